What follows belongs to an exercise in optimizing a design on an open flow for small area, a short achievable clock period and few clock cycles per item; a production flow would make more cautious choices.
Where RTL was checked, it was by simulation tests only, not by an equivalence proof against the original.
Order is by start time. A run may have started before the one above it ended, and the first run may already hold edits.
The series may have gaps, and a smaller design here may also do less where the tests do not look.
Only the layout flow was run in run 13; the RTL was not checked for function there.
Power is estimated from default activity; no workload was simulated.

--- flow/config.mk ---
export PLATFORM = sky130hd
export DESIGN_NAME = matmult_result_serializer
export DESIGN_NICKNAME = matmult_result_serializer
export VERILOG_FILES = /design/flow/design.v
export SDC_FILE = /design/flow/constraint.sdc
export NUM_CORES = 4
export LEC_CHECK = 0
export CAP_MARGIN = 20
export CORE_AREA = 10 10 630 630
export DIE_AREA = 0 0 640 640
export SLEW_MARGIN = 20
--- flow/constraint.sdc ---
create_clock -name core_clock -period 7.0 [get_ports {clk}]
set_input_delay 1.4000 -clock core_clock [delete_from_list [all_inputs] [get_ports {clk}]]
set_output_delay 1.4000 -clock core_clock [all_outputs]
set_load 0.01 [all_outputs]
--- flow/design.v ---
module matmult_result_serializer #(
  parameter int DATA_W = 64,
  parameter int N_ELEM = 25
) (
  input  logic                       clk,
  input  logic                       rst,
  input  logic                       in_valid,
  output logic                       in_accept,
  input  logic [N_ELEM*DATA_W-1:0]   in_c,
  output logic                       out_valid,
  input  logic                       out_ready,
  output logic [DATA_W-1:0]          out_data,
  output logic [4:0]                 out_index,
  output logic                       out_last,
  output logic [DATA_W-1:0]          out_sum,
  output logic                       out_sum_valid
);
  typedef enum logic [1:0] {
    IDLE = 2'b00,
    ACK  = 2'b01,
    SEND = 2'b10
  } state_t;
  localparam logic [4:0] LAST_IDX = 5'(N_ELEM - 1);
  state_t                   state_q, state_d;
  logic [4:0]               index_q, index_d;
  logic signed [DATA_W-1:0] buf_q [N_ELEM];
  logic                     capture;
  logic                     accept;
  logic                     send;
  always_ff @(posedge clk) begin
    if (rst) begin
      state_q <= IDLE;
      index_q <= '0;
    end else begin
      state_q <= state_d;
      index_q <= index_d;
    end
  end
  always_comb begin
    state_d = state_q;
    index_d = index_q;
    capture = 1'b0;
    accept  = 1'b0;
    send    = 1'b0;
    case (state_q)
      IDLE: begin
        if (in_valid) begin
          capture = 1'b1;
          state_d = ACK;
        end
      end
      ACK: begin
        accept  = 1'b1;
        state_d = SEND;
        index_d = '0;
      end
      SEND: begin
        send = 1'b1;
        if (out_ready) begin
          if (index_q == LAST_IDX) begin
            state_d = IDLE;
            index_d = '0;
          end else begin
            index_d = index_q + 5'd1;
          end
        end
      end
      default: begin
        state_d = IDLE;
        index_d = '0;
      end
    endcase
  end
  always_ff @(posedge clk) begin
    if (rst) begin
      for (int i = 0; i < N_ELEM; i++) buf_q[i] <= '0;
    end else if (capture) begin
      for (int i = 0; i < N_ELEM; i++) buf_q[i] <= in_c[i*DATA_W +: DATA_W];
    end
  end
  assign in_accept = accept;
  assign out_valid = send;
  assign out_data  = send ? buf_q[index_q] : '0;
  assign out_index = send ? index_q : 5'd0;
  assign out_last  = send && (index_q == LAST_IDX);
  logic                     xfer;
  logic signed [DATA_W-1:0] sum_q;
  logic                     sum_valid_q;
  assign xfer = (state_q == SEND) && out_ready;
  always_ff @(posedge clk) begin
    if (rst) begin
      sum_q       <= '0;
      sum_valid_q <= 1'b0;
    end else begin
      sum_valid_q <= xfer && (index_q == LAST_IDX);
      if (accept)    sum_q <= '0;
      else if (xfer) sum_q <= sum_q + buf_q[index_q];
    end
  end
  assign out_sum       = sum_q;
  assign out_sum_valid = sum_valid_q;
endmodule
--- flow/run.sh ---
#!/bin/bash
# synth_recipe.tcl (not shown) runs the flow's synth.tcl, then flattens the netlist and writes it again
# the make line also repeats each setting of config.mk as NAME=value (left out here)
make -C /OpenROAD-flow-scripts/flow DESIGN_CONFIG=/design/flow/config.mk WORK_HOME=/design/flow/orfs CLKGATE_MAP_FILE= SYNTH_SCRIPT=/design/flow/synth_recipe.tcl finish
==> results.txt, run 1 <==
The core region is ~0.38 mm². In the post-synthesis netlist, the biggest area contributors are sky130_fd_sc_hd__dfxtp_1 (48%), sky130_fd_sc_hd__nand2_1 (18%), sky130_fd_sc_hd__a21oi_1 (13%). The instance area after placement came out at 0.0935 mm². The worst relative slew slack came out at 0.0708. In this run the power density over the cells is 254 mW/mm². The number of primary I/O pins is 1741. The global placement routability congestion is 0.981. The number of clock buffers added by TritonCTS is 209. The final net count came out at approximately 12000.

The overall die width came out at 640 µm. The met3 layer usage reported by global route came out at 0.0877. TritonCTS built the clock tree. sky130_fd_sc_hd__nand2_1 is the most common cell in the netlist. The die covers 0.410 mm². The kind of capture point of the worst setup path is an output port. The number of max-slew violations in the final report is 0.

After synthesis, the most frequently instantiated cells are sky130_fd_sc_hd__nand2_1 (3342), sky130_fd_sc_hd__a21oi_1 (1783), sky130_fd_sc_hd__dfxtp_1 (1672). Before CTS, the worst setup slack after placement is -0.111 ns. Of all cell types, the one taking the most synthesized area is sky130_fd_sc_hd__dfxtp_1.

Setup repair after global routing left no endpoint under its margin. The placed wire-length estimate after detailed placement is 442 mm. The register bit total from synthesis came out at 1672. The number of optimization iterations in the first detailed-route pass came out at 9. The number of sinks on the clock net came out at between 1500 and 2000. After detailed routing, the number of vias per cell comes to 4.91. The total standard cell area after synthesis came out at 0.0693 mm².

For this run, design rule violations remaining after detail routing come to 0. For this design, the CTS-stage hold fixing added 0 buffers. The tool flagged a number of max-cap violations equal to 0. The number of antenna violations at the first check in global routing was 334. The post-route clock skew is 0.103 ns.

Of the post-synthesis cell area, the dominant cell type holds 0.483. Setup slack closes at 0.125 ns. The die boundary height came out at 640 µm. The distinct cell type count after synthesis came out at 77. Based on the critical path, the design can be clocked at up to about 150 MHz. In this run the critical register-to-register path is captured at sum_q[62]$_SDFFE_PP0P_.

The number of global-route vias before repair is 73300. For the pin with the worst max-slew slack, the measured transition is 1.39 ns. The maximum fanout count along the critical path is 24. The number of failing hold endpoints at the final stage came out at 0. The yosys synthesis warning count is 2.

Entering global routing, the biggest net connects 233 pins. The analysis attributes to cell leakage a power of 36.2 nW. Once detail routing completed, the nets flagged for antenna violations numbered 0. The violation count after the first detailed-routing iteration is 11300. The clock latency reported for the late side of the worst-skew pair is roughly 0.94 ns. After layout, the minimum clock period comes to roughly 6.9 ns. The flow ran to the end and the layout has no timing, DRC or antenna violations. Clock-pin slew was measured on the worst setup and hold paths at 0.07 ns. The mean cell area of the mapped netlist is 7.56 µm². The layer flagged by global routing as most heavily used is met2.

At the worst endpoint, the arrival time is 5.48 ns. The total setup violations reported at the end of the flow came out at 0. The worst register-to-register path begins at index_q[0]$_SDFFE_PP0P_.

The area of the multi-input gates came out at 0.0332 mm². The hold-critical path depth came out at 2. The startpoint identified for the worst hold timing path is buf_q[16][61]$_SDFFE_PP0P_. Of the available clock period, the critical path in the final layout requires 0.982. The share of post-route cells with drive strength above 1 is 0.0717. The global routing usage summed across all routing layers is 0.253.

Of the total power, the clock network draws 0.460. The number of synthesized flops with an enable pin is 0. For met2 alone, demand over resource in global routing was 0.375. The initial utilization of the core area, before any placement, comes to 0.181. For this run, the leading register cell type out of synthesis is sky130_fd_sc_hd__dfxtp_1. The quantity of I/O buffers inserted on ports came out at 1740. The area of all placed cells without fillers came out at 0.102 mm².

The path class of the tightest hold or removal check is reg2reg. The total congestion overflow is 0. The share of total power in combinational logic came out at 0.122. Internal power comes to 18.5 mW. The path with the worst hold slack has its endpoint at buf_q[16][61]$_SDFFE_PP0P_.

Of the total power, the share spent switching nets is 0.285. The synthesis-to-finish area growth came out at 46.7%. After detailed routing, the average wire length per cell comes to approximately 34 µm. The row count came out at 227.

The worst voltage drop across the vdd grid came out at 0.219 mV. The detailed router placed around 79000 vias in this run. The register area is 0.0335 mm². The worst setup path is of the reg2out kind. The level count of the clock H-tree is 4. The reg-to-reg setup timing slack came out at 0.22 ns.

The number of nets handed over by synthesis was 10800. Synthesis produced 9163 cells. The data required time of the worst path came out at 5.60 ns. In the global route stage, met1 resource usage came out at 0.322. For this run, the register share of the synthesized area comes to 0.483. The worst setup path is launched from a flip-flop.

The number of cells traversed by the worst register-to-register path came out at 23. The switching component of the power is 7.36 mW. The cell at the root of the clock tree is sky130_fd_sc_hd__clkbuf_16.

The proportion of synthesized flip-flops having asynchronous set or reset is 0. The filler cell count is 41900. Of the total power, registers draw 0.418. The first global-routing pass estimated about 710 mm of wire. The final wirelength came out at ~550 mm. The maximum number of buffers from clock root to sink came out at 4.
worst max path at each step:
stage,startpoint,slack [ns],endpoint
final,index_q[0]$_SDFFE_PP0P_,0.12,out_data[58]
after global routing,index_q[1]$_SDFFE_PP0P_,0.008,sum_q[62]$_SDFFE_PP0P_
after CTS,index_q[4]$_SDFFE_PP0P_,0.02,sum_q[52]$_SDFFE_PP0P_
after detailed placement,index_q[3]$_SDFFE_PP0P_,-0.11,sum_q[52]$_SDFFE_PP0P_
after global placement,index_q[3]$_SDFFE_PP0P_,-0.14,sum_q[52]$_SDFFE_PP0P_
after floorplan,index_q[2]$_SDFFE_PP0P_,2.07,sum_q[52]$_SDFFE_PP0P_
power groups by stage:
stage          sequential, mW  clock [mW]  combinational, mW
3_3_place_gp             11.0           0               3.11
3_5_place_dp             11.0           0               3.13
6_report                 10.8        11.9               3.16
2_1_floorplan            10.6           0               1.47
5_1_grt                  10.8        12.4               3.41
4_1_cts                  10.8        12.0               3.14
layout make-up:
| class | instances | share of cell area |
|---|---|---|
| clock inverters | 94 | 0.0126 |
| flip-flops and latches | 1672 | 0.330 |
| diodes | 221 | 0.00544 |
| inverters | 26 | 0.000961 |
| multi-input cells | 6708 | 0.327 |
| well taps | 5038 | 0.0620 |
| clock buffers | 289 | 0.0599 |
| repair buffers | 2059 | 0.203 |
worst max-delay path: stages (launching register included):
cell and delay, ns:
sky130_fd_sc_hd__dfxtp_1 0.46, sky130_fd_sc_hd__inv_1 0.11, sky130_fd_sc_hd__ha_1 0.31, sky130_fd_sc_hd__and3_4 0.31
sky130_fd_sc_hd__buf_6 0.23, sky130_fd_sc_hd__a222oi_1 0.65, sky130_fd_sc_hd__nand4_1 0.36, sky130_fd_sc_hd__nor3_1 0.89
sky130_fd_sc_hd__a21oi_2 0.38, sky130_fd_sc_hd__and2_1 0.26, sky130_fd_sc_hd__clkdlybuf4s50_1 0.49
placed cells by master (no fill, tap or decap), types with 12 or more instances in the layout:
cell,count
sky130_fd_sc_hd__clkinv_2,37
sky130_fd_sc_hd__clkdlybuf4s50_1,1738
sky130_fd_sc_hd__diode_2,221
sky130_fd_sc_hd__nor3_1,53
sky130_fd_sc_hd__nand2b_1,12
sky130_fd_sc_hd__clkbuf_8,51
sky130_fd_sc_hd__ha_1,66
sky130_fd_sc_hd__a222oi_1,127
sky130_fd_sc_hd__o21ai_0,60
sky130_fd_sc_hd__xnor2_1,36
sky130_fd_sc_hd__nor2_1,116
sky130_fd_sc_hd__nand2_1,3340
sky130_fd_sc_hd__nand4_1,139
sky130_fd_sc_hd__a22o_1,17
sky130_fd_sc_hd__and2_1,71
sky130_fd_sc_hd__nand3_1,90
sky130_fd_sc_hd__a22oi_1,540
sky130_fd_sc_hd__a221oi_1,17
sky130_fd_sc_hd__a21oi_1,1778
sky130_fd_sc_hd__buf_12,58
sky130_fd_sc_hd__bufinv_16,23
sky130_fd_sc_hd__dfxtp_1,1670
sky130_fd_sc_hd__xor2_1,17
sky130_fd_sc_hd__a21o_1,26
sky130_fd_sc_hd__clkbuf_1,27
sky130_fd_sc_hd__clkbuf_16,211
sky130_fd_sc_hd__nor3_2,30
sky130_fd_sc_hd__nor2_4,14
sky130_fd_sc_hd__buf_4,258
sky130_fd_sc_hd__inv_1,25
metrics by stage:
step                      cells   util  hold WS [ns]  setup TNS (ns)  power (mW)
after global routing      16100  0.265         0.467               0        26.6
after floorplan            9163      -         0.436               0        12.0
after global placement    15500  0.244         0.442          -0.249        14.1
after detailed placement  15500  0.244         0.446          -0.127        14.1
after CTS                 15900  0.264         0.454               0        25.9
final                     16100  0.266         0.453               0        25.8
routing by layer:
metal  wire (µm)  part of all wire
met1      225000              0.41
met2      235000              0.43
met3       61000              0.11
met4       30400             0.055
met5         978            0.0018
repair_timing:
action / in CTS / in global routing
setup buffers: 1 / 7
setup endpoints to repair: 15 / 8
pin swaps: 3 / 5
gates resized for setup: 10 / 11
gates cloned: 1 / 0
endpoints found under the hold margin: 0 / 0
flip-flops by register name, indices dropped and copies added, names as in the netlist:
| name | flops |
|---|---|
| sum_q | 64 |
| state_q | 2 |
| buf_q | 1600 |
| sum_valid_q | 1 |
| index_q | 5 |
cell families (layout without fill, tap and decap cells):
logic type      after synthesis  count (layout)  synth area share
mux                           3               3          0.000434
flops                      1672            1672             0.483
fa+ha+maj                    69              69            0.0126
simple gates               3926            3927             0.227
buf+inv                     784            2468            0.0434
compound gates             2656            2656             0.227
other cells                   0             221                 0
xor+xnor                     53              53           0.00670
Testbench counts, summed over its fixed seeds: cycles 8,648, items 320.
==> run 2, diff against run 1 <==
==> flow/design.v (replaced) <==
module matmult_result_serializer #(
  parameter int DATA_W = 64,
  parameter int N_ELEM = 25
) (
  input  logic                       clk,
  input  logic                       rst,
  input  logic                       in_valid,
  output logic                       in_accept,
  input  logic [N_ELEM*DATA_W-1:0]   in_c,
  output logic                       out_valid,
  input  logic                       out_ready,
  output logic [DATA_W-1:0]          out_data,
  output logic [4:0]                 out_index,
  output logic                       out_last,
  output logic [DATA_W-1:0]          out_sum,
  output logic                       out_sum_valid
);
  localparam logic [4:0] LAST_IDX = 5'(N_ELEM - 1);
  logic              bfree_q;              
  logic [DATA_W-1:0] buf_q [N_ELEM];
  logic [N_ELEM-1:0] bsel_q;               
  logic [DATA_W-1:0] r_q;                  
  logic              rv_q;
  logic [4:0]        ridx_q;
  logic              rlast_q;
  logic              rfirst_q;
  logic [DATA_W-1:0] sum_q;
  logic              sum_valid_q;
  logic              take;                 
  logic              rfree;                
  logic              rload;
  logic              xfer;
  logic [DATA_W-1:0] next_elem;
  logic [4:0]        ridx_d;
  assign take  = bfree_q & in_valid;
  assign rfree = ~rv_q | out_ready;
  assign rload = rfree & (~bfree_q | in_valid);
  assign xfer  = rv_q & out_ready;
  always_comb begin
    next_elem = in_c[DATA_W-1:0] & {DATA_W{bfree_q}};
    for (int i = 0; i < N_ELEM; i++) next_elem |= buf_q[i] & {DATA_W{bsel_q[i]}};
  end
  assign ridx_d = (bfree_q || rlast_q) ? 5'd0 : ridx_q + 5'd1;
  always_ff @(posedge clk) begin
    if (bfree_q) begin
      for (int i = 0; i < N_ELEM; i++) buf_q[i] <= in_c[i*DATA_W +: DATA_W];
    end
  end
  always_ff @(posedge clk) begin
    if (rst) begin
      bfree_q <= 1'b1;
      bsel_q  <= '0;
      rv_q    <= 1'b0;
    end else begin
      if (rload) rv_q <= 1'b1;
      else if (xfer) rv_q <= 1'b0;
      if (bfree_q) begin
        if (in_valid) begin
          bfree_q <= 1'b0;
          bsel_q  <= rfree ? N_ELEM'(2) : N_ELEM'(1);
        end
      end else if (rfree) begin
        bsel_q  <= bsel_q << 1;
        if (bsel_q[N_ELEM-1]) bfree_q <= 1'b1;
      end
    end
  end
  always_ff @(posedge clk) begin
    if (rload) begin
      r_q      <= next_elem;
      ridx_q   <= ridx_d;
      rlast_q  <= (ridx_d == LAST_IDX);
      rfirst_q <= (ridx_d == 5'd0);
    end
  end
  always_ff @(posedge clk) begin
    if (rst) begin
      sum_valid_q <= 1'b0;
    end else begin
      sum_valid_q <= xfer & rlast_q;
    end
    if (xfer) sum_q <= (sum_q & {DATA_W{~rfirst_q}}) + r_q;
  end
  assign in_accept     = bfree_q;
  assign out_valid     = rv_q;
  assign out_data      = r_q;
  assign out_index     = ridx_q;
  assign out_last      = rlast_q;
  assign out_sum       = sum_q;
  assign out_sum_valid = sum_valid_q;
endmodule
==> run 2 against run 1 <==
  * Synthesized cell count shrank 59%
  * Register-to-register slack gained 2.2 ns
  * Clock skew decreased by 0.033 ns
  * Non-clock buffer count shrank 177
  * Sequential cell count rose by 91
==> results.txt, run 2 <==
The flow ran to the end and the layout has no timing, DRC or antenna violations. The number of antenna violations at the first check in global routing came out at 346 (+3.6%). The flip-flop count of the largest register after layout is 1600 (unchanged). The number of synthesized flops with an enable pin came out at 1735 (+1735). TritonCTS built the clock tree. The largest stage delay on the critical path is 0.64 ns (-0.25 ns). The number of max-cap violations came out at 0 (unchanged). The net count after synthesis came out at 5414 (-50%). The leading cell type in the layout, fill and taps excluded is sky130_fd_sc_hd__clkdlybuf4s50_1.

The yosys synthesis warning count came out at 2 (unchanged). By area, the combinational part of the netlist is dominated by compound AO/OA/AOI/OAI gates. The remaining antenna violation count came out at 0 (unchanged). The number of buffers created by CTS is 209 (unchanged). The slowest cell on the critical path is sky130_fd_sc_hd__a2111oi_2. The shortest clock period the worst path allows after layout came out at 4.59 ns (-2.29 ns). The overall die width is 640 µm (unchanged). The final wirelength came to 480 mm (-13%). The part of the Yosys area used for sequential elements came to 0.796 (+0.313). The leakage power figure came to 32.8 nW (-9.3%). The post-route clock skew came out at 0.0702 ns (-0.0328 ns). The number of optimization iterations in the first detailed-route pass came out at 8 (-1). The placed wire-length estimate after detailed placement is 391 mm (-12%). The proportion of synthesized flip-flops having asynchronous set or reset is 0 (unchanged). The number of global-route vias before repair came to 48700 (-34%).

The number of buffers and inverters on the critical path came out at 2 (-1). The proportion of synthesized area in mux cells is 0 (-0.000434). The largest register by flop count is buf_q. The die boundary height is 640 µm (unchanged). The worst path arrival time is 5.22 ns (-0.26 ns). The power per cell area is 282 mW/mm² (+11%). The maximum fanout count along the critical path is 42 (+75%). The critical path is of the reg2reg type. The mean cell area of the mapped netlist is 17.7 µm² (+130%). The number of failing hold endpoints at the final stage is 0 (unchanged). The post-synthesis share of cell area spent on full adders, half adders and majority gates came out at 0.0124 (-0.000164). Among all flip-flop cells after synthesis, the most frequent one is sky130_fd_sc_hd__edfxtp_1. The final hold slack came out at 0.559 ns (+0.106 ns). The maximum number of pins on one net before global-route repair is 172 (-26%).

The floorplan core area came out at 0.383 mm² (unchanged). The data required time of the worst path came out at 7.63 ns (+2.03 ns). The final net count was 7276 (-41%). In this design, the largest share of critical-path delay is due to compound AO/OA/AOI/OAI gates. The total standard cell area after synthesis is 0.0661 mm² (-4.5%).

The cell total after placement was 10400 (-33%). After synthesis, the cell types taking the most area are sky130_fd_sc_hd__edfxtp_1 (79%), sky130_fd_sc_hd__a22oi_1 (5.3%), sky130_fd_sc_hd__a221oi_1 (2.6%). The clock latency reported for the late side of the worst-skew pair came out at 0.93 ns (about the same). The library cells used most frequently in the layout, excluding fill and tap cells, are sky130_fd_sc_hd__clkdlybuf4s50_1 (1739), sky130_fd_sc_hd__edfxtp_1 (1735), sky130_fd_sc_hd__a22oi_1 (471), sky130_fd_sc_hd__clkbuf_16 (211), sky130_fd_sc_hd__a22o_1 (193). The global-route wire length before repair is 586 mm (-17%). In the synthesized netlist, the cells that appear most often are sky130_fd_sc_hd__edfxtp_1 (1735), sky130_fd_sc_hd__a22oi_1 (471), sky130_fd_sc_hd__a221oi_1 (193), sky130_fd_sc_hd__a22o_1 (193), sky130_fd_sc_hd__clkbuf_1 (176). The largest registers in the layout are buf_q: 1600 flops, r_q: 64 flops, sum_q: 64 flops. The basic-gate share of the synthesized area counting and, or, nand and nor cells came to 0.0411 (-0.185). The number of vias per cell after detailed routing is 4.58 (-6.5%). The row count came to 227 (unchanged).

The distinct cell type count after synthesis was 64 (-17%). The transition time at the pin with the least slew margin came out at 1.24 ns (-0.156 ns). The number of sinks on the clock net was 1763 (+5.4%).

The number of primary I/O pins is 1741 (unchanged). The clock-pin slew on the worst setup and hold paths is 0.06 ns (about the same). Setup repair after global routing left no endpoint under its margin. The starting utilization of the core area came out at 0.173 (-0.00816). The register bit total from synthesis came out at 1763 (+5.4%).

The total setup violations reported at the end of the flow is 0 (unchanged). The number of buffers added to fix hold violations after cts was 0 (unchanged). The number of max-slew violations in the final report is 0 (unchanged). The critical path goes through buf_4 > nor2b_1 > ha_1 > inv_1 > fa_1 > nor2b_1 > o31a_1 > o31ai_1 > a21oi_1 > o211ai_1 > a2111oi_2 > o21ai_1 > o21ai_1 > a31oi_1 > xnor2_1. In this run the clock root is driven by a sky130_fd_sc_hd__clkbuf_16.

The xor and xnor area share after synthesis came to 0.00834 (+0.00164). The share of post-route cells with drive strength above 1 came out at 0.0898 (+0.0181). The count of non-filler cells in the finished layout is 10900 (-32%). The die area is 0.410 mm² (unchanged). Relative to the synthesized area, the layout overhead comes to 47.8%.

The peak clock frequency supported by timing is 218 MHz (+50%). The worst voltage drop across the vdd grid came out at 0.215 mV (-2.0%). The global placement routability congestion is 0.950 (-3.1%). The portion of synthesized cell area occupied by the leading cell type is 0.788 (+0.304).

The post-CTS setup buffer count is 0 (-1). The number of remaining DRC errors is 0 (unchanged). The total number of vias came out at 50200 (-36%). The worst relative slew slack came out at 0.175 (+0.104). STA classifies the critical path endpoint as a flip-flop.

By instance count, the leading cell after synthesis is sky130_fd_sc_hd__edfxtp_1. The total congestion overflow came to 0 (unchanged). The average detailed-routed wire length per instance came out at 43.9 µm (+28%). The cell count after synthesis came out at 3745 (-59%).

The worst hold path class is reg2reg. The post-route total power is 27.5 mW (+6.6%). The post-synthesis compound-gate area fraction is 0.128 (-0.0994).

The category of the worst setup path launch point is a flip-flop. The violation count after the first detailed-routing iteration came out at 7312 (-35%). The count of cells resized by post-cts repair is 0 (-10). The quantity of I/O buffers inserted on ports is 1740 (unchanged). The final worst-path cycle share came out at 0.655 (-0.327). The global routing usage summed across all routing layers came out at 0.223 (-0.0303). The maximum number of buffers from clock root to sink is 4 (unchanged).

Of all cell types, the one taking the most synthesized area is sky130_fd_sc_hd__edfxtp_1. The level count of the clock H-tree is 4 (unchanged).
run 2: cell count changes after synthesis, moves of 30 or more:
cell,previous run,this run
sky130_fd_sc_hd__a21oi_1,1783,81
sky130_fd_sc_hd__nand2_1,3342,41
sky130_fd_sc_hd__a22oi_1,544,471
sky130_fd_sc_hd__a22o_1,17,193
sky130_fd_sc_hd__edfxtp_1,0,1735
sky130_fd_sc_hd__nor2b_1,10,69
sky130_fd_sc_hd__nor3_1,86,16
sky130_fd_sc_hd__clkbuf_1,713,176
sky130_fd_sc_hd__o21ai_0,62,32
sky130_fd_sc_hd__dfxtp_1,1672,28
sky130_fd_sc_hd__and2_1,73,3
sky130_fd_sc_hd__a221oi_1,17,193
sky130_fd_sc_hd__a222oi_1,127,0
run 2: final cells by class:
cell class                 instances  area, µm²
fill                           39000     285000
antenna                          129        323
timing repair buffer            1882      18600
sequential                      1763      52800
clock buffer                     231       5380
tap                             5038       6300
clock inverter                   153       1700
inverter                          17       63.8
multi-input combinational       1734      12600
run 2: logic make-up after synthesis:
family,count (synthesis)
flip-flops,1763
AO/OA/AOI/OAI,1090
AND/OR/NAND/NOR,516
buffers and inverters,248
adder cells (fa/ha/maj),65
XOR/XNOR,63
run 2: metal layers:
layer | part of all wire | wire length, µm | track usage
met2 | 0.47 | 224000 | 0.361
met5 | 0.0019 | 936 | 0
met3 | 0.12 | 56100 | 0.0862
met4 | 0.034 | 16200 | 0.0698
met1 | 0.38 | 183000 | 0.273
run 2: path summary, 6_finish.rpt:
path                      startpoint                  end  slack (ns)  depth (start not counted)
min          buf_q[12][24]$_DFFE_PP_    r_q[24]$_DFFE_PP_        0.56                          2
max reg2reg       rfirst_q$_DFFE_PP_  sum_q[60]$_DFFE_PP_        2.41                         15
min reg2reg  buf_q[12][24]$_DFFE_PP_    r_q[24]$_DFFE_PP_        0.56                          2
max               rfirst_q$_DFFE_PP_  sum_q[60]$_DFFE_PP_        2.41                         15
run 2: power breakdown:
part | switching (mW) | total [mW] | leakage (nW) | internal, mW
sequential | 0.487 | 13.1 | 17.6 | 12.6
combinational | 1.59 | 2.95 | 11.8 | 1.36
clock | 4.95 | 11.5 | 3.40 | 6.57
run 2: stage by stage:
step | utilization | setup slack [ns] | setup TNS, ns | area, µm²
floorplan | - | -5.59 | -8490.18 | 66200
detailed placement | 0.236 | 2.37 | 0 | 90300
finish | 0.256 | 2.41 | 0 | 97700
global route | 0.255 | 2.14 | 0 | 97600
global placement | 0.236 | 2.21 | 0 | 90300
CTS | 0.255 | 2.35 | 0 | 97400
run 2: worst reg2reg max path: stages (launching register included):
cell	delay, ns
sky130_fd_sc_hd__edfxtp_1	0.40
sky130_fd_sc_hd__buf_4	0.32
sky130_fd_sc_hd__nor2b_1	0.21
sky130_fd_sc_hd__ha_1	0.23
sky130_fd_sc_hd__inv_1	0.08
sky130_fd_sc_hd__fa_1	0.44
sky130_fd_sc_hd__nor2b_1	0.17
sky130_fd_sc_hd__o31a_1	0.26
sky130_fd_sc_hd__o31ai_1	0.16
sky130_fd_sc_hd__a21oi_1	0.35
sky130_fd_sc_hd__o211ai_1	0.27
sky130_fd_sc_hd__a2111oi_2	0.65
sky130_fd_sc_hd__o21ai_1	0.19
sky130_fd_sc_hd__o21ai_1	0.33
sky130_fd_sc_hd__a31oi_1	0.17
sky130_fd_sc_hd__xnor2_1	0.15
Testbench counts for the RTL of run 2, summed over its fixed seeds: cycles 8,016, items 320.
==> run 3, diff against run 2 <==
--- a/flow/config.mk
+++ b/flow/config.mk
@@ -8,4 +8,5 @@
 export CAP_MARGIN = 20
 export CORE_AREA = 10 10 630 630
 export DIE_AREA = 0 0 640 640
+export SETUP_SLACK_MARGIN = 4.0
 export SLEW_MARGIN = 20
==> run 3 against run 2 <==
  * Still clean on timing, DRC and antenna
  * Sequential share of layout area decreased by 1.9 points
  * Setup slack better by 0.93 ns
  * Via count increased by 2.6%
  * Non-clock buffer count increased by 199
  * Worst hold slack gained 0.0019 ns
  * Core utilization rose by 0.95 points
  * Sequential power about the same
  * Clock skew decreased by 0.0018 ns
  * Combinational power grew 21%
  * Fmax is 25% higher
  * Largest power group unchanged
==> results.txt, run 3 <==
Counting stages on the worst path, the most repeated cell is sky130_fd_sc_hd__buf_6. The register bit total from synthesis came out at 1763 (unchanged). The proportion of synthesized flip-flops having asynchronous set or reset came out at 0 (unchanged). The number of max-cap violations is 0 (unchanged). The die area came out at 0.410 mm² (unchanged).

The worst setup path is captured at a flip-flop. The transition time at the pin with the least slew margin came out at 1.08 ns (-0.153 ns). Relative to the synthesized area, the layout overhead comes to 53.3%. The worst path arrival time is 4.30 ns (-0.92 ns).

The largest registers in the layout are buf_q: 1600 flops, r_q: 64 flops, sum_q: 64 flops. The total congestion overflow came out at 0 (unchanged). The number of synthesized flops with an enable pin came out at 1735 (unchanged). After synthesis, the cell types taking the most area are sky130_fd_sc_hd__edfxtp_1 (79%), sky130_fd_sc_hd__a22oi_1 (5.3%), sky130_fd_sc_hd__a221oi_1 (2.6%). The average detailed-routed wire length per instance came out at 44.1 µm (+0.40%). The routed metal-1 wire length is 187 mm (+2.1%). The instance area after placement came out at 0.0903 mm² (unchanged).

The total setup violations reported at the end of the flow is 0 (unchanged). The clock latency reported for the late side of the worst-skew pair is 0.93 ns (about the same). The leading cell type in the layout, fill and taps excluded is sky130_fd_sc_hd__edfxtp_1. The violation count after the first detailed-routing iteration came out at 7501 (+2.6%). The part of the Yosys area used for sequential elements came to 0.796 (unchanged). The number of remaining DRC errors came out at 0 (unchanged). The number of vias per cell after detailed routing came out at 4.62 (+0.69%). Summed over all instances, the cell type with the most area after synthesis is sky130_fd_sc_hd__edfxtp_1. The global-route wire length before repair is 597 mm (+1.9%).

The share of post-route cells with drive strength above 1 is 0.178 (+0.0878). The leakage power figure was 34.6 nW (+5.5%). The length of routed met3 wiring came out at 56.9 mm (+1.3%). buf_q holds more flip-flops than any other register. The floorplan core area came out at 0.383 mm² (unchanged). Setup repair after global routing could not meet its margin everywhere. The dominant register cell in the synthesized netlist is sky130_fd_sc_hd__edfxtp_1. The maximum number of buffers from clock root to sink came out at 4 (unchanged). The number of global-route vias before repair came out at 49700 (+2.0%). The largest stage delay on the critical path is 0.42 ns (-0.22 ns). The number of buffers created by CTS came out at 209 (unchanged).

The yosys synthesis warning count came out at 2 (unchanged). The maximum fanout count along the critical path came out at 5 (-88%). The number of antenna violations at the first check in global routing is 337 (-2.6%). The post-route clock skew is 0.0684 ns (-0.00185 ns). The distinct cell type count after synthesis is 64 (unchanged). In this run the worst hold path is classified as reg2reg. The portion of synthesized cell area occupied by the leading cell type is 0.788 (unchanged). The number of sinks on the clock net is 1763 (unchanged).

The area of all placed cells without fillers came to 0.101 mm² (+3.7%). The starting utilization of the core area came to 0.173 (unchanged). The number of optimization iterations in the first detailed-route pass is 5 (-3). The tree is rooted in a sky130_fd_sc_hd__clkbuf_16.

The number of primary I/O pins was 1741 (unchanged). The global placement routability congestion came to 0.950 (unchanged). The cell count after synthesis came out at 3745 (unchanged). The number of failing hold endpoints at the final stage is 0 (unchanged). The peak clock frequency supported by timing came out at 273 MHz (+25%).

The worst relative slew slack came out at 0.277 (+0.102). The number of buffers added to fix hold violations after cts came to 0 (unchanged). The global routing usage summed across all routing layers is 0.227 (+0.00463).

The most frequent cell after synthesis is sky130_fd_sc_hd__edfxtp_1. The total number of vias is 51500 (+2.6%). The final wirelength is 491 mm (+2.3%). The row count came out at 227 (unchanged).

The slowest cell on the critical path is sky130_fd_sc_hd__edfxtp_1. The final hold slack was 0.561 ns (+0.00190 ns). The mean cell area of the mapped netlist came out at 17.7 µm² (unchanged). The data required time of the worst path was 7.64 ns (about the same). The worst voltage drop across the vdd grid is 0.216 mV (+0.34%). The number of max-slew violations in the final report is 0 (unchanged). The placed wire-length estimate after detailed placement came to 391 mm (unchanged).

The remaining antenna violation count came out at 0 (unchanged). The maximum number of pins on one net before global-route repair came out at 87 (-49%). The flip-flop count of the largest register after layout came out at 1600 (unchanged). The shortest clock period the worst path allows after layout came out at 3.66 ns (-0.927 ns). The top cell types in the final layout, fill and taps aside, are sky130_fd_sc_hd__edfxtp_1 (1735), sky130_fd_sc_hd__clkdlybuf4s50_1 (1602), sky130_fd_sc_hd__a22oi_1 (441), sky130_fd_sc_hd__buf_4 (242), sky130_fd_sc_hd__clkbuf_16 (214). TritonCTS built the clock tree. The register area is 0.0528 mm² (about the same). The run finished with no timing, DRC or antenna violations.

The net count after synthesis is 5414 (unchanged). In the synthesized netlist, the cells that appear most often are sky130_fd_sc_hd__edfxtp_1 (1735), sky130_fd_sc_hd__a22oi_1 (471), sky130_fd_sc_hd__a221oi_1 (193), sky130_fd_sc_hd__a22o_1 (193), sky130_fd_sc_hd__clkbuf_1 (176). The level count of the clock H-tree came out at 4 (unchanged). The total met2 wirelength after detailed routing came out at 225 mm (+0.70%). The power per cell area came out at 277 mW/mm² (-1.7%). The final worst-path cycle share came out at 0.523 (-0.132). Traced cell by cell, the critical path runs through buf_6 > buf_12 > nor2b_4 > ha_4 > inv_2 > fa_2 > nor2b_2 > o31a_1 > o31ai_4 > a21oi_4 > o211ai_1 > a2111oi_4 > buf_6 > o21ai_4 > o21ai_4 > buf_4 > buf_6 > xor2_1. The overall die width came to 640 µm (unchanged).

The die boundary height is 640 µm (unchanged). The filler cell count is 38700 (-0.59%). The highest metal layer carrying signal wires in the routed design is met5.

STA classifies the critical path startpoint as a flip-flop. The clock-pin slew on the worst setup and hold paths was 0.06 ns (about the same). The final net count is 7475 (+2.7%). The worst setup path is of the reg2reg kind. The area of the multi-input gates is 0.0141 mm² (+12%). The quantity of I/O buffers inserted on ports came to 1740 (unchanged). The total standard cell area after synthesis was 0.0661 mm² (unchanged).
==> run 3: cell counts after synthesis <==
No cell type changed its count.
==> run 3: repair_timing <==
action,4_1_cts,5_1_grt
gates cloned,9,3
setup endpoints to repair,460,135
setup buffers,140,48
pin swaps,76,65
resized for setup,992,168
==> run 3: layer usage <==
metal	track usage	vias to the layer above
met3	0.0880	902
met5	0	-
met4	0.0812	148
li1	-	20100
met1	0.278	26400
met2	0.365	3990
==> run 3: cell type report <==
| type | instances | share of cell area |
|---|---|---|
| inverters | 17 | 0.000629 |
| clock inverters | 153 | 0.0168 |
| flip-flops and latches | 1763 | 0.520 |
| multi-input cells | 1734 | 0.139 |
| well taps | 5038 | 0.0622 |
| diodes | 134 | 0.00331 |
| clock buffers | 231 | 0.0530 |
| repair buffers | 2081 | 0.204 |
==> run 3: logic make-up (layout without fill, tap and decap cells) <==
logic type	Yosys count	count (layout)	share of synthesized area
xor+xnor	63	63	0.00834
fa+ha+maj	65	65	0.0124
compound gates	1090	1090	0.128
flops	1763	1763	0.796
simple gates	516	516	0.0411
buf+inv	248	2482	0.0143
other cells	0	134	0
==> run 3: final timing paths <==
path | start | endpoint | slack (ns) | cells after the start
worst max-delay path | rfirst_q$_DFFE_PP_ | sum_q[52]$_DFFE_PP_ | 3.34 | 18
worst min-delay path | buf_q[12][24]$_DFFE_PP_ | r_q[24]$_DFFE_PP_ | 0.56 | 2
worst max register to register | rfirst_q$_DFFE_PP_ | sum_q[52]$_DFFE_PP_ | 3.34 | 18
worst min register to register | buf_q[12][24]$_DFFE_PP_ | r_q[24]$_DFFE_PP_ | 0.56 | 2
==> run 3: worst max-delay path: cells and delay by family, from the launching register on <==
| family | cells | cell delay (ns) |
|---|---|---|
| AO/OA/AOI/OAI | 7 | 1.44 |
| buffers and inverters | 6 | 0.72 |
| adder cells (fa/ha/maj) | 2 | 0.52 |
| flip-flops | 1 | 0.42 |
| AND/OR/NAND/NOR | 2 | 0.26 |
| XOR/XNOR | 1 | 0.05 |
==> run 3: metrics by stage <==
| step | utilization | instances | setup TNS, ns | worst slack [ns] | total power [mW] |
|---|---|---|---|---|---|
| after floorplan | - | 3745 | -8490.18 | -5.59 | 14.2 |
| after global placement | 0.236 | 10400 | 0 | 2.21 | 16.2 |
| after detailed placement | 0.236 | 10400 | 0 | 2.37 | 16.2 |
| after CTS | 0.261 | 11000 | 0 | 3.22 | 28.1 |
| after global routing | 0.265 | 11100 | 0 | 3.23 | 28.9 |
| final | 0.265 | 11200 | 0 | 3.34 | 28.1 |
==> run 3: where the power goes <==
group / total (mW) / internal (mW) / switching (mW)
sequential: 13.0 / 12.6 / 0.417
clock: 11.5 / 6.57 / 4.95
combinational: 3.57 / 1.68 / 1.88
==> run 4, diff against run 3 <==
==> flow/flow/run.sh (new file) <==
#!/bin/bash
# Standard ORFS layout (standard.sh), with the port buffers made from
# sky130_fd_sc_hd__buf_1 instead of the delay-buffer cell buffer_ports picks by default.
set -euo pipefail
export BUFFER_PORTS_ARGS="-buffer_cell sky130_fd_sc_hd__buf_1"
bash standard.sh > standard_make.log 2>&1
==> flow/standard.sh (new file) <==
#!/bin/bash
# synth_recipe.tcl (not shown) runs the flow's synth.tcl, then flattens the netlist and writes it again
# the make line also repeats each setting of config.mk as NAME=value (left out here)
make -C /OpenROAD-flow-scripts/flow DESIGN_CONFIG=/design/flow/config.mk WORK_HOME=/design/flow/orfs CLKGATE_MAP_FILE= SYNTH_SCRIPT=/design/flow/synth_recipe.tcl "${@:-finish}"
removed: flow/run.sh
==> run 4 against run 3 <==
  * Largest power group unchanged
  * Core utilization decreased by 2.6 points
  * Register-to-register slack lost 0.12 ns
  * Worst hold slack improved by 0.023 ns
  * Total power down 4.1%
  * Sequential cell count unchanged
  * First-iteration DRC count up 8.8%
  * Still clean on timing, DRC and antenna
  * Combinational power is 19% lower
  * Clock power is 3% lower
  * Via count shrank 0.69%
  * Clock-buffer cell count grew 20
  * Cell count about the same
  * Non-clock buffer count increased by 8
==> results.txt, run 4 <==
The register area is 0.0528 mm² (about the same). The flip-flop count of the largest register after layout is 1600 (unchanged). The worst setup margin came out at 3.22 ns (-0.117 ns). Summed over all instances, the cell type with the most area after synthesis is sky130_fd_sc_hd__edfxtp_1.

The maximum number of pins on one net before global-route repair came to 131 (+51%). The floorplan core area came out at 0.383 mm² (unchanged). The worst relative slew slack is 0.326 (+0.0492).

The number of max-cap violations is 0 (unchanged). The critical path goes through buf_12 > buf_12 > nor2b_2 > ha_4 > a21oi_4 > o22ai_2 > o41ai_4 > nor3_2 > a2111oi_4 > a2111oi_4 > buf_6 > buf_6 > o211ai_1 > nand3_1 > a21oi_2 > xnor2_1. The cell total after placement came out at 10400 (-0.048%). The number of sinks on the clock net is 1763 (unchanged). The die area is 0.410 mm² (unchanged). The number of primary I/O pins came out at 1741 (unchanged). The number of cells traversed by the worst register-to-register path came to 16 (-2). The library cell used most frequently in the layout, excluding fill and tap cells, is sky130_fd_sc_hd__edfxtp_1. The peak clock frequency supported by timing came out at 265 MHz (-3.1%).

The largest individual stage delay along the critical path comes from the cell sky130_fd_sc_hd__o41ai_4. The data required time of the worst path came to 7.62 ns (-0.02 ns). The placed wire-length estimate after detailed placement is 383 mm (-1.9%). The largest stage delay on the critical path is 0.47 ns (+0.05 ns). The total number of vias was 51100 (-0.69%). The reg-to-reg setup timing slack is 3.22 ns (-0.12 ns). The number of failing hold endpoints at the final stage came out at 0 (unchanged). The shortest clock period the worst path allows after layout came to 3.78 ns (+0.117 ns). The maximum fanout count along the critical path came out at 13 (+8). The worst setup path is captured at a flip-flop. The count of non-filler cells in the finished layout is 11200 (+0.054%).

The portion of synthesized cell area occupied by the leading cell type came to 0.788 (unchanged). The number of remaining DRC errors came out at 0 (unchanged). The total standard cell area after synthesis is 0.0661 mm² (unchanged).

The global placement routability congestion came to 0.932 (-1.9%). Ranked by total cell area, the synthesized netlist is headed by sky130_fd_sc_hd__edfxtp_1 (79%), sky130_fd_sc_hd__a22oi_1 (5.3%), sky130_fd_sc_hd__a221oi_1 (2.6%). The net count after synthesis came out at 5414 (unchanged). The post-route clock skew is 0.105 ns (+0.0362 ns). The dominant register cell in the synthesized netlist is sky130_fd_sc_hd__edfxtp_1.

The global routing usage summed across all routing layers came out at 0.223 (-0.00467). The min-delay analysis places its worst path in the category reg2reg. The proportion of synthesized flip-flops having asynchronous set or reset is 0 (unchanged). The filler cell count is 40000 (+3.3%). The number of buffers and inverters on the critical path is 4 (-2). The number of optimization iterations in the first detailed-route pass is 6 (+1). The number of vias per cell after detailed routing came to 4.58 (-0.74%).

The number of gates on the worst path with buffers counted is 16 (-2). The number of max-slew violations in the final report is 0 (unchanged). The transition time at the pin with the least slew margin is 1.01 ns (-0.0768 ns).

The run finished with no timing, DRC or antenna violations. In this run the critical register-to-register path is captured at sum_q[58]$_DFFE_PP_. The number of buffers created by CTS is 208 (-0.48%).

In this run the clock root is driven by a sky130_fd_sc_hd__clkbuf_16. The clock-pin slew on the worst setup and hold paths was 0.06 ns (about the same). The category of the worst setup path launch point is a flip-flop. By count the netlist is led by sky130_fd_sc_hd__edfxtp_1 (1735), sky130_fd_sc_hd__a22oi_1 (471), sky130_fd_sc_hd__a221oi_1 (193), sky130_fd_sc_hd__a22o_1 (193), sky130_fd_sc_hd__clkbuf_1 (176). The power per cell area is 295 mW/mm² (+6.4%). The synthesis-to-finish area growth is 38.1%. The distinct cell type count after synthesis came out at 64 (unchanged). The yosys synthesis warning count was 2 (unchanged). sky130_fd_sc_hd__edfxtp_1 is the most common cell in the netlist.

More flip-flops sit in one register than any other, and that register is buf_q. The mean cell area of the mapped netlist is 17.7 µm² (unchanged). The total congestion overflow was 0 (unchanged). The global-route wire length before repair is 580 mm (-2.9%). The start point of the critical path is rfirst_q$_DFFE_PP_. The maximum number of buffers from clock root to sink came out at 4 (unchanged).

The last element of the critical path is sum_q[58]$_DFFE_PP_. The worst register-to-register path begins at rfirst_q$_DFFE_PP_. The level count of the clock H-tree is 4 (unchanged). The number of synthesized flops with an enable pin is 1735 (unchanged). The final wirelength is 482 mm (-1.9%). The register bit total from synthesis came to 1763 (unchanged). The worst path arrival time is 4.39 ns (+0.09 ns).

The cell count after synthesis is 3745 (unchanged). The share of post-route cells with drive strength above 1 is 0.169 (-0.00878). The overall die width came out at 640 µm (unchanged). Leaving out fill and tap cells, the most frequent cells in the layout are sky130_fd_sc_hd__edfxtp_1 (1735), sky130_fd_sc_hd__buf_1 (1653), sky130_fd_sc_hd__a22oi_1 (424), sky130_fd_sc_hd__buf_4 (225), sky130_fd_sc_hd__clkbuf_16 (212). The part of the Yosys area used for sequential elements came out at 0.796 (unchanged). The worst voltage drop across the vdd grid came out at 0.237 mV (+9.8%). The row count is 227 (unchanged). The number of buffers added to fix hold violations after cts came out at 0 (unchanged). The violation count after the first detailed-routing iteration is 8164 (+8.8%). On the critical path the largest part of the delay comes from compound AO/OA/AOI/OAI gates. The starting utilization of the core area came out at 0.173 (unchanged). The final worst-path cycle share came out at 0.539 (+0.0167). The remaining antenna violation count came out at 0 (unchanged). The number of antenna violations at the first check in global routing was 398 (+18%). The total setup violations reported at the end of the flow was 0 (unchanged).

The leakage power figure is 30.1 nW (-13%). The quantity of I/O buffers inserted on ports was 1740 (unchanged). The number of global-route vias before repair came out at 48500 (-2.4%).

The worst setup slack after placement came out at 1.80 ns (-0.570 ns). The kind of critical path is reg2reg. TritonCTS built the clock tree. Setup repair after global routing could not meet its margin everywhere.

The final net count was 7482 (+0.094%). The die boundary height came out at 640 µm (unchanged). The area of the multi-input gates came out at 0.0141 mm² (about the same). The clock latency reported for the late side of the worst-skew pair came out at 0.95 ns (+0.02 ns). The average detailed-routed wire length per instance came out at 43.2 µm (-1.9%). In the final layout, the registers with the most flip-flops are buf_q: 1600 flops, r_q: 64 flops, sum_q: 64 flops.
run 4: power breakdown:
| part | leakage (nW) | switching [mW] | internal [mW] | total (mW) |
|---|---|---|---|---|
| clock network | 3.21 | 4.91 | 6.17 | 11.1 |
| registers | 17.6 | 0.392 | 12.6 | 13.0 |
| logic | 9.27 | 1.83 | 1.05 | 2.88 |
run 4: kinds of logic (layout without fill, tap and decap cells):
| group | Yosys count | after routing | synth area share |
|---|---|---|---|
| compound gates | 1090 | 1090 | 0.128 |
| xor+xnor | 63 | 63 | 0.00834 |
| fa+ha+maj | 65 | 65 | 0.0124 |
| buf+inv | 248 | 2479 | 0.0143 |
| flops | 1763 | 1763 | 0.796 |
| other cells | 0 | 143 | 0 |
| simple gates | 516 | 516 | 0.0411 |
run 4: final cells by class:
type	instances	share of cell area
diodes	143	0.00392
clock inverters	122	0.0142
repair buffers	2089	0.121
well taps	5038	0.0690
multi-input cells	1734	0.155
inverters	17	0.000699
clock buffers	251	0.0590
flip-flops and latches	1763	0.578
run 4: how the worst min path moves through the flow:
stage,from,endpoint,slack (ns),depth (start not counted)
2_1_floorplan,buf_q[22][0]$_DFFE_PP_,r_q[0]$_DFFE_PP_,0.52,2
3_3_place_gp,buf_q[22][58]$_DFFE_PP_,r_q[58]$_DFFE_PP_,0.54,2
3_5_place_dp,buf_q[14][42]$_DFFE_PP_,r_q[42]$_DFFE_PP_,0.56,2
4_1_cts,in_c[1217],buf_q[19][1]$_DFFE_PP_,0.50,1
5_1_grt,in_c[183],buf_q[2][55]$_DFFE_PP_,0.56,1
6_report,buf_q[22][58]$_DFFE_PP_,r_q[58]$_DFFE_PP_,0.58,2
run 4: worst register-to-register path: cells and delay by family (launching register included):
kind                       cells  cell delay, ns
DFF                            1            0.42
AOI/OAI and AO/OA              7            1.69
adders and majority gates      1            0.25
and+or+nand+nor                3            0.42
buffers and inverters          4            0.64
xor gates and xnor gates       1            0.09
run 4: layer usage:
| metal | up-vias | GRT usage | share of wire |
|---|---|---|---|
| met3 | 1044 | 0.0987 | 0.13 |
| met5 | - | 0 | 0.0024 |
| met4 | 170 | 0.0787 | 0.044 |
| met1 | 25700 | 0.268 | 0.37 |
| li1 | 20100 | - | - |
| met2 | 4121 | 0.353 | 0.45 |
run 4: what timing repair did:
item	in CTS	in global routing
setup buffers	151	45
gates resized for setup	535	122
cloned	15	3
pin swaps	108	93
endpoints found under the setup margin	502	113
run 4: through the flow:
step | hold slack [ns] | setup TNS (ns) | total power [mW] | util | cell area [µm²]
after floorplan | 0.520 | -8490.18 | 14.2 | - | 66200
after global placement | 0.545 | 0 | 15.5 | 0.208 | 79400
after detailed placement | 0.557 | 0 | 15.5 | 0.208 | 79400
after CTS | 0.498 | 0 | 26.9 | 0.235 | 90000
after global routing | 0.559 | 0 | 27.7 | 0.238 | 91100
final | 0.583 | 0 | 26.9 | 0.239 | 91300
==> run 5, diff against run 4 <==
--- a/flow/design.v
+++ b/flow/design.v
@@ -79,7 +79,7 @@
     end else begin
       sum_valid_q <= xfer & rlast_q;
     end
-    if (xfer) sum_q <= (sum_q & {DATA_W{~rfirst_q}}) + r_q;
+    if (xfer) sum_q <= rfirst_q ? r_q : sum_q + r_q;
   end
   assign in_accept     = bfree_q;
   assign out_valid     = rv_q;
--- a/flow/config.mk
+++ b/flow/config.mk
@@ -6,7 +6,7 @@
 export NUM_CORES = 4
 export LEC_CHECK = 0
 export CAP_MARGIN = 20
-export CORE_AREA = 10 10 630 630
-export DIE_AREA = 0 0 640 640
+export CORE_AREA = 5 5 475 475
+export DIE_AREA = 0 0 480 480
 export SETUP_SLACK_MARGIN = 4.0
 export SLEW_MARGIN = 20
==> run 5 against run 4 <==
  * The flow now stops in I/O pin placement (3_2_place_iop)
  * Synthesized area grew 0.47%
  * Synthesized cell count grew 2.4%
==> results.txt, run 5 <==
The overall die width came out at 480 µm (-25%). The terminating stage of the flow is I/O pin placement (3_2_place_iop). The most used flip-flop cell after synthesis is sky130_fd_sc_hd__edfxtp_1. The proportion of synthesized flip-flops having asynchronous set or reset came out at 0 (unchanged). The number of synthesized flops with an enable pin is 1735 (unchanged). The cell count after synthesis is 3836 (+2.4%). The row count came out at 172 (-24%). The die boundary height came out at 480 µm (-25%).

The part of the Yosys area used for sequential elements is 0.792 (-0.00369). The mean cell area of the mapped netlist came to 17.3 µm² (-1.9%). The starting utilization of the core area was 0.302 (+0.130).

The first error in the log reads "[ERROR PPL-0024] Number of IO pins (1741) exceeds maximum number of available positions (1738). Increase the die perimeter from 1920.00um to 2367.76um". The distinct cell type count after synthesis came out at 76 (+19%). The yosys synthesis warning count came to 2 (unchanged). The total standard cell area after synthesis came out at 0.0665 mm² (+0.47%).

The synthesized design spends more area on one cell type than any other, namely sky130_fd_sc_hd__edfxtp_1. In the post-synthesis netlist, the biggest area contributors are sky130_fd_sc_hd__edfxtp_1 (78%), sky130_fd_sc_hd__a22oi_1 (5.3%), sky130_fd_sc_hd__a221oi_1 (2.6%). The run stopped with a tool error. The register bit total from synthesis is 1763 (unchanged).

Sorting the synthesized cells by how often they occur yields sky130_fd_sc_hd__edfxtp_1 (1735), sky130_fd_sc_hd__a22oi_1 (472), sky130_fd_sc_hd__a221oi_1 (195). By instance count, the leading cell after synthesis is sky130_fd_sc_hd__edfxtp_1. The net count after synthesis is 5505 (+1.7%). The portion of synthesized cell area occupied by the leading cell type is 0.784 (-0.00365).
## run 5: cell types whose count changed after synthesis, moves of 6 or more
cell	delta
sky130_fd_sc_hd__a21o_1	-7
sky130_fd_sc_hd__buf_2	-6
sky130_fd_sc_hd__nand2_1	+74
sky130_fd_sc_hd__nand4_1	-7
sky130_fd_sc_hd__nor2_1	+27
sky130_fd_sc_hd__nor2b_1	-62
sky130_fd_sc_hd__o21ai_0	+51
sky130_fd_sc_hd__xnor2_1	-8
## run 5: kinds of logic after synthesis
logic type,Yosys count,synth area share
compound gates,1143,0.132
xor+xnor,53,0.00699
buf+inv,249,0.0144
simple gates,559,0.0415
fa+ha+maj,65,0.0124
mux,4,0.000659
flops,1763,0.792
Testbench counts for the RTL of run 5, summed over its fixed seeds: cycles 8,016, items 320.
==> run 6, diff against run 5 <==
==> flow/flow/run.sh (replaced) <==
#!/bin/bash
# Standard ORFS layout (standard.sh), with the port buffers made from
# sky130_fd_sc_hd__buf_1 instead of the delay-buffer cell buffer_ports picks by default,
# and IO pins allowed one routing track apart so a smaller die holds all 1741 of them.
set -euo pipefail
export BUFFER_PORTS_ARGS="-buffer_cell sky130_fd_sc_hd__buf_1"
export PLACE_PINS_ARGS="-min_distance 1 -min_distance_in_tracks"
bash standard.sh > standard_make.log 2>&1
--- a/flow/config.mk
+++ b/flow/config.mk
@@ -6,7 +6,9 @@
 export NUM_CORES = 4
 export LEC_CHECK = 0
 export CAP_MARGIN = 20
-export CORE_AREA = 5 5 475 475
-export DIE_AREA = 0 0 480 480
+export CORE_AREA = 5 5 435 435
+export CTS_BUF_LIST = sky130_fd_sc_hd__clkbuf_8
+export CTS_CLUSTER_SIZE = 24
+export DIE_AREA = 0 0 440 440
 export SETUP_SLACK_MARGIN = 4.0
 export SLEW_MARGIN = 20
==> run 6 against run 5 <==
  * Now clean on timing, DRC and antenna
  * Synthesized cell count unchanged
  * Synthesized area did not move
==> results.txt, run 6 <==
The maximum fanout count along the critical path is 3. The critical path in this run is classified as reg2out. TritonCTS built the clock tree. The largest individual stage delay along the critical path comes from the cell sky130_fd_sc_hd__edfxtp_1. The worst voltage drop across the vdd grid came out at 0.177 mV. The die boundary height was 440 µm (-8.3%). The number of remaining DRC errors is 0. The average detailed-routed wire length per instance came out at around 37 µm.

The placed wire-length estimate after detailed placement came out at 243 mm. The largest registers in the layout are buf_q: 1600 flops, r_q: 64 flops, sum_q: 64 flops. The biggest area consumer among synthesized cells is sky130_fd_sc_hd__edfxtp_1. The floorplan step defined a core boundary enclosing 0.183 mm². The cell count after synthesis is 3836 (unchanged).

The register area is 0.0528 mm². Pin placement for this block handled around 1700 I/O pins. The signal on the critical path passes through buf_6 > buf_8. The maximum number of pins on one net before global-route repair is 187. The dominant register cell in the synthesized netlist is sky130_fd_sc_hd__edfxtp_1. The number of sinks on the clock net is roughly 1800. The worst register-to-register path has a depth of 13.

The mean cell area of the mapped netlist is 17.3 µm² (unchanged). The worst setup margin is 3.80 ns. Among all cell types in the netlist, the one instantiated most often is sky130_fd_sc_hd__edfxtp_1. Ranked by instance count, the synthesized netlist is headed by sky130_fd_sc_hd__edfxtp_1 (1735), sky130_fd_sc_hd__a22oi_1 (472), sky130_fd_sc_hd__a221oi_1 (195).

The count of buffers added on input and output ports is 1740. Setup violations remaining at the end of the flow were counted as 0. The number of max-cap violations came out at 0.

For the pin with the worst max-slew slack, the measured transition is approximately 1.3 ns. The number of failing hold endpoints at the final stage came out at 0. Along the worst hold path, the cell count comes to 1. The global routing usage summed across all routing layers is 0.325. The library cells used most frequently in the layout, excluding fill and tap cells, are sky130_fd_sc_hd__edfxtp_1 (1735), sky130_fd_sc_hd__buf_1 (1614), sky130_fd_sc_hd__a22oi_1 (472), sky130_fd_sc_hd__clkbuf_8 (318), sky130_fd_sc_hd__a22o_1 (192). Dividing the detail-routed via count by the number of cells gives about 5.8. The analysis attributes to cell leakage a power of 28.8 nW.

The first global-routing pass estimated 420 mm of wire. After detailed placement, the total cell area comes to about 0.076 mm². The worst setup path is launched from a flip-flop. The number of buffers created by CTS is 315.

The maximum number of buffers from clock root to sink is 4. The leading cell type in the layout, fill and taps excluded is sky130_fd_sc_hd__edfxtp_1. The post-synthesis share of cell area spent on full adders, half adders and majority gates came out at 0.0124 (unchanged). The violation count after the first detailed-routing iteration is approximately 7300.

The die covers around 0.19 mm². The total number of vias is a little over 50000. In this run, post-CTS hold repair placed 0 buffers. The number of optimization iterations in the first detailed-route pass is 8. The share of post-route cells with drive strength above 1 is 0.140. The area of the multi-input gates came out at between 0.01 and 0.015 mm². The total congestion overflow is 0.

The worst path arrival time came out at between 1.5 and 2 ns. The flow ran to the end and the layout has no timing, DRC or antenna violations. The final net count is 7540. Counting the fill cells in the layout gives about 17000. After routing the design area is 0.0848 mm². Once detail routing completed, the nets flagged for antenna violations numbered 0. Clock tree synthesis selected as its root buffer the cell sky130_fd_sc_hd__clkbuf_8. The overall die width was 440 µm (-8.3%). The clock arrives with 0.0999 ns of skew.

The net count after synthesis is 5505 (unchanged). The row count is 157 (-8.7%). The worst setup slack after placement is 3.20 ns. The worst hold path class is in2reg. The total standard cell area after synthesis is 0.0665 mm² (unchanged). Setup repair after global routing could not meet its margin everywhere.

The final worst-path cycle share came out at 0.458. The clock latency reported for the late side of the worst-skew pair is 1.08 ns. The portion of synthesized cell area occupied by the leading cell type is 0.784 (unchanged). The largest register by flop count is buf_q. The number of global-route vias before repair is 49100. The level count of the clock H-tree is 5.

The shortest clock period the worst path allows after layout came out at 3.20 ns. The proportion of synthesized area in mux cells came out at 0.000659 (unchanged). The distinct cell type count after synthesis is 76 (unchanged).

STA puts the critical path data required time at 5.60 ns. Summed over all layers, the routed wires come to around 330 mm. The number of max-slew violations in the final report came out at 0. The part of the Yosys area used for sequential elements is 0.792 (unchanged). Static timing analysis puts the maximum clock frequency at 312 MHz. The main combinational cell family by area after synthesis is compound AO/OA/AOI/OAI gates. STA classifies the critical path endpoint as an output port. The largest stage delay on the critical path came out at around 0.47 ns. After clock tree synthesis, the clock-pin slew on the worst setup and hold paths is 0.07 ns.

The number of synthesized flops with an enable pin is 1735 (unchanged). The basic-gate share of the synthesized area counting and, or, nand and nor cells is 0.0415 (unchanged). The xor and xnor area share after synthesis came out at 0.00699 (unchanged). The register bit total from synthesis is 1763 (unchanged). The sum of negative setup slack is 0 ns.

The post-route total power came out at approximately 24 mW. The register with the most flip-flops in the layout has 1600 of them. The power per cell area is 285 mW/mm².

Measured against its own limit, the worst slew margin works out to 0.141. The number of antenna violations at the first check in global routing is between 300 and 400. The proportion of synthesized flip-flops having asynchronous set or reset is 0 (unchanged). The post-synthesis compound-gate area fraction came out at 0.132 (unchanged). The starting utilization of the core area came to 0.362 (+0.0598). After synthesis, the cell types taking the most area are sky130_fd_sc_hd__edfxtp_1 (78%), sky130_fd_sc_hd__a22oi_1 (5.3%), sky130_fd_sc_hd__a221oi_1 (2.6%). Relative to the synthesized area, the layout overhead comes to 27.6%.

The yosys synthesis warning count is 2 (unchanged). The global placement routability congestion came out at 1.00.
-- run 6: cell counts after synthesis --
Identical to the previous run, type by type.
-- run 6: path summary, 6_finish.rpt --
check                           slack [ns]                      to               from
worst max register to register        3.80     sum_q[62]$_DFFE_PP_   r_q[0]$_DFFE_PP_
worst min-delay path                  0.49  buf_q[4][34]$_DFFE_PP_          in_c[290]
worst min register to register        0.57       rv_q$_SDFFE_PP0P_  rv_q$_SDFFE_PP0P_
worst max-delay path                  3.80             out_data[8]   r_q[8]$_DFFE_PP_
-- run 6: critical path, delay by kind of cell, from the launching register on --
kind	cells	cell delay (ns)
buffers and inverters	2	0.29
flip-flops	1	0.47
-- run 6: through the flow --
stage / hold WS (ns) / std cells / utilization
after floorplan: 0.520 / 3836 / -
after global placement: 0.542 / 7886 / 0.414
after detailed placement: 0.560 / 7887 / 0.414
after CTS: 0.411 / 8506 / 0.454
after global routing: 0.440 / 8779 / 0.461
final: 0.489 / 8885 / 0.462
-- run 6: power breakdown --
part           switching, mW  internal [mW]
clock                   4.38           4.38
sequential             0.319           12.5
combinational           1.56          0.946
total                   6.26           17.9
-- run 6: cells by family (layout without fill, tap and decap cells) --
group / count (synthesis) / in the layout
buf+inv: 249 / 2490
flops: 1763 / 1763
other cells: 0 / 344
simple gates: 559 / 559
compound gates: 1143 / 1143
xor+xnor: 53 / 53
mux: 4 / 4
fa+ha+maj: 65 / 65
-- run 6: layout make-up --
type                            instances  area share
Sequential cell                      1763       0.622
Multi-Input combinational cell       1824       0.160
Timing Repair Buffer                 1947       0.108
Clock buffer                          318      0.0516
Tap cell                             2464      0.0364
Clock inverter                        205      0.0116
Antenna cell                          344      0.0102
Inverter                               20    0.000885
-- run 6: repair_timing --
item                       CTS  global route
gates resized for setup    367           140
setup buffers               96            35
setup endpoints to repair  199           183
pin swaps                   30            51
-- run 6: routing by layer --
layer / share of wire / routed length, µm / vias up / GRT usage
li1: - / - / 20500 / -
met1: 0.33 / 110000 / 25600 / 0.361
met2: 0.44 / 147000 / 4187 / 0.483
met3: 0.12 / 41100 / 1360 / 0.134
met4: 0.10 / 33200 / 146 / 0.279
met5: 0.0033 / 1100 / - / 0.0103
==> run 7, diff against run 6 <==
--- a/flow/config.mk
+++ b/flow/config.mk
@@ -7,8 +7,6 @@
 export LEC_CHECK = 0
 export CAP_MARGIN = 20
 export CORE_AREA = 5 5 435 435
-export CTS_BUF_LIST = sky130_fd_sc_hd__clkbuf_8
-export CTS_CLUSTER_SIZE = 24
 export DIE_AREA = 0 0 440 440
 export SETUP_SLACK_MARGIN = 4.0
 export SLEW_MARGIN = 20
==> run 7 against run 6 <==
  * Non-clock buffer count fell by 51
  * Die area did not move
  * Sequential share of layout area is 0.17 points higher
  * Global-route usage down 0.090 points
  * Clock skew fell by 0.043 ns
  * Sequential cell count unchanged
  * Clock-buffer cell count fell by 91
  * Combinational power down 6%
  * Setup slack better by 0.047 ns
  * Sequential power about the same
  * Largest power group unchanged
  * Highest routed layer unchanged
==> results.txt, run 7 <==
The die area came out at 0.194 mm² (unchanged). The quantity of I/O buffers inserted on ports came out at 1740 (unchanged). The number of buffers created by CTS is 187 (-41%). The sequential power share came out at 0.507 (-0.026). The final wirelength is 328 mm (-1.2%).

The cell total after placement came out at 7887 (unchanged). The average detailed-routed wire length per instance was 37.8 µm (+1.1%). The flip-flop count of the largest register after layout came out at 1600 (unchanged).

The total number of vias came to 50700 (-2.2%). The worst setup slack after placement is 3.20 ns (unchanged). The yosys synthesis warning count is 2 (unchanged).

The number of max-slew violations in the final report was 0 (unchanged). The cell with the most instances on the worst path is sky130_fd_sc_hd__a211oi_2. The critical path ends at sum_q[63]$_DFFE_PP_. The slowest stage of the critical path belongs to the cell sky130_fd_sc_hd__edfxtp_1. The peak clock frequency supported by timing is 317 MHz (+1.5%).

The maximum number of pins on one net before global-route repair came out at 187 (unchanged). The level count of the clock H-tree is 4 (-1). The worst hold path class is reg2reg. The violation count after the first detailed-routing iteration is 7426 (+2.3%). The die boundary height came out at 440 µm (unchanged).

The maximum fanout count along the critical path is 3 (unchanged). The net count after synthesis is 5505 (unchanged). The total setup violations reported at the end of the flow is 0 (unchanged). The final net count is 7361 (-2.4%).

The total congestion overflow is 0 (unchanged). The number of sinks on the clock net came out at 1763 (unchanged). The total standard cell area after synthesis came out at 0.0665 mm² (unchanged).

The post-route clock skew came out at 0.0572 ns (-0.0427 ns). The switching power share of the total is 0.247 (-0.0121). The mean cell area of the mapped netlist came out at 17.3 µm² (unchanged). The kind of critical path is reg2reg.

STA classifies the critical path startpoint as a flip-flop. After synthesis, the most frequently instantiated cells are sky130_fd_sc_hd__edfxtp_1 (1735), sky130_fd_sc_hd__a22oi_1 (472), sky130_fd_sc_hd__a221oi_1 (195). The capture instance of the worst register-to-register path is sum_q[63]$_DFFE_PP_.

Setup repair after global routing could not meet its margin everywhere. The most critical setup path has its startpoint at r_q[10]$_DFFE_PP_. The global routing usage summed across all routing layers came out at 0.324 (-0.000904). The register bit total from synthesis came out at 1763 (unchanged). The part of the Yosys area used for sequential elements came out at 0.792 (unchanged). The number of failing hold endpoints at the final stage came out at 0 (unchanged). The top cell types in the final layout, fill and taps aside, are sky130_fd_sc_hd__edfxtp_1 (1735), sky130_fd_sc_hd__buf_1 (1704), sky130_fd_sc_hd__a22oi_1 (472), sky130_fd_sc_hd__a22o_1 (192), sky130_fd_sc_hd__a221oi_1 (189). The share of post-route cells with drive strength above 1 came out at 0.105 (-0.0351). The global placement routability congestion is 1.00 (unchanged). The distinct cell type count after synthesis is 76 (unchanged). TritonCTS built the clock tree. The largest register by flop count is buf_q. Yosys instantiated no cell more often than sky130_fd_sc_hd__edfxtp_1.

The final hold slack came out at 0.570 ns (+0.0804 ns). The placed wire-length estimate after detailed placement was 243 mm (unchanged). The overall die width is 440 µm (unchanged).

The worst setup margin came out at 3.84 ns (+0.0472 ns). The floorplan core area came to 0.183 mm² (unchanged). The number of vias per cell after detailed routing came out at 5.84 (+0.10%). The number of max-cap violations came out at 0 (unchanged).

The post-route total power came to 25.4 mW (+5.1%). The transition time at the pin with the least slew margin came out at 1.23 ns (-0.0551 ns). The worst voltage drop across the vdd grid is 0.242 mV (+36%). The row count is 157 (unchanged).

The number of synthesized flops with an enable pin came out at 1735 (unchanged). The biggest area consumer among synthesized cells is sky130_fd_sc_hd__edfxtp_1. The number of cells traversed by the worst register-to-register path came to 13 (unchanged).

The number of remaining DRC errors came out at 0 (unchanged). The clock share of power came out at 0.400 (+0.037). The clock-pin slew on the worst setup and hold paths came out at 0.07 ns (about the same). The portion of synthesized cell area occupied by the leading cell type is 0.784 (unchanged).

The number of optimization iterations in the first detailed-route pass came out at 8 (unchanged). The number of buffers added to fix hold violations after cts was 0 (unchanged). The starting utilization of the core area is 0.362 (unchanged).

The largest registers in the layout are buf_q: 1600 flops, r_q: 64 flops, sum_q: 64 flops. The dominant register cell in the synthesized netlist is sky130_fd_sc_hd__edfxtp_1. The leakage power figure is 27.9 nW (-3.0%). The synthesis-to-finish area growth came out at 27.3%. Sorting the synthesized cells by area gives the leading types as sky130_fd_sc_hd__edfxtp_1 (78%), sky130_fd_sc_hd__a22oi_1 (5.3%), sky130_fd_sc_hd__a221oi_1 (2.6%). The final worst-path cycle share came out at 0.451 (-0.00674). The worst relative slew slack came out at 0.178 (+0.0367). The clock latency reported for the late side of the worst-skew pair came out at 0.86 ns (-0.22 ns). The cell count after synthesis came out at 3836 (unchanged). The largest stage delay on the critical path is 0.44 ns (-0.03 ns). The share of total power in combinational logic is 0.094 (-0.010). The area of all placed cells without fillers is 0.0846 mm² (-0.27%). The count of non-filler cells in the finished layout is 8684 (-2.3%). The worst setup path is captured at a flip-flop.

The worst register-to-register path begins at r_q[10]$_DFFE_PP_. The switching component of the power is 6.27 mW (+0.23%). The power per cell area came out at 300 mW/mm² (+5.4%). The proportion of synthesized flip-flops having asynchronous set or reset came out at 0 (unchanged). The remaining antenna violation count came out at 0 (unchanged).

The data required time of the worst path is 7.59 ns (+1.99 ns). The filler cell count is 16500 (-1.1%). The worst path arrival time came to 3.75 ns (+1.95 ns). The leading cell type in the layout, fill and taps excluded is sky130_fd_sc_hd__edfxtp_1. The maximum number of buffers from clock root to sink is 3 (-1). The reg-to-reg setup timing slack is 3.84 ns (+0.05 ns). Walking the worst path, the cells encountered are ha_4 > nand4_1 > o22ai_2 > a211oi_2 > buf_4 > a2111oi_4 > buf_6 > o2111ai_4 > a21oi_4 > o31ai_4 > a211oi_2 > a21boi_2 > nor3_1. The number of global-route vias before repair came out at 47600 (-3.0%). The root buffer cell chosen for the clock tree is sky130_fd_sc_hd__clkbuf_16. The shortest clock period the worst path allows after layout came to 3.16 ns (-0.0472 ns). The instance area after placement came out at 0.0760 mm² (unchanged). The number of primary I/O pins is 1741 (unchanged). The cell-internal power is 19.1 mW (+6.8%).

The number of antenna violations at the first check in global routing came to 404 (+3.9%). The flow ran to the end and the layout has no timing, DRC or antenna violations. The global-route wire length before repair came out at 418 mm (-0.59%).
[run 7: final cells by class]
cell class | instances | area, µm² | share of cell area
Clock inverter | 123 | 1320 | 0.0156
Sequential cell | 1763 | 52800 | 0.624
Tap cell | 2464 | 3080 | 0.0365
Timing Repair Buffer | 1896 | 8030 | 0.0949
Inverter | 20 | 75.1 | 0.000888
Clock buffer | 227 | 4850 | 0.0574
Multi-Input combinational cell | 1824 | 13500 | 0.160
Antenna cell | 367 | 918 | 0.0109
[run 7: cells by family after synthesis]
group / synth area share
muxes: 0.000659
xor gates and xnor gates: 0.00699
DFF: 0.792
adders and majority gates: 0.0124
buffers and inverters: 0.0144
AOI/OAI and AO/OA: 0.132
and+or+nand+nor: 0.0415
[run 7: power groups by stage]
stage	registers [mW]	clock network [mW]	logic, mW
finish	12.9	10.1	2.37
global route	12.9	10.7	2.51
CTS	12.9	10.2	2.23
detailed placement	13.1	0	2.05
global placement	13.1	0	2.04
floorplan	13.4	0	0.831
[run 7: what timing repair did]
item,in CTS,in global routing
resized for setup,141,86
setup buffers,50,29
setup endpoints to repair,100,45
pin swaps,29,56
endpoints found under the hold margin,0,0
[run 7: metrics by stage]
step | util | setup TNS [ns]
after floorplan | - | -8492.63
final | 0.461 | 0
after detailed placement | 0.414 | 0
after CTS | 0.453 | 0
after global placement | 0.414 | 0
after global routing | 0.459 | 0
[run 7: worst min-delay path by stage]
| stage | start | to | cells after the start |
|---|---|---|---|
| after detailed placement | rv_q$_SDFFE_PP0P_ | rv_q$_SDFFE_PP0P_ | 2 |
| after global routing | rv_q$_SDFFE_PP0P_ | rv_q$_SDFFE_PP0P_ | 2 |
| final | r_q[26]$_DFFE_PP_ | sum_q[26]$_DFFE_PP_ | 2 |
| after global placement | rv_q$_SDFFE_PP0P_ | rv_q$_SDFFE_PP0P_ | 2 |
| after floorplan | buf_q[22][0]$_DFFE_PP_ | r_q[0]$_DFFE_PP_ | 2 |
| after CTS | rv_q$_SDFFE_PP0P_ | rv_q$_SDFFE_PP0P_ | 2 |
[run 7: layer usage]
metal	GRT usage	wire (µm)	vias to the layer above
met5	0.00806	786	-
met4	0.277	33000	132
met3	0.131	39500	1303
met2	0.480	146000	4040
met1	0.363	109000	25000
li1	-	-	20200
[run 7: critical path: cells and delay by family (launching register included)]
| family | cells | cell delay (ns) |
|---|---|---|
| AOI/OAI and AO/OA | 8 | 1.58 |
| DFF | 1 | 0.44 |
| adders and majority gates | 1 | 0.32 |
| buffers and inverters | 2 | 0.32 |
| and+or+nand+nor | 2 | 0.22 |
==> run 8, diff against run 7 <==
--- a/flow/config.mk
+++ b/flow/config.mk
@@ -6,7 +6,7 @@
 export NUM_CORES = 4
 export LEC_CHECK = 0
 export CAP_MARGIN = 20
-export CORE_AREA = 5 5 435 435
-export DIE_AREA = 0 0 440 440
-export SETUP_SLACK_MARGIN = 4.0
+export CORE_AREA = 5 5 395 395
+export DIE_AREA = 0 0 400 400
+export SETUP_SLACK_MARGIN = 3.8
 export SLEW_MARGIN = 20
==> run 8 against run 7 <==
  * The flow now stops in global routing (5_1_grt)
  * Synthesized cell count unchanged
  * Synthesized area unchanged
==> results.txt, run 8 <==
The commonest cells after synthesis are sky130_fd_sc_hd__edfxtp_1 (1735), sky130_fd_sc_hd__a22oi_1 (472), sky130_fd_sc_hd__a221oi_1 (195). The number of buffers added to fix hold violations after cts came out at 0 (unchanged). The starting utilization of the core area is 0.438 (+0.0763). The global placement routability congestion is 1.03 (+2.7%). The number of global-route vias before repair is 50300. The run ended at global routing (5_1_grt). After global routing the overflow that remains totals 5.

The number of primary I/O pins is 1741 (unchanged). The portion of synthesized cell area occupied by the leading cell type came out at 0.784 (unchanged). The root buffer cell chosen for the clock tree is sky130_fd_sc_hd__clkbuf_16. The register bit total from synthesis came out at 1763 (unchanged).

The mean cell area of the mapped netlist came out at 17.3 µm² (unchanged). The worst setup slack after placement is 3.31 ns (+0.116 ns). The dominant register cell in the synthesized netlist is sky130_fd_sc_hd__edfxtp_1.

The biggest area contributor in the post-synthesis netlist is sky130_fd_sc_hd__edfxtp_1. The level count of the clock H-tree came to 4 (unchanged). The part of the Yosys area used for sequential elements is 0.792 (unchanged). The first error in the log reads "[ERROR GRT-0116] Global routing finished with congestion. Check the congestion regions in the DRC Viewer". The number of sinks on the clock net came out at 1763 (unchanged). The distinct cell type count after synthesis came out at 76 (unchanged). The net count after synthesis is 5505 (unchanged). Yosys attributes the largest share of cell area to sky130_fd_sc_hd__edfxtp_1 (78%), sky130_fd_sc_hd__a22oi_1 (5.3%), sky130_fd_sc_hd__a221oi_1 (2.6%).

The global-route wire length before repair is approximately 430 mm. sky130_fd_sc_hd__edfxtp_1 is the most common cell in the netlist. The die boundary height came out at 400 µm (-9.1%).

The overall die width is 400 µm (-9.1%). The cell total after placement is 7448 (-5.6%). The proportion of synthesized flip-flops having asynchronous set or reset is 0 (unchanged). The flow did not finish. The maximum number of pins on one net before global-route repair is approximately 160. The global routing usage summed across all routing layers is 0.403. The number of synthesized flops with an enable pin came out at 1735 (unchanged). The maximum number of buffers from clock root to sink is 3 (unchanged). The number of buffers created by CTS is 182 (-2.7%). The instance area after placement came to 0.0754 mm² (-0.75%).

The row count is 143 (-8.9%). The total standard cell area after synthesis is 0.0665 mm² (unchanged). The yosys synthesis warning count is 2 (unchanged). The cell count after synthesis is 3836 (unchanged). The quantity of I/O buffers inserted on ports is 1740 (unchanged). The placed wire-length estimate after detailed placement is 242 mm (-0.75%).
## run 8: cell counts after synthesis
Identical to the previous run, type by type.
## run 8: worst max-delay path by stage
stage                                   from                endpoint  slack (ns)  cells after the start
after CTS                   r_q[0]$_DFFE_PP_     sum_q[52]$_DFFE_PP_        3.66                     13
after detailed placement            in_c[24]       r_q[24]$_DFFE_PP_        3.31                      5
after global placement              in_c[24]       r_q[24]$_DFFE_PP_        3.28                      5
after floorplan           bfree_q$_SDFF_PP1_  bsel_q[1]$_SDFFE_PP0P_       -5.59                      4
## run 8: power groups by stage
stage | sequential (mW) | clock, mW | combinational, mW
2_1_floorplan | 13.4 | 0 | 0.831
3_3_place_gp | 13.1 | 0 | 1.99
3_5_place_dp | 13.1 | 0 | 2.00
4_1_cts | 12.9 | 9.78 | 2.07
## run 8: metal layers
layer  GRT usage  GRT overflow
met1       0.429             0
met2       0.604             4
met3       0.190             0
met4       0.345             1
met5      0.0175             0
## run 8: cell families after synthesis
| group | share of synthesized area |
|---|---|
| adders and majority gates | 0.0124 |
| AOI/OAI and AO/OA | 0.132 |
| DFF | 0.792 |
| and+or+nand+nor | 0.0415 |
| muxes | 0.000659 |
| buffers and inverters | 0.0144 |
| xor gates and xnor gates | 0.00699 |
## run 8: metrics by stage
stage	util	total power, mW
after CTS	0.538	24.7
after detailed placement	0.497	15.1
after global placement	0.497	15.0
after floorplan	-	14.2
## run 8: what timing repair did
action,CTS
endpoints found under the setup margin,31
gates cloned,0
setup buffers,13
gates resized for setup,37
pin swaps,22
==> run 9, diff against run 8 <==
--- a/flow/config.mk
+++ b/flow/config.mk
@@ -6,7 +6,9 @@
 export NUM_CORES = 4
 export LEC_CHECK = 0
 export CAP_MARGIN = 20
-export CORE_AREA = 5 5 395 395
-export DIE_AREA = 0 0 400 400
-export SETUP_SLACK_MARGIN = 3.8
+export CORE_AREA = 5 5 435 435
+export CTS_CLUSTER_DIAMETER = 60
+export CTS_CLUSTER_SIZE = 30
+export DIE_AREA = 0 0 440 440
+export SETUP_SLACK_MARGIN = 4.0
 export SLEW_MARGIN = 20
==> run 9 against run 8 <==
  * Now clean on timing, DRC and antenna
  * Synthesized cell count unchanged
  * Synthesized area is the same
==> results.txt, run 9 <==
The register area is 0.0528 mm². Measured against its own limit, the worst slew margin works out to 0.174. The kind of critical path is reg2reg.

The most used flip-flop cell after synthesis is sky130_fd_sc_hd__edfxtp_1. The starting utilization of the core area is 0.362 (-0.0763). The net count after synthesis is 5505 (unchanged). The proportion of synthesized flip-flops having asynchronous set or reset was 0 (unchanged). The number of buffers and inverters on the critical path is 1. The leading cell type in the layout, fill and taps excluded is sky130_fd_sc_hd__edfxtp_1. The clock latency reported for the late side of the worst-skew pair came out at 0.84 ns.

The cell class contributing the biggest share of worst-path delay is compound AO/OA/AOI/OAI gates. STA classifies the critical path endpoint as a flip-flop. The sequential power share is 0.531. The register bit total from synthesis was 1763 (unchanged). The number of failing hold endpoints at the final stage came out at 0. The routed layout has roughly 50000 vias. The clock-pin slew on the worst setup and hold paths is roughly 0.090 ns. The transition time at the pin with the least slew margin came out at 1.23 ns. Setup violations remaining at the end of the flow were counted as 0.

Max-cap violations in this run came to 0. The largest registers in the layout are buf_q: 1600 flops, r_q: 64 flops, sum_q: 64 flops. buf_q holds more flip-flops than any other register. The utilization after layout came out at 0.456. The cell count after synthesis came to 3836 (unchanged). The row count came out at 157 (+9.8%).

The number of global-route vias before repair came to approximately 47000. The number of antenna violations at the first check in global routing is 398. The shortest clock period the worst path allows after layout came out at 3.20 ns. The post-route total power is approximately 24 mW. The most frequent cell after synthesis is sky130_fd_sc_hd__edfxtp_1. The number of sinks on the clock net came out at 1763 (unchanged). After routing the design area is ~0.084 mm².

The level count of the clock H-tree came out at 4 (unchanged). The overall die width came out at 440 µm (+10%). The instance area after placement is 0.0760 mm² (+0.76%). The global routing usage summed across all routing layers came out at 0.320. The signal on the critical path passes through ha_2 > inv_2 > fa_2 > nor2b_4 > o31a_1 > o31a_1 > a21oi_4 > o211ai_4 > a311o_1 > nand4_4 > o211ai_4 > mux2i_1 > a32o_1. Counting instances, the worst hold path has a depth of 2.

Sorting the synthesized cells by area gives the leading types as sky130_fd_sc_hd__edfxtp_1 (78%), sky130_fd_sc_hd__a22oi_1 (5.3%), sky130_fd_sc_hd__a221oi_1 (2.6%). The global placement routability congestion is 1.00 (-2.7%). The placed wire-length estimate after detailed placement is 243 mm (+0.76%). After the first detailed-routing iteration, the DRC count stood at between 7000 and 8000. The sum of negative setup slack came out at 0 ns.

The share of total power in combinational logic came out at 0.098. The final net count is 7307. The distinct cell type count after synthesis came out at 76 (unchanged).

The worst register-to-register path has a depth of 13. The slowest cell on the critical path is sky130_fd_sc_hd__fa_2. The number of optimization iterations in the first detailed-route pass is 8. The worst path arrival time is between 3 and 4 ns.

The first global-routing pass estimated 412 mm of wire. The number of remaining DRC errors came out at 0. The quantity of I/O buffers inserted on ports is 1740 (unchanged). In the final layout, the multi-input gates occupy between 0.01 and 0.015 mm².

The number of buffers created by CTS came out at 141 (-23%). The routed metal-1 wire length is 108 mm. The mean cell area of the mapped netlist came out at 17.3 µm² (unchanged). On the worst path, the slowest cell contributes a delay of 0.38 ns. CTS placed an instance of sky130_fd_sc_hd__clkbuf_16 at the clock tree root. The filler cells instantiated in the layout total 16600. The die boundary height is 440 µm (+10%).

The part of the Yosys area used for sequential elements came out at 0.792 (unchanged). The leakage power figure is around 27 nW. The largest total area in the synthesized netlist belongs to sky130_fd_sc_hd__edfxtp_1. The number of primary I/O pins is 1741 (unchanged). The number of gates on the worst path with buffers counted came out at 13. The number of synthesized flops with an enable pin is 1735 (unchanged). The worst voltage drop across the vdd grid came out at 0.200 mV.

The total congestion overflow came out at 0. The clock share of power came out at 0.371. The die area is 0.194 mm². The worst setup margin came out at 3.80 ns.

The power per cell area is around 290 mW/mm². After detailed routing, the average wire length per cell comes to 37.9 µm. The total area inside the core boundary comes to 0.183 mm².

Setup repair after global routing could not meet its margin everywhere. The internal power of the cells totals 17.8 mW. The number of buffers added to fix hold violations after cts came to 0 (unchanged). The flow ran to the end and the layout has no timing, DRC or antenna violations. The yosys synthesis warning count is 2 (unchanged). The synthesis-to-finish area growth came out at 25.8%. The peak clock frequency supported by timing came out at 313 MHz. The post-route clock skew came out at 0.0739 ns. The flip-flop count of the largest register after layout came out at 1600.

By count the netlist is led by sky130_fd_sc_hd__edfxtp_1 (1735), sky130_fd_sc_hd__a22oi_1 (472), sky130_fd_sc_hd__a221oi_1 (195). The highest layer used for signal routing is met5. The portion of synthesized cell area occupied by the leading cell type came to 0.784 (unchanged). The number of max-slew violations in the final report came out at 0.

The CTS tree is done. The number of vias per cell after detailed routing came out at 5.85. The worst setup path is launched from a flip-flop. The final worst-path cycle share came out at 0.457.

The switching power share of the total came out at 0.264. The maximum number of buffers from clock root to sink came out at 3 (unchanged). STA puts the critical path data required time at 7.56 ns.

The worst hold path class is reg2reg. The switching component of the power is 6.39 mW. The library cells used most frequently in the layout, excluding fill and tap cells, are sky130_fd_sc_hd__edfxtp_1 (1735), sky130_fd_sc_hd__buf_1 (1706), sky130_fd_sc_hd__a22oi_1 (472), sky130_fd_sc_hd__a22o_1 (192), sky130_fd_sc_hd__a221oi_1 (189).

The total met2 wirelength after detailed routing is between 100 and 150 mm. The maximum fanout count along the critical path came out at 3. In this run the remaining antenna-violating nets after routing total 0. The routed design has 325 mm of wire.

The total standard cell area after synthesis is 0.0665 mm² (unchanged). The share of post-route cells with drive strength above 1 came out at 0.104. The length of routed met3 wiring came out at between 30 and 40 mm.

Entering global routing, the biggest net connects between 150 and 200 pins. The worst setup slack after placement came to 3.20 ns (-0.116 ns).
==> run 9: path summary, 6_finish.rpt <==
kind,slack (ns),startpoint,end
max,3.80,r_q[0]$_DFFE_PP_,sum_q[62]$_DFFE_PP_
min,0.57,rv_q$_SDFFE_PP0P_,rv_q$_SDFFE_PP0P_
max reg2reg,3.80,r_q[0]$_DFFE_PP_,sum_q[62]$_DFFE_PP_
min reg2reg,0.57,rv_q$_SDFFE_PP0P_,rv_q$_SDFFE_PP0P_
==> run 9: cells by family (layout without fill, tap and decap cells) <==
kind of cell    count (synthesis)  count (layout)  share of synthesized area
fa+ha+maj                      65              65                     0.0124
flops                        1763            1763                      0.792
simple gates                  559             559                     0.0415
xor+xnor                       53              53                    0.00699
compound gates               1143            1143                      0.132
buf+inv                       249            2172                     0.0144
other cells                     0             363                          0
mux                             4               4                   0.000659
==> run 9: worst register-to-register path, stage by stage, from the launching register on <==
cell and delay, ns:
sky130_fd_sc_hd__edfxtp_1 0.37, sky130_fd_sc_hd__ha_2 0.19, sky130_fd_sc_hd__inv_2 0.04, sky130_fd_sc_hd__fa_2 0.38, sky130_fd_sc_hd__nor2b_4 0.13, sky130_fd_sc_hd__o31a_1 0.14
sky130_fd_sc_hd__o31a_1 0.25, sky130_fd_sc_hd__a21oi_4 0.12, sky130_fd_sc_hd__o211ai_4 0.24, sky130_fd_sc_hd__a311o_1 0.29, sky130_fd_sc_hd__nand4_4 0.17, sky130_fd_sc_hd__o211ai_4 0.29
sky130_fd_sc_hd__mux2i_1 0.12, sky130_fd_sc_hd__a32o_1 0.22
==> run 9: cell type report <==
type                            instances  share of cell area
Clock buffer                          150              0.0439
Sequential cell                      1763               0.631
Multi-Input combinational cell       1824               0.163
Inverter                               20            0.000898
Clock inverter                        114              0.0188
Timing Repair Buffer                 1888              0.0948
Tap cell                             2464              0.0369
Antenna cell                          363              0.0109
==> run 9: metrics by stage <==
stage	hold slack (ns)	std cells
finish	0.571	8586
global route	0.601	8484
CTS	0.569	8200
detailed placement	0.560	7887
global placement	0.542	7886
floorplan	0.520	3836
==> run 9: power by group through the flow <==
stage,clock network (mW),registers (mW),logic (mW)
after floorplan,0,13.4,0.831
after global placement,0,13.1,2.04
after detailed placement,0,13.1,2.05
after CTS,9.09,12.8,2.23
after global routing,9.51,12.9,2.51
final,8.99,12.8,2.37
==> run 9: what timing repair did <==
action | CTS | global route
pin swaps | 24 | 41
gates resized for setup | 125 | 98
setup buffers | 49 | 23
endpoints found under the setup margin | 91 | 48
==> run 9: routing by layer <==
metal / track usage / up-vias
met5: 0.00454 / -
met4: 0.284 / 126
met3: 0.129 / 1232
met2: 0.471 / 3960
met1: 0.358 / 24800
li1: - / 20100
==> run 10, diff against run 9 <==
--- a/flow/config.mk
+++ b/flow/config.mk
@@ -7,8 +7,6 @@
 export LEC_CHECK = 0
 export CAP_MARGIN = 20
 export CORE_AREA = 5 5 435 435
-export CTS_CLUSTER_DIAMETER = 60
-export CTS_CLUSTER_SIZE = 30
 export DIE_AREA = 0 0 440 440
-export SETUP_SLACK_MARGIN = 4.0
+export SETUP_SLACK_MARGIN = 3.8
 export SLEW_MARGIN = 20
==> run 10 against run 9 <==
  * Still clean
  * Combinational power shrank 6%
  * Fmax fell by 2.7%
  * Clock-buffer cell count up 77
  * Design area grew 0.10%
  * Clock power increased by 13%
  * Clock skew is 0.0080 ns lower
  * Critical path depth fell by 8
  * Routed wire length grew 1.1%
  * Critical endpoint is now r_q[40]$_DFFE_PP_
  * Highest routed layer unchanged
==> results.txt, run 10 <==
The level count of the clock H-tree was 4 (unchanged). The die boundary height was 440 µm (unchanged). The library cell used most frequently in the layout, excluding fill and tap cells, is sky130_fd_sc_hd__buf_1. The maximum number of buffers from clock root to sink is 3 (unchanged). The share of total power in combinational logic came out at 0.088 (-0.010). Traced cell by cell, the critical path runs through buf_4 > a22oi_1 > nand4_1 > nor2_2 > nand4_1. The total standard cell area after synthesis was 0.0665 mm² (unchanged).

For this design, the slowest cell found on the critical path is sky130_fd_sc_hd__nand4_1. The cell-internal power came out at 19.0 mW (+6.7%). The global-route wire length before repair is 416 mm (+0.95%). The number of synthesized flops with an enable pin is 1735 (unchanged).

The placed wire-length estimate after detailed placement is 243 mm (unchanged). The average detailed-routed wire length per instance came to 38.1 µm (+0.68%). The proportion of synthesized flip-flops having asynchronous set or reset is 0 (unchanged). The final net count was 7312 (+0.068%).

The post-route clock skew is 0.0659 ns (-0.00796 ns). The global placement routability congestion is 1.00 (unchanged). The filler cell count is 16600 (+0.12%). The min-delay analysis places its worst path in the category reg2reg. The floorplan core area is 0.183 mm² (unchanged). The net count after synthesis came to 5505 (unchanged). The data required time of the worst path is 7.31 ns (-0.25 ns). Ranked by total cell area, the synthesized netlist is headed by sky130_fd_sc_hd__edfxtp_1 (78%), sky130_fd_sc_hd__a22oi_1 (5.3%), sky130_fd_sc_hd__a221oi_1 (2.6%). The number of primary I/O pins is 1741 (unchanged). The most numerous cell type found on the critical path is sky130_fd_sc_hd__nand4_1. TritonCTS built the clock tree.

The part of the Yosys area used for sequential elements is 0.792 (unchanged). The final wirelength is 329 mm (+1.1%). Setup repair after global routing could not meet its margin everywhere. The distinct cell type count after synthesis is 76 (unchanged). The final hold slack came to 0.573 ns (+0.00204 ns). The sequential power share came out at 0.510 (-0.021). The share of post-route cells with drive strength above 1 was 0.0849 (-0.0191).

The total congestion overflow was 0 (unchanged). The synthesis-to-finish area growth came out at 25.9%. The clock-pin slew on the worst setup and hold paths came to 0.06 ns (-0.03 ns). The number of antenna violations at the first check in global routing was 388 (-2.5%). In the post-synthesis netlist, the cell with the most instances is sky130_fd_sc_hd__edfxtp_1. The cell sitting at the root of the clock tree is a sky130_fd_sc_hd__clkbuf_16. The clock latency reported for the late side of the worst-skew pair came out at 0.87 ns (+0.03 ns). The worst setup path is captured at a flip-flop. The post-route total power is 25.3 mW (+4.4%). The clock share of power was 0.402 (+0.031).

The number of max-slew violations in the final report is 0 (unchanged). The peak clock frequency supported by timing is 304 MHz (-2.7%). The number of vias per cell after detailed routing came to 5.84 (-0.14%).

The biggest area consumer among synthesized cells is sky130_fd_sc_hd__edfxtp_1. The worst relative slew slack came out at 0.167 (-0.00767). The switching component of the power came out at 6.26 mW (-2.1%). The portion of synthesized cell area occupied by the leading cell type is 0.784 (unchanged). The number of max-cap violations is 0 (unchanged). The register with the most flip-flops in the final layout is buf_q. The number of global-route vias before repair came out at 47500 (+1.1%).

The transition time at the pin with the least slew margin came out at 1.25 ns (+0.0161 ns). The row count came out at 157 (unchanged). The number of optimization iterations in the first detailed-route pass came out at 8 (unchanged). The number of buffers created by CTS was 187 (+33%). In the final layout, the registers with the most flip-flops are buf_q: 1600 flops, r_q: 64 flops, sum_q: 64 flops. The yosys synthesis warning count came out at 2 (unchanged). The remaining antenna violation count is 0 (unchanged).

The most used flip-flop cell after synthesis is sky130_fd_sc_hd__edfxtp_1. By count the netlist is led by sky130_fd_sc_hd__edfxtp_1 (1735), sky130_fd_sc_hd__a22oi_1 (472), sky130_fd_sc_hd__a221oi_1 (195). The total setup violations reported at the end of the flow came out at 0 (unchanged).

In the layout the commonest cells are sky130_fd_sc_hd__buf_1 (1739), sky130_fd_sc_hd__edfxtp_1 (1735), sky130_fd_sc_hd__a22oi_1 (472), sky130_fd_sc_hd__a221oi_1 (192), sky130_fd_sc_hd__a22o_1 (192). The total number of vias came out at 50300 (+0.23%). The power per cell area is 302 mW/mm² (+4.3%). The kind of critical path is reg2reg. The register bit total from synthesis came to 1763 (unchanged).

The global routing usage summed across all routing layers came out at 0.323 (+0.00297). The shortest clock period the worst path allows after layout came out at 3.29 ns (+0.0877 ns). The maximum number of pins on one net before global-route repair came to 187 (unchanged). The starting utilization of the core area is 0.362 (unchanged). The worst path arrival time is 3.60 ns (-0.16 ns). The violation count after the first detailed-routing iteration came out at 7339 (-0.98%). The quantity of I/O buffers inserted on ports is 1740 (unchanged).

The final worst-path cycle share came out at 0.470 (+0.0125). The number of remaining DRC errors is 0 (unchanged). The number of failing hold endpoints at the final stage is 0 (unchanged). The cell count after synthesis is 3836 (unchanged). The flow ran to the end and the layout has no timing, DRC or antenna violations.

STA classifies the critical path startpoint as a flip-flop. The maximum fanout count along the critical path was 43 (+40). The switching power share of the total is 0.248 (-0.0165). The largest stage delay on the critical path was 0.72 ns (+0.34 ns).

The worst voltage drop across the vdd grid is 0.241 mV (+20%). The flip-flop count of the largest register after layout came out at 1600 (unchanged). The overall die width came out at 440 µm (unchanged). The die area is 0.194 mm² (unchanged). The number of sinks on the clock net is 1763 (unchanged). The mean cell area of the mapped netlist is 17.3 µm² (unchanged). The leakage power figure is 27.5 nW (+0.18%).
-- run 10: cells by family after synthesis --
| kind of cell | share of synthesized area |
|---|---|
| flip-flops | 0.792 |
| AO/OA/AOI/OAI | 0.132 |
| AND/OR/NAND/NOR | 0.0415 |
| buffers and inverters | 0.0144 |
| adder cells (fa/ha/maj) | 0.0124 |
| XOR/XNOR | 0.00699 |
| multiplexers | 0.000659 |
-- run 10: final timing paths --
check | start | endpoint | slack [ns] | cells past startpoint
hold reg to reg | rv_q$_SDFFE_PP0P_ | rv_q$_SDFFE_PP0P_ | 0.57 | 2
setup / recovery | bsel_q[6]$_SDFFE_PP0P_ | r_q[40]$_DFFE_PP_ | 3.71 | 5
hold / removal | rv_q$_SDFFE_PP0P_ | rv_q$_SDFFE_PP0P_ | 0.57 | 2
setup reg to reg | bsel_q[6]$_SDFFE_PP0P_ | r_q[40]$_DFFE_PP_ | 3.71 | 5
-- run 10: worst max-delay path: cells and delay by family, from the launching register on --
family	cells	cell delay, ns
flip-flops	1	0.51
AO/OA/AOI/OAI	1	0.32
AND/OR/NAND/NOR	3	1.36
buffers and inverters	1	0.45
-- run 10: through the flow --
stage                util   TNS, ns  instance area [µm²]  std cells  setup WS (ns)
floorplan               -  -8492.63                66500       3836          -5.59
global placement    0.414         0                75900       7886           3.23
detailed placement  0.414         0                76000       7887           3.20
CTS                 0.449         0                82400       8253           3.70
global route        0.455         0                83400       8504           3.74
finish              0.456         0                83700       8618           3.71
-- run 10: layer usage --
layer / global-route usage / share of wire / up-vias
met2: 0.480 / 0.44 / 3985
met5: 0.00832 / 0.0026 / -
met4: 0.275 / 0.099 / 128
met3: 0.131 / 0.12 / 1223
met1: 0.362 / 0.34 / 24900
li1: - / - / 20100
-- run 10: power by group through the flow --
| stage | Clock [mW] | Sequential [mW] | Combinational [mW] |
|---|---|---|---|
| 3_3_place_gp | 0 | 13.1 | 2.04 |
| 2_1_floorplan | 0 | 13.4 | 0.831 |
| 4_1_cts | 10.2 | 12.9 | 2.12 |
| 3_5_place_dp | 0 | 13.1 | 2.05 |
| 6_report | 10.2 | 12.9 | 2.22 |
| 5_1_grt | 10.7 | 12.9 | 2.35 |
-- run 10: area by class of cell --
class | count | area (µm²) | area share
Antenna cell | 350 | 876 | 0.0105
Clock buffer | 227 | 4850 | 0.0580
Clock inverter | 123 | 1320 | 0.0158
Inverter | 20 | 75.1 | 0.000897
Multi-Input combinational cell | 1824 | 13300 | 0.159
Sequential cell | 1763 | 52800 | 0.630
Tap cell | 2464 | 3080 | 0.0368
Timing Repair Buffer | 1847 | 7440 | 0.0889
-- run 10: timing repair --
item                                    CTS  global route
pin swaps                                12            24
endpoints found under the hold margin     0             0
resized for setup                        34            57
setup buffers                            16            14
endpoints found under the setup margin   28            31
hold buffers                              0             0
==> run 11, diff against run 10 <==
--- a/flow/config.mk
+++ b/flow/config.mk
@@ -8,5 +8,5 @@
 export CAP_MARGIN = 20
 export CORE_AREA = 5 5 435 435
 export DIE_AREA = 0 0 440 440
-export SETUP_SLACK_MARGIN = 3.8
+export SETUP_SLACK_MARGIN = 4.5
 export SLEW_MARGIN = 20
==> run 11 against run 10 <==
  * Setup slack improved by 0.082 ns
  * Die area did not move
  * Sequential cell count did not move
  * Synthesized area did not move
  * Total power rose by 2.0%
  * Clock power barely moved
  * Worst hold slack got worse by 0.0029 ns
  * Critical endpoint is now sum_q[62]$_DFFE_PP_
  * Still clean
  * Design area rose by 5.2%
==> results.txt, run 11 <==
Setup repair after global routing could not meet its margin everywhere. The final net count is 7502 (+2.6%). The number of global-route vias before repair was 48600 (+2.3%).

The area of all placed cells without fillers came out at 0.0880 mm² (+5.2%). The yosys synthesis warning count came out at 2 (unchanged). The reg-to-reg setup timing slack is 3.79 ns (+0.08 ns). The global placement routability congestion is 1.00 (unchanged). The peak clock frequency supported by timing came to 312 MHz (+2.6%). The final worst-path cycle share came out at 0.458 (-0.0118). For this run, the leading register cell type out of synthesis is sky130_fd_sc_hd__edfxtp_1.

The area of the multi-input gates came to 0.0142 mm² (+6.7%). The quantity of I/O buffers inserted on ports came to 1740 (unchanged). The proportion of synthesized flip-flops having asynchronous set or reset is 0 (unchanged). The worst relative slew slack is 0.243 (+0.0768). Walking the worst path, the cells encountered are ha_2 > inv_2 > fa_2 > nor2b_4 > o31a_1 > o31a_1 > a21oi_4 > o211ai_4 > a311o_1 > nand4_4 > o211ai_4 > mux2i_1 > a32o_1.

The share of post-route cells with drive strength above 1 came to 0.155 (+0.0697). The final wirelength came out at 341 mm (+3.8%). The number of buffers created by CTS is 187 (unchanged).

The post-route clock skew is 0.0704 ns (+0.00444 ns). The clock-pin slew on the worst setup and hold paths is 0.06 ns (about the same). The flip-flop count of the largest register after layout is 1600 (unchanged).

The synthesis-to-finish area growth came out at 32.4%. The number of sinks on the clock net is 1763 (unchanged). The overall die width is 440 µm (unchanged). In the post-synthesis netlist, the biggest area contributors are sky130_fd_sc_hd__edfxtp_1 (78%), sky130_fd_sc_hd__a22oi_1 (5.3%), sky130_fd_sc_hd__a221oi_1 (2.6%). The number of max-slew violations in the final report came to 0 (unchanged). The mean cell area of the mapped netlist is 17.3 µm² (unchanged).

The remaining antenna violation count is 0 (unchanged). The part of the Yosys area used for sequential elements is 0.792 (unchanged). The maximum number of pins on one net before global-route repair came out at 187 (unchanged).

The maximum number of buffers from clock root to sink came out at 3 (unchanged). The violation count after the first detailed-routing iteration came out at 7948 (+8.3%). The routed metal-1 wire length is 112 mm (+1.5%).

The average detailed-routed wire length per instance is 38.7 µm (+1.4%). The global-route wire length before repair is 429 mm (+3.2%). The floorplan core area came out at 0.183 mm² (unchanged).

The worst setup slack after placement is 3.20 ns (unchanged). The total standard cell area after synthesis was 0.0665 mm² (unchanged). The largest registers in the layout are buf_q: 1600 flops, r_q: 64 flops, sum_q: 64 flops.

The most frequent cell after synthesis is sky130_fd_sc_hd__edfxtp_1. The register bit total from synthesis is 1763 (unchanged). The category of the worst setup path launch point is a flip-flop. The utilization after layout came out at 0.480 (+0.0235). The highest layer touched by signal routing is met5.

The number of primary I/O pins is 1741 (unchanged). The level count of the clock H-tree came to 4 (unchanged). Ranked by flip-flop count, first place goes to buf_q.

The total setup violations reported at the end of the flow came out at 0 (unchanged). The transition time at the pin with the least slew margin is 1.13 ns (-0.115 ns). The portion of synthesized cell area occupied by the leading cell type is 0.784 (unchanged).

The worst hold path belongs to the class reg2reg. The die boundary height is 440 µm (unchanged). For this design, the slowest cell found on the critical path is sky130_fd_sc_hd__fa_2. The power per cell area came out at 293 mW/mm² (-3.0%).

The number of failing hold endpoints at the final stage is 0 (unchanged). TritonCTS built the clock tree. The clock latency reported for the late side of the worst-skew pair came out at 0.87 ns (about the same). The number of vias per cell after detailed routing came out at 5.89 (+0.76%). The global routing usage summed across all routing layers came out at 0.335 (+0.0117). The register area came out at 0.0528 mm² (about the same). The data required time of the worst path came out at 7.58 ns (+0.27 ns).

The maximum fanout count along the critical path came out at 3 (-93%). The number of optimization iterations in the first detailed-route pass is 8 (unchanged). Leaving out fill and tap cells, the most frequent cell in the layout is sky130_fd_sc_hd__edfxtp_1. The shortest clock period the worst path allows after layout is 3.21 ns (-0.0823 ns). The number of synthesized flops with an enable pin came out at 1735 (unchanged). The worst path arrival time is 3.78 ns (+0.18 ns).

The sum of negative setup slack came out at 0 ns (unchanged). The cell count after synthesis came out at 3836 (unchanged). The worst setup path is captured at a flip-flop. Counting instances in the post-synthesis netlist gives the leading cell types as sky130_fd_sc_hd__edfxtp_1 (1735), sky130_fd_sc_hd__a22oi_1 (472), sky130_fd_sc_hd__a221oi_1 (195). The worst voltage drop across the vdd grid is 0.240 mV (-0.51%). The total met2 wirelength after detailed routing is 151 mm (+4.1%).

The number of remaining DRC errors was 0 (unchanged). The net count after synthesis came to 5505 (unchanged). The distinct cell type count after synthesis is 76 (unchanged). The die area came out at 0.194 mm² (unchanged). The worst setup margin came to 3.79 ns (+0.0823 ns). The number of max-cap violations is 0 (unchanged). The biggest area consumer among synthesized cells is sky130_fd_sc_hd__edfxtp_1. The kind of critical path is reg2reg.

The length of routed met3 wiring was 42.9 mm (+8.8%). The total number of vias came out at 51900 (+3.1%). In the layout the commonest cells are sky130_fd_sc_hd__edfxtp_1 (1735), sky130_fd_sc_hd__buf_1 (1617), sky130_fd_sc_hd__a22oi_1 (461), sky130_fd_sc_hd__clkbuf_16 (194), sky130_fd_sc_hd__a22o_1 (192). The row count was 157 (unchanged). The instance area after placement is 0.0760 mm² (unchanged). The placed wire-length estimate after detailed placement is 243 mm (unchanged).

The filler cell count came out at 16100 (-2.8%). The cell at the root of the clock tree is sky130_fd_sc_hd__clkbuf_16. The largest stage delay on the critical path is 0.38 ns (-0.34 ns). The run finished with no timing, DRC or antenna violations. The number of antenna violations at the first check in global routing came out at 395 (+1.8%). The leakage power figure came out at 29.6 nW (+7.9%). The total congestion overflow came out at 0 (unchanged).

The starting utilization of the core area came to 0.362 (unchanged).
==> run 11: cell counts after synthesis <==
No cell type changed its count.
==> run 11: path summary, 6_finish.rpt <==
check	cells past startpoint	end	from
max	13	sum_q[62]$_DFFE_PP_	r_q[0]$_DFFE_PP_
min	2	rv_q$_SDFFE_PP0P_	rv_q$_SDFFE_PP0P_
max reg2reg	13	sum_q[62]$_DFFE_PP_	r_q[0]$_DFFE_PP_
min reg2reg	2	rv_q$_SDFFE_PP0P_	rv_q$_SDFFE_PP0P_
==> run 11: final cells by class <==
type | count | share of cell area
Timing Repair Buffer | 2036 | 0.123
Multi-Input combinational cell | 1825 | 0.161
Sequential cell | 1763 | 0.599
Inverter | 20 | 0.000853
Antenna cell | 361 | 0.0103
Clock inverter | 123 | 0.0150
Clock buffer | 227 | 0.0551
Tap cell | 2464 | 0.0350
==> run 11: worst max-delay path: cells and delay by family, from the launching register on <==
| kind | cells | cell delay, ns |
|---|---|---|
| AOI/OAI and AO/OA | 7 | 1.55 |
| adders and majority gates | 2 | 0.57 |
| DFF | 1 | 0.37 |
| and+or+nand+nor | 2 | 0.30 |
| muxes | 1 | 0.12 |
| buffers and inverters | 1 | 0.04 |
==> run 11: cells by family after synthesis <==
group,after synthesis,synth area share
flops,1763,0.792
compound gates,1143,0.132
simple gates,559,0.0415
buf+inv,249,0.0144
fa+ha+maj,65,0.0124
xor+xnor,53,0.00699
mux,4,0.000659
==> run 11: metrics by stage <==
| step | power [mW] | hold WS (ns) | instances |
|---|---|---|---|
| 2_1_floorplan | 14.2 | 0.520 | 3836 |
| 3_3_place_gp | 15.1 | 0.542 | 7886 |
| 3_5_place_dp | 15.1 | 0.560 | 7887 |
| 4_1_cts | 25.5 | 0.561 | 8377 |
| 5_1_grt | 26.5 | 0.590 | 8704 |
| 6_report | 25.8 | 0.570 | 8819 |
==> run 11: power breakdown <==
| group | leakage (nW) | switching, mW | internal [mW] | total [mW] |
|---|---|---|---|---|
| clock | 2.98 | 4.46 | 5.72 | 10.2 |
| sequential | 17.6 | 0.321 | 12.5 | 12.9 |
| combinational | 9.03 | 1.65 | 1.08 | 2.73 |
| total | 29.6 | 6.43 | 19.3 | 25.8 |
==> run 11: per-layer routing <==
layer  vias to the layer above  track usage
met3                      1329        0.136
met5                         -       0.0136
met1                     25700        0.376
li1                      20500            -
met4                       128        0.283
met2                      4276        0.496
==> run 11: timing repair <==
action,CTS,global route
endpoints found under the hold margin,0,0
endpoints found under the setup margin,827,286
pin swaps,86,71
setup buffers,128,74
cloned,12,7
hold buffers,0,0
resized for setup,528,198
==> run 12, diff against run 11 <==
--- a/flow/config.mk
+++ b/flow/config.mk
@@ -6,7 +6,7 @@
 export NUM_CORES = 4
 export LEC_CHECK = 0
 export CAP_MARGIN = 20
-export CORE_AREA = 5 5 435 435
-export DIE_AREA = 0 0 440 440
-export SETUP_SLACK_MARGIN = 4.5
+export CORE_AREA = 5 5 415 415
+export DIE_AREA = 0 0 420 420
+export SETUP_SLACK_MARGIN = 4.0
 export SLEW_MARGIN = 20
==> run 12 against run 11 <==
  * Still clean on timing, DRC and antenna
  * Routed wire length shrank 3.6%
  * Setup slack gained 0.013 ns
  * Worst hold slack lost 0.0059 ns
  * Combinational power shrank 14%
  * Non-clock buffer count shrank 145
  * First-iteration DRC count shrank 5.4%
  * Design area shrank 4.4%
  * Die area shrank 8.9%
  * Clock skew shrank 0.012 ns
  * Sequential power is essentially flat
  * Total power shrank 2.2%
  * Register-to-register slack is essentially flat
==> results.txt, run 12 <==
The run finished with no timing, DRC or antenna violations. The power per cell area came out at 299 mW/mm² (+2.3%). STA classifies the critical path startpoint as a flip-flop.

The commonest cells after synthesis are sky130_fd_sc_hd__edfxtp_1 (1735), sky130_fd_sc_hd__a22oi_1 (472), sky130_fd_sc_hd__a221oi_1 (195). The reg-to-reg setup timing slack came out at 3.81 ns (about the same). The number of synthesized flops with an enable pin came out at 1735 (unchanged). The number of global-route vias before repair came to 47600 (-2.1%). The global-route wire length before repair came to 418 mm (-2.7%). The total congestion overflow came to 0 (unchanged).

The worst hold path class is reg2reg. The post-route clock skew came to 0.0582 ns (-0.0122 ns). The launch point of the worst reg-to-reg path is r_q[0]$_DFFE_PP_. The global routing usage summed across all routing layers came to 0.358 (+0.0228).

The leading cell type in the layout, fill and taps excluded is sky130_fd_sc_hd__edfxtp_1. The die area came out at 0.176 mm² (-8.9%). The die boundary height was 420 µm (-4.5%). TritonCTS built the clock tree. The most critical setup path has its endpoint at sum_q[62]$_DFFE_PP_.

The transition time at the pin with the least slew margin is 1.18 ns (+0.0444 ns). The level count of the clock H-tree is 4 (unchanged). More flip-flops sit in one register than any other, and that register is buf_q. The number of remaining DRC errors is 0 (unchanged). The top cell types in the final layout, fill and taps aside, are sky130_fd_sc_hd__edfxtp_1 (1735), sky130_fd_sc_hd__buf_1 (1693), sky130_fd_sc_hd__a22oi_1 (472), sky130_fd_sc_hd__a22o_1 (192), sky130_fd_sc_hd__a221oi_1 (187). The total setup violations reported at the end of the flow is 0 (unchanged). The clock latency reported for the late side of the worst-skew pair came out at 0.86 ns (about the same). The floorplan core area is 0.167 mm² (-8.9%). The worst voltage drop across the vdd grid is 0.264 mV (+10%).

The maximum number of pins on one net before global-route repair came out at 172 (-8.0%). The cell count after synthesis came out at 3836 (unchanged). The number of vias per cell after detailed routing is 6.04 (+2.6%).

The worst register-to-register path ends at sum_q[62]$_DFFE_PP_. The worst path arrival time is 3.78 ns (about the same). The violation count after the first detailed-routing iteration came out at 7522 (-5.4%).

The number of buffers created by CTS is 186 (-0.53%). sky130_fd_sc_hd__edfxtp_1 is the most common cell in the netlist. The final hold slack is 0.564 ns (-0.00586 ns). The row count is 150 (-4.5%). In this run the clock root is driven by a sky130_fd_sc_hd__clkbuf_16. The number of cells traversed by the worst register-to-register path came out at 13 (unchanged). The share of post-route cells with drive strength above 1 was 0.106 (-0.0486). The final worst-path cycle share came out at 0.456 (-0.00181).

The net count after synthesis is 5505 (unchanged). The final net count came out at 7355 (-2.0%). The maximum number of buffers from clock root to sink is 3 (unchanged). The register bit total from synthesis is 1763 (unchanged).

The number of buffers added to fix hold violations after cts came to 0 (unchanged). The instance area after placement is 0.0756 mm² (-0.52%). The number of max-cap violations was 0 (unchanged). The clock-pin slew on the worst setup and hold paths came out at 0.06 ns (about the same). The mean cell area of the mapped netlist is 17.3 µm² (unchanged). Tracing the worst setup path back leads to its startpoint at r_q[0]$_DFFE_PP_. The synthesis-to-finish area growth came out at 26.6%. The part of the Yosys area used for sequential elements was 0.792 (unchanged). The number of optimization iterations in the first detailed-route pass came to 8 (unchanged). In the post-synthesis netlist, the biggest area contributors are sky130_fd_sc_hd__edfxtp_1 (78%), sky130_fd_sc_hd__a22oi_1 (5.3%), sky130_fd_sc_hd__a221oi_1 (2.6%). The largest registers in the layout are buf_q: 1600 flops, r_q: 64 flops, sum_q: 64 flops. The worst setup path is captured at a flip-flop.

Setup repair after global routing could not meet its margin everywhere. The placed wire-length estimate after detailed placement came to 241 mm (-0.80%). The average detailed-routed wire length per instance is 39.1 µm (+1.1%).

The quantity of I/O buffers inserted on ports came out at 1740 (unchanged). The worst setup slack after placement is 3.23 ns (+0.0283 ns). The shortest clock period the worst path allows after layout came out at 3.19 ns (-0.0127 ns).

The number of sinks on the clock net came to 1763 (unchanged). The number of failing hold endpoints at the final stage came out at 0 (unchanged). The flip-flop count of the largest register after layout is 1600 (unchanged). The final wirelength came out at 329 mm (-3.6%). The worst setup margin was 3.81 ns (+0.0127 ns). The portion of synthesized cell area occupied by the leading cell type came out at 0.784 (unchanged). The count of non-filler cells in the finished layout is 8410 (-4.6%). The starting utilization of the core area is 0.397 (+0.0352).

The worst setup path is of the reg2reg kind. The data required time of the worst path came out at 7.59 ns (about the same). The number of antenna violations at the first check in global routing came out at 407 (+3.0%). The global placement routability congestion came to 0.997 (-0.77%). The proportion of synthesized flip-flops having asynchronous set or reset came out at 0 (unchanged). The cell total after placement came out at 7620 (-3.4%).

The maximum fanout count along the critical path is 4 (+1). The number of max-slew violations in the final report came to 0 (unchanged). The yosys synthesis warning count came out at 2 (unchanged). The overall die width is 420 µm (-4.5%). The remaining antenna violation count is 0 (unchanged). The number of primary I/O pins is 1741 (unchanged). The dominant register cell in the synthesized netlist is sky130_fd_sc_hd__edfxtp_1.

The largest total area in the synthesized netlist belongs to sky130_fd_sc_hd__edfxtp_1. The worst relative slew slack came out at 0.214 (-0.0296). The total standard cell area after synthesis is 0.0665 mm² (unchanged). The area of all placed cells without fillers came to 0.0841 mm² (-4.4%). The total number of vias is 50800 (-2.2%). The peak clock frequency supported by timing came to 313 MHz (+0.40%). The leakage power figure came out at 27.9 nW (-5.8%). The distinct cell type count after synthesis is 76 (unchanged).
-- run 12: cell counts after synthesis --
No cell type changed its count.
-- run 12: area by class of cell --
| class | instances | area, µm² |
|---|---|---|
| Antenna cell | 358 | 896 |
| Multi-Input combinational cell | 1824 | 13600 |
| Clock inverter | 123 | 1230 |
| Clock buffer | 227 | 4810 |
| Inverter | 20 | 75.1 |
| Timing Repair Buffer | 1891 | 8060 |
| Sequential cell | 1763 | 52800 |
| Fill cell | 14500 | 83100 |
| Tap cell | 2204 | 2760 |
-- run 12: critical path, cell delays in order, from the launching register on --
cell                       delay, ns
sky130_fd_sc_hd__edfxtp_1       0.36
sky130_fd_sc_hd__ha_2           0.20
sky130_fd_sc_hd__inv_2          0.04
sky130_fd_sc_hd__fa_2           0.36
sky130_fd_sc_hd__nor2b_4        0.12
sky130_fd_sc_hd__o31a_1         0.15
sky130_fd_sc_hd__o31a_1         0.24
sky130_fd_sc_hd__a21oi_4        0.11
sky130_fd_sc_hd__o211ai_4       0.25
sky130_fd_sc_hd__a311o_1        0.30
sky130_fd_sc_hd__nand4_4        0.19
sky130_fd_sc_hd__o211ai_4       0.29
sky130_fd_sc_hd__mux2i_1        0.11
sky130_fd_sc_hd__a32o_1         0.22
-- run 12: repair_timing --
action	4_1_cts	5_1_grt
setup buffers	60	20
setup endpoints to repair	385	71
pin swaps	44	44
resized for setup	148	97
-- run 12: worst min-delay path by stage --
stage	startpoint	end	slack, ns	cells past startpoint
final	rv_q$_SDFFE_PP0P_	rv_q$_SDFFE_PP0P_	0.56	2
after global placement	rv_q$_SDFFE_PP0P_	rv_q$_SDFFE_PP0P_	0.53	2
after floorplan	buf_q[22][0]$_DFFE_PP_	r_q[0]$_DFFE_PP_	0.52	2
after CTS	buf_q[16][43]$_DFFE_PP_	r_q[43]$_DFFE_PP_	0.56	2
after global routing	buf_q[18][53]$_DFFE_PP_	r_q[53]$_DFFE_PP_	0.59	2
after detailed placement	buf_q[16][43]$_DFFE_PP_	r_q[43]$_DFFE_PP_	0.55	2
-- run 12: cell families (layout without fill, tap and decap cells) --
group / after synthesis / in the layout / synth area share
AO/OA/AOI/OAI: 1143 / 1143 / 0.132
XOR/XNOR: 53 / 53 / 0.00699
adder cells (fa/ha/maj): 65 / 65 / 0.0124
buffers and inverters: 249 / 2261 / 0.0144
flip-flops: 1763 / 1763 / 0.792
multiplexers: 4 / 4 / 0.000659
other: 0 / 358 / 0
AND/OR/NAND/NOR: 559 / 559 / 0.0415
-- run 12: power breakdown --
group | switching [mW] | internal [mW] | leakage [nW]
Clock | 4.42 | 5.57 | 2.94
Sequential | 0.311 | 12.5 | 17.6
Combinational | 1.52 | 0.835 | 7.35
Total | 6.25 | 18.9 | 27.9
-- run 12: per-stage QoR --
step	total power, mW	setup TNS, ns	utilization
6_report	25.2	0	0.503
5_1_grt	25.9	0	0.502
4_1_cts	25.0	0	0.494
3_5_place_dp	15.1	0	0.452
3_3_place_gp	15.1	0	0.452
2_1_floorplan	14.2	-8492.63	-
-- run 12: routing by layer --
layer	vias up	share of wire	track usage
met5	-	0.0029	0.00778
met4	132	0.099	0.311
met3	1406	0.12	0.152
met2	4205	0.45	0.528
met1	24900	0.33	0.396
li1	20200	-	-
==> run 13, diff against run 12 <==
--- a/flow/design.v
+++ b/flow/design.v
@@ -17,13 +17,13 @@
 );
   localparam logic [4:0] LAST_IDX = 5'(N_ELEM - 1);
   logic              bfree_q;              
+  logic              accept_q;             
   logic [DATA_W-1:0] buf_q [N_ELEM];
   logic [N_ELEM-1:0] bsel_q;               
   logic [DATA_W-1:0] r_q;                  
   logic              rv_q;
   logic [4:0]        ridx_q;
   logic              rlast_q;
-  logic              rfirst_q;
   logic [DATA_W-1:0] sum_q;
   logic              sum_valid_q;
   logic              take;                 
@@ -48,10 +48,12 @@
   end
   always_ff @(posedge clk) begin
     if (rst) begin
-      bfree_q <= 1'b1;
-      bsel_q  <= '0;
+      bfree_q  <= 1'b1;
+      accept_q <= 1'b1;
+      bsel_q   <= '0;
       rv_q    <= 1'b0;
     end else begin
+      accept_q <= accept_q ? ~in_valid : (rfree & bsel_q[N_ELEM-1]);
       if (rload) rv_q <= 1'b1;
       else if (xfer) rv_q <= 1'b0;
       if (bfree_q) begin
@@ -70,22 +72,36 @@
       r_q      <= next_elem;
       ridx_q   <= ridx_d;
       rlast_q  <= (ridx_d == LAST_IDX);
-      rfirst_q <= (ridx_d == 5'd0);
     end
   end
+  logic [DATA_W-1:0] ro_q;
+  logic [4:0]        io_q;
+  logic              lo_q;
+  logic rload_o;
+  assign rload_o = rfree & (~accept_q | in_valid);
+  always_ff @(posedge clk) begin
+    ro_q <= rload_o ? next_elem : r_q;
+    io_q <= rload_o ? ridx_d : ridx_q;
+    lo_q <= rload_o ? (ridx_d == LAST_IDX) : rlast_q;
+  end
+  logic [DATA_W-1:0] acc_q;
+  logic [DATA_W-1:0] acc_sum;
+  assign acc_sum = acc_q + r_q;
   always_ff @(posedge clk) begin
     if (rst) begin
       sum_valid_q <= 1'b0;
     end else begin
       sum_valid_q <= xfer & rlast_q;
     end
-    if (xfer) sum_q <= rfirst_q ? r_q : sum_q + r_q;
+    if (rst)       acc_q <= '0;
+    else if (xfer) acc_q <= acc_sum & {DATA_W{~rlast_q}};
+    sum_q <= acc_sum;
   end
-  assign in_accept     = bfree_q;
+  assign in_accept     = accept_q;
   assign out_valid     = rv_q;
-  assign out_data      = r_q;
-  assign out_index     = ridx_q;
-  assign out_last      = rlast_q;
+  assign out_data      = ro_q;
+  assign out_index     = io_q;
+  assign out_last      = lo_q;
   assign out_sum       = sum_q;
   assign out_sum_valid = sum_valid_q;
 endmodule
--- a/flow/config.mk
+++ b/flow/config.mk
@@ -6,7 +6,7 @@
 export NUM_CORES = 4
 export LEC_CHECK = 0
 export CAP_MARGIN = 20
-export CORE_AREA = 5 5 415 415
-export DIE_AREA = 0 0 420 420
+export CORE_AREA = 5 5 435 435
+export DIE_AREA = 0 0 440 440
 export SETUP_SLACK_MARGIN = 4.0
 export SLEW_MARGIN = 20
==> run 13 against run 12 <==
  * Highest routed layer unchanged
  * Clock-buffer cell count grew 19
  * Via count grew 3.6%
  * Critical path type unchanged
  * Worst hold slack lost 0.087 ns
  * Critical endpoint is now acc_q[60]$_SDFFE_PP0P_
==> results.txt, run 13 <==
The flow ran to the end and the layout has no timing, DRC or antenna violations. The overall die width is 440 µm (+4.8%). The global-route wire length before repair is 442 mm (+5.7%).

The worst setup slack after placement came out at 2.94 ns (-0.282 ns). The worst relative slew slack came out at 0.278 (+0.0641). The number of optimization iterations in the first detailed-route pass is 8 (unchanged). The count of non-filler cells in the finished layout came out at 8853 (+5.3%). The global routing usage summed across all routing layers came out at 0.344 (-0.0132).

The kind of critical path is reg2reg. The register area came out at 0.0548 mm² (+3.9%). sky130_fd_sc_hd__edfxtp_1 is the most common cell in the netlist. The cell sitting at the root of the clock tree is a sky130_fd_sc_hd__clkbuf_16.

The floorplan core area was 0.183 mm² (+9.7%). The average detailed-routed wire length per instance came out at 39.3 µm (+0.44%). The capture instance of the worst register-to-register path is acc_q[60]$_SDFFE_PP0P_. The mean cell area of the mapped netlist came out at 17.3 µm² (about the same). The number of buffers created by CTS is 197 (+5.9%).

The maximum number of buffers from clock root to sink is 3 (unchanged). The post-route total power was 26.4 mW (+4.6%). The synthesized design spends more area on one cell type than any other, namely sky130_fd_sc_hd__edfxtp_1. The power per cell area is 300 mW/mm² (+0.12%). The area of all placed cells without fillers came out at 0.0879 mm² (+4.5%). The final wirelength came to 348 mm (+5.7%). The leading cell type in the layout, fill and taps excluded is sky130_fd_sc_hd__buf_1. The number of global-route vias before repair came out at 49400 (+3.9%).

The flip-flop count of the largest register after layout is 1600 (unchanged). The worst voltage drop across the vdd grid was 0.204 mV (-23%). The worst hold path begins at acc_q[54]$_SDFFE_PP0P_. The shortest clock period the worst path allows after layout came out at 3.45 ns (+0.259 ns). The row count came out at 157 (+4.7%). The post-synthesis share of cell area spent on full adders, half adders and majority gates came out at 0.0119 (-0.000499). The final worst-path cycle share is 0.493 (+0.0369).

The yosys synthesis warning count came out at 2 (unchanged). The share of post-route cells with drive strength above 1 came to 0.118 (+0.0117). Ranked by instance count, the synthesized netlist is headed by sky130_fd_sc_hd__edfxtp_1 (1670), sky130_fd_sc_hd__a22oi_1 (500), sky130_fd_sc_hd__dfxtp_1 (227). The hold-critical path depth is 1 (-1). The sum of negative setup slack is 0 ns (unchanged). The worst hold path class is reg2reg. The kind of capture point of the worst setup path is a flip-flop. The number of antenna violations at the first check in global routing is 420 (+3.2%).

The xor and xnor area share after synthesis was 0.00856 (+0.00158). The transition time at the pin with the least slew margin came to 1.08 ns (-0.0962 ns). The total number of vias is 52600 (+3.6%). The distinct cell type count after synthesis is 66 (-13%). The clock latency reported for the late side of the worst-skew pair came to 0.86 ns (about the same). The quantity of I/O buffers inserted on ports came to 1740 (unchanged). The cell count after synthesis came out at 4000 (+4.3%). In the layout the commonest cells are sky130_fd_sc_hd__buf_1 (1736), sky130_fd_sc_hd__edfxtp_1 (1670), sky130_fd_sc_hd__a22oi_1 (497), sky130_fd_sc_hd__a22o_1 (224), sky130_fd_sc_hd__clkbuf_16 (200). The number of failing hold endpoints at the final stage is 0 (unchanged).

TritonCTS built the clock tree. The path with the worst hold slack has its endpoint at acc_q[54]$_SDFFE_PP0P_. Counting flops per register, the top entry is buf_q. The final hold slack is 0.477 ns (-0.0872 ns). The number of max-cap violations came out at 0 (unchanged).

The area of the multi-input gates is 0.0146 mm² (+7.8%). The number of max-slew violations in the final report was 0 (unchanged). The post-route clock skew is 0.0600 ns (+0.00184 ns). The final net count is 7534 (+2.4%). The data required time of the worst path is 7.71 ns (+0.12 ns). The maximum number of pins on one net before global-route repair came to 186 (+8.1%).

The level count of the clock H-tree was 4 (unchanged). The die area was 0.194 mm² (+9.8%). The total congestion overflow was 0 (unchanged).

The remaining antenna violation count came out at 0 (unchanged). The peak clock frequency supported by timing is 290 MHz (-7.5%). The number of primary I/O pins is 1741 (unchanged).

The basic-gate share of the synthesized area counting and, or, nand and nor cells is 0.0357 (-0.00578). The filler cell count is 16300 (+12%). The placed wire-length estimate after detailed placement is 254 mm (+5.1%).

The leakage power figure came out at 29.5 nW (+5.8%). The worst setup margin is 3.55 ns (-0.259 ns). The portion of synthesized cell area occupied by the leading cell type came to 0.724 (-0.0598). The part of the Yosys area used for sequential elements came to 0.790 (-0.00266).

The register bit total from synthesis came to 1897 (+7.6%). The clock-pin slew on the worst setup and hold paths is 0.06 ns (about the same). The worst path arrival time is 4.16 ns (+0.38 ns). The total setup violations reported at the end of the flow came to 0 (unchanged).

The instance area after placement is 0.0788 mm² (+4.3%). The post-synthesis compound-gate area fraction came out at 0.129 (-0.00302). After synthesis, the largest family of logic cells by area is compound AO/OA/AOI/OAI gates.

The number of remaining DRC errors is 0 (unchanged). The cell total after placement came out at 8043 (+5.6%). The number of vias per cell after detailed routing came to 5.94 (-1.6%).

The utilization after layout is 0.479 (-0.0240). The proportion of synthesized area in mux cells came out at 0.0115 (+0.0109). The proportion of synthesized flip-flops having asynchronous set or reset is 0 (unchanged).

The reg-to-reg setup timing slack came out at 3.55 ns (-0.26 ns). The net count after synthesis came out at 5669 (+3.0%). The starting utilization of the core area came out at 0.377 (-0.0200). The number of synthesized flops with an enable pin came to 1670 (-3.7%). The total standard cell area after synthesis came out at 0.0692 mm² (+4.2%).

The number of sinks on the clock net was 1897 (+7.6%). The die boundary height is 440 µm (+4.8%). The global placement routability congestion was 1.02 (+2.7%).

The maximum fanout count along the critical path came to 3 (-1). Relative to the synthesized area, the layout overhead comes to 27.0%. Ranked by total cell area, the synthesized netlist is headed by sky130_fd_sc_hd__edfxtp_1 (72%), sky130_fd_sc_hd__dfxtp_1 (6.6%), sky130_fd_sc_hd__a22oi_1 (5.4%). The number of cells traversed by the worst register-to-register path came out at 13 (unchanged). The worst register-to-register path begins at r_q[0]$_DFFE_PP_. The category of the worst setup path launch point is a flip-flop. For this run, the leading register cell type out of synthesis is sky130_fd_sc_hd__edfxtp_1. The violation count after the first detailed-routing iteration is 7804 (+3.7%).

Setup repair after global routing could not meet its margin everywhere.
## run 13: how the worst max path moves through the flow
stage                                   from                      to  slack, ns  cells after the start
after floorplan           bfree_q$_SDFF_PP1_  bsel_q[1]$_SDFFE_PP0P_      -5.25                      5
after global placement              in_c[43]        ro_q[43]$_DFF_P_       2.98                      6
after detailed placement            in_c[43]        ro_q[43]$_DFF_P_       2.94                      6
after CTS                   r_q[0]$_DFFE_PP_  acc_q[60]$_SDFFE_PP0P_       3.64                     13
after global routing        r_q[0]$_DFFE_PP_  acc_q[60]$_SDFFE_PP0P_       3.55                     13
final                       r_q[0]$_DFFE_PP_  acc_q[60]$_SDFFE_PP0P_       3.55                     13
## run 13: cells by family after synthesis
group / after synthesis
buffers and inverters: 253
muxes: 71
and+or+nand+nor: 500
adders and majority gates: 65
DFF: 1897
AOI/OAI and AO/OA: 1148
xor gates and xnor gates: 66
## run 13: routing by layer
layer	wire, µm	track usage	vias to the layer above	part of all wire
li1	-	-	20800	-
met1	118000	0.398	26100	0.34
met2	150000	0.490	4316	0.43
met3	43500	0.143	1304	0.13
met4	35400	0.302	122	0.10
met5	990	0.0136	-	0.0028
## run 13: cell type report
| type | count | share of cell area |
|---|---|---|
| Timing Repair Buffer | 1900 | 0.0923 |
| Multi-Input combinational cell | 1850 | 0.166 |
| Tap cell | 2464 | 0.0351 |
| Sequential cell | 1897 | 0.623 |
| Clock buffer | 246 | 0.0594 |
| Clock inverter | 120 | 0.0128 |
| Inverter | 19 | 0.000811 |
| Antenna cell | 357 | 0.0102 |
## run 13: timing repair
item | 4_1_cts | 5_1_grt
setup buffers | 58 | 23
pin swaps | 60 | 41
hold buffers | 0 | 0
setup endpoints to repair | 241 | 179
gates cloned | 3 | 1
gates resized for setup | 140 | 85
## run 13: where the power goes
part / switching [mW] / internal, mW / leakage (nW) / total [mW]
Clock: 4.69 / 5.74 / 3.06 / 10.4
Sequential: 0.404 / 13.3 / 18.7 / 13.8
Combinational: 1.45 / 0.720 / 7.79 / 2.17
## run 13: critical path, cell delays in order, from the launching register on
cell and delay (ns):
sky130_fd_sc_hd__edfxtp_1 0.43, sky130_fd_sc_hd__ha_4 0.19, sky130_fd_sc_hd__fa_2 0.39, sky130_fd_sc_hd__a21oi_4 0.20, sky130_fd_sc_hd__o221ai_4 0.14, sky130_fd_sc_hd__a2111oi_4 0.44, sky130_fd_sc_hd__nor4_4 0.13, sky130_fd_sc_hd__buf_4 0.17
sky130_fd_sc_hd__o31ai_4 0.36, sky130_fd_sc_hd__o31ai_4 0.13, sky130_fd_sc_hd__a31oi_4 0.23, sky130_fd_sc_hd__o211a_1 0.20, sky130_fd_sc_hd__xnor2_2 0.07, sky130_fd_sc_hd__a22o_1 0.21
==> run 14, diff against run 13 <==
--- a/flow/design.v
+++ b/flow/design.v
@@ -17,7 +17,6 @@
 );
   localparam logic [4:0] LAST_IDX = 5'(N_ELEM - 1);
   logic              bfree_q;              
-  logic              accept_q;             
   logic [DATA_W-1:0] buf_q [N_ELEM];
   logic [N_ELEM-1:0] bsel_q;               
   logic [DATA_W-1:0] r_q;                  
@@ -48,12 +47,10 @@
   end
   always_ff @(posedge clk) begin
     if (rst) begin
-      bfree_q  <= 1'b1;
-      accept_q <= 1'b1;
-      bsel_q   <= '0;
+      bfree_q <= 1'b1;
+      bsel_q  <= '0;
       rv_q    <= 1'b0;
     end else begin
-      accept_q <= accept_q ? ~in_valid : (rfree & bsel_q[N_ELEM-1]);
       if (rload) rv_q <= 1'b1;
       else if (xfer) rv_q <= 1'b0;
       if (bfree_q) begin
@@ -74,16 +71,6 @@
       rlast_q  <= (ridx_d == LAST_IDX);
     end
   end
-  logic [DATA_W-1:0] ro_q;
-  logic [4:0]        io_q;
-  logic              lo_q;
-  logic rload_o;
-  assign rload_o = rfree & (~accept_q | in_valid);
-  always_ff @(posedge clk) begin
-    ro_q <= rload_o ? next_elem : r_q;
-    io_q <= rload_o ? ridx_d : ridx_q;
-    lo_q <= rload_o ? (ridx_d == LAST_IDX) : rlast_q;
-  end
   logic [DATA_W-1:0] acc_q;
   logic [DATA_W-1:0] acc_sum;
   assign acc_sum = acc_q + r_q;
@@ -97,11 +84,11 @@
     else if (xfer) acc_q <= acc_sum & {DATA_W{~rlast_q}};
     sum_q <= acc_sum;
   end
-  assign in_accept     = accept_q;
+  assign in_accept     = bfree_q;
   assign out_valid     = rv_q;
-  assign out_data      = ro_q;
-  assign out_index     = io_q;
-  assign out_last      = lo_q;
+  assign out_data      = r_q;
+  assign out_index     = ridx_q;
+  assign out_last      = rlast_q;
   assign out_sum       = sum_q;
   assign out_sum_valid = sum_valid_q;
 endmodule
==> run 14 against run 13 <==
  * Non-clock buffer count up 8
  * Clock power is essentially flat
  * Die area stayed put
  * First-iteration DRC count fell by 9.2%
  * Routed wire length down 2.7%
  * Largest cell class unchanged
  * Sequential cell count decreased by 71
==> results.txt, run 14 <==
Ranked by flip-flop count, first place goes to buf_q. The worst setup slack after placement is 3.25 ns (+0.301 ns). The number of buffers added to fix hold violations after cts was 0 (unchanged). The yosys synthesis warning count came out at 2 (unchanged).

The largest stage delay on the critical path came out at 0.44 ns (about the same). The library cells used most frequently in the layout, excluding fill and tap cells, are sky130_fd_sc_hd__buf_1 (1708), sky130_fd_sc_hd__edfxtp_1 (1670), sky130_fd_sc_hd__a22oi_1 (500), sky130_fd_sc_hd__a22o_1 (212), sky130_fd_sc_hd__clkbuf_16 (196). The final hold slack is 0.469 ns (-0.00797 ns). The number of optimization iterations in the first detailed-route pass came out at 9 (+1).

The flow ran to the end and the layout has no timing, DRC or antenna violations. The number of vias per cell after detailed routing came out at 5.87 (-1.1%). The share of total power in combinational logic is 0.078 (-0.004). The final worst-path cycle share is 0.444 (-0.0494). The largest total area in the synthesized netlist belongs to sky130_fd_sc_hd__edfxtp_1. The peak clock frequency supported by timing is 322 MHz (+11%). The number of global-route vias before repair came to 48400 (-2.2%). The cell total after placement is 7962 (-1.0%). The row count came out at 157 (unchanged). The final wirelength came to 338 mm (-2.7%). The number of buffers and inverters on the critical path came out at 3 (+2). The total congestion overflow is 0 (unchanged). The register bit total from synthesis is 1826 (-3.7%). The portion of synthesized cell area occupied by the leading cell type is 0.745 (+0.0213).

The global-route wire length before repair came out at 429 mm (-2.8%). Yosys instantiated no cell more often than sky130_fd_sc_hd__edfxtp_1. The number of max-slew violations in the final report came out at 0 (unchanged).

The total number of vias came out at 51400 (-2.3%). The area of the multi-input gates is 0.0138 mm² (-5.5%). After synthesis, the most frequently instantiated cells are sky130_fd_sc_hd__edfxtp_1 (1670), sky130_fd_sc_hd__a22oi_1 (502), sky130_fd_sc_hd__a22o_1 (212).

The leakage power figure is 28.7 nW (-3.0%). The sum of negative setup slack came out at 0 ns (unchanged). The maximum fanout count along the critical path came out at 2 (-1). The worst setup path is launched from a flip-flop.

The worst setup margin is 3.89 ns (+0.346 ns). Leaving out fill and tap cells, the most frequent cell in the layout is sky130_fd_sc_hd__buf_1. The worst path arrival time came out at 1.71 ns (-2.45 ns). The cell count after synthesis came out at 3897 (-2.6%).

The count of non-filler cells in the finished layout came to 8747 (-1.2%). The total setup violations reported at the end of the flow came out at 0 (unchanged). The remaining antenna violation count came out at 0 (unchanged). The data required time of the worst path came out at 5.60 ns (-2.11 ns). The total standard cell area after synthesis came out at 0.0673 mm² (-2.9%). The filler cell count came out at 16400 (+0.55%). The number of synthesized flops with an enable pin came to 1670 (unchanged). The post-route total power was 25.5 mW (-3.3%). The power per cell area is 297 mW/mm² (-1.0%). The number of antenna violations at the first check in global routing is 394 (-6.2%). The number of remaining DRC errors came out at 0 (unchanged). The largest individual stage delay along the critical path comes from the cell sky130_fd_sc_hd__edfxtp_1. The clock-pin slew on the worst setup and hold paths is 0.06 ns (about the same).

The maximum number of buffers from clock root to sink is 3 (unchanged). The clock share of power was 0.403 (+0.007). The overall die width came out at 440 µm (unchanged). The transition time at the pin with the least slew margin came out at 1.04 ns (-0.0467 ns). TritonCTS built the clock tree. The kind of capture point of the worst setup path is an output port. The net count after synthesis came out at 5566 (-1.8%). The shortest clock period the worst path allows after layout came out at 3.11 ns (-0.346 ns).

The cell at the root of the clock tree is sky130_fd_sc_hd__clkbuf_16. The number of primary I/O pins came out at 1741 (unchanged). The number of sinks on the clock net came out at 1826 (-3.7%). The final net count is 7443 (-1.2%). The placed wire-length estimate after detailed placement is 245 mm (-3.5%). The floorplan core area came to 0.183 mm² (unchanged). The die boundary height is 440 µm (unchanged). The cell that appears most often on the critical path is sky130_fd_sc_hd__buf_6. The part of the Yosys area used for sequential elements is 0.792 (+0.00205). The global routing usage summed across all routing layers came out at 0.334 (-0.0104). The number of buffers created by CTS came out at 192 (-2.5%).

The post-route clock skew is 0.0635 ns (+0.00352 ns). The proportion of synthesized flip-flops having asynchronous set or reset was 0 (unchanged). The cell-internal power was 19.2 mW (-2.9%). The maximum number of pins on one net before global-route repair is 198 (+6.5%). The worst setup path is of the reg2out kind. The worst relative slew slack came out at 0.307 (+0.0295). The switching component of the power is 6.23 mW (-4.8%). The quantity of I/O buffers inserted on ports was 1740 (unchanged).

The average detailed-routed wire length per instance is 38.7 µm (-1.5%). The die area came out at 0.194 mm² (unchanged). The level count of the clock H-tree came to 4 (unchanged). The switching power share of the total came out at 0.245 (-0.00367). The dominant register cell in the synthesized netlist is sky130_fd_sc_hd__edfxtp_1. The flip-flop count of the largest register after layout is 1600 (unchanged). The violation count after the first detailed-routing iteration came to 7083 (-9.2%).

The sequential power share is 0.520 (-0.002). The starting utilization of the core area is 0.367 (-0.0108). After synthesis, the cell types taking the most area are sky130_fd_sc_hd__edfxtp_1 (75%), sky130_fd_sc_hd__a22oi_1 (5.6%), sky130_fd_sc_hd__dfxtp_1 (4.6%). The number of max-cap violations came out at 0 (unchanged). Setup repair after global routing could not meet its margin everywhere. The synthesis-to-finish area growth is 27.6%. The share of post-route cells with drive strength above 1 is 0.103 (-0.0147).

Broken down by cell family, the worst path's largest delay share belongs to flip-flops. The clock latency reported for the late side of the worst-skew pair is 0.87 ns (about the same). The distinct cell type count after synthesis is 74 (+12%). The critical path goes through buf_4 > buf_6 > buf_6. The worst voltage drop across the vdd grid is 0.240 mV (+18%).

The global placement routability congestion is 1.01 (-1.3%). The number of failing hold endpoints at the final stage came out at 0 (unchanged). The register area is 0.0534 mm² (-2.6%). The mean cell area of the mapped netlist is 17.3 µm² (-0.28%). The min-delay analysis places its worst path in the category reg2reg.
run 14: metal layers:
metal / part of all wire / wire, µm / global-route usage
met3: 0.12 / 40600 / 0.136
met5: 0.0021 / 697 / 0.0123
met1: 0.33 / 112000 / 0.372
met2: 0.44 / 150000 / 0.492
met4: 0.10 / 35300 / 0.293
run 14: worst register-to-register path, cell delays in order, from the launching register on:
cell and delay (ns):
sky130_fd_sc_hd__dfxtp_4 0.47, sky130_fd_sc_hd__buf_4 0.37, sky130_fd_sc_hd__a22oi_1 0.35, sky130_fd_sc_hd__nand4_1 0.30, sky130_fd_sc_hd__nor2_4 0.30, sky130_fd_sc_hd__nand4_1 0.69
run 14: cell families (layout without fill, tap and decap cells):
family                   Yosys count  after routing  synth area share
XOR/XNOR                          56             56           0.00729
AO/OA/AOI/OAI                   1163           1163             0.135
buffers and inverters            252           2278            0.0142
flip-flops                      1826           1826             0.792
adder cells (fa/ha/maj)           65             65            0.0122
other                              0            360                 0
AND/OR/NAND/NOR                  534            534            0.0395
multiplexers                       1              1          0.000167
run 14: power groups by stage:
stage	Clock, mW	Sequential (mW)	Combinational (mW)
2_1_floorplan	0	13.8	0.538
3_3_place_gp	0	13.4	1.75
3_5_place_dp	0	13.5	1.77
4_1_cts	10.3	13.2	1.89
5_1_grt	10.8	13.3	2.08
6_report	10.3	13.2	1.98
run 14: worst paths after layout:
kind / startpoint / endpoint / slack, ns / cells after the start
max: r_q[8]$_DFFE_PP_ / out_data[8] / 3.89 / 3
min: acc_q[60]$_SDFFE_PP0P_ / acc_q[60]$_SDFFE_PP0P_ / 0.47 / 2
max reg2reg: bsel_q[17]$_SDFFE_PP0P_ / r_q[35]$_DFFE_PP_ / 3.93 / 5
min reg2reg: acc_q[60]$_SDFFE_PP0P_ / acc_q[60]$_SDFFE_PP0P_ / 0.47 / 2
run 14: repair_timing:
action                                  CTS  global route
gates resized for setup                 147            80
setup buffers                            39            35
endpoints found under the setup margin  196           112
cloned                                    3             4
pin swaps                                43            35
run 14: metrics by stage:
step / instance area, µm² / util
floorplan: 67300 / -
global placement: 76900 / 0.419
detailed placement: 76900 / 0.419
CTS: 84200 / 0.459
global route: 85600 / 0.467
finish: 85800 / 0.468
run 14: area by class of cell:
cell class | count | area share
Clock buffer | 245 | 0.0589
Clock inverter | 98 | 0.0133
Timing Repair Buffer | 1908 | 0.0976
Tap cell | 2464 | 0.0359
Multi-Input combinational cell | 1819 | 0.161
Antenna cell | 360 | 0.0105
Sequential cell | 1826 | 0.622
Inverter | 27 | 0.00118
Testbench counts for the RTL of run 14, summed over its fixed seeds: cycles 8,016, items 320.
==> run 15, diff against run 14 <==
--- a/flow/config.mk
+++ b/flow/config.mk
@@ -7,6 +7,8 @@
 export LEC_CHECK = 0
 export CAP_MARGIN = 20
 export CORE_AREA = 5 5 435 435
+export CTS_CLUSTER_DIAMETER = 60
+export CTS_CLUSTER_SIZE = 30
 export DIE_AREA = 0 0 440 440
 export SETUP_SLACK_MARGIN = 4.0
 export SLEW_MARGIN = 20
==> run 15 against run 14 <==
  * Fmax shrank 3.4%
  * Clock skew shrank 0.015 ns
  * Sequential share of layout area grew 1.0 points
  * First-iteration DRC count shrank 1.4%
  * Non-clock buffer count shrank 23
  * Worst hold slack gained 0.0077 ns
  * Setup slack lost 0.11 ns
  * Core utilization shrank 0.77 points
  * Die area is the same
  * Synthesized area is the same
  * Critical path type is now reg2reg
  * Largest power group unchanged
  * Highest routed layer unchanged
==> results.txt, run 15 <==
The flow ran to the end and the layout has no timing, DRC or antenna violations. The number of synthesized flops with an enable pin is 1670 (unchanged). Traced cell by cell, the critical path runs through buf_4 > a22oi_1 > nand4_1 > nor2_4 > nand4_1. The total congestion overflow was 0 (unchanged). The level count of the clock H-tree came out at 4 (unchanged).

STA classifies the critical path endpoint as a flip-flop. The net count after synthesis is 5566 (unchanged). The quantity of I/O buffers inserted on ports came out at 1740 (unchanged). The global routing usage summed across all routing layers was 0.331 (-0.00272). The data required time of the worst path is 7.27 ns (+1.67 ns). The worst setup path is of the reg2reg kind. The die area was 0.194 mm² (unchanged). For this design, the slowest cell found on the critical path is sky130_fd_sc_hd__nand4_1. The yosys synthesis warning count is 2 (unchanged). The number of buffers added to fix hold violations after cts is 0 (unchanged). By instance count, the leading cell after synthesis is sky130_fd_sc_hd__edfxtp_1. The area of all placed cells without fillers is 0.0844 mm² (-1.6%). The final worst-path cycle share is 0.459 (+0.0157). The part of the Yosys area used for sequential elements came to 0.792 (unchanged). The worst register-to-register path ends at r_q[48]$_DFFE_PP_. The reg-to-reg setup timing slack came out at 3.78 ns (-0.15 ns). The global placement routability congestion came out at 1.01 (unchanged).

The number of max-slew violations in the final report came out at 0 (unchanged). The number of max-cap violations came out at 0 (unchanged). In this run the critical register-to-register path is launched from bsel_q[8]$_SDFFE_PP0P_. Following the worst setup path forward leads to its endpoint at r_q[48]$_DFFE_PP_. The number of failing hold endpoints at the final stage came out at 0 (unchanged). Setup repair after global routing could not meet its margin everywhere. Among all flip-flop cells after synthesis, the most frequent one is sky130_fd_sc_hd__edfxtp_1.

The remaining antenna violation count is 0 (unchanged). The distinct cell type count after synthesis is 74 (unchanged). The start point of the critical path is bsel_q[8]$_SDFFE_PP0P_.

The row count is 157 (unchanged). The placed wire-length estimate after detailed placement came out at 245 mm (unchanged). In the layout the commonest cells are sky130_fd_sc_hd__buf_1 (1713), sky130_fd_sc_hd__edfxtp_1 (1670), sky130_fd_sc_hd__a22oi_1 (501), sky130_fd_sc_hd__a22o_1 (212), sky130_fd_sc_hd__a221oi_1 (191). The portion of synthesized cell area occupied by the leading cell type is 0.745 (unchanged).

The proportion of synthesized flip-flops having asynchronous set or reset is 0 (unchanged). The die boundary height is 440 µm (unchanged). The number of antenna violations at the first check in global routing is 415 (+5.3%).

The register bit total from synthesis is 1826 (unchanged). The final net count is 7369 (-0.99%). The floorplan core area is 0.183 mm² (unchanged). The power per cell area is 286 mW/mm² (-3.5%).

The maximum number of pins on one net before global-route repair came out at 198 (unchanged). The instance area after placement came out at 0.0769 mm² (unchanged). Yosys attributes the largest share of cell area to sky130_fd_sc_hd__edfxtp_1 (75%), sky130_fd_sc_hd__a22oi_1 (5.6%), sky130_fd_sc_hd__dfxtp_1 (4.6%).

The worst setup path is launched from a flip-flop. The worst relative slew slack came out at 0.138 (-0.169). The total standard cell area after synthesis is 0.0673 mm² (unchanged). The global-route wire length before repair came to 425 mm (-0.97%). The synthesis-to-finish area growth came out at 25.5%. The number of buffers created by CTS came out at 141 (-27%).

The cell count after synthesis came out at 3897 (unchanged). The violation count after the first detailed-routing iteration came out at 6985 (-1.4%). The number of primary I/O pins came out at 1741 (unchanged). By count the netlist is led by sky130_fd_sc_hd__edfxtp_1 (1670), sky130_fd_sc_hd__a22oi_1 (502), sky130_fd_sc_hd__a22o_1 (212). The total setup violations reported at the end of the flow came out at 0 (unchanged). The number of global-route vias before repair is 47800 (-1.2%).

Summed over all instances, the cell type with the most area after synthesis is sky130_fd_sc_hd__edfxtp_1. The average detailed-routed wire length per instance came out at 38.8 µm (+0.14%). The overall die width was 440 µm (unchanged). The number of vias per cell after detailed routing is 5.89 (+0.27%). The number of cells traversed by the worst register-to-register path came out at 5 (unchanged). Among the stages of the critical path, the cell type that occurs most often is sky130_fd_sc_hd__nand4_1. The final wirelength came out at 335 mm (-1.0%).

The clock latency reported for the late side of the worst-skew pair came out at 0.84 ns (-0.03 ns). The worst path arrival time was 3.49 ns (+1.78 ns). The sum of negative setup slack came out at 0 ns (unchanged). The post-route clock skew was 0.0490 ns (-0.0146 ns).

The transition time at the pin with the least slew margin is 1.29 ns (+0.256 ns). The number of optimization iterations in the first detailed-route pass is 8 (-1). The maximum number of buffers from clock root to sink is 3 (unchanged).

The share of post-route cells with drive strength above 1 is 0.0971 (-0.00593). The maximum fanout count along the critical path was 28 (+26). The clock-pin slew on the worst setup and hold paths came to 0.09 ns (+0.03 ns). The register with the most flip-flops in the final layout is buf_q. The worst hold path class is reg2reg. The cell at the root of the clock tree is sky130_fd_sc_hd__clkbuf_16. The number of remaining DRC errors came to 0 (unchanged). The leakage power figure is 28.0 nW (-2.4%). The total number of vias is 50900 (-0.90%).

The mean cell area of the mapped netlist is 17.3 µm² (unchanged). The flip-flop count of the largest register after layout came out at 1600 (unchanged). The filler cell count is 16500 (+0.89%). The leading cell type in the layout, fill and taps excluded is sky130_fd_sc_hd__buf_1. The peak clock frequency supported by timing came out at 311 MHz (-3.4%). The largest stage delay on the critical path came out at 0.73 ns (+0.29 ns). The shortest clock period the worst path allows after layout came to 3.22 ns (+0.110 ns). The worst voltage drop across the vdd grid came to 0.211 mV (-12%). TritonCTS built the clock tree. The number of sinks on the clock net came out at 1826 (unchanged). The starting utilization of the core area came to 0.367 (unchanged).
==> run 15: layout make-up <==
cell class / count / area, µm² / area share
multi-input cells: 1819 / 13800 / 0.163
repair buffers: 1885 / 8070 / 0.0956
diodes: 360 / 901 / 0.0107
well taps: 2464 / 3080 / 0.0365
clock inverters: 114 / 1530 / 0.0181
flip-flops and latches: 1826 / 53400 / 0.632
inverters: 27 / 101 / 0.00120
clock buffers: 150 / 3620 / 0.0428
==> run 15: cell families after synthesis <==
kind of cell,count (synthesis),share of synthesized area
compound gates,1163,0.135
xor+xnor,56,0.00729
fa+ha+maj,65,0.0122
buf+inv,252,0.0142
flops,1826,0.792
mux,1,0.000167
simple gates,534,0.0395
==> run 15: worst min path at each step <==
stage,cells after the start,endpoint,slack [ns],startpoint
3_3_place_gp,2,acc_q[32]$_SDFFE_PP0P_,0.44,acc_q[32]$_SDFFE_PP0P_
2_1_floorplan,2,acc_q[58]$_SDFFE_PP0P_,0.43,acc_q[58]$_SDFFE_PP0P_
6_report,2,acc_q[58]$_SDFFE_PP0P_,0.48,acc_q[58]$_SDFFE_PP0P_
5_1_grt,2,acc_q[58]$_SDFFE_PP0P_,0.50,acc_q[58]$_SDFFE_PP0P_
3_5_place_dp,2,acc_q[32]$_SDFFE_PP0P_,0.45,acc_q[32]$_SDFFE_PP0P_
4_1_cts,2,acc_q[58]$_SDFFE_PP0P_,0.47,acc_q[58]$_SDFFE_PP0P_
==> run 15: routing by layer <==
| layer | GRT usage | vias up | wire length [µm] |
|---|---|---|---|
| met5 | 0.0116 | - | 816 |
| met4 | 0.296 | 118 | 34500 |
| met3 | 0.129 | 1269 | 38800 |
| met2 | 0.486 | 3976 | 149000 |
| met1 | 0.373 | 25200 | 112000 |
| li1 | - | 20300 | - |
==> run 15: timing repair <==
| action | in CTS | in global routing |
|---|---|---|
| pin swaps | 35 | 31 |
| gates resized for setup | 132 | 71 |
| gates cloned | 4 | 1 |
| setup buffers | 32 | 21 |
| setup endpoints to repair | 214 | 70 |
==> run 15: through the flow <==
stage | worst slack, ns | power, mW | cells | util | hold WS (ns)
floorplan | -5.58 | 14.3 | 3897 | - | 0.429
global placement | 3.26 | 15.2 | 7961 | 0.419 | 0.444
detailed placement | 3.25 | 15.2 | 7962 | 0.419 | 0.449
CTS | 3.74 | 24.2 | 8262 | 0.453 | 0.473
global route | 3.89 | 24.9 | 8563 | 0.459 | 0.504
finish | 3.78 | 24.2 | 8645 | 0.460 | 0.476
==> run 15: power breakdown <==
| part | leakage (nW) | internal, mW | switching, mW |
|---|---|---|---|
| clock network | 2.49 | 4.38 | 4.61 |
| registers | 18.1 | 12.9 | 0.364 |
| logic | 7.38 | 0.633 | 1.33 |
| total | 28.0 | 17.9 | 6.30 |
==> run 15: critical path, delay by kind of cell (launching register included) <==
family	cells	cell delay, ns
compound gates	1	0.26
buf+inv	1	0.36
flops	1	0.47
simple gates	3	1.52
==> run 16, diff against run 15 <==
--- a/flow/config.mk
+++ b/flow/config.mk
@@ -10,5 +10,5 @@
 export CTS_CLUSTER_DIAMETER = 60
 export CTS_CLUSTER_SIZE = 30
 export DIE_AREA = 0 0 440 440
-export SETUP_SLACK_MARGIN = 4.0
+export SETUP_SLACK_MARGIN = 4.2
 export SLEW_MARGIN = 20
==> run 16 against run 15 <==
  * Clock-buffer cell count did not move
  * Clock skew increased by 0.0070 ns
  * Cell count up 1.4%
  * Critical path depth decreased by 3
  * Routed wire length increased by 1.4%
  * Critical path type is now reg2out
  * Register-to-register slack improved by 0.20 ns
  * Sequential power is essentially flat
  * Highest routed layer unchanged
  * Via count increased by 1.4%
  * Synthesized area is the same
  * Synthesized cell count did not move
  * Still clean on timing, DRC and antenna
==> results.txt, run 16 <==
The proportion of synthesized flip-flops having asynchronous set or reset came out at 0 (unchanged). The quantity of I/O buffers inserted on ports came to 1740 (unchanged). The category of the worst setup path launch point is a flip-flop. The power per cell area was 281 mW/mm² (-1.9%). The worst voltage drop across the vdd grid came out at 0.210 mV (-0.54%). The total setup violations reported at the end of the flow came out at 0 (unchanged).

The row count came to 157 (unchanged). The transition time at the pin with the least slew margin was 1.01 ns (-0.279 ns). The maximum number of buffers from clock root to sink came out at 3 (unchanged). Ranked by instance count, the synthesized netlist is headed by sky130_fd_sc_hd__edfxtp_1 (1670), sky130_fd_sc_hd__a22oi_1 (502), sky130_fd_sc_hd__a22o_1 (212). The die boundary height is 440 µm (unchanged). The top cell types in the final layout, fill and taps aside, are sky130_fd_sc_hd__edfxtp_1 (1670), sky130_fd_sc_hd__buf_1 (1629), sky130_fd_sc_hd__a22oi_1 (493), sky130_fd_sc_hd__a22o_1 (212), sky130_fd_sc_hd__a221oi_1 (187). By startpoint and endpoint, the worst setup path is classified as reg2out. The global-route wire length before repair came to 431 mm (+1.4%). Among all cell types in the netlist, the one instantiated most often is sky130_fd_sc_hd__edfxtp_1.

The number of max-slew violations in the final report is 0 (unchanged). The worst hold path class is reg2reg. The area of the multi-input gates was 0.0145 mm² (+5.3%). The number of antenna violations at the first check in global routing was 404 (-2.7%). The mean cell area of the mapped netlist came out at 17.3 µm² (unchanged).

The number of primary I/O pins came to 1741 (unchanged). The remaining antenna violation count is 0 (unchanged). The CTS tree is done. Ranked by flip-flop count, first place goes to buf_q. The violation count after the first detailed-routing iteration came out at 6723 (-3.8%). Setup repair after global routing could not meet its margin everywhere. The final net count is 7494 (+1.7%). The number of sinks on the clock net is 1826 (unchanged).

The level count of the clock H-tree is 4 (unchanged). The yosys synthesis warning count was 2 (unchanged). The distinct cell type count after synthesis came out at 74 (unchanged). The net count after synthesis is 5566 (unchanged). The register area is 0.0534 mm² (about the same). The number of max-cap violations came out at 0 (unchanged). The part of the Yosys area used for sequential elements is 0.792 (unchanged).

The most used flip-flop cell after synthesis is sky130_fd_sc_hd__edfxtp_1. The global placement routability congestion came out at 1.01 (unchanged). The data required time of the worst path is 5.60 ns (-1.67 ns). The final hold slack is 0.476 ns (-0.000322 ns). The worst path arrival time was 1.63 ns (-1.86 ns). The clock-pin slew on the worst setup and hold paths is 0.09 ns (about the same). The leakage power figure was 29.3 nW (+4.9%). The post-route clock skew is 0.0560 ns (+0.00699 ns). The peak clock frequency supported by timing came out at 330 MHz (+6.2%). The overall die width came to 440 µm (unchanged). The clock latency reported for the late side of the worst-skew pair is 0.85 ns (about the same). The sum of negative setup slack was 0 ns (unchanged). The share of post-route cells with drive strength above 1 is 0.149 (+0.0516). The cell at the root of the clock tree is sky130_fd_sc_hd__clkbuf_16. The flow ran to the end and the layout has no timing, DRC or antenna violations.

The cell count after synthesis is 3897 (unchanged). The worst relative slew slack came out at 0.323 (+0.184). The maximum fanout count along the critical path came out at 4 (-86%). The final wirelength is 340 mm (+1.4%). The synthesis-to-finish area growth came out at 29.4%. The number of buffers created by CTS came out at 141 (unchanged).

The final worst-path cycle share is 0.433 (-0.0267). The shortest clock period the worst path allows after layout came out at 3.03 ns (-0.187 ns). The average detailed-routed wire length per instance came out at 38.7 µm (about the same). The floorplan core area is 0.183 mm² (unchanged). The number of remaining DRC errors is 0 (unchanged). The cell total after placement was 7962 (unchanged). The die area is 0.194 mm² (unchanged). The placed wire-length estimate after detailed placement came out at 245 mm (unchanged).

The maximum number of pins on one net before global-route repair is 198 (unchanged). The starting utilization of the core area came out at 0.367 (unchanged). The flip-flop count of the largest register after layout came out at 1600 (unchanged). The number of optimization iterations in the first detailed-route pass is 8 (unchanged). sky130_fd_sc_hd__edfxtp_1 takes more of the synthesized area than any other cell. The total standard cell area after synthesis is 0.0673 mm² (unchanged). Leaving out fill and tap cells, the most frequent cell in the layout is sky130_fd_sc_hd__edfxtp_1. The total congestion overflow came out at 0 (unchanged).

The register bit total from synthesis is 1826 (unchanged). The filler cell count is 16200 (-1.6%). The number of synthesized flops with an enable pin was 1670 (unchanged).

Yosys attributes the largest share of cell area to sky130_fd_sc_hd__edfxtp_1 (75%), sky130_fd_sc_hd__a22oi_1 (5.6%), sky130_fd_sc_hd__dfxtp_1 (4.6%). The worst setup path is captured at an output port. The portion of synthesized cell area occupied by the leading cell type is 0.745 (unchanged). The global routing usage summed across all routing layers came out at 0.336 (+0.00506). The total number of vias is 51600 (+1.4%).

The number of failing hold endpoints at the final stage is 0 (unchanged). The count of non-filler cells in the finished layout is 8770 (+1.4%). The number of vias per cell after detailed routing came out at 5.89 (about the same).

The number of global-route vias before repair came out at 48200 (+0.95%).
run 16: cell families after synthesis:
kind of cell / count (synthesis) / synth area share
xor gates and xnor gates: 56 / 0.00729
and+or+nand+nor: 534 / 0.0395
adders and majority gates: 65 / 0.0122
buffers and inverters: 252 / 0.0142
AOI/OAI and AO/OA: 1163 / 0.135
muxes: 1 / 0.000167
DFF: 1826 / 0.792
run 16: metrics by stage:
stage | power (mW) | utilization | cell area, µm² | worst slack, ns
after floorplan | 14.3 | - | 67300 | -5.58
final | 24.5 | 0.475 | 87100 | 3.97
after global routing | 25.1 | 0.473 | 86900 | 3.90
after detailed placement | 15.2 | 0.419 | 76900 | 3.25
after global placement | 15.2 | 0.419 | 76900 | 3.26
after CTS | 24.3 | 0.462 | 84800 | 3.90
run 16: worst max-delay path: stages, from the launching register on:
cell                      delay [ns]
sky130_fd_sc_hd__dfxtp_4        0.50
sky130_fd_sc_hd__buf_16         0.17
sky130_fd_sc_hd__buf_6          0.10
run 16: worst paths after layout:
path	startpoint	to	cells past startpoint	slack, ns
setup reg to reg	r_q[32]$_DFFE_PP_	acc_q[43]$_SDFFE_PP0P_	13	3.98
hold / removal	acc_q[58]$_SDFFE_PP0P_	acc_q[58]$_SDFFE_PP0P_	2	0.48
hold reg to reg	acc_q[58]$_SDFFE_PP0P_	acc_q[58]$_SDFFE_PP0P_	2	0.48
setup / recovery	bfree_q$_SDFF_PP1_	in_accept	2	3.97
run 16: final cells by class:
cell class,instances,area share
clock buffer,150,0.0415
sequential,1826,0.613
multi-input combinational,1819,0.166
antenna,360,0.0103
inverter,27,0.00116
clock inverter,114,0.0175
timing repair buffer,2010,0.114
tap,2464,0.0354
run 16: report_power, final:
part	total [mW]	internal [mW]	switching, mW
clock network	9.00	4.38	4.62
logic	2.23	0.827	1.40
registers	13.2	12.9	0.368
total	24.5	18.1	6.39
run 16: timing repair:
action | CTS | global route
endpoints found under the setup margin | 491 | 196
cloned | 9 | 5
hold endpoints to repair | 0 | 0
hold buffers | 0 | 0
pin swaps | 69 | 97
setup buffers | 103 | 64
gates resized for setup | 440 | 143
run 16: metal layers:
metal | GRT usage | up-vias | wire length (µm)
met5 | 0.0131 | - | 818
met4 | 0.302 | 112 | 36300
met3 | 0.126 | 1296 | 38800
met2 | 0.495 | 4014 | 151000
met1 | 0.380 | 25600 | 113000
li1 | - | 20600 | -
==> run 17, diff against run 16 <==
--- a/flow/config.mk
+++ b/flow/config.mk
@@ -7,8 +7,6 @@
 export LEC_CHECK = 0
 export CAP_MARGIN = 20
 export CORE_AREA = 5 5 435 435
-export CTS_CLUSTER_DIAMETER = 60
-export CTS_CLUSTER_SIZE = 30
 export DIE_AREA = 0 0 440 440
 export SETUP_SLACK_MARGIN = 4.2
 export SLEW_MARGIN = 20
==> run 17 against run 16 <==
  * Design area up 1.2%
  * Non-clock buffer count down 7
  * Total power up 5.3%
  * Setup slack worse by 0.056 ns
  * Clock-buffer cell count up 95
  * Register-to-register slack worse by 0.04 ns
  * Cell count up 0.78%
  * Global-route usage up 0.17 points
  * Sequential cell count unchanged
  * Sequential share of layout area down 0.72 points
  * Combinational power about the same
  * Largest power group unchanged
==> results.txt, run 17 <==
The run finished with no timing, DRC or antenna violations. Sorting the synthesized cells by area gives the leading types as sky130_fd_sc_hd__edfxtp_1 (75%), sky130_fd_sc_hd__a22oi_1 (5.6%), sky130_fd_sc_hd__dfxtp_1 (4.6%). The final worst-path cycle share came to 0.441 (+0.00802). In the layout the commonest cells are sky130_fd_sc_hd__edfxtp_1 (1670), sky130_fd_sc_hd__buf_1 (1624), sky130_fd_sc_hd__a22oi_1 (496), sky130_fd_sc_hd__a22o_1 (212), sky130_fd_sc_hd__clkbuf_16 (195). The clock-pin slew on the worst setup and hold paths came out at 0.06 ns (-0.03 ns). The peak clock frequency supported by timing is 324 MHz (-1.8%). The number of synthesized flops with an enable pin is 1670 (unchanged).

The worst setup slack after placement is 3.25 ns (unchanged). The length of routed met3 wiring came to 40.3 mm (+3.9%). The leading cell type in the layout, fill and taps excluded is sky130_fd_sc_hd__edfxtp_1. The worst setup path is launched from a flip-flop. The global routing usage summed across all routing layers is 0.338 (+0.00170). The yosys synthesis warning count is 2 (unchanged). The number of remaining DRC errors was 0 (unchanged). The floorplan core area is 0.183 mm² (unchanged). The placed wire-length estimate after detailed placement came out at 245 mm (unchanged). The number of optimization iterations in the first detailed-route pass came out at 6 (-2). The portion of synthesized cell area occupied by the leading cell type came to 0.745 (unchanged). The global-route wire length before repair is 434 mm (+0.63%). The cell that appears most often on the critical path is sky130_fd_sc_hd__buf_6. The starting utilization of the core area came out at 0.367 (unchanged). The mean cell area of the mapped netlist is 17.3 µm² (unchanged).

The worst relative slew slack was 0.288 (-0.0351). The number of sinks on the clock net was 1826 (unchanged). The sequential power share came out at 0.514 (-0.027). The leakage power figure came to 29.8 nW (+1.7%). From synthesis to final layout, the design area changed by 31.0%.

The synthesized design spends more area on one cell type than any other, namely sky130_fd_sc_hd__edfxtp_1. The data required time of the worst path came out at 5.60 ns (about the same). The largest stage delay on the critical path came to 0.52 ns (+0.02 ns). The number of vias per cell after detailed routing was 5.87 (-0.29%). The cell-internal power came to 19.4 mW (+7.6%). The number of buffers created by CTS came out at 192 (+36%).

The total setup violations reported at the end of the flow came to 0 (unchanged). The share of total power in combinational logic came out at 0.087 (-0.004). The register bit total from synthesis is 1826 (unchanged). The total number of vias came out at 51900 (+0.48%). The utilization after layout is 0.480 (+0.00563).

The maximum fanout count along the critical path came to 2 (-2). The number of primary I/O pins came out at 1741 (unchanged). Among all flip-flop cells after synthesis, the most frequent one is sky130_fd_sc_hd__edfxtp_1. In the synthesized netlist, the cells that appear most often are sky130_fd_sc_hd__edfxtp_1 (1670), sky130_fd_sc_hd__a22oi_1 (502), sky130_fd_sc_hd__a22o_1 (212). The quantity of I/O buffers inserted on ports came out at 1740 (unchanged). The post-route clock skew is 0.0721 ns (+0.0161 ns). The distinct cell type count after synthesis is 74 (unchanged).

The violation count after the first detailed-routing iteration is 6986 (+3.9%). The worst setup margin came to 3.92 ns (-0.0561 ns). The number of antenna violations at the first check in global routing was 401 (-0.74%). The number of max-cap violations is 0 (unchanged). The clock latency reported for the late side of the worst-skew pair is 0.87 ns (+0.02 ns). The final wirelength came out at 343 mm (+1.0%). The critical path goes through buf_6 > buf_6.

The die boundary height came out at 440 µm (unchanged). The global placement routability congestion came to 1.01 (unchanged). STA classifies the critical path endpoint as an output port. The maximum number of pins on one net before global-route repair came out at 165 (-17%). The min-delay analysis places its worst path in the category reg2reg. The sum of negative setup slack came out at 0 ns (unchanged). Setup repair after global routing could not meet its margin everywhere. The clock share of power came out at 0.399 (+0.031). The total standard cell area after synthesis came out at 0.0673 mm² (unchanged). The part of the Yosys area used for sequential elements is 0.792 (unchanged). The flip-flop count of the largest register after layout came to 1600 (unchanged). TritonCTS built the clock tree. The row count is 157 (unchanged). The switching power share of the total came out at 0.245 (-0.0160).

The routed metal-1 wire length came out at 114 mm (+0.66%). The number of global-route vias before repair is 48900 (+1.4%). The level count of the clock H-tree is 4 (unchanged). The average detailed-routed wire length per instance is 38.8 µm (+0.27%). The largest register by flop count is buf_q. The worst voltage drop across the vdd grid came to 0.203 mV (-3.6%). The proportion of synthesized flip-flops having asynchronous set or reset came out at 0 (unchanged). The die area was 0.194 mm² (unchanged). The number of max-slew violations in the final report is 0 (unchanged). The total met2 wirelength after detailed routing is 153 mm (+1.5%).

The cell count after synthesis is 3897 (unchanged). The transition time at the pin with the least slew margin came to 1.07 ns (+0.0551 ns). The setup path with the least slack is of type reg2out. The final net count came to 7538 (+0.59%). The overall die width came out at 440 µm (unchanged). The remaining antenna violation count is 0 (unchanged). The slowest stage of the critical path belongs to the cell sky130_fd_sc_hd__edfxtp_1. The most common cell in the synthesized netlist is sky130_fd_sc_hd__edfxtp_1. The shortest clock period the worst path allows after layout is 3.08 ns (+0.0561 ns). The worst path arrival time was 1.68 ns (+0.05 ns).

The maximum number of buffers from clock root to sink came out at 3 (unchanged). The post-route total power is 25.8 mW (+5.3%). Clock tree synthesis selected as its root buffer the cell sky130_fd_sc_hd__clkbuf_16. The switching component of the power came out at 6.32 mW (-1.2%). The total congestion overflow was 0 (unchanged).

The net count after synthesis came out at 5566 (unchanged). The share of post-route cells with drive strength above 1 is 0.149 (+0.000548). The number of failing hold endpoints at the final stage came to 0 (unchanged). The power per cell area came to 292 mW/mm² (+4.1%).

Signal routing reaches up to met5.
run 17: cell types whose count changed in the layout (fill, tap and decap cells not counted), sizes merged:
cell and delta:
clkbuf +98, clkinv +20, diode -4, inv -48, bufinv +8, buf -10
clkinvlp +4
run 17: kinds of logic (layout without fill, tap and decap cells):
family	after synthesis	in the layout	share of synthesized area
XOR/XNOR	56	56	0.00729
adder cells (fa/ha/maj)	65	65	0.0122
AO/OA/AOI/OAI	1163	1163	0.135
buffers and inverters	252	2373	0.0142
multiplexers	1	1	0.000167
AND/OR/NAND/NOR	534	534	0.0395
other	0	356	0
flip-flops	1826	1826	0.792
run 17: final cells by class:
type | count | area [µm²]
Tap cell | 2464 | 3080
Sequential cell | 1826 | 53400
Timing Repair Buffer | 2003 | 9910
Multi-Input combinational cell | 1819 | 14500
Antenna cell | 356 | 891
Clock buffer | 245 | 5050
Inverter | 27 | 105
Clock inverter | 98 | 1140
Fill cell | 16200 | 95400
run 17: power by group through the flow:
stage / clock, mW / combinational [mW] / sequential (mW)
finish: 10.3 / 2.24 / 13.2
global route: 10.8 / 2.34 / 13.3
CTS: 10.3 / 2.04 / 13.2
detailed placement: 0 / 1.77 / 13.5
global placement: 0 / 1.75 / 13.4
floorplan: 0 / 0.538 / 13.8
run 17: final timing paths:
path,start,to,slack [ns],depth (start not counted)
worst max-delay path,r_q[8]$_DFFE_PP_,out_data[8],3.92,2
worst min-delay path,acc_q[58]$_SDFFE_PP0P_,acc_q[58]$_SDFFE_PP0P_,0.47,2
worst max register to register,r_q[21]$_DFFE_PP_,acc_q[48]$_SDFFE_PP0P_,3.94,10
worst min register to register,acc_q[58]$_SDFFE_PP0P_,acc_q[58]$_SDFFE_PP0P_,0.47,2
run 17: metrics by stage:
| stage | cells | hold slack [ns] | area (µm²) |
|---|---|---|---|
| after floorplan | 3897 | 0.429 | 67300 |
| after CTS | 8416 | 0.468 | 85900 |
| final | 8838 | 0.472 | 88100 |
| after global placement | 7961 | 0.444 | 76900 |
| after detailed placement | 7962 | 0.449 | 76900 |
| after global routing | 8752 | 0.499 | 87900 |
run 17: critical path: cells and delay by family, from the launching register on:
kind / cells / cell delay (ns)
flip-flops: 1 / 0.52
buffers and inverters: 2 / 0.29
run 17: layer usage:
metal  vias to the layer above  track usage
li1                      20600            -
met2                      4211        0.497
met5                         -       0.0103
met3                      1327        0.133
met4                        98        0.303
met1                     25600        0.379
run 17: timing repair:
action	4_1_cts	5_1_grt
cloned	9	3
setup buffers	102	62
pin swaps	68	86
endpoints found under the setup margin	475	190
hold buffers	0	0
resized for setup	441	167

port drivers added, routing unchanged:
In the flow no input, the clock included, has a driving cell. The finished layouts below were timed again as built, in two steps. Step 1 (the two cells are an assumption about what drives the block):
set clk [get_ports {clk}]
set_driving_cell -lib_cell sky130_fd_sc_hd__clkbuf_16 $clk
set_driving_cell -lib_cell sky130_fd_sc_hd__buf_2 [delete_from_list [all_inputs] $clk]
Step 2 adds t to the input delays and takes it off the output delays; t is the mean of the earliest and latest rising clock arrival at the registers after step 1. Input paths then give back, and output paths get back, about the clock's delay inside the block. Three values: ideal ports, drivers, drivers and shift; two values: the first two.
run | t (ns) | slack for setup (ns) | clock arrival spread, ns | worst data-port slew with drivers (ns)
run 1 | 0.993 | 0.125 / 0.023 / 0.215 | 0.103 / 0.104 | 0.50
run 2 | 0.982 | 2.414 / 2.414 / 2.414 | 0.079 / 0.079 | 0.53
run 3 | 0.987 | 3.341 / 3.341 / 2.934 | 0.075 / 0.075 | 0.47
run 4 | 0.995 | 3.225 / 3.225 / 3.225 | 0.110 / 0.110 | 0.54
run 6 | 1.096 | 3.795 / 3.719 / 3.522 | 0.113 / 0.112 | 0.38
run 7 | 0.911 | 3.842 / 3.842 / 3.428 | 0.065 / 0.065 | 0.41
run 9 | 0.885 | 3.800 / 3.800 / 3.454 | 0.077 / 0.077 | 0.39
run 10 | 0.919 | 3.713 / 3.675 / 3.376 | 0.073 / 0.073 | 0.37
run 11 | 0.923 | 3.795 / 3.795 / 3.603 | 0.079 / 0.079 | 0.37
run 12 | 0.916 | 3.808 / 3.808 / 3.433 | 0.065 / 0.065 | 0.37
run 13 | 0.932 | 3.549 / 3.549 / 3.156 | 0.064 / 0.064 | 0.42
run 14 | 0.927 | 3.895 / 3.813 / 3.408 | 0.071 / 0.072 | 0.39
run 15 | 0.907 | 3.785 / 3.785 / 3.469 | 0.059 / 0.059 | 0.42
run 16 | 0.903 | 3.972 / 3.888 / 3.392 | 0.065 / 0.064 | 0.39
run 17 | 0.920 | 3.916 / 3.831 / 3.419 | 0.075 / 0.076 | 0.38
After both steps every run listed still meets setup and hold. For run 16, which loses most, drivers alone change the setup slack by -0.084 ns; drivers and shift together by -0.580 ns.
